Background: an optimization exercise with open tools, aiming at small area, a short achievable clock period and few clock cycles per item. Do not read the settings as production practice.
At most, simulation tests tie the RTL to the original design; equivalence was not proved.
Runs are listed by start time; runs that overlapped did not see each other's results, and the first one shown may already differ from the original design.
Some runs may be left out. An edit can pass the tests and still lose a function that they never use.
Function not checked in runs 3 to 6, 11, 16, 18, 21 and 25: the RTL went through the layout flow alone.

`flow/design.v`:
```
package jst_pkg;
  localparam int MaxDepth = 64;
  localparam int DepthW   = $clog2(MaxDepth + 1);
  localparam int AddrW    = $clog2(MaxDepth);
  localparam int CntW     = 24;
  localparam int CpW      = 21;
  localparam int QDepth   = 4;
  localparam int QPtrW    = $clog2(QDepth);
  localparam int QCntW    = $clog2(QDepth + 1);
  typedef enum logic [3:0] {
    EV_NONE      = 4'd0,
    EV_OBJ_OPEN  = 4'd1,
    EV_OBJ_CLOSE = 4'd2,
    EV_ARR_OPEN  = 4'd3,
    EV_ARR_CLOSE = 4'd4,
    EV_STR_CHAR  = 4'd5,
    EV_STR_END   = 4'd6,
    EV_KEY_END   = 4'd7,
    EV_TRUE      = 4'd8,
    EV_FALSE     = 4'd9,
    EV_NULL      = 4'd10,
    EV_NUM_CHAR  = 4'd11,
    EV_NUM_END   = 4'd12
  } ev_t;
  typedef enum logic [1:0] {
    ST_PENDING = 2'd0,
    ST_DONE    = 2'd1,
    ST_ERROR   = 2'd2,
    ST_AFTER   = 2'd3
  } status_t;
  localparam logic CMD_CHAR   = 1'b0;
  localparam logic CMD_FINISH = 1'b1;
  typedef struct packed {
    ev_t             ev;
    logic            num_real;
    logic            key;
    logic [CpW-1:0]  cp;
  } event_t;
  typedef struct packed {
    logic            two;
    event_t          e0;
    event_t          e1;
    status_t         status;
    logic [CntW-1:0] line;
    logic [CntW-1:0] col;
  } core_res_t;
  typedef struct packed {
    event_t          e;
    status_t         status;
    logic [CntW-1:0] line;
    logic [CntW-1:0] col;
    logic            last;
  } out_rec_t;
  function automatic logic is_ws(input logic [7:0] b);
    is_ws = b == 8'h20 || b == 8'h09 || b == 8'h0A || b == 8'h0D;
  endfunction
  function automatic logic is_digit(input logic [7:0] b);
    is_digit = b >= "0" && b <= "9";
  endfunction
  function automatic logic [4:0] hex_val(input logic [7:0] b);
    logic [4:0] r;
    r = 5'd0;
    if (b >= "0" && b <= "9") r = {1'b1, b[3:0]};
    else if ((b >= "a" && b <= "f") || (b >= "A" && b <= "F")) r = {1'b1, b[3:0] + 4'd9};
    hex_val = r;
  endfunction
endpackage
module jst_core (
  input  logic      clk,
  input  logic      rst,
  input  logic      go,
  input  logic      cmd,
  input  logic [7:0] char_byte,
  output jst_pkg::core_res_t res
);
  localparam int MaxDepth = jst_pkg::MaxDepth;
  localparam int DepthW = jst_pkg::DepthW;
  localparam int AddrW = jst_pkg::AddrW;
  localparam int CntW = jst_pkg::CntW;
  localparam int CpW = jst_pkg::CpW;
  typedef enum logic [30:0] {
    S_VALUE   = 31'd1 << 0,
    S_DONE    = 31'd1 << 1,
    S_KEY     = 31'd1 << 2,
    S_COLON   = 31'd1 << 3,
    S_COMMA   = 31'd1 << 4,
    S_T1      = 31'd1 << 5,
    S_T2      = 31'd1 << 6,
    S_T3      = 31'd1 << 7,
    S_F1      = 31'd1 << 8,
    S_F2      = 31'd1 << 9,
    S_F3      = 31'd1 << 10,
    S_F4      = 31'd1 << 11,
    S_N1      = 31'd1 << 12,
    S_N2      = 31'd1 << 13,
    S_N3      = 31'd1 << 14,
    S_STR     = 31'd1 << 15,
    S_ESC     = 31'd1 << 16,
    S_UHEX    = 31'd1 << 17,
    S_PB      = 31'd1 << 18,
    S_PU      = 31'd1 << 19,
    S_LHEX    = 31'd1 << 20,
    S_NUM     = 31'd1 << 21,
    S_SIGN    = 31'd1 << 22,
    S_ZERO    = 31'd1 << 23,
    S_DOT     = 31'd1 << 24,
    S_FRAC    = 31'd1 << 25,
    S_EXP     = 31'd1 << 26,
    S_EXPSIGN = 31'd1 << 27,
    S_EXPNUM  = 31'd1 << 28,
    S_ERR     = 31'd1 << 29,
    S_AFTER   = 31'd1 << 30
  } state_t;
  typedef struct packed {
    state_t st;
    logic   pop;
    logic   jo_clear;
    jst_pkg::ev_t    ev;
  } punct_t;
  state_t            state, state_next;
  logic [DepthW-1:0] depth, depth_next;
  logic              just_opened, just_opened_next;
  logic [15:0]       hi_unit, hi_unit_next;
  logic [15:0]       lo_unit, lo_unit_next;
  logic [1:0]        hex_idx, hex_idx_next;
  logic              str_key, str_key_next;
  logic              top_kind, top_kind_next;
  logic              below_kind;
  logic [CntW-1:0]   line, line_next;
  logic [CntW-1:0]   col, col_next;
  logic              push, push_kind;
  logic              kinds [MaxDepth];
  logic [AddrW-1:0]  rd_addr;
  logic              top_obj;
  logic [4:0]        hv;
  logic [15:0]       unit_acc;
  punct_t            pr;
  state_t            mid_state;
  jst_pkg::event_t            e0, e1;
  logic              two;
  localparam logic [CntW-1:0] CntMax = '1;
  function automatic punct_t punct_step(input state_t s, input logic [7:0] b,
                                        input logic [DepthW-1:0] d, input logic tobj);
    punct_t p;
    logic   close;
    p.st       = s;
    p.pop      = 1'b0;
    p.jo_clear = 1'b0;
    p.ev       = jst_pkg::EV_NONE;
    close      = 1'b0;
    if (s == S_DONE) begin
      if (!jst_pkg::is_ws(b)) p.st = S_AFTER;
    end else if (!jst_pkg::is_ws(b)) begin
      if (b == ",") begin
        p.jo_clear = 1'b1;
        p.st       = tobj ? S_KEY : S_VALUE;
      end else if (b == "}" && tobj) close = 1'b1;
      else if (b == "]" && d != '0 && !tobj) close = 1'b1;
      else p.st = S_ERR;
    end
    if (close) begin
      p.pop = 1'b1;
      p.ev  = tobj ? jst_pkg::EV_OBJ_CLOSE : jst_pkg::EV_ARR_CLOSE;
      p.st  = (d != DepthW'(1)) ? S_COMMA : S_DONE;
    end
    punct_step = p;
  endfunction
  assign top_obj  = depth != '0 && top_kind;
  assign hv       = jst_pkg::hex_val(char_byte);
  assign unit_acc = {(state == S_UHEX) ? hi_unit[11:0] : lo_unit[11:0], hv[3:0]};
  assign pr       = punct_step(mid_state, char_byte, depth, top_obj);
  always_comb begin
    mid_state = state;
    if (go && cmd != jst_pkg::CMD_FINISH &&
        (state == S_NUM || state == S_ZERO || state == S_FRAC || state == S_EXPNUM) &&
        !((state != S_ZERO && jst_pkg::is_digit(char_byte)) ||
          (char_byte == "." && (state == S_NUM || state == S_ZERO)) ||
          ((char_byte == "e" || char_byte == "E") && state != S_EXPNUM)))
      mid_state = (depth != '0) ? S_COMMA : S_DONE;
  end
  always_comb begin
    state_next       = state;
    depth_next       = depth;
    just_opened_next = just_opened;
    hi_unit_next     = hi_unit;
    lo_unit_next     = lo_unit;
    hex_idx_next     = hex_idx;
    str_key_next     = str_key;
    top_kind_next    = top_kind;
    line_next        = line;
    col_next         = col;
    push             = 1'b0;
    push_kind        = 1'b0;
    e0               = '0;
    e1               = e0;
    two              = 1'b0;
    if (go) begin
      if (cmd == jst_pkg::CMD_FINISH) begin
        if (state == S_NUM || state == S_ZERO || state == S_FRAC || state == S_EXPNUM) begin
          e0.ev       = jst_pkg::EV_NUM_END;
          e0.num_real = state == S_FRAC || state == S_EXPNUM;
          state_next  = (depth != '0) ? S_COMMA : S_DONE;
        end
      end else begin
        if (char_byte == 8'h0A) begin
          if (line != CntMax) line_next = line + CntW'(1);
          col_next = '0;
        end else if (col != CntMax) begin
          col_next = col + CntW'(1);
        end
        unique case (state)
          S_DONE, S_COMMA: begin
            state_next = pr.st;
            e0.ev      = pr.ev;
            if (pr.jo_clear) just_opened_next = 1'b0;
          end
          S_VALUE: begin
            if (!jst_pkg::is_ws(char_byte)) begin
              if (char_byte == "{" || char_byte == "[") begin
                if (depth >= DepthW'(MaxDepth)) state_next = S_ERR;
                else begin
                  push             = 1'b1;
                  push_kind        = char_byte == "{";
                  depth_next       = depth + DepthW'(1);
                  just_opened_next = 1'b1;
                  top_kind_next    = push_kind;
                  e0.ev            = push_kind ? jst_pkg::EV_OBJ_OPEN : jst_pkg::EV_ARR_OPEN;
                  state_next       = push_kind ? S_KEY : S_VALUE;
                end
              end else if (char_byte == "t") state_next = S_T1;
              else if (char_byte == "f") state_next = S_F1;
              else if (char_byte == "n") state_next = S_N1;
              else if (char_byte == "\"") begin
                str_key_next = 1'b0;
                state_next   = S_STR;
              end else if (char_byte == "-" || jst_pkg::is_digit(char_byte)) begin
                e0.ev      = jst_pkg::EV_NUM_CHAR;
                e0.cp      = CpW'(char_byte);
                state_next = (char_byte == "-") ? S_SIGN :
                             (char_byte == "0") ? S_ZERO : S_NUM;
              end else if (char_byte == "]" && depth != '0 && !top_kind && just_opened) begin
                e0.ev         = jst_pkg::EV_ARR_CLOSE;
                depth_next    = depth - DepthW'(1);
                top_kind_next = below_kind;
                state_next    = (depth != DepthW'(1)) ? S_COMMA : S_DONE;
              end else state_next = S_ERR;
            end
          end
          S_KEY: begin
            if (!jst_pkg::is_ws(char_byte)) begin
              if (char_byte == "\"") begin
                str_key_next = 1'b1;
                state_next   = S_STR;
              end else if (char_byte == "}" && just_opened && depth != '0) begin
                e0.ev         = top_kind ? jst_pkg::EV_OBJ_CLOSE : jst_pkg::EV_ARR_CLOSE;
                depth_next    = depth - DepthW'(1);
                top_kind_next = below_kind;
                state_next    = (depth != DepthW'(1)) ? S_COMMA : S_DONE;
              end else state_next = S_ERR;
            end
          end
          S_COLON: begin
            if (!jst_pkg::is_ws(char_byte)) state_next = (char_byte == ":") ? S_VALUE : S_ERR;
          end
          S_T1: state_next = (char_byte == "r") ? S_T2 : S_ERR;
          S_T2: state_next = (char_byte == "u") ? S_T3 : S_ERR;
          S_F1: state_next = (char_byte == "a") ? S_F2 : S_ERR;
          S_F2: state_next = (char_byte == "l") ? S_F3 : S_ERR;
          S_F3: state_next = (char_byte == "s") ? S_F4 : S_ERR;
          S_N1: state_next = (char_byte == "u") ? S_N2 : S_ERR;
          S_N2: state_next = (char_byte == "l") ? S_N3 : S_ERR;
          S_T3, S_F4, S_N3: begin
            if ((state == S_T3 && char_byte == "e") || (state == S_F4 && char_byte == "e") ||
                (state == S_N3 && char_byte == "l")) begin
              e0.ev      = (state == S_T3) ? jst_pkg::EV_TRUE : (state == S_F4) ? jst_pkg::EV_FALSE : jst_pkg::EV_NULL;
              state_next = (depth != '0) ? S_COMMA : S_DONE;
            end else state_next = S_ERR;
          end
          S_STR: begin
            if (char_byte == "\"") begin
              e0.ev      = str_key ? jst_pkg::EV_KEY_END : jst_pkg::EV_STR_END;
              e0.key     = str_key;
              state_next = str_key ? S_COLON : (depth != '0) ? S_COMMA : S_DONE;
            end else if (char_byte == "\\") state_next = S_ESC;
            else if (char_byte < 8'h20) state_next = S_ERR;
            else begin
              e0.ev  = jst_pkg::EV_STR_CHAR;
              e0.key = str_key;
              e0.cp  = CpW'(char_byte);
            end
          end
          S_ESC: begin
            e0.ev      = jst_pkg::EV_STR_CHAR;
            e0.key     = str_key;
            state_next = S_STR;
            case (char_byte)
              "\"":    e0.cp = CpW'(8'h22);
              "\\":    e0.cp = CpW'(8'h5C);
              "/":     e0.cp = CpW'(8'h2F);
              "b":     e0.cp = CpW'(8'h08);
              "f":     e0.cp = CpW'(8'h0C);
              "n":     e0.cp = CpW'(8'h0A);
              "r":     e0.cp = CpW'(8'h0D);
              "t":     e0.cp = CpW'(8'h09);
              "u": begin
                e0           = '0;
                hi_unit_next = '0;
                hex_idx_next = '0;
                state_next   = S_UHEX;
              end
              default: begin
                e0         = '0;
                state_next = S_ERR;
              end
            endcase
          end
          S_UHEX: begin
            if (!hv[4]) state_next = S_ERR;
            else begin
              hi_unit_next = unit_acc;
              hex_idx_next = hex_idx + 2'd1;
              if (hex_idx == 2'd3) begin
                if (unit_acc[15:10] == 6'b110110) state_next = S_PB;
                else begin
                  e0.ev      = jst_pkg::EV_STR_CHAR;
                  e0.key     = str_key;
                  e0.cp      = CpW'(unit_acc);
                  state_next = S_STR;
                end
              end
            end
          end
          S_PB: state_next = (char_byte == "\\") ? S_PU : S_ERR;
          S_PU: begin
            if (char_byte == "u") begin
              lo_unit_next = '0;
              hex_idx_next = '0;
              state_next   = S_LHEX;
            end else state_next = S_ERR;
          end
          S_LHEX: begin
            if (!hv[4]) state_next = S_ERR;
            else begin
              lo_unit_next = unit_acc;
              hex_idx_next = hex_idx + 2'd1;
              if (hex_idx == 2'd3) begin
                if (unit_acc[15:10] == 6'b110111 && hi_unit[15:10] == 6'b110110) begin
                  e0.ev      = jst_pkg::EV_STR_CHAR;
                  e0.key     = str_key;
                  e0.cp      = CpW'(21'h10000) + CpW'({hi_unit[9:0], unit_acc[9:0]});
                  state_next = S_STR;
                end else state_next = S_ERR;
              end
            end
          end
          S_SIGN, S_DOT, S_EXPSIGN: begin
            if (jst_pkg::is_digit(char_byte)) begin
              e0.ev      = jst_pkg::EV_NUM_CHAR;
              e0.cp      = CpW'(char_byte);
              state_next = (state == S_SIGN) ? ((char_byte == "0") ? S_ZERO : S_NUM) :
                           (state == S_DOT) ? S_FRAC : S_EXPNUM;
            end else state_next = S_ERR;
          end
          S_EXP: begin
            if (jst_pkg::is_digit(char_byte) || char_byte == "-" || char_byte == "+") begin
              e0.ev      = jst_pkg::EV_NUM_CHAR;
              e0.cp      = CpW'(char_byte);
              state_next = jst_pkg::is_digit(char_byte) ? S_EXPNUM : S_EXPSIGN;
            end else state_next = S_ERR;
          end
          S_NUM, S_ZERO, S_FRAC, S_EXPNUM: begin
            if ((state != S_ZERO && jst_pkg::is_digit(char_byte)) ||
                (char_byte == "." && (state == S_NUM || state == S_ZERO)) ||
                ((char_byte == "e" || char_byte == "E") && state != S_EXPNUM)) begin
              e0.ev = jst_pkg::EV_NUM_CHAR;
              e0.cp = CpW'(char_byte);
              if (char_byte == ".") state_next = S_DOT;
              else if (char_byte == "e" || char_byte == "E") state_next = S_EXP;
            end else begin
              e0.ev            = jst_pkg::EV_NUM_END;
              e0.num_real      = state == S_FRAC || state == S_EXPNUM;
              state_next       = pr.st;
              e1.ev            = pr.ev;
              two              = pr.ev != jst_pkg::EV_NONE;
              if (pr.jo_clear) just_opened_next = 1'b0;
            end
          end
          S_ERR, S_AFTER: begin
          end
          default: state_next = S_ERR;
        endcase
        if ((state == S_DONE || state == S_COMMA || two) && pr.pop) begin
          depth_next    = depth - DepthW'(1);
          top_kind_next = below_kind;
        end
      end
    end
  end
  assign rd_addr = AddrW'(depth_next - DepthW'(2));
  always_ff @(posedge clk) begin
    if (push) kinds[depth[AddrW-1:0]] <= push_kind;
    below_kind <= kinds[rd_addr];
  end
  always_ff @(posedge clk) begin
    if (rst) begin
      state       <= S_VALUE;
      depth       <= '0;
      just_opened <= 1'b0;
      hi_unit     <= '0;
      lo_unit     <= '0;
      hex_idx     <= '0;
      str_key     <= 1'b0;
      top_kind    <= 1'b0;
      line        <= '0;
      col         <= '0;
    end else begin
      state       <= state_next;
      depth       <= depth_next;
      just_opened <= just_opened_next;
      hi_unit     <= hi_unit_next;
      lo_unit     <= lo_unit_next;
      hex_idx     <= hex_idx_next;
      str_key     <= str_key_next;
      top_kind    <= top_kind_next;
      line        <= line_next;
      col         <= col_next;
    end
  end
  always_comb begin
    res.two    = two;
    res.e0     = e0;
    res.e1     = e1;
    res.line   = line_next;
    res.col    = col_next;
    res.status = (state_next == S_DONE) ? jst_pkg::ST_DONE :
                 (state_next == S_ERR) ? jst_pkg::ST_ERROR :
                 (state_next == S_AFTER) ? jst_pkg::ST_AFTER : jst_pkg::ST_PENDING;
  end
endmodule
module jst_queue (
  input  logic      clk,
  input  logic      rst,
  input  logic      push_go,
  input  jst_pkg::core_res_t res,
  output logic      room,
  input  logic        out_ready,
  output logic        out_valid,
  output logic [3:0]  out_event_res,
  output logic        out_number_is_real,
  output logic        out_in_key,
  output logic [20:0] out_code_point,
  output logic [1:0]  out_status,
  output logic [23:0] out_line_number,
  output logic [23:0] out_column_number,
  output logic        out_last_of_run
);
  localparam int QDepth = jst_pkg::QDepth;
  localparam int QPtrW = jst_pkg::QPtrW;
  localparam int QCntW = jst_pkg::QCntW;
  localparam int RecW = 4 + 1 + 1 + jst_pkg::CpW + 2 + 2 * jst_pkg::CntW + 1;
  logic [RecW-1:0]  q [QDepth];
  logic [QPtrW-1:0] wr_ptr, rd_ptr;
  logic [QCntW-1:0] cnt, cnt_next;
  logic             pop;
  jst_pkg::out_rec_t         rec0, rec1, head;
  assign room = cnt <= QCntW'(QDepth - 2);
  assign pop  = out_valid && out_ready;
  assign head = q[rd_ptr];
  always_comb begin
    rec0.e      = res.e0;
    rec0.status = res.status;
    rec0.line   = res.line;
    rec0.col    = res.col;
    rec0.last   = !res.two;
    rec1        = rec0;
    rec1.e      = res.e1;
    rec1.last   = 1'b1;
    cnt_next = cnt - QCntW'(pop);
    if (push_go) cnt_next = cnt_next + (res.two ? QCntW'(2) : QCntW'(1));
  end
  always_ff @(posedge clk) begin
    for (int i = 0; i < QDepth; i++) begin
      if (push_go && wr_ptr == QPtrW'(i)) q[i] <= rec0;
      else if (push_go && res.two && wr_ptr + QPtrW'(1) == QPtrW'(i)) q[i] <= rec1;
    end
  end
  always_ff @(posedge clk) begin
    if (rst) begin
      wr_ptr <= '0;
      rd_ptr <= '0;
      cnt    <= '0;
    end else begin
      cnt <= cnt_next;
      if (pop) rd_ptr <= rd_ptr + QPtrW'(1);
      if (push_go) wr_ptr <= wr_ptr + (res.two ? QPtrW'(2) : QPtrW'(1));
    end
  end
  assign out_valid          = cnt != '0;
  assign out_event_res      = head.e.ev;
  assign out_number_is_real = head.e.num_real;
  assign out_in_key         = head.e.key;
  assign out_code_point     = head.e.cp;
  assign out_status         = head.status;
  assign out_line_number    = head.line;
  assign out_column_number  = head.col;
  assign out_last_of_run    = head.last;
endmodule
module json_stream_tokenizer_top (
  input  logic        clk,
  input  logic        rst,
  input  logic        in_valid,
  output logic        in_ready,
  input  logic        in_cmd,
  input  logic [7:0]  in_char_byte,
  output logic        out_valid,
  input  logic        out_ready,
  output logic [3:0]  out_event_res,
  output logic        out_number_is_real,
  output logic        out_in_key,
  output logic [20:0] out_code_point,
  output logic [1:0]  out_status,
  output logic [23:0] out_line_number,
  output logic [23:0] out_column_number,
  output logic        out_last_of_run
);
  logic       s1_valid;
  logic       s1_cmd;
  logic [7:0] s1_byte;
  logic       room;
  logic       go;
  jst_pkg::core_res_t  res;
  assign go       = s1_valid && room;
  assign in_ready = !s1_valid || go;
  always_ff @(posedge clk) begin
    if (rst) begin
      s1_valid <= 1'b0;
    end else if (in_ready) begin
      s1_valid <= in_valid;
    end
  end
  always_ff @(posedge clk) begin
    if (in_ready && in_valid) begin
      s1_cmd  <= in_cmd;
      s1_byte <= in_char_byte;
    end
  end
  jst_core u_core (
    .clk       (clk),
    .rst       (rst),
    .go        (go),
    .cmd       (s1_cmd),
    .char_byte (s1_byte),
    .res       (res)
  );
  jst_queue u_queue (
    .clk                (clk),
    .rst                (rst),
    .push_go            (go),
    .res                (res),
    .room               (room),
    .out_ready          (out_ready),
    .out_valid          (out_valid),
    .out_event_res      (out_event_res),
    .out_number_is_real (out_number_is_real),
    .out_in_key         (out_in_key),
    .out_code_point     (out_code_point),
    .out_status         (out_status),
    .out_line_number    (out_line_number),
    .out_column_number  (out_column_number),
    .out_last_of_run    (out_last_of_run)
  );
endmodule
```
`flow/run.sh`:
```
#!/bin/bash
# synth_recipe.tcl (not shown) runs the flow's synth.tcl, then flattens the netlist and writes it again
# the make line also repeats each setting of config.mk as NAME=value (left out here)
make -C /OpenROAD-flow-scripts/flow DESIGN_CONFIG=/design/flow/config.mk WORK_HOME=/design/flow/orfs CLKGATE_MAP_FILE= SYNTH_SCRIPT=/design/flow/synth_recipe.tcl finish
```
`flow/config.mk`:
```
export PLATFORM = sky130hd
export DESIGN_NAME = json_stream_tokenizer_top
export DESIGN_NICKNAME = json_stream_tokenizer_top
export VERILOG_FILES = /design/flow/design.v
export SDC_FILE = /design/flow/constraint.sdc
export NUM_CORES = 4
export LEC_CHECK = 0
export CAP_MARGIN = 20
export CORE_MARGIN = 2
export CORE_UTILIZATION = 40
export SLEW_MARGIN = 20
```
`flow/constraint.sdc`:
```
create_clock -name core_clock -period 6.0 [get_ports {clk}]
set_input_delay 1.2000 -clock core_clock [delete_from_list [all_inputs] [get_ports {clk}]]
set_output_delay 1.2000 -clock core_clock [all_outputs]
set_load 0.01 [all_outputs]
```
==> impl_metrics.toml, run 1 <==
[placed_design]
detailed_place_hpwl_mm = 53.8
post_dp_cell_area_mm2 = 0.0271
port_buffers = 92
place.gp.congestion = 0.977

[worst_setup_path]
arrival_ns = 5.65
crit_family = "compound AO/OA/AOI/OAI gates"
r2r_start = "s1_byte[3]"
crit_chain = "nor2_1 > nand2_1 > o21ai_1 > nor2_1 > o21ai_0 > a21oi_1 > nor3_1 > inv_1 > o31ai_1 > o21ai_0"
startpoint_type = "register"
slowest_delay_ns = 0.91
r2r_cells = 10
crit_start = "s1_byte[3]"
cp_data_required_time_ns = 6.34
timing.rr.end = "u_queue.q[0][75]"
end_kind = "register"
reg2reg_slack_ns = 0.70
criticalPathCategory = "reg -> reg"
worst-path-buf-inv = 1
slowest_stage = "o21ai_1"
crit_fanout = 23
endpoint = "u_queue.q[0][75]"
crit_cells = 10

[sta]
relSlewSlack_pct = 23.8
hold_violations = 0
hold-worst-slack_ns = 0.473
finalClockSkew_ns = 0.0427
tns_ns = 0
grt_setup_unrepaired = "false"
tightest_slew_ns = 1.13
fin_crit_sh_pct = 88.4
maxSlewViolCount = 0
period_needed_ns = 5.30
setup_viol = 0
fmax_mhz = 189

[synth]
syn_nets = 2388
synth_edf_count = 385
yosys_warnings = 4
ys_ff_latch = 513
synthCells = 2353
avgSynthCellArea_um2 = 10.7
synth_cell_types = 101
synthFlopType = "edfxtp_1"
synthArstFlopShare_pct = 0
yosysSeqAreaShare_pct = 56.2
netlist_area_mm2 = 0.0251

[clock_network]
hold_buffers = 0
cts_buffers = 56
clk_path_buf_depth = 3
insertion_delay_ns = 0.63
cts_setup_buffers = 0
cts_repair_resize_count = 0
h-tree-depth = 2
cts.sinks = 513
path_clk_slew_ns = 0.06
cts-root-buf = "clkbuf_16"
cts_tree = "built"

[floorplanning]
die_h_um = 255
die_w_um = 255
die-area_mm2 = 0.0649
num_rows = 91
start_util_pct = 40.6
core_area_mm2 = 0.0619
io_pins = 93

[layout]
antenna_cells = 0
areaGrowthSynthToFinish_pct = 15.3
postLayoutCellArea_mm2 = 0.0290
final_cell_mix = "edfxtp_1 (385), nor2_1 (355), nand2_1 (158)"
layout_commonest_cell = "edfxtp_1"
drive_gt1_share_pct = 8.75
fin_util_pct = 46.8
final_nets = 2443

[global_routing]
top_usage_layer = "met2"
antenna_found_initial = 0
grt_pass1_vias = 19119
grt_max_degree = 69
met3_usage_pct = 4.00
gr-usage-met2_pct = 38.4
gr-usage-all-layers_pct = 24.0
grt_overflow = 0
grt_first_pass_wirelength_mm = 119
gr-usage-met1_pct = 33.4

[drt]
wirelength_mm = 78.5
avgViaCountPerCell = 5.96
vias = 19619
wl_per_cell_um = 23.8
drc = 0
ant_nets = 0
firstDrtPassIters = 6
drt_iter0_drc = 1917

[flow_run]
maxCapViolations = 0

[hold_path]
hold_path_class = "reg -> reg"

[outcome]
status = "complete, no violations"
==> area by class of cell <==
class / instances / area [um2]
timing repair buffer: 151 / 1430
multi-input combinational: 1574 / 10000
clock buffer: 68 / 1470
sequential: 513 / 14100
inverter: 112 / 420
clock inverter: 38 / 442
fill: 5783 / 33000
tap: 837 / 1050
==> cell usage after synthesis, drive strengths merged, types with 7 or more instances <==
cell type	count	area (um2)
mux2i	105	1050
nand3	66	335
edfxtp	385	11600
xor2	28	245
inv	111	417
o211ai	10	80.1
dfxtp	128	2560
and2	18	113
nand3b	7	52.6
nor2	358	1340
nor4	32	279
ha	21	263
a22o	7	61.3
or3	26	163
and4	10	87.6
nand4b	11	96.3
or4	12	90.1
a21oi	90	462
o2111ai	10	105
a211o	7	62.6
a31oi	16	100
nor2b	55	344
a222oi	78	781
nand2	162	608
a32oi	9	78.8
o21ai	72	372
xnor2	42	394
buf	32	171
clkbuf	122	458
o31ai	7	52.6
o21a	9	67.6
nand4	42	282
nor3	79	405
o41ai	8	77.6
or2	14	87.6
a22oi	29	218
nand2b	7	43.8
o22ai	14	87.6
and3	22	143
==> worst min-delay path by stage <==
stage                        from            endpoint  slack (ns)  depth (start not counted)
2_1_floorplan  u_core.just_opened  u_core.just_opened        0.44                          2
3_3_place_gp   u_core.just_opened  u_core.just_opened        0.46                          2
3_5_place_dp   u_core.just_opened  u_core.just_opened        0.46                          2
4_1_cts        u_core.just_opened  u_core.just_opened        0.47                          2
5_1_grt        u_core.just_opened  u_core.just_opened        0.50                          2
6_report       u_core.just_opened  u_core.just_opened        0.47                          2
==> through the flow <==
| step | setup WS, ns | cells |
|---|---|---|
| floorplan | 1.22 | 2353 |
| global placement | 0.882 | 3185 |
| detailed placement | 0.803 | 3186 |
| CTS | 0.807 | 3292 |
| global route | 0.336 | 3293 |
| finish | 0.695 | 3293 |
==> kinds of logic (layout without fill, tap and decap cells) <==
family	count (synthesis)	count (layout)	share of synthesized area [%]
flip-flops	513	513	56.2
XOR/XNOR	70	70	2.54
AND/OR/NAND/NOR	943	943	18.6
buffers and inverters	266	369	4.18
AO/OA/AOI/OAI	427	427	12.7
multiplexers	112	112	4.63
adder cells (fa/ha/maj)	22	22	1.13
==> worst min-delay path: cells and delay by family (launching register included) <==
family          cells  cell delay (ns)
simple gates        1             0.05
compound gates      1             0.06
flops               1             0.31
==> sequential cells by signal, indices dropped and copies added, names as in the netlist <==
name / flops
s1_cmd: 1
u_core.col: 24
u_queue.q: 312
u_core.lo_unit: 12
u_queue.wr_ptr: 2
s1_byte: 8
u_queue.rd_ptr: 2
u_queue.cnt: 3
u_core.hi_unit: 16
u_core.line: 24
u_core.depth: 7
u_core.str_key: 1
u_core.hex_idx: 2
u_core.kinds: 64
s1_valid: 1
u_core.below_kind: 1
u_core.top_kind: 1
u_core.just_opened: 1
u_core.state: 31
==> layer usage <==
metal	share of wire, %	vias up
li1	-	8903
met1	44	9801
met2	46	775
met3	6.9	140
met4	2.9	0
met5	0	-
Testbench counts, summed over its fixed seeds: cycles 48,368, bytes 48,352.
Power of run 1 is not shown: the default activity estimate is doubtful for this run.
==> run 2, diff against run 1 <==
==> flow/design.v (replaced) <==
package jst_pkg;
  localparam int MaxDepth = 64;
  localparam int DepthW   = $clog2(MaxDepth + 1);
  localparam int CntW     = 24;
  localparam int CpW      = 21;
  localparam logic [3:0] EV_NONE      = 4'd0;
  localparam logic [3:0] EV_OBJ_OPEN  = 4'd1;
  localparam logic [3:0] EV_OBJ_CLOSE = 4'd2;
  localparam logic [3:0] EV_ARR_OPEN  = 4'd3;
  localparam logic [3:0] EV_ARR_CLOSE = 4'd4;
  localparam logic [3:0] EV_STR_CHAR  = 4'd5;
  localparam logic [3:0] EV_STR_END   = 4'd6;
  localparam logic [3:0] EV_KEY_END   = 4'd7;
  localparam logic [3:0] EV_TRUE      = 4'd8;
  localparam logic [3:0] EV_FALSE     = 4'd9;
  localparam logic [3:0] EV_NULL      = 4'd10;
  localparam logic [3:0] EV_NUM_CHAR  = 4'd11;
  localparam logic [3:0] EV_NUM_END   = 4'd12;
  localparam logic CMD_CHAR   = 1'b0;
  localparam logic CMD_FINISH = 1'b1;
endpackage
module jst_core (
  input  logic        clk,
  input  logic        rst,
  input  logic        acc,
  input  logic        take,
  input  logic        pend,
  input  logic        cmd,
  input  logic [7:0]  char_byte,
  output logic        two,
  output logic [3:0]  out_event_res,
  output logic        out_number_is_real,
  output logic        out_in_key,
  output logic [20:0] out_code_point,
  output logic [1:0]  out_status,
  output logic [23:0] out_line_number,
  output logic [23:0] out_column_number
);
  localparam int MaxDepth = jst_pkg::MaxDepth;
  localparam int DepthW   = jst_pkg::DepthW;
  localparam int CntW     = jst_pkg::CntW;
  localparam int CpW      = jst_pkg::CpW;
  localparam logic [4:0] S_VALUE   = 5'd0;
  localparam logic [4:0] S_DONE    = 5'd1;
  localparam logic [4:0] S_ERR     = 5'd2;
  localparam logic [4:0] S_AFTER   = 5'd3;
  localparam logic [4:0] S_KEY     = 5'd4;
  localparam logic [4:0] S_COLON   = 5'd5;
  localparam logic [4:0] S_COMMA   = 5'd6;
  localparam logic [4:0] S_T1      = 5'd7;
  localparam logic [4:0] S_T2      = 5'd8;
  localparam logic [4:0] S_T3      = 5'd9;
  localparam logic [4:0] S_F1      = 5'd10;
  localparam logic [4:0] S_F2      = 5'd11;
  localparam logic [4:0] S_F3      = 5'd12;
  localparam logic [4:0] S_F4      = 5'd13;
  localparam logic [4:0] S_N1      = 5'd14;
  localparam logic [4:0] S_N2      = 5'd15;
  localparam logic [4:0] S_N3      = 5'd16;
  localparam logic [4:0] S_STR     = 5'd17;
  localparam logic [4:0] S_ESC     = 5'd18;
  localparam logic [4:0] S_UHEX    = 5'd19;
  localparam logic [4:0] S_PB      = 5'd20;
  localparam logic [4:0] S_PU      = 5'd21;
  localparam logic [4:0] S_LHEX    = 5'd22;
  localparam logic [4:0] S_SIGN    = 5'd23;
  localparam logic [4:0] S_DOT     = 5'd24;
  localparam logic [4:0] S_EXP     = 5'd25;
  localparam logic [4:0] S_EXPSIGN = 5'd26;
  localparam logic [4:0] S_NUM     = 5'd28;
  localparam logic [4:0] S_ZERO    = 5'd29;
  localparam logic [4:0] S_FRAC    = 5'd30;
  localparam logic [4:0] S_EXPNUM  = 5'd31;
  logic [4:0]        state, state_next;
  logic [DepthW-1:0] depth, depth_next;
  logic              just_opened, just_opened_next;
  logic [1:0]        hex_idx, hex_idx_next;
  logic              str_key, str_key_next;
  logic [MaxDepth-1:0] stk;           
  logic              push, pop, push_kind;
  logic [CntW-1:0]   line, line_next;
  logic [CntW-1:0]   col, col_next;
  logic [CpW-1:0]    cp, cp_next;
  logic [3:0]        ev, ev0;
  logic              real_q, real0;
  logic              close_kind, close_kind0;
  logic [7:0]        b;
  logic              ws, dig, hexv;
  logic [3:0]        hv;
  logic              in_num, num_cont, top_obj, dnz, d1;
  logic [4:0]        vdone;
  localparam logic [CntW-1:0] CntMax = '1;
  assign b       = char_byte;
  assign ws      = b == 8'h20 || b == 8'h09 || b == 8'h0A || b == 8'h0D;
  assign dig     = b >= "0" && b <= "9";
  assign hexv    = dig || (b >= "a" && b <= "f") || (b >= "A" && b <= "F");
  assign hv      = dig ? b[3:0] : b[3:0] + 4'd9;
  assign top_obj = stk[0];
  assign dnz     = depth != '0;
  assign d1      = depth == DepthW'(1);
  assign vdone   = dnz ? S_COMMA : S_DONE;
  assign in_num  = state[4:2] == 3'b111;
  assign num_cont = (state != S_ZERO && dig) ||
                    (b == "." && (state == S_NUM || state == S_ZERO)) ||
                    ((b == "e" || b == "E") && state != S_EXPNUM);
  always_comb begin
    state_next       = state;
    depth_next       = depth;
    just_opened_next = just_opened;
    hex_idx_next     = hex_idx;
    str_key_next     = str_key;
    cp_next          = cp;
    push             = 1'b0;
    pop              = 1'b0;
    push_kind        = 1'b0;
    ev0              = jst_pkg::EV_NONE;
    real0            = 1'b0;
    close_kind0      = 1'b0;
    two              = 1'b0;
    line_next        = line;
    col_next         = col;
    if (cmd == jst_pkg::CMD_FINISH) begin
      if (in_num) begin
        ev0        = jst_pkg::EV_NUM_END;
        real0      = state[1];
        state_next = vdone;
      end
    end else begin
      if (b == 8'h0A) begin
        if (line != CntMax) line_next = line + CntW'(1);
        col_next = '0;
      end else if (col != CntMax) begin
        col_next = col + CntW'(1);
      end
      case (state)
        S_VALUE: begin
          if (!ws) begin
            if (b == "{" || b == "[") begin
              if (depth[DepthW-1]) state_next = S_ERR;
              else begin
                push             = 1'b1;
                push_kind        = b == "{";
                depth_next       = depth + DepthW'(1);
                just_opened_next = 1'b1;
                ev0              = push_kind ? jst_pkg::EV_OBJ_OPEN : jst_pkg::EV_ARR_OPEN;
                state_next       = push_kind ? S_KEY : S_VALUE;
              end
            end else if (b == "t") state_next = S_T1;
            else if (b == "f") state_next = S_F1;
            else if (b == "n") state_next = S_N1;
            else if (b == "\"") begin
              str_key_next = 1'b0;
              state_next   = S_STR;
            end else if (b == "-" || dig) begin
              ev0        = jst_pkg::EV_NUM_CHAR;
              cp_next    = CpW'(b);
              state_next = (b == "-") ? S_SIGN : (b == "0") ? S_ZERO : S_NUM;
            end else if (b == "]" && dnz && !top_obj && just_opened) begin
              ev0        = jst_pkg::EV_ARR_CLOSE;
              pop        = 1'b1;
              state_next = d1 ? S_DONE : S_COMMA;
            end else state_next = S_ERR;
          end
        end
        S_KEY: begin
          if (!ws) begin
            if (b == "\"") begin
              str_key_next = 1'b1;
              state_next   = S_STR;
            end else if (b == "}" && just_opened) begin
              ev0        = jst_pkg::EV_OBJ_CLOSE;
              pop        = 1'b1;
              state_next = d1 ? S_DONE : S_COMMA;
            end else state_next = S_ERR;
          end
        end
        S_COLON: if (!ws) state_next = (b == ":") ? S_VALUE : S_ERR;
        S_T1: state_next = (b == "r") ? S_T2 : S_ERR;
        S_T2: state_next = (b == "u") ? S_T3 : S_ERR;
        S_F1: state_next = (b == "a") ? S_F2 : S_ERR;
        S_F2: state_next = (b == "l") ? S_F3 : S_ERR;
        S_F3: state_next = (b == "s") ? S_F4 : S_ERR;
        S_N1: state_next = (b == "u") ? S_N2 : S_ERR;
        S_N2: state_next = (b == "l") ? S_N3 : S_ERR;
        S_T3, S_F4: begin
          if (b == "e") begin
            ev0        = (state == S_T3) ? jst_pkg::EV_TRUE : jst_pkg::EV_FALSE;
            state_next = vdone;
          end else state_next = S_ERR;
        end
        S_N3: begin
          if (b == "l") begin
            ev0        = jst_pkg::EV_NULL;
            state_next = vdone;
          end else state_next = S_ERR;
        end
        S_STR: begin
          if (b == "\"") begin
            ev0        = str_key ? jst_pkg::EV_KEY_END : jst_pkg::EV_STR_END;
            state_next = str_key ? S_COLON : vdone;
          end else if (b == "\\") state_next = S_ESC;
          else if (b < 8'h20) state_next = S_ERR;
          else begin
            ev0     = jst_pkg::EV_STR_CHAR;
            cp_next = CpW'(b);
          end
        end
        S_ESC: begin
          ev0        = jst_pkg::EV_STR_CHAR;
          state_next = S_STR;
          case (b)
            "\"":    cp_next = CpW'(8'h22);
            "\\":    cp_next = CpW'(8'h5C);
            "/":     cp_next = CpW'(8'h2F);
            "b":     cp_next = CpW'(8'h08);
            "f":     cp_next = CpW'(8'h0C);
            "n":     cp_next = CpW'(8'h0A);
            "r":     cp_next = CpW'(8'h0D);
            "t":     cp_next = CpW'(8'h09);
            "u": begin
              ev0          = jst_pkg::EV_NONE;
              hex_idx_next = '0;
              state_next   = S_UHEX;
            end
            default: begin
              ev0        = jst_pkg::EV_NONE;
              state_next = S_ERR;
            end
          endcase
        end
        S_UHEX: begin
          if (!hexv) state_next = S_ERR;
          else begin
            hex_idx_next = hex_idx + 2'd1;
            cp_next      = {5'd0, cp[11:0], hv};
            if (hex_idx == 2'd3) begin
              if (cp[11:6] == 6'b110110) begin
                cp_next[20:11] = {cp[5:0], hv};
                state_next     = S_PB;
              end else begin
                ev0        = jst_pkg::EV_STR_CHAR;
                state_next = S_STR;
              end
            end
          end
        end
        S_PB: state_next = (b == "\\") ? S_PU : S_ERR;
        S_PU: begin
          if (b == "u") begin
            hex_idx_next = '0;
            state_next   = S_LHEX;
          end else state_next = S_ERR;
        end
        S_LHEX: begin
          if (!hexv) state_next = S_ERR;
          else begin
            hex_idx_next = hex_idx + 2'd1;
            cp_next[9:0] = {cp[5:0], hv};
            if (hex_idx == 2'd0) cp_next[10] = hv != 4'hD;
            if (hex_idx == 2'd1) cp_next[10] = cp[10] || hv[3:2] != 2'b11;
            if (hex_idx == 2'd3) begin
              if (!cp[10]) begin
                ev0            = jst_pkg::EV_STR_CHAR;
                cp_next[20:10] = {1'b0, cp[20:11]} + 11'h040;
                state_next     = S_STR;
              end else state_next = S_ERR;
            end
          end
        end
        S_SIGN, S_DOT, S_EXPSIGN: begin
          if (dig) begin
            ev0        = jst_pkg::EV_NUM_CHAR;
            cp_next    = CpW'(b);
            state_next = (state == S_SIGN) ? ((b == "0") ? S_ZERO : S_NUM) :
                         (state == S_DOT) ? S_FRAC : S_EXPNUM;
          end else state_next = S_ERR;
        end
        S_EXP: begin
          if (dig || b == "-" || b == "+") begin
            ev0        = jst_pkg::EV_NUM_CHAR;
            cp_next    = CpW'(b);
            state_next = dig ? S_EXPNUM : S_EXPSIGN;
          end else state_next = S_ERR;
        end
        S_NUM, S_ZERO, S_FRAC, S_EXPNUM: begin
          if (num_cont) begin
            ev0     = jst_pkg::EV_NUM_CHAR;
            cp_next = CpW'(b);
            if (b == ".") state_next = S_DOT;
            else if (b == "e" || b == "E") state_next = S_EXP;
          end else begin
            ev0   = jst_pkg::EV_NUM_END;
            real0 = state[1];
            if (!dnz) begin
              state_next = ws ? S_DONE : S_AFTER;
            end else if (ws) begin
              state_next = S_COMMA;
            end else if (b == ",") begin
              just_opened_next = 1'b0;
              state_next       = top_obj ? S_KEY : S_VALUE;
            end else if ((b == "}" && top_obj) || (b == "]" && !top_obj)) begin
              two         = 1'b1;
              close_kind0 = top_obj;
              pop         = 1'b1;
              state_next  = d1 ? S_DONE : S_COMMA;
            end else state_next = S_ERR;
          end
        end
        S_DONE: if (!ws) state_next = S_AFTER;
        S_COMMA: begin
          if (ws) begin
          end else if (b == ",") begin
            just_opened_next = 1'b0;
            state_next       = top_obj ? S_KEY : S_VALUE;
          end else if ((b == "}" && top_obj) || (b == "]" && !top_obj)) begin
            ev0        = top_obj ? jst_pkg::EV_OBJ_CLOSE : jst_pkg::EV_ARR_CLOSE;
            pop        = 1'b1;
            state_next = d1 ? S_DONE : S_COMMA;
          end else state_next = S_ERR;
        end
        default: begin
        end
      endcase
      if (pop) depth_next = depth - DepthW'(1);
    end
  end
  always_ff @(posedge clk) begin
    if (rst) begin
      state <= S_VALUE;
      depth <= '0;
      line  <= '0;
      col   <= '0;
    end else if (acc) begin
      state <= state_next;
      depth <= depth_next;
      line  <= line_next;
      col   <= col_next;
    end
  end
  always_ff @(posedge clk) begin
    if (acc) begin
      just_opened <= just_opened_next;
      hex_idx     <= hex_idx_next;
      str_key     <= str_key_next;
      cp          <= cp_next;
      ev          <= ev0;
      real_q      <= real0;
      close_kind  <= close_kind0;
      if (push) stk <= {stk[MaxDepth-2:0], push_kind};
      else if (pop) stk <= {1'b0, stk[MaxDepth-1:1]};
    end else if (take && pend) begin
      ev     <= close_kind ? jst_pkg::EV_OBJ_CLOSE : jst_pkg::EV_ARR_CLOSE;
      real_q <= 1'b0;
    end
  end
  assign out_event_res      = ev;
  assign out_number_is_real = real_q;
  assign out_in_key         = str_key && (ev == jst_pkg::EV_STR_CHAR || ev == jst_pkg::EV_KEY_END);
  assign out_code_point     = (ev == jst_pkg::EV_STR_CHAR || ev == jst_pkg::EV_NUM_CHAR) ? cp : '0;
  assign out_status         = (state[4:2] == 3'b000) ? state[1:0] : 2'd0;
  assign out_line_number    = line;
  assign out_column_number  = col;
endmodule
module jst_queue (
  input  logic clk,
  input  logic rst,
  input  logic in_valid,
  output logic in_ready,
  input  logic out_ready,
  output logic out_valid,
  input  logic two,         
  output logic acc,         
  output logic take,        
  output logic pend         
);
  assign take     = out_valid && out_ready;
  assign in_ready = !out_valid || (out_ready && !pend);
  assign acc      = in_valid && in_ready;
  always_ff @(posedge clk) begin
    if (rst) out_valid <= 1'b0;
    else if (acc) out_valid <= 1'b1;
    else if (take && !pend) out_valid <= 1'b0;
  end
  always_ff @(posedge clk) begin
    if (acc) pend <= two;
    else if (take) pend <= 1'b0;
  end
endmodule
module json_stream_tokenizer_top (
  input  logic        clk,
  input  logic        rst,
  input  logic        in_valid,
  output logic        in_ready,
  input  logic        in_cmd,
  input  logic [7:0]  in_char_byte,
  output logic        out_valid,
  input  logic        out_ready,
  output logic [3:0]  out_event_res,
  output logic        out_number_is_real,
  output logic        out_in_key,
  output logic [20:0] out_code_point,
  output logic [1:0]  out_status,
  output logic [23:0] out_line_number,
  output logic [23:0] out_column_number,
  output logic        out_last_of_run
);
  logic acc, take, pend, two;
  jst_queue u_queue (
    .clk       (clk),
    .rst       (rst),
    .in_valid  (in_valid),
    .in_ready  (in_ready),
    .out_ready (out_ready),
    .out_valid (out_valid),
    .two       (two),
    .acc       (acc),
    .take      (take),
    .pend      (pend)
  );
  jst_core u_core (
    .clk                (clk),
    .rst                (rst),
    .acc                (acc),
    .take               (take),
    .pend               (pend),
    .cmd                (in_cmd),
    .char_byte          (in_char_byte),
    .two                (two),
    .out_event_res      (out_event_res),
    .out_number_is_real (out_number_is_real),
    .out_in_key         (out_in_key),
    .out_code_point     (out_code_point),
    .out_status         (out_status),
    .out_line_number    (out_line_number),
    .out_column_number  (out_column_number)
  );
  assign out_last_of_run = !pend;
endmodule
==> impl_metrics.toml, run 2 <==
[hold_path]
min_from = "u_core.line[11]"
hold_path_class = "reg -> reg"
hold_path_depth = 2

[drt]
drt_iter0_drc = 803
drc = 0
ant_nets = 0
vias = 8563
avgViaCountPerCell = 5.92
firstDrtPassIters = 7
wirelength_mm = 26.9
wl_per_cell_um = 18.6

[sta]
maxSlewViolCount = 0
tns_ns = 0
period_needed_ns = 4.65
finalClockSkew_ns = 0.0122
setup_viol = 0
fin_crit_sh_pct = 77.5
relSlewSlack_pct = 33.0
fmax_mhz = 215
grt_setup_unrepaired = "false"
tightest_slew_ns = 0.997
hold_violations = 0
hold-worst-slack_ns = 0.509

[clock_network]
hold_buffers = 0
clk_path_buf_depth = 2
cts_setup_buffers = 0
cts_tree = "built"
h-tree-depth = 4
cts_buffers = 17
cts_repair_resize_count = 0
insertion_delay_ns = 0.43
cts-root-buf = "clkbuf_16"
path_clk_slew_ns = 0.07
cts.sinks = 157

[worst_setup_path]
cp_data_required_time_ns = 6.08
startpoint_type = "input pin"
crit_chain = "clkdlybuf4s50_1 > inv_1 > ha_1 > or3b_1 > nor3_1 > or3_1 > o32ai_1 > nor2_1 > and4_1 > o21a_1"
crit_start = "in_char_byte[0]"
end_kind = "register"
criticalPathCategory = "in -> reg"
r2r_start = "u_core.state[1]"
slowest_delay_ns = 0.62
slowest_stage = "clkdlybuf4s50_1"
crit_fanout = 12
arrival_ns = 4.73
r2r_cells = 8

[synth]
synthCells = 1048
synth_cell_types = 88
synth_top_cell_area_share_pct = 29.6
synth_commonest_cells = "edfxtp_1 (96), nor2_1 (93), nand2_1 (86), dfxtp_1 (61), mux2_2 (59)"
synthFlopType = "edfxtp_1"
yosysMostFrequentCell = "edfxtp_1"
ys_ff_latch = 157
synth_edf_count = 96
netlist_area_mm2 = 0.00974
synthArstFlopShare_pct = 0
avgSynthCellArea_um2 = 9.30
syn_nets = 1075
yosys.area.top_type = "edfxtp_1"
netlist_top_cells_area = "edfxtp_1 (30%), dfxtp_1 (13%), mux2_2 (6.8%), nor2_1 (3.6%), nand2_1 (3.3%)"
yosysSeqAreaShare_pct = 42.1
yosys_warnings = 2

[layout]
regMostFlops = "u_core.stk"
largest_register_ffs = 64
layout_commonest_cell = "edfxtp_1"
areaGrowthSynthToFinish_pct = 18.0
final_nets = 1137
final_cell_mix = "edfxtp_1 (96), nor2_1 (92), clkdlybuf4s50_1 (92)"
antenna_cells = 0
drive_gt1_share_pct = 11.1

[flow_run]
maxCapViolations = 0

[floorplanning]
start_util_pct = 40.4
die-area_mm2 = 0.0256
io_pins = 93
die_h_um = 160
num_rows = 57
die_w_um = 160
core_area_mm2 = 0.0241

[global_routing]
grt_pass1_vias = 7983
gr-usage-all-layers_pct = 20.9
antenna_found_initial = 0
grt_first_pass_wirelength_mm = 43.4
grt_overflow = 0
grt_max_degree = 69

[placed_design]
detailed_place_hpwl_mm = 18.9
port_buffers = 92
place.gp.congestion = 1.01

[outcome]
status = "complete, no violations"
-- run 2: changes by cell type after synthesis, moves of 75 or more --
cell / previous run / this run
nor2_1: 358 / 93
inv_1: 110 / 35
mux2i_1: 105 / 5
a222oi_1: 78 / 0
edfxtp_1: 385 / 96
nand2_1: 162 / 86
clkbuf_1: 122 / 38
-- run 2: kinds of logic after synthesis --
| kind of cell | synth area share (%) |
|---|---|
| flip-flops | 42.1 |
| multiplexers | 7.80 |
| AO/OA/AOI/OAI | 16.3 |
| XOR/XNOR | 3.06 |
| buffers and inverters | 4.47 |
| adder cells (fa/ha/maj) | 1.80 |
| AND/OR/NAND/NOR | 24.5 |
-- run 2: worst paths after layout --
kind,to,slack [ns]
max,u_core.cp[15],1.35
min,u_core.line[11],0.51
max reg2reg,u_core.depth[1],2.24
min reg2reg,u_core.line[11],0.51
-- run 2: cell type report --
class                           instances  area, um2
Clock inverter                         15        165
Tap cell                              324        405
Clock buffer                           17        425
Fill cell                            2350      12600
Sequential cell                       157       4100
Inverter                               35        131
Multi-Input combinational cell        790       5220
Timing Repair Buffer                  109       1050
-- run 2: metal layers --
| layer | part of all wire [%] | vias up | global-route usage, % |
|---|---|---|---|
| met2 | 41 | 430 | 29.8 |
| met1 | 47 | 3988 | 30.0 |
| met3 | 9.0 | 84 | 5.19 |
| met5 | 0 | - | 0 |
| li1 | - | 4061 | - |
| met4 | 3.2 | 0 | 9.13 |
-- run 2: critical path, delay by kind of cell --
kind	cells	cell delay, ns
AO/OA/AOI/OAI	2	0.57
adder cells (fa/ha/maj)	1	0.37
buffers and inverters	2	0.86
AND/OR/NAND/NOR	5	1.72
-- run 2: metrics by stage --
step	cells	utilization, %	worst slack [ns]	area [um2]
2_1_floorplan	1048	-	0.964	9740
3_3_place_gp	1415	45.2	1.05	10900
3_5_place_dp	1415	45.2	0.976	10900
4_1_cts	1447	47.7	1.43	11500
5_1_grt	1447	47.7	1.14	11500
6_report	1447	47.7	1.35	11500
Testbench counts for the RTL of run 2, summed over its fixed seeds: cycles 48,360, bytes 48,352.
Power of run 2 is not shown: the default activity estimate is doubtful for this run.
==> run 3, diff against run 2 <==
--- a/flow/design.v
+++ b/flow/design.v
@@ -348,4 +348,2 @@
       close_kind  <= close_kind0;
-      if (push) stk <= {stk[MaxDepth-2:0], push_kind};
-      else if (pop) stk <= {1'b0, stk[MaxDepth-1:1]};
     end else if (take && pend) begin
@@ -355,2 +353,11 @@
   end
+  logic sh_push, sh_pop, sh_hold;
+  assign sh_push = acc && push;
+  assign sh_pop  = acc && pop;
+  assign sh_hold = !(sh_push || sh_pop);
+  always_ff @(posedge clk) begin
+    stk <= ({stk[MaxDepth-2:0], push_kind} & {MaxDepth{sh_push}}) |
+           ({1'b0, stk[MaxDepth-1:1]} & {MaxDepth{sh_pop}}) |
+           (stk & {MaxDepth{sh_hold}});
+  end
   assign out_event_res      = ev;
--- a/flow/config.mk
+++ b/flow/config.mk
@@ -10,2 +10,3 @@
 export CORE_UTILIZATION = 40
+export SETUP_SLACK_MARGIN = 2.0
 export SLEW_MARGIN = 20
==> impl_metrics.toml, run 3 <==
[drt]
drc = 0
wirelength_mm = 27.4
firstDrtPassIters = 9
ant_nets = 0
drt_iter0_drc = 999
vias = 8949
avgViaCountPerCell = 6.11
wl_per_cell_um = 18.7

[placed_design]
dp_cells = 1426
port_buffers = 92
dpl_worst_slack_ns = 1.05
place.gp.congestion = 0.987
detailed_place_hpwl_mm = 19.2

[layout]
regMostFlops = "u_core.stk"
areaGrowthSynthToFinish_pct = 19.8
final_nets = 1192
num-fill-cells = 2178
drive_gt1_share_pct = 8.06
largest_register_ffs = 64
regArea_mm2 = 0.00346
final_cell_mix = "dfxtp_1 (125), inv_1 (90), nor2_1 (90)"
multiInputGateArea_mm2 = 0.00520
stdcell_count = 1465
layout_commonest_cell = "dfxtp_1"

[synth]
yosys_warnings = 2
syn_nets = 1137
synthFlopType = "dfxtp_1"
netlist_area_mm2 = 0.00925
yosysSeqAreaShare_pct = 37.4
synth_cell_types = 87
netlist_top_cells_area = "dfxtp_1 (27%), edfxtp_1 (10%), a222oi_1 (6.8%), nor2_1 (3.8%), inv_1 (3.7%)"
synthCells = 1110
synth_edf_count = 32
synth_commonest_cells = "dfxtp_1 (125), nor2_1 (94), inv_1 (90), nand2_1 (89), a222oi_1 (63)"
yosysMostFrequentCell = "dfxtp_1"
yosys.area.top_type = "dfxtp_1"
synth_top_cell_area_share_pct = 27.1
avgSynthCellArea_um2 = 8.33
synthArstFlopShare_pct = 0
ys_ff_latch = 157

[worst_setup_path]
crit_fanout = 9
slowest_delay_ns = 0.65
slowest_stage = "clkdlybuf4s50_1"
worst-path-buf-inv = 1
crit_chain = "clkdlybuf4s50_1 > ha_2 > and2b_1 > and4_1 > nand4_1 > nor4_4 > or3b_2 > xnor2_1 > nor2_1"
reg2reg_slack_ns = 2.63
arrival_ns = 4.20
r2r_start = "u_core.state[4]"
timing.rr.end = "u_core.stk[25]"
r2r_cells = 9
criticalPathCategory = "in -> reg"
end_kind = "register"
cp_data_required_time_ns = 6.31
crit_family = "simple AND/OR/NAND/NOR gates"
startpoint_type = "input pin"

[clock_network]
cts.sinks = 157
cts_buffers = 17
path_clk_slew_ns = 0.07
insertion_delay_ns = 0.43
hold_buffers = 0
cts_tree = "built"
cts-root-buf = "clkbuf_16"
h-tree-depth = 4
clk_path_buf_depth = 2

[floorplanning]
core_area_mm2 = 0.0226
die-area_mm2 = 0.0244
die_w_um = 156
die_h_um = 156
start_util_pct = 40.9
io_pins = 93
num_rows = 55

[sta]
relSlewSlack_pct = 35.1
hold-worst-slack_ns = 0.485
grt_setup_unrepaired = "true"
setup_viol = 0
tightest_slew_ns = 0.970
hold_violations = 0
fmax_mhz = 257
tns_ns = 0
period_needed_ns = 3.89
fin_crit_sh_pct = 64.8
maxSlewViolCount = 0
finalClockSkew_ns = 0.0155
setup_ws_ns = 2.11

[hold_path]
hold_path_class = "reg -> reg"
whs_endpoint = "u_core.stk[63]"
min_from = "u_core.stk[63]"
hold_path_depth = 2

[global_routing]
grt_overflow = 0
grt_max_degree = 66
grt_pass1_vias = 8036
gr-usage-all-layers_pct = 22.1
grt_first_pass_wirelength_mm = 43.1
antenna_found_initial = 4

[flow_run]
maxCapViolations = 0

[outcome]
status = "complete, no violations"
==> run 3: metal layers <==
layer  part of all wire, %  up-vias  routed length [um]  track usage, %
li1                      -     4282                   -               -
met1                    45     4238               12400            30.3
met2                    44      364               12000            33.1
met3                   7.9       61                2170            5.61
met4                   3.1        4                 838            8.78
met5                  0.11        -                  29           0.621
==> run 3: per-stage QoR <==
| stage | cell area [um2] | util [%] |
|---|---|---|
| global route | 11100 | 48.9 |
| finish | 11100 | 49.0 |
| floorplan | 9250 | - |
| detailed placement | 10300 | 45.5 |
| CTS | 11000 | 48.6 |
| global placement | 10300 | 45.5 |
==> run 3: worst max path at each step <==
stage,start,endpoint,slack (ns),cells after the start
detailed placement,in_char_byte[0],u_core.cp[20],1.05,10
floorplan,in_char_byte[0],u_core.cp[0],2.05,10
global route,in_char_byte[1],u_core.cp[4],2.00,11
global placement,in_char_byte[0],u_core.cp[19],1.06,10
CTS,in_char_byte[6],u_core.cp[1],2.00,9
finish,in_char_byte[1],u_core.line[22],2.11,9
==> run 3: logic make-up after synthesis <==
logic type                 share of synthesized area (%)
and+or+nand+nor                                     25.7
buffers and inverters                               7.56
xor gates and xnor gates                            4.17
AOI/OAI and AO/OA                                   22.9
DFF                                                 37.4
adders and majority gates                           1.89
muxes                                              0.325
==> run 3: cell type report <==
class / instances / area share, %
diodes: 2 / 0.0452
clock buffers: 18 / 3.96
clock inverters: 14 / 1.50
inverters: 90 / 3.05
multi-input cells: 785 / 46.9
flip-flops and latches: 157 / 31.2
well taps: 285 / 3.22
repair buffers: 114 / 10.0
==> run 3: worst reg2reg max path, cell delays in order (launching register included) <==
cell and delay, ns:
dfxtp_1 0.52, buf_4 0.31, nor2_1 0.38, nand2_1 0.38, o32ai_2 0.40, a22o_2 0.36, o21ai_4 0.17, buf_6 0.29
a222oi_1 0.38, inv_1 0.07
==> run 3: timing repair <==
item	in CTS	in global routing
resized for setup	14	20
pin swaps	3	1
endpoints found under the setup margin	101	92
hold endpoints to repair	0	0
setup buffers	4	0
cloned	0	1
Power of run 3 is not shown: the default activity estimate is doubtful for this run.
==> run 4, diff against run 3 <==
--- a/flow/config.mk
+++ b/flow/config.mk
@@ -10,3 +10,3 @@
 export CORE_UTILIZATION = 40
-export SETUP_SLACK_MARGIN = 2.0
+export SETUP_SLACK_MARGIN = 3.0
 export SLEW_MARGIN = 20
==> impl_metrics.toml, run 4 <==
[drt]
drt_iter0_drc = 1311
wl_per_cell_um = 19.8
firstDrtPassIters = 10
vias = 9341
avgViaCountPerCell = 6.13
drc = 0
wirelength_mm = 30.2
ant_nets = 0

[placed_design]
place.gp.congestion = 0.983
post_dp_cell_area_mm2 = 0.0105
detailed_place_hpwl_mm = 20.3
port_buffers = 92

[synth]
yosys_warnings = 2
synth_edf_count = 32
netlist_top_cells_area = "dfxtp_1 (27%), edfxtp_1 (10%), a222oi_1 (6.8%), nor2_1 (3.8%), inv_1 (3.7%)"
synthFlopType = "dfxtp_1"
avgSynthCellArea_um2 = 8.33
syn_nets = 1137
synthCells = 1110
synth_cell_types = 87
netlist_area_mm2 = 0.00925
ys_ff_latch = 157
synth_commonest_cells = "dfxtp_1 (125), nor2_1 (94), inv_1 (90), nand2_1 (89), a222oi_1 (63)"
synth_top_cell_area_share_pct = 27.1
yosysMostFrequentCell = "dfxtp_1"
yosysSeqAreaShare_pct = 37.4
yosys.area.top_type = "dfxtp_1"
synthArstFlopShare_pct = 0

[layout]
layout_commonest_cell = "dfxtp_1"
final_nets = 1253
final_cell_mix = "dfxtp_1 (125), nand2_1 (87), inv_1 (87)"
areaGrowthSynthToFinish_pct = 30.4
drive_gt1_share_pct = 19.5
largest_register_ffs = 64
regMostFlops = "u_core.stk"
antenna_cells = 0
num-fill-cells = 2111
postLayoutCellArea_mm2 = 0.0121

[floorplanning]
die-area_mm2 = 0.0244
core_area_mm2 = 0.0226
die_h_um = 156
start_util_pct = 40.9
num_rows = 55
die_w_um = 156
io_pins = 93

[clock_network]
h-tree-depth = 4
cts_buffers = 17
hold_buffers = 0
cts-root-buf = "clkbuf_16"
clk_path_buf_depth = 2
insertion_delay_ns = 0.44
cts_tree = "built"
path_clk_slew_ns = 0.07
cts.sinks = 157

[global_routing]
grt_max_degree = 68
grt_overflow = 0
grt_pass1_vias = 8404
grt_first_pass_wirelength_mm = 46.5
gr-usage-all-layers_pct = 24.1
antenna_found_initial = 0

[sta]
tns_ns = 0
maxSlewViolCount = 0
hold_violations = 0
setup_viol = 0
fmax_mhz = 325
relSlewSlack_pct = 33.9
period_needed_ns = 3.08
grt_setup_unrepaired = "true"
finalClockSkew_ns = 0.00980
fin_crit_sh_pct = 51.3
tightest_slew_ns = 0.988

[worst_setup_path]
arrival_ns = 3.23
startpoint_type = "input pin"
criticalPathCategory = "in -> reg"
crit_fanout = 21
cp_data_required_time_ns = 6.15
end_kind = "register"

[flow_run]
maxCapViolations = 0

[outcome]
status = "complete, no violations"

[hold_path]
hold_path_class = "reg -> reg"
==> run 4: stage by stage <==
| step | hold WS (ns) | cells | utilization (%) | worst slack [ns] |
|---|---|---|---|---|
| 3_3_place_gp | 0.472 | 1426 | 46.5 | 1.32 |
| 2_1_floorplan | 0.445 | 1110 | - | 2.70 |
| 5_1_grt | 0.521 | 1524 | 53.3 | 2.87 |
| 6_report | 0.489 | 1524 | 53.3 | 2.92 |
| 3_5_place_dp | 0.480 | 1426 | 46.5 | 1.37 |
| 4_1_cts | 0.490 | 1497 | 51.3 | 2.88 |
==> run 4: final timing paths <==
path / end / slack, ns / startpoint / cells after the start
worst min-delay path: u_core.stk[63] / 0.49 / u_core.stk[62] / 2
worst max-delay path: u_core.cp[5] / 2.92 / in_char_byte[2] / 11
worst max register to register: u_core.state[1] / 3.22 / u_core.depth[0] / 9
worst min register to register: u_core.stk[63] / 0.49 / u_core.stk[62] / 2
==> run 4: logic make-up after synthesis <==
logic type / count (synthesis) / synth area share [%]
and+or+nand+nor: 443 / 25.7
xor gates and xnor gates: 44 / 4.17
AOI/OAI and AO/OA: 280 / 22.9
buffers and inverters: 169 / 7.56
adders and majority gates: 14 / 1.89
muxes: 3 / 0.325
DFF: 157 / 37.4
==> run 4: layout make-up <==
class,count,area (um2),area share [%]
Tap cell,285,357,2.96
Clock inverter,13,146,1.21
Sequential cell,157,3460,28.7
Multi-Input combinational cell,784,5650,46.9
Inverter,90,348,2.89
Clock buffer,19,443,3.67
Timing Repair Buffer,176,1650,13.7
==> run 4: worst max-delay path, stage by stage <==
cell	delay, ns
buf_8	0.15
buf_6	0.16
and2b_2	0.28
o2111ai_4	0.24
and2_4	0.21
a31oi_4	0.08
nor4_2	0.31
nand4_1	0.14
buf_6	0.15
a21oi_4	0.13
buf_6	0.14
==> run 4: metal layers <==
metal	up-vias	GRT usage [%]	part of all wire [%]
li1	4396	-	-
met1	4402	32.4	43
met2	453	37.5	46
met3	90	4.42	7.0
met4	0	11.4	3.9
met5	-	0	0
==> run 4: repair_timing <==
action,CTS,global route
pin swaps,21,25
setup endpoints to repair,191,142
setup buffers,36,25
gates resized for setup,141,80
cloned,3,2
Power of run 4 is not shown: the default activity estimate is doubtful for this run.
==> run 5, diff against run 4 <==
--- a/flow/design.v
+++ b/flow/design.v
@@ -86,2 +86,4 @@
   logic              close_kind, close_kind0;
+  logic [1:0]        status_q;
+  logic              key_q, cpen_q;
   logic [7:0]        b;
@@ -348,2 +350,5 @@
       close_kind  <= close_kind0;
+      status_q    <= (state_next[4:2] == 3'b000) ? state_next[1:0] : 2'd0;
+      key_q       <= str_key_next && (ev0 == jst_pkg::EV_STR_CHAR || ev0 == jst_pkg::EV_KEY_END);
+      cpen_q      <= ev0 == jst_pkg::EV_STR_CHAR || ev0 == jst_pkg::EV_NUM_CHAR;
     end else if (take && pend) begin
@@ -364,5 +369,5 @@
   assign out_number_is_real = real_q;
-  assign out_in_key         = str_key && (ev == jst_pkg::EV_STR_CHAR || ev == jst_pkg::EV_KEY_END);
-  assign out_code_point     = (ev == jst_pkg::EV_STR_CHAR || ev == jst_pkg::EV_NUM_CHAR) ? cp : '0;
-  assign out_status         = (state[4:2] == 3'b000) ? state[1:0] : 2'd0;
+  assign out_in_key         = key_q;
+  assign out_code_point     = cp & {CpW{cpen_q}};
+  assign out_status         = status_q;
   assign out_line_number    = line;
==> flow/flow/run.sh (new file) <==
#!/bin/bash
# Standard layout, with the port buffers inserted as buf_2 cells instead of the
# delay-buffer cell that buffer_ports picks by default.
set -euo pipefail
export BUFFER_PORTS_ARGS="-buffer_cell sky130_fd_sc_hd__buf_2"
bash standard.sh finish > standard_finish.log 2>&1
==> flow/standard.sh (new file) <==
#!/bin/bash
# synth_recipe.tcl (not shown) runs the flow's synth.tcl, then flattens the netlist and writes it again
# the make line also repeats each setting of config.mk as NAME=value (left out here)
make -C /OpenROAD-flow-scripts/flow DESIGN_CONFIG=/design/flow/config.mk WORK_HOME=/design/flow/orfs CLKGATE_MAP_FILE= SYNTH_SCRIPT=/design/flow/synth_recipe.tcl "${@:-finish}"
removed: flow/run.sh
==> impl_metrics.toml, run 5 <==
[worst_setup_path]
r2r_start = "u_core.state[1]"
crit_fanout = 5
arrival_ns = 3.50
cp_data_required_time_ns = 6.17
criticalPathCategory = "in -> reg"
crit_start = "in_char_byte[0]"
reg2reg_slack_ns = 3.01
timing.rr.end = "u_core.stk[51]"
r2r_cells = 9
startpoint_type = "input pin"
end_kind = "register"
endpoint = "u_core.cp[20]"

[drt]
met3_length_mm = 2.43
firstDrtPassIters = 11
dr.max_layer_used = "met4"
met2_length_mm = 14.4
wl_per_cell_um = 19.4
drc = 0
ant_nets = 0
wirelength_mm = 30.9
wirelength_met1_mm = 12.6
avgViaCountPerCell = 6.04
vias = 9629
drt_iter0_drc = 1612

[synth]
yosys.area.top_type = "dfxtp_1"
synthFlopType = "dfxtp_1"
synth_compound_area_share_pct = 21.5
avgSynthCellArea_um2 = 8.40
synthArstFlopShare_pct = 0
synth_cell_types = 94
synth_top_cell_area_share_pct = 26.5
synth_comb_area_leader = "simple AND/OR/NAND/NOR gates"
synth_edf_count = 36
synth-simple-area-share_pct = 25.5
synthCells = 1123
yosysSeqAreaShare_pct = 38.0
ys_ff_latch = 161
netlist_area_mm2 = 0.00943
netlist_top_cells_area = "dfxtp_1 (27%), edfxtp_1 (11%), a222oi_1 (6.6%), nor2_1 (4.7%), nand2_1 (3.7%)"
syn_nets = 1150
yosys_warnings = 2
yosysMostFrequentCell = "dfxtp_1"
synthXorXnorAreaFrac_pct = 4.92
synth.area.mux_share_pct = 0.783
synthAdderAreaFrac_pct = 1.86
synth_commonest_cells = "dfxtp_1 (125), nor2_1 (118), nand2_1 (94), inv_1 (90), a222oi_1 (62)"

[floorplanning]
die_w_um = 158
num_rows = 56
die-area_mm2 = 0.0248
core_area_mm2 = 0.0233
start_util_pct = 40.4
io_pins = 93
die_h_um = 158

[layout]
num-fill-cells = 2123
layout_commonest_cell = "dfxtp_1"
areaGrowthSynthToFinish_pct = 31.8
final_cell_mix = "dfxtp_1 (124), nor2_1 (112), inv_1 (87)"
drive_gt1_share_pct = 27.2
final_nets = 1288
largest_register_ffs = 64
regMostFlops = "u_core.stk"
stdcell_count = 1593
antenna_cells = 0

[clock_network]
cts.sinks = 161
cts_tree = "built"
clk_path_buf_depth = 2
path_clk_slew_ns = 0.08
cts-root-buf = "clkbuf_16"
insertion_delay_ns = 0.45
hold_buffers = 0
h-tree-depth = 4
cts_buffers = 17

[placed_design]
dp_cells = 1468
port_buffers = 92
place.gp.congestion = 1.01
detailed_place_hpwl_mm = 18.8

[flow_run]
maxCapViolations = 0

[sta]
setup_viol = 0
fmax_mhz = 300
fin_crit_sh_pct = 55.6
finalClockSkew_ns = 0.0186
hold_violations = 0
maxSlewViolCount = 0
tns_ns = 0
tightest_slew_ns = 1.12
relSlewSlack_pct = 24.9
period_needed_ns = 3.33
grt_setup_unrepaired = "true"

[global_routing]
grt_max_degree = 66
antenna_found_initial = 0
grt_overflow = 0
gr-usage-all-layers_pct = 23.8
grt_first_pass_wirelength_mm = 46.8
grt_pass1_vias = 8660

[hold_path]
hold_path_class = "reg -> reg"

[outcome]
status = "complete, no violations"
==> run 5: changes by cell type in the layout (fill, tap and decap cells not counted), moves of 15 or more <==
cell | before | now
and2_1 | 10 | 32
clkbuf_2 | 15 | 0
and3_1 | 31 | 10
nor2_1 | 85 | 112
buf_2 | 1 | 84
a21oi_1 | 49 | 34
clkdlybuf4s50_1 | 57 | 0
==> run 5: what timing repair did <==
action | CTS | global route
cloned | 6 | 12
setup endpoints to repair | 154 | 135
resized for setup | 102 | 61
pin swaps | 37 | 31
hold endpoints to repair | 0 | 0
setup buffers | 49 | 26
==> run 5: layout make-up <==
type	count	area (um2)	share of cell area (%)
multi-input combinational	806	5950	47.9
sequential	161	3580	28.9
timing repair buffer	183	1510	12.1
clock buffer	17	425	3.42
tap	319	399	3.21
inverter	92	367	2.95
clock inverter	15	189	1.52
==> run 5: critical path, stage by stage <==
cell and delay [ns]:
buf_12 0.12, inv_16 0.05, ha_4 0.15, inv_2 0.04, or4_4 0.41, a221o_1 0.38, nand2_2 0.09, o22a_1 0.17
nand4b_1 0.17, nor3_4 0.21, a21boi_4 0.26, buf_6 0.13, buf_12 0.10
==> run 5: worst min path at each step <==
stage	startpoint	to	slack [ns]	cells after the start
6_report	u_core.stk[63]	u_core.stk[62]	0.48	2
5_1_grt	u_core.stk[22]	u_core.stk[23]	0.52	2
4_1_cts	u_core.stk[63]	u_core.stk[63]	0.48	2
3_5_place_dp	u_core.stk[63]	u_core.stk[62]	0.47	2
3_3_place_gp	u_core.stk[63]	u_core.stk[63]	0.46	2
2_1_floorplan	u_core.stk[62]	u_core.stk[63]	0.45	2
==> run 5: metal layers <==
metal | GRT usage [%] | vias up
met5 | 0 | -
met4 | 12.6 | 0
met3 | 5.48 | 115
met2 | 37.1 | 494
met1 | 30.5 | 4584
li1 | - | 4436
==> run 5: stage by stage <==
step / hold slack [ns] / setup slack, ns / utilization, % / cell area [um2]
floorplan: 0.448 / 2.07 / - / 9700
global placement: 0.461 / 1.33 / 43.7 / 10200
detailed placement: 0.473 / 1.29 / 43.7 / 10200
CTS: 0.485 / 2.76 / 50.4 / 11800
global route: 0.521 / 2.63 / 53.2 / 12400
finish: 0.484 / 2.67 / 53.2 / 12400
==> run 5: logic make-up (layout without fill, tap and decap cells) <==
logic type | after synthesis | in the layout
adder cells (fa/ha/maj) | 14 | 14
flip-flops | 161 | 161
AND/OR/NAND/NOR | 459 | 471
multiplexers | 7 | 7
XOR/XNOR | 53 | 53
buffers and inverters | 168 | 307
AO/OA/AOI/OAI | 261 | 261
Power of run 5 is not shown: the default activity estimate is doubtful for this run.
==> run 6, diff against run 5 <==
--- a/flow/design.v
+++ b/flow/design.v
@@ -376,19 +376,52 @@
 module jst_queue (
-  input  logic clk,
-  input  logic rst,
-  input  logic in_valid,
-  output logic in_ready,
-  input  logic out_ready,
-  output logic out_valid,
-  input  logic two,         
-  output logic acc,         
-  output logic take,        
-  output logic pend         
+  input  logic       clk,
+  input  logic       rst,
+  input  logic       in_valid,
+  output logic       in_ready,
+  input  logic       in_cmd,
+  input  logic [7:0] in_char_byte,
+  input  logic       out_ready,
+  output logic       out_valid,
+  input  logic       two,         
+  output logic       go,          
+  output logic       cmd,         
+  output logic [7:0] char_byte,
+  output logic       pend         
 );
+  logic       a_v, b_v;
+  logic       b_cmd;
+  logic [7:0] b_byte;
+  logic       take, in_acc, a_free;
   assign take     = out_valid && out_ready;
-  assign in_ready = !out_valid || (out_ready && !pend);
-  assign acc      = in_valid && in_ready;
+  assign go       = a_v && (!out_valid || (out_ready && !pend));
+  assign in_ready = !b_v;
+  assign in_acc   = in_valid && !b_v;
+  assign a_free   = go || !a_v;
+  always_ff @(posedge clk) begin
+    if (rst) begin
+      a_v <= 1'b0;
+      b_v <= 1'b0;
+    end else if (a_free) begin
+      a_v <= b_v || in_acc;
+      b_v <= 1'b0;
+    end else if (in_acc) begin
+      b_v <= 1'b1;
+    end
+  end
+  always_ff @(posedge clk) begin
+    if (a_free && b_v) begin
+      cmd       <= b_cmd;
+      char_byte <= b_byte;
+    end else if (a_free && in_acc) begin
+      cmd       <= in_cmd;
+      char_byte <= in_char_byte;
+    end
+    if (!a_free && in_acc) begin
+      b_cmd  <= in_cmd;
+      b_byte <= in_char_byte;
+    end
+  end
   always_ff @(posedge clk) begin
     if (rst) out_valid <= 1'b0;
-    else if (acc) out_valid <= 1'b1;
+    else if (go) out_valid <= 1'b1;
     else if (take && !pend) out_valid <= 1'b0;
@@ -396,3 +429,3 @@
   always_ff @(posedge clk) begin
-    if (acc) pend <= two;
+    if (go) pend <= two;
     else if (take) pend <= 1'b0;
@@ -418,3 +451,6 @@
 );
-  logic acc, take, pend, two;
+  logic       go, take, pend, two;
+  logic       cmd;
+  logic [7:0] char_byte;
+  assign take = out_valid && out_ready;
   jst_queue u_queue (
@@ -424,2 +460,4 @@
     .in_ready  (in_ready),
+    .in_cmd    (in_cmd),
+    .in_char_byte (in_char_byte),
     .out_ready (out_ready),
@@ -427,4 +465,5 @@
     .two       (two),
-    .acc       (acc),
-    .take      (take),
+    .go        (go),
+    .cmd       (cmd),
+    .char_byte (char_byte),
     .pend      (pend)
@@ -434,7 +473,7 @@
     .rst                (rst),
-    .acc                (acc),
+    .acc                (go),
     .take               (take),
     .pend               (pend),
-    .cmd                (in_cmd),
-    .char_byte          (in_char_byte),
+    .cmd                (cmd),
+    .char_byte          (char_byte),
     .two                (two),
--- a/flow/config.mk
+++ b/flow/config.mk
@@ -10,3 +10,3 @@
 export CORE_UTILIZATION = 40
-export SETUP_SLACK_MARGIN = 3.0
+export SETUP_SLACK_MARGIN = 3.5
 export SLEW_MARGIN = 20
==> impl_metrics.toml, run 6 <==
[layout]
regMostFlops = "u_core.stk"
final_cell_mix = "nand2_1 (158), dfxtp_1 (126), nor2_1 (95)"
areaGrowthSynthToFinish_pct = 41.3
antenna_cells = 0
drive_gt1_share_pct = 39.0
largest_register_ffs = 64
layout_commonest_cell = "nand2_1"
stdcell_count = 1778
final_nets = 1457
num-fill-cells = 2224

[synth]
netlist_top_cells_area = "dfxtp_1 (24%), edfxtp_1 (16%), nand2_1 (7.9%), a22oi_1 (4.8%), nor2_1 (3.9%)"
synth_cell_types = 97
yosys_warnings = 2
synthFlopType = "dfxtp_1"
syn_nets = 1274
synth_edf_count = 54
avgSynthCellArea_um2 = 8.36
synthArstFlopShare_pct = 0
yosys.area.top_type = "dfxtp_1"
synth_top_cell_area_share_pct = 24.4
yosysSeqAreaShare_pct = 40.0
ys_ff_latch = 181
yosysMostFrequentCell = "nand2_1"
synth_commonest_cells = "nand2_1 (220), dfxtp_1 (127), nor2_1 (107), a22oi_1 (67), a21oi_1 (62)"
netlist_area_mm2 = 0.0104
synthCells = 1247

[sta]
grt_setup_unrepaired = "true"
fin_crit_sh_pct = 48.7
tightest_slew_ns = 0.970
maxSlewViolCount = 0
fmax_mhz = 342
relSlewSlack_pct = 35.3
finalClockSkew_ns = 0.0180
setup_viol = 0
setup_ws_ns = 3.08
period_needed_ns = 2.92
tns_ns = 0
hold_violations = 0

[drt]
wirelength_mm = 35.7
avgViaCountPerCell = 6.02
ant_nets = 0
dr.max_layer_used = "met4"
drt_iter0_drc = 1038
wirelength_met1_mm = 15.2
vias = 10701
met2_length_mm = 16.0
drc = 0
met3_length_mm = 3.03
wl_per_cell_um = 20.1
firstDrtPassIters = 6

[outcome]
status = "complete, no violations"

[global_routing]
grt_pass1_vias = 9820
grt_overflow = 0
grt_first_pass_wirelength_mm = 53.6
grt_max_degree = 39
antenna_found_initial = 0
gr-usage-all-layers_pct = 24.9

[clock_network]
cts_tree = "built"
cts_buffers = 17
cts-root-buf = "clkbuf_16"
insertion_delay_ns = 0.44
h-tree-depth = 4
path_clk_slew_ns = 0.08
cts.sinks = 181
clk_path_buf_depth = 2

[worst_setup_path]
criticalPathCategory = "reg -> reg"
crit_fanout = 9
arrival_ns = 3.17
cp_data_required_time_ns = 6.25
startpoint_type = "register"
end_kind = "register"

[placed_design]
port_buffers = 92
place.gp.congestion = 1.05
dp_cells = 1606
dpl_worst_slack_ns = 2.31
detailed_place_hpwl_mm = 21.5

[floorplanning]
io_pins = 93
num_rows = 59
start_util_pct = 40.3
die_h_um = 165
core_area_mm2 = 0.0258
die_w_um = 165
die-area_mm2 = 0.0274

[flow_run]
maxCapViolations = 0

[hold_path]
hold_path_class = "reg -> reg"
run 6: logic make-up after synthesis:
| kind of cell | after synthesis | synth area share [%] |
|---|---|---|
| flip-flops | 181 | 40.0 |
| AO/OA/AOI/OAI | 300 | 20.1 |
| XOR/XNOR | 47 | 3.95 |
| buffers and inverters | 107 | 4.53 |
| AND/OR/NAND/NOR | 587 | 28.6 |
| adder cells (fa/ha/maj) | 14 | 1.68 |
| multiplexers | 11 | 1.16 |
run 6: worst paths after layout:
check / from / end / cells past startpoint / slack [ns]
max: u_queue.char_byte[1] / u_core.cpen_q / 11 / 3.08
min: u_core.stk[56] / u_core.stk[56] / 2 / 0.47
min reg2reg: u_core.stk[56] / u_core.stk[56] / 2 / 0.47
max reg2reg: u_queue.char_byte[1] / u_core.cpen_q / 11 / 3.08
run 6: layout make-up:
cell class / count / area (um2) / area share (%)
Timing Repair Buffer: 241 / 2190 / 14.9
Tap cell: 335 / 419 / 2.85
Multi-Input combinational cell: 961 / 7250 / 49.2
Clock buffer: 19 / 454 / 3.08
Inverter: 28 / 115 / 0.782
Clock inverter: 13 / 129 / 0.875
Sequential cell: 181 / 4170 / 28.3
run 6: what timing repair did:
action	CTS	global route
gates cloned	9	12
resized for setup	123	175
pin swaps	48	71
setup buffers	89	30
hold buffers	0	0
endpoints found under the setup margin	189	170
run 6: metrics by stage:
| stage | hold WS, ns | instance area [um2] | utilization, % |
|---|---|---|---|
| 2_1_floorplan | 0.431 | 10900 | - |
| 3_3_place_gp | 0.444 | 11400 | 44.1 |
| 3_5_place_dp | 0.446 | 11400 | 44.1 |
| 4_1_cts | 0.459 | 13500 | 52.4 |
| 5_1_grt | 0.498 | 14700 | 57.0 |
| 6_report | 0.471 | 14700 | 57.0 |
run 6: worst max-delay path, stage by stage, from the launching register on:
cell	delay [ns]
edfxtp_1	0.48
buf_4	0.18
buf_4	0.13
ha_4	0.19
nor2b_1	0.16
a21oi_1	0.22
nor4_4	0.09
o221ai_4	0.26
o31a_1	0.36
and4_4	0.31
nand3_1	0.10
a21oi_1	0.25
run 6: layer usage:
layer  track usage, %  up-vias
met2             38.4      530
li1                 -     4938
met5                0        -
met3             6.44      121
met4             11.2        0
met1             32.7     5112
Power of run 6 is not shown: the default activity estimate is doubtful for this run.
==> run 7, diff against run 6 <==
--- a/flow/design.v
+++ b/flow/design.v
@@ -111,5 +111,2 @@
     just_opened_next = just_opened;
-    hex_idx_next     = hex_idx;
-    str_key_next     = str_key;
-    cp_next          = cp;
     push             = 1'b0;
@@ -152,8 +149,4 @@
             else if (b == "n") state_next = S_N1;
-            else if (b == "\"") begin
-              str_key_next = 1'b0;
-              state_next   = S_STR;
-            end else if (b == "-" || dig) begin
+            else if (b == "\"") state_next = S_STR; else if (b == "-" || dig) begin
               ev0        = jst_pkg::EV_NUM_CHAR;
-              cp_next    = CpW'(b);
               state_next = (b == "-") ? S_SIGN : (b == "0") ? S_ZERO : S_NUM;
@@ -168,6 +161,4 @@
           if (!ws) begin
-            if (b == "\"") begin
-              str_key_next = 1'b1;
-              state_next   = S_STR;
-            end else if (b == "}" && just_opened) begin
+            if (b == "\"") state_next = S_STR;
+            else if (b == "}" && just_opened) begin
               ev0        = jst_pkg::EV_OBJ_CLOSE;
@@ -204,6 +195,3 @@
           else if (b < 8'h20) state_next = S_ERR;
-          else begin
-            ev0     = jst_pkg::EV_STR_CHAR;
-            cp_next = CpW'(b);
-          end
+          else ev0 = jst_pkg::EV_STR_CHAR;
         end
@@ -212,21 +200,10 @@
           state_next = S_STR;
-          case (b)
-            "\"":    cp_next = CpW'(8'h22);
-            "\\":    cp_next = CpW'(8'h5C);
-            "/":     cp_next = CpW'(8'h2F);
-            "b":     cp_next = CpW'(8'h08);
-            "f":     cp_next = CpW'(8'h0C);
-            "n":     cp_next = CpW'(8'h0A);
-            "r":     cp_next = CpW'(8'h0D);
-            "t":     cp_next = CpW'(8'h09);
-            "u": begin
-              ev0          = jst_pkg::EV_NONE;
-              hex_idx_next = '0;
-              state_next   = S_UHEX;
-            end
-            default: begin
-              ev0        = jst_pkg::EV_NONE;
-              state_next = S_ERR;
-            end
-          endcase
+          if (b == "u") begin
+            ev0        = jst_pkg::EV_NONE;
+            state_next = S_UHEX;
+          end else if (!(b == "\"" || b == "\\" || b == "/" || b == "b" || b == "f" ||
+                         b == "n" || b == "r" || b == "t")) begin
+            ev0        = jst_pkg::EV_NONE;
+            state_next = S_ERR;
+          end
         end
@@ -234,13 +211,7 @@
           if (!hexv) state_next = S_ERR;
-          else begin
-            hex_idx_next = hex_idx + 2'd1;
-            cp_next      = {5'd0, cp[11:0], hv};
-            if (hex_idx == 2'd3) begin
-              if (cp[11:6] == 6'b110110) begin
-                cp_next[20:11] = {cp[5:0], hv};
-                state_next     = S_PB;
-              end else begin
-                ev0        = jst_pkg::EV_STR_CHAR;
-                state_next = S_STR;
-              end
+          else if (hex_idx == 2'd3) begin
+            if (cp[11:6] == 6'b110110) state_next = S_PB;
+            else begin
+              ev0        = jst_pkg::EV_STR_CHAR;
+              state_next = S_STR;
             end
@@ -249,22 +220,10 @@
         S_PB: state_next = (b == "\\") ? S_PU : S_ERR;
-        S_PU: begin
-          if (b == "u") begin
-            hex_idx_next = '0;
-            state_next   = S_LHEX;
-          end else state_next = S_ERR;
-        end
+        S_PU: state_next = (b == "u") ? S_LHEX : S_ERR;
         S_LHEX: begin
           if (!hexv) state_next = S_ERR;
-          else begin
-            hex_idx_next = hex_idx + 2'd1;
-            cp_next[9:0] = {cp[5:0], hv};
-            if (hex_idx == 2'd0) cp_next[10] = hv != 4'hD;
-            if (hex_idx == 2'd1) cp_next[10] = cp[10] || hv[3:2] != 2'b11;
-            if (hex_idx == 2'd3) begin
-              if (!cp[10]) begin
-                ev0            = jst_pkg::EV_STR_CHAR;
-                cp_next[20:10] = {1'b0, cp[20:11]} + 11'h040;
-                state_next     = S_STR;
-              end else state_next = S_ERR;
-            end
+          else if (hex_idx == 2'd3) begin
+            if (!cp[10]) begin
+              ev0        = jst_pkg::EV_STR_CHAR;
+              state_next = S_STR;
+            end else state_next = S_ERR;
           end
@@ -274,3 +233,2 @@
             ev0        = jst_pkg::EV_NUM_CHAR;
-            cp_next    = CpW'(b);
             state_next = (state == S_SIGN) ? ((b == "0") ? S_ZERO : S_NUM) :
@@ -282,3 +240,2 @@
             ev0        = jst_pkg::EV_NUM_CHAR;
-            cp_next    = CpW'(b);
             state_next = dig ? S_EXPNUM : S_EXPSIGN;
@@ -288,4 +245,3 @@
           if (num_cont) begin
-            ev0     = jst_pkg::EV_NUM_CHAR;
-            cp_next = CpW'(b);
+            ev0 = jst_pkg::EV_NUM_CHAR;
             if (b == ".") state_next = S_DOT;
@@ -328,2 +284,39 @@
   end
+  always_comb begin
+    hex_idx_next = (state == S_UHEX || state == S_LHEX) ? hex_idx + 2'd1 : 2'd0;
+    str_key_next = (state == S_KEY) ? 1'b1 : (state == S_VALUE) ? 1'b0 : str_key;
+    cp_next      = CpW'(b);
+    case (state)
+      S_ESC: begin
+        case (b)
+          "b":     cp_next = CpW'(8'h08);
+          "f":     cp_next = CpW'(8'h0C);
+          "n":     cp_next = CpW'(8'h0A);
+          "r":     cp_next = CpW'(8'h0D);
+          "t":     cp_next = CpW'(8'h09);
+          default: cp_next = CpW'(b);
+        endcase
+      end
+      S_UHEX: begin
+        cp_next = {5'd0, cp[11:0], hv};
+        if (hex_idx == 2'd3 && cp[11:6] == 6'b110110) cp_next[20:11] = {cp[5:0], hv};
+      end
+      S_PB, S_PU: cp_next = cp;
+      S_LHEX: begin
+        cp_next      = cp;
+        cp_next[9:0] = {cp[5:0], hv};
+        if (hex_idx == 2'd0) cp_next[10] = hv != 4'hD;
+        if (hex_idx == 2'd1) cp_next[10] = cp[10] || hv[3:2] != 2'b11;
+        if (hex_idx == 2'd3) cp_next[20:10] = {1'b0, cp[20:11]} + 11'h040;
+      end
+      default: ;
+    endcase
+  end
+  always_ff @(posedge clk) begin
+    if (acc && cmd == jst_pkg::CMD_CHAR) begin
+      hex_idx <= hex_idx_next;
+      str_key <= str_key_next;
+      cp      <= cp_next;
+    end
+  end
   always_ff @(posedge clk) begin
@@ -344,5 +337,2 @@
       just_opened <= just_opened_next;
-      hex_idx     <= hex_idx_next;
-      str_key     <= str_key_next;
-      cp          <= cp_next;
       ev          <= ev0;
--- a/flow/config.mk
+++ b/flow/config.mk
@@ -10,3 +10,3 @@
 export CORE_UTILIZATION = 40
-export SETUP_SLACK_MARGIN = 3.5
+export SETUP_SLACK_MARGIN = 3.3
 export SLEW_MARGIN = 20
==> impl_metrics.toml, run 7 <==
[sta]
fin_crit_sh_pct = 47.2
tightest_slew_ns = 0.932
grt_setup_unrepaired = "true"
hold_violations = 0
relSlewSlack_pct = 37.8
tns_ns = 0
finalClockSkew_ns = 0.0150
setup_viol = 0
period_needed_ns = 2.83
maxSlewViolCount = 0
setup_ws_ns = 3.17
fmax_mhz = 353

[synth]
syn_nets = 1246
synthAdderAreaFrac_pct = 1.70
ys_ff_latch = 181
synthXorXnorAreaFrac_pct = 3.57
yosysSeqAreaShare_pct = 40.4
yosysMostFrequentCell = "nand2_1"
netlist_top_cells_area = "dfxtp_1 (25%), edfxtp_1 (16%), nand2_1 (7.8%), a22oi_1 (4.8%), nor2_1 (3.6%)"
synth_compound_area_share_pct = 19.3
synth_cell_types = 92
synth_top_cell_area_share_pct = 24.7
synth-simple-area-share_pct = 29.0
avgSynthCellArea_um2 = 8.46
synth_comb_area_leader = "simple AND/OR/NAND/NOR gates"
yosys_warnings = 2
netlist_area_mm2 = 0.0103
synth_edf_count = 54
synth.area.mux_share_pct = 1.40
synth_commonest_cells = "nand2_1 (214), dfxtp_1 (127), nor2_1 (98), a22oi_1 (66)"
synthArstFlopShare_pct = 0
synthFlopType = "dfxtp_1"
yosys.area.top_type = "dfxtp_1"
synthCells = 1219

[worst_setup_path]
criticalPathCategory = "reg -> reg"
crit_fanout = 6
startpoint_type = "register"
slowest_stage = "or4_4"
arrival_ns = 3.01
reg2reg_slack_ns = 3.17
crit_chain = "buf_12 > buf_6 > nor4b_4 > buf_4 > and3_4 > a31oi_2 > a311oi_2 > or4_4 > nor4_4 > nor4b_2"
cp_data_required_time_ns = 6.18
slowest_delay_ns = 0.57
end_kind = "register"
worst-path-buf-inv = 3
crit_family = "simple AND/OR/NAND/NOR gates"

[clock_network]
hold_buffers = 0
cts_tree = "built"
h-tree-depth = 4
cts-root-buf = "clkbuf_16"
cts.sinks = 181
clk_path_buf_depth = 2
path_clk_slew_ns = 0.07
cts_buffers = 17
insertion_delay_ns = 0.44

[layout]
largest_register_ffs = 64
layout_commonest_cell = "nand2_1"
regMostFlops = "u_core.stk"
final_cell_mix = "nand2_1 (212), dfxtp_1 (126), buf_2 (92)"
areaGrowthSynthToFinish_pct = 26.6
drive_gt1_share_pct = 26.3
final_nets = 1381

[global_routing]
antenna_found_initial = 0
gr-usage-all-layers_pct = 23.2
grt_max_degree = 45
grt_pass1_vias = 9025
grt_overflow = 0
grt_first_pass_wirelength_mm = 50.1

[placed_design]
dpl_worst_slack_ns = 2.20
port_buffers = 92
detailed_place_hpwl_mm = 20.0
place.gp.congestion = 0.971

[drt]
wirelength_mm = 31.6
vias = 9976
firstDrtPassIters = 5
drt_iter0_drc = 1051
avgViaCountPerCell = 5.88
drc = 0
ant_nets = 0
wl_per_cell_um = 18.6

[hold_path]
hold_path_class = "reg -> reg"

[floorplanning]
num_rows = 58
io_pins = 93
die_h_um = 165
die_w_um = 165
start_util_pct = 40.8
core_area_mm2 = 0.0253
die-area_mm2 = 0.0271

[outcome]
status = "complete, no violations"

[flow_run]
maxCapViolations = 0
[run 7: changes by cell type after synthesis, moves of 6 or more]
| cell | change |
|---|---|
| nor2_1 | -9 |
| xnor2_1 | +6 |
| and3_1 | -12 |
| xor2_1 | -11 |
| nand2_1 | -6 |
| nor4_1 | +9 |
| a21oi_1 | -8 |
| nand3_1 | -16 |
| inv_1 | +6 |
[run 7: area by class of cell]
cell class	instances	area [um2]
diodes	1	2.50
clock buffers	19	434
fillers	2321	12200
repair buffers	190	1320
inverters	34	140
clock inverters	13	168
flip-flops and latches	181	4170
multi-input cells	930	6410
well taps	330	413
[run 7: path summary, 6_finish.rpt]
kind                                            from                 end  cells after the start
worst max-delay path            u_queue.char_byte[5]  u_core.status_q[0]                     10
worst max register to register  u_queue.char_byte[5]  u_core.status_q[0]                     10
worst min-delay path                  u_core.stk[21]      u_core.stk[21]                      2
worst min register to register        u_core.stk[21]      u_core.stk[21]                      2
[run 7: what timing repair did]
action,in CTS,in global routing
gates resized for setup,97,64
setup buffers,54,32
pin swaps,27,28
setup endpoints to repair,131,137
gates cloned,5,1
[run 7: metal layers]
layer	vias to the layer above	wire length (um)	GRT usage, %
li1	4741	-	-
met1	4732	14500	33.2
met2	444	13900	35.1
met3	59	2420	4.72
met4	0	746	7.08
met5	-	0	0
[run 7: metrics by stage]
stage | hold WS [ns] | instance area, um2 | instances | util [%]
floorplan | 0.431 | 10400 | 1219 | -
global placement | 0.443 | 11000 | 1573 | 43.5
detailed placement | 0.449 | 11000 | 1573 | 43.5
CTS | 0.458 | 12500 | 1664 | 49.5
global route | 0.475 | 13100 | 1697 | 51.7
finish | 0.457 | 13100 | 1698 | 51.7
[run 7: worst reg2reg max path, delay by kind of cell (launching register included)]
family / cells / cell delay [ns]
compound gates: 2 / 0.37
buf+inv: 3 / 0.46
flops: 1 / 0.50
simple gates: 5 / 1.24
[run 7: logic make-up after synthesis]
group / count (synthesis)
AND/OR/NAND/NOR: 571
AO/OA/AOI/OAI: 286
flip-flops: 181
buffers and inverters: 112
XOR/XNOR: 42
adder cells (fa/ha/maj): 14
multiplexers: 13
Testbench counts for the RTL of run 7, summed over its fixed seeds: cycles 48,368, bytes 48,352.
Power of run 7 is not shown: the default activity estimate is doubtful for this run.
==> run 8, diff against run 7 <==
--- a/flow/config.mk
+++ b/flow/config.mk
@@ -10,3 +10,3 @@
 export CORE_UTILIZATION = 40
-export SETUP_SLACK_MARGIN = 3.3
+export SETUP_SLACK_MARGIN = 3.0
 export SLEW_MARGIN = 20
==> impl_metrics.toml, run 8 <==
[floorplanning]
die-area_mm2 = 0.0271
core_area_mm2 = 0.0253
die_h_um = 165
num_rows = 58
io_pins = 93
die_w_um = 165
start_util_pct = 40.8

[drt]
firstDrtPassIters = 5
avgViaCountPerCell = 5.86
wirelength_mm = 29.7
drc = 0
ant_nets = 0
drt_iter0_drc = 1267
wl_per_cell_um = 18.0
vias = 9667

[worst_setup_path]
end_kind = "register"
crit_start = "u_queue.char_byte[0]"
slowest_delay_ns = 0.43
crit_family = "compound AO/OA/AOI/OAI gates"
arrival_ns = 3.23
crit_fanout = 13
criticalPathCategory = "reg -> reg"
startpoint_type = "register"
worst-path-buf-inv = 1
slowest_stage = "edfxtp_1"
reg2reg_slack_ns = 3.01
cp_data_required_time_ns = 6.25
r2r_start = "u_queue.char_byte[0]"
crit_chain = "inv_1 > ha_4 > nor2b_1 > o211a_1 > a21o_2 > o21ai_0 > a211o_1 > o31a_1 > nor4b_2"

[synth]
synth_edf_count = 54
synth_commonest_cells = "nand2_1 (214), dfxtp_1 (127), nor2_1 (98), a22oi_1 (66)"
synthArstFlopShare_pct = 0
yosys.area.top_type = "dfxtp_1"
yosysSeqAreaShare_pct = 40.4
yosysMostFrequentCell = "nand2_1"
synthAdderAreaFrac_pct = 1.70
synthXorXnorAreaFrac_pct = 3.57
netlist_area_mm2 = 0.0103
syn_nets = 1246
synth_comb_area_leader = "simple AND/OR/NAND/NOR gates"
synth-simple-area-share_pct = 29.0
netlist_top_cells_area = "dfxtp_1 (25%), edfxtp_1 (16%), nand2_1 (7.8%), a22oi_1 (4.8%), nor2_1 (3.6%)"
synthCells = 1219
synth.area.mux_share_pct = 1.40
synth_top_cell_area_share_pct = 24.7
synth_compound_area_share_pct = 19.3
synth_cell_types = 92
ys_ff_latch = 181
yosys_warnings = 2
avgSynthCellArea_um2 = 8.46
synthFlopType = "dfxtp_1"

[layout]
antenna_cells = 0
areaGrowthSynthToFinish_pct = 17.8
fin_util_pct = 48.1
layout_commonest_cell = "nand2_1"
postLayoutCellArea_mm2 = 0.0121
drive_gt1_share_pct = 18.5
largest_register_ffs = 64
multiInputGateArea_mm2 = 0.00591
regArea_mm2 = 0.00417
num-fill-cells = 2431
final_cell_mix = "nand2_1 (213), dfxtp_1 (126), nor2_1 (96)"
regMostFlops = "u_core.stk"
final_nets = 1336

[sta]
hold_violations = 0
finalClockSkew_ns = 0.0158
fmax_mhz = 335
tightest_slew_ns = 0.880
fin_crit_sh_pct = 49.8
relSlewSlack_pct = 41.4
setup_viol = 0
tns_ns = 0
period_needed_ns = 2.99
maxSlewViolCount = 0
setup_ws_ns = 3.01
grt_setup_unrepaired = "true"

[global_routing]
antenna_found_initial = 1
grt_pass1_vias = 8888
grt_first_pass_wirelength_mm = 48.4
grt_overflow = 0
gr-usage-all-layers_pct = 22.4
grt_max_degree = 48

[clock_network]
cts_buffers = 17
cts.sinks = 181
insertion_delay_ns = 0.44
path_clk_slew_ns = 0.07
hold_buffers = 0
cts-root-buf = "clkbuf_16"
clk_path_buf_depth = 2
h-tree-depth = 4
cts_tree = "built"

[hold_path]
hold_path_class = "reg -> reg"
min_from = "u_core.stk[2]"

[flow_run]
maxCapViolations = 0

[placed_design]
port_buffers = 92
post_dp_cell_area_mm2 = 0.0110
detailed_place_hpwl_mm = 19.9
place.gp.congestion = 0.964
dpl_worst_slack_ns = 2.42

[outcome]
status = "complete, no violations"
run 8: cell counts after synthesis:
Identical to the previous run, type by type.
run 8: stage by stage:
stage               instances  hold WS [ns]
detailed placement       1575         0.447
finish                   1651         0.452
global route             1651         0.474
CTS                      1638         0.455
global placement         1575         0.442
floorplan                1219         0.431
run 8: routing by layer:
| metal | share of wire (%) | up-vias | global-route usage, % |
|---|---|---|---|
| met1 | 47 | 4491 | 32.9 |
| met2 | 42 | 462 | 32.2 |
| met3 | 9.1 | 72 | 5.22 |
| met5 | 0.027 | - | 0 |
| li1 | - | 4640 | - |
| met4 | 2.7 | 2 | 7.19 |
run 8: area by class of cell:
cell class,count,share of cell area (%)
multi-input combinational,928,48.7
inverter,34,1.09
tap,330,3.40
sequential,181,34.3
clock buffer,21,3.87
clock inverter,10,0.773
timing repair buffer,147,7.87
run 8: logic make-up after synthesis:
logic type,after synthesis
flops,181
simple gates,571
buf+inv,112
compound gates,286
fa+ha+maj,14
xor+xnor,42
mux,13
run 8: tightest hold or removal path, cell delays in order (launching register included):
cell     delay, ns
dfxtp_1       0.32
nand2_1       0.05
nand2_1       0.04
run 8: path summary, 6_finish.rpt:
path,to,cells after the start
max,u_core.status_q[0],9
min,u_core.stk[2],2
max reg2reg,u_core.status_q[0],9
min reg2reg,u_core.stk[2],2
run 8: timing repair:
action | 4_1_cts | 5_1_grt
resized for setup | 16 | 30
setup buffers | 29 | 13
setup endpoints to repair | 99 | 83
gates cloned | 3 | 0
pin swaps | 3 | 6
Power of run 8 is not shown: the default activity estimate is doubtful for this run.
==> run 9, diff against run 8 <==
==> flow/run.sh (new file) <==
#!/bin/bash
# synth_recipe.tcl (not shown) runs the flow's synth.tcl, then flattens the netlist and writes it again
# the make line also repeats each setting of config.mk as NAME=value (left out here)
make -C /OpenROAD-flow-scripts/flow DESIGN_CONFIG=/design/flow/config.mk WORK_HOME=/design/flow/orfs CLKGATE_MAP_FILE= SYNTH_SCRIPT=/design/flow/synth_recipe.tcl finish
removed: flow/flow/run.sh
removed: flow/standard.sh
==> impl_metrics.toml, run 9 <==
[layout]
antenna_cells = 0
regMostFlops = "u_core.stk"
regArea_mm2 = 0.00416
drive_gt1_share_pct = 13.3
num-fill-cells = 2380
final_cell_mix = "nand2_1 (213), dfxtp_1 (127), nor2_1 (95)"
areaGrowthSynthToFinish_pct = 24.4
final_nets = 1348
largest_register_ffs = 64
multiInputGateArea_mm2 = 0.00599
layout_commonest_cell = "nand2_1"

[global_routing]
grt_overflow = 0
grt_max_degree = 48
gr-usage-met1_pct = 31.8
antenna_found_initial = 0
met3_usage_pct = 5.05
grt_pass1_vias = 9196
grt_first_pass_wirelength_mm = 49.0
top_usage_layer = "met2"
gr-usage-all-layers_pct = 22.5
gr-usage-met2_pct = 33.5

[clock_network]
insertion_delay_ns = 0.43
path_clk_slew_ns = 0.08
h-tree-depth = 4
cts_buffers = 17
cts_tree = "built"
cts.sinks = 181
clk_path_buf_depth = 2
cts-root-buf = "clkbuf_16"

[sta]
period_needed_ns = 2.98
grt_setup_unrepaired = "true"
hold_violations = 0
relSlewSlack_pct = 40.4
finalClockSkew_ns = 0.0127
tns_ns = 0
maxSlewViolCount = 0
fin_crit_sh_pct = 49.6
tightest_slew_ns = 0.894
setup_viol = 0
fmax_mhz = 336

[drt]
vias = 9860
firstDrtPassIters = 6
wl_per_cell_um = 18.2
ant_nets = 0
drt_iter0_drc = 1261
drc = 0
wirelength_mm = 30.4
avgViaCountPerCell = 5.93

[outcome]
status = "complete, no violations"

[worst_setup_path]
criticalPathCategory = "reg -> reg"
startpoint_type = "register"
crit_start = "u_queue.char_byte[0]"
cp_data_required_time_ns = 6.25
crit_fanout = 12
end_kind = "register"
r2r_start = "u_queue.char_byte[0]"
arrival_ns = 3.23

[synth]
synth_commonest_cells = "nand2_1 (214), dfxtp_1 (127), nor2_1 (98), a22oi_1 (66)"
yosys.area.top_type = "dfxtp_1"
syn_nets = 1246
netlist_top_cells_area = "dfxtp_1 (25%), edfxtp_1 (16%), nand2_1 (7.8%), a22oi_1 (4.8%), nor2_1 (3.6%)"
synthFlopType = "dfxtp_1"
synthArstFlopShare_pct = 0
ys_ff_latch = 181
synth_cell_types = 92
avgSynthCellArea_um2 = 8.46
synth_top_cell_area_share_pct = 24.7
synth_edf_count = 54
yosys_warnings = 2
netlist_area_mm2 = 0.0103
synthCells = 1219
yosysMostFrequentCell = "nand2_1"
yosysSeqAreaShare_pct = 40.4

[flow_run]
maxCapViolations = 0

[floorplanning]
start_util_pct = 40.8
die_w_um = 165
num_rows = 58
die_h_um = 165
io_pins = 93
core_area_mm2 = 0.0253
die-area_mm2 = 0.0271

[hold_path]
hold_path_class = "reg -> reg"
min_from = "u_core.stk[30]"

[placed_design]
place.gp.congestion = 1.03
port_buffers = 92
detailed_place_hpwl_mm = 19.6
==> run 9: cell count changes in the layout (fill, tap and decap cells not counted), sizes merged <==
cell	delta
clkdlybuf4s50	+91
buf	-82
bufinv	+3
clkinv	-3
inv	+2
clkbuf	-1
clkinvlp	+1
dlygate4sd2	+1
or4	+1
==> run 9: cell families after synthesis <==
family	share of synthesized area (%)
and+or+nand+nor	29.0
adders and majority gates	1.70
muxes	1.40
AOI/OAI and AO/OA	19.3
DFF	40.4
buffers and inverters	4.65
xor gates and xnor gates	3.57
==> run 9: per-stage QoR <==
stage	cell area (um2)	instances	util (%)	hold WS [ns]	setup slack [ns]
6_report	12800	1664	50.8	0.458	3.02
3_5_place_dp	11400	1576	45.3	0.447	2.05
3_3_place_gp	11400	1576	45.3	0.441	2.09
2_1_floorplan	10300	1219	-	0.431	2.98
4_1_cts	12600	1650	49.7	0.459	3.00
5_1_grt	12800	1664	50.8	0.470	2.90
==> run 9: area by class of cell <==
type                    instances  share of cell area, %
multi-input cells             929                   46.7
flip-flops and latches        181                   32.5
repair buffers                158                   11.5
clock buffers                  19                   3.62
well taps                     330                   3.22
clock inverters                13                   1.44
inverters                      34                   1.05
==> run 9: critical path, stage by stage, from the launching register on <==
cell	delay (ns)
edfxtp_1	0.43
buf_4	0.18
ha_4	0.21
o21bai_1	0.19
a21oi_1	0.10
buf_6	0.17
a211oi_4	0.27
o211ai_1	0.18
a2111o_1	0.44
o31a_1	0.31
nor4b_2	0.30
==> run 9: final timing paths <==
check	slack, ns	end	depth (start not counted)
setup / recovery	3.02	u_core.status_q[0]	10
hold / removal	0.46	u_core.stk[30]	2
setup reg to reg	3.02	u_core.status_q[0]	10
hold reg to reg	0.46	u_core.stk[30]	2
==> run 9: timing repair <==
item                       CTS  global route
pin swaps                   12             5
resized for setup           31            31
setup buffers               38            13
hold buffers                 0             0
setup endpoints to repair  135            77
cloned                       4             1
==> run 9: per-layer routing <==
metal,part of all wire (%),wire [um],vias up
met4,2.4,741,0
met1,46,13900,4675
met5,0,0,-
met3,8.6,2600,68
li1,-,-,4662
met2,43,13100,455
Power of run 9 is not shown: the default activity estimate is doubtful for this run.
==> run 10, diff against run 9 <==
--- a/flow/design.v
+++ b/flow/design.v
@@ -380,27 +380,13 @@
 );
-  logic       a_v, b_v;
-  logic       b_cmd;
-  logic [7:0] b_byte;
-  logic       take, in_acc, a_free;
+  logic a_v, take, in_acc;
   assign take     = out_valid && out_ready;
   assign go       = a_v && (!out_valid || (out_ready && !pend));
-  assign in_ready = !b_v;
-  assign in_acc   = in_valid && !b_v;
-  assign a_free   = go || !a_v;
+  assign in_ready = !a_v || go;
+  assign in_acc   = in_valid && in_ready;
   always_ff @(posedge clk) begin
-    if (rst) begin
-      a_v <= 1'b0;
-      b_v <= 1'b0;
-    end else if (a_free) begin
-      a_v <= b_v || in_acc;
-      b_v <= 1'b0;
-    end else if (in_acc) begin
-      b_v <= 1'b1;
-    end
+    if (rst) a_v <= 1'b0;
+    else if (in_ready) a_v <= in_valid;
   end
   always_ff @(posedge clk) begin
-    if (a_free && b_v) begin
-      cmd       <= b_cmd;
-      char_byte <= b_byte;
-    end else if (a_free && in_acc) begin
+    if (in_acc) begin
       cmd       <= in_cmd;
@@ -408,6 +394,2 @@
     end
-    if (!a_free && in_acc) begin
-      b_cmd  <= in_cmd;
-      b_byte <= in_char_byte;
-    end
   end
==> flow/flow/run.sh (new file) <==
#!/bin/bash
# Standard layout, with the port buffers inserted as buf_2 cells instead of the
# delay-buffer cell that buffer_ports picks by default.
set -euo pipefail
export BUFFER_PORTS_ARGS="-buffer_cell sky130_fd_sc_hd__buf_2"
bash standard.sh finish > standard_finish.log 2>&1
==> flow/standard.sh (new file) <==
#!/bin/bash
# synth_recipe.tcl (not shown) runs the flow's synth.tcl, then flattens the netlist and writes it again
# the make line also repeats each setting of config.mk as NAME=value (left out here)
make -C /OpenROAD-flow-scripts/flow DESIGN_CONFIG=/design/flow/config.mk WORK_HOME=/design/flow/orfs CLKGATE_MAP_FILE= SYNTH_SCRIPT=/design/flow/synth_recipe.tcl "${@:-finish}"
--- a/flow/config.mk
+++ b/flow/config.mk
@@ -10,2 +10,4 @@
 export CORE_UTILIZATION = 40
+export CTS_BUF_LIST = sky130_fd_sc_hd__clkbuf_8
+export CTS_CLUSTER_SIZE = 30
 export SETUP_SLACK_MARGIN = 3.0
removed: flow/run.sh
==> impl_metrics.toml, run 10 <==
[outcome]
status = "complete, no violations"

[drt]
vias = 9168
wl_per_cell_um = 18.5
drt_iter0_drc = 1354
ant_nets = 0
avgViaCountPerCell = 5.95
firstDrtPassIters = 7
drc = 0
wirelength_mm = 28.6

[synth]
synth.area.mux_share_pct = 0.419
netlist_top_cells_area = "dfxtp_1 (26%), edfxtp_1 (14%), a222oi_1 (6.6%), nand2_1 (3.8%), nor2_1 (3.8%)"
synth_cell_types = 94
yosys.area.top_type = "dfxtp_1"
yosysSeqAreaShare_pct = 40.5
synth-simple-area-share_pct = 24.3
synth_commonest_cells = "dfxtp_1 (126), nand2_1 (96), nor2_1 (96), inv_1 (92), a222oi_1 (63)"
synthFlopType = "dfxtp_1"
synthArstFlopShare_pct = 0
synth_edf_count = 45
synthXorXnorAreaFrac_pct = 4.31
synthCells = 1099
synth_compound_area_share_pct = 20.7
avgSynthCellArea_um2 = 8.70
synth_comb_area_leader = "simple AND/OR/NAND/NOR gates"
yosys_warnings = 2
yosysMostFrequentCell = "dfxtp_1"
ys_ff_latch = 171
syn_nets = 1126
synth_top_cell_area_share_pct = 26.4
synthAdderAreaFrac_pct = 1.83
netlist_area_mm2 = 0.00956

[floorplanning]
io_pins = 93
die_w_um = 159
num_rows = 56
die-area_mm2 = 0.0251
start_util_pct = 40.7
die_h_um = 159
core_area_mm2 = 0.0235

[sta]
finalClockSkew_ns = 0.0197
period_needed_ns = 3.07
hold_violations = 0
relSlewSlack_pct = 47.3
fmax_mhz = 326
fin_crit_sh_pct = 51.1
tightest_slew_ns = 0.790
setup_viol = 0
tns_ns = 0
grt_setup_unrepaired = "true"
hold-worst-slack_ns = 0.471
maxSlewViolCount = 0

[clock_network]
cts_tree = "built"
cts.sinks = 171
h-tree-depth = 4
clk_path_buf_depth = 2
insertion_delay_ns = 0.47
cts_buffers = 17
hold_buffers = 0
cts-root-buf = "clkbuf_8"
path_clk_slew_ns = 0.11

[global_routing]
gr-usage-all-layers_pct = 21.7
antenna_found_initial = 0
grt_pass1_vias = 8097
grt_first_pass_wirelength_mm = 43.6
grt_max_degree = 71
grt_overflow = 0

[placed_design]
dp_cells = 1444
detailed_place_hpwl_mm = 17.7
port_buffers = 92
place.gp.congestion = 1.01

[worst_setup_path]
cp_data_required_time_ns = 6.20
crit_fanout = 6
startpoint_type = "register"
end_kind = "register"
arrival_ns = 3.27
criticalPathCategory = "reg -> reg"

[hold_path]
hold_path_class = "reg -> reg"

[layout]
antenna_cells = 0
areaGrowthSynthToFinish_pct = 20.8
stdcell_count = 1541
drive_gt1_share_pct = 23.0
largest_register_ffs = 64
final_cell_mix = "dfxtp_1 (122), nor2_1 (95), nand2_1 (94)"
layout_commonest_cell = "dfxtp_1"
final_nets = 1236
regMostFlops = "u_core.stk"

[flow_run]
maxCapViolations = 0
[run 10: cell count changes after synthesis, sizes merged, moves of 11 or more]
cell / previous run / this run
a222oi: 0 / 63
a22oi: 66 / 1
nand3: 33 / 57
mux2: 11 / 0
inv: 34 / 94
nand2: 214 / 97
[run 10: per-layer routing]
layer	vias to the layer above	global-route usage, %	wire (um)
met2	427	32.6	12600
met3	67	5.14	2700
li1	4297	-	-
met5	-	0	0
met4	0	7.16	717
met1	4377	30.7	12600
[run 10: final timing paths]
path,start,end,slack [ns],cells past startpoint
min,u_core.stk[63],u_core.stk[63],0.47,2
max reg2reg,u_queue.char_byte[0],u_core.status_q[1],2.93,11
max,u_queue.char_byte[0],u_core.status_q[1],2.93,11
min reg2reg,u_core.stk[63],u_core.stk[63],0.47,2
[run 10: cell families after synthesis]
group                      count (synthesis)
and+or+nand+nor                          431
AOI/OAI and AO/OA                        262
DFF                                      171
adders and majority gates                 14
muxes                                      4
buffers and inverters                    170
xor gates and xnor gates                  47
[run 10: per-stage QoR]
| stage | instance area, um2 | util, % | setup WS [ns] |
|---|---|---|---|
| floorplan | 9560 | - | 3.06 |
| global placement | 10100 | 43.1 | 1.98 |
| detailed placement | 10100 | 43.1 | 1.95 |
| CTS | 11000 | 47.0 | 3.00 |
| global route | 11500 | 49.2 | 2.90 |
| finish | 11500 | 49.2 | 2.93 |
[run 10: timing repair]
item | in CTS | in global routing
resized for setup | 40 | 39
gates cloned | 2 | 8
pin swaps | 11 | 17
setup endpoints to repair | 117 | 126
setup buffers | 32 | 23
[run 10: worst max-delay path, cell delays in order (launching register included)]
cell and delay, ns:
edfxtp_1 0.46, buf_6 0.16, ha_4 0.18, o21ba_4 0.22
buf_4 0.14, o21ai_4 0.22, buf_4 0.19, o22ai_1 0.08
a222oi_1 0.46, o31ai_1 0.15, o31ai_1 0.45, nor2_1 0.10
[run 10: layout make-up]
type	instances	area (um2)
fill	2271	11900
multi-input combinational	760	5270
sequential	171	3880
timing repair buffer	165	1180
tap	319	399
inverter	94	359
clock buffer	20	275
clock inverter	12	173
Testbench counts for the RTL of run 10, summed over its fixed seeds: cycles 48,368, bytes 48,352.
Power of run 10 is not shown: the default activity estimate is doubtful for this run.
==> run 11, diff against run 10 <==
--- a/flow/design.v
+++ b/flow/design.v
@@ -89,3 +89,3 @@
   logic [7:0]        b;
-  logic              ws, dig, hexv;
+  logic              ws, dig, hexl, hexv, ctrl;
   logic [3:0]        hv;
@@ -96,5 +96,7 @@
   assign ws      = b == 8'h20 || b == 8'h09 || b == 8'h0A || b == 8'h0D;
-  assign dig     = b >= "0" && b <= "9";
-  assign hexv    = dig || (b >= "a" && b <= "f") || (b >= "A" && b <= "F");
-  assign hv      = dig ? b[3:0] : b[3:0] + 4'd9;
+  assign dig     = b[7:4] == 4'h3 && (!b[3] || b[2:1] == 2'b00);
+  assign hexl    = b[7:6] == 2'b01 && b[4:3] == 2'b00 && b[2:0] != 3'd0 && b[2:0] != 3'd7;
+  assign ctrl    = b[7:5] == 3'b000;
+  assign hexv    = dig || hexl;
+  assign hv      = dig ? b[3:0] : {1'b1, b[2:0] + 3'd1};
   assign top_obj = stk[0];
@@ -194,3 +196,3 @@
           end else if (b == "\\") state_next = S_ESC;
-          else if (b < 8'h20) state_next = S_ERR;
+          else if (ctrl) state_next = S_ERR;
           else ev0 = jst_pkg::EV_STR_CHAR;
--- a/flow/config.mk
+++ b/flow/config.mk
@@ -10,4 +10,2 @@
 export CORE_UTILIZATION = 40
-export CTS_BUF_LIST = sky130_fd_sc_hd__clkbuf_8
-export CTS_CLUSTER_SIZE = 30
 export SETUP_SLACK_MARGIN = 3.0
==> impl_metrics.toml, run 11 <==
[global_routing]
grt_overflow = 0
grt_first_pass_wirelength_mm = 47.8
grt_max_degree = 69
gr-usage-all-layers_pct = 22.9
grt_pass1_vias = 8772
antenna_found_initial = 0

[sta]
period_needed_ns = 3.01
setup_viol = 0
tns_ns = 0
finalClockSkew_ns = 0.0229
relSlewSlack_pct = 27.2
tightest_slew_ns = 1.09
fmax_mhz = 332
grt_setup_unrepaired = "true"
hold_violations = 0
maxSlewViolCount = 0
fin_crit_sh_pct = 50.2

[drt]
wl_per_cell_um = 18.5
ant_nets = 0
drt_iter0_drc = 822
wirelength_mm = 30.5
drc = 0
vias = 9592
firstDrtPassIters = 6
avgViaCountPerCell = 5.82

[worst_setup_path]
end_kind = "register"
slowest_stage = "and4bb_2"
crit_chain = "and4bb_2 > nand2_1 > a311oi_1 > o2111ai_1 > or4_4 > nor4_4 > buf_4 > nor4_1"
slowest_delay_ns = 0.58
criticalPathCategory = "reg -> reg"
arrival_ns = 3.19
cp_data_required_time_ns = 6.18
timing.rr.end = "u_core.status_q[1]"
r2r_cells = 8
startpoint_type = "register"
reg2reg_slack_ns = 2.99
crit_fanout = 14
r2r_start = "u_queue.char_byte[7]"

[synth]
netlist_top_cells_area = "dfxtp_1 (26%), edfxtp_1 (14%), nand2_1 (7.4%), a22oi_1 (4.8%), nor2_1 (3.9%)"
synthFlopType = "dfxtp_1"
yosys_warnings = 2
synth_commonest_cells = "nand2_1 (195), dfxtp_1 (126), nor2_1 (103), a22oi_1 (63), a21oi_1 (57)"
netlist_area_mm2 = 0.00984
yosysSeqAreaShare_pct = 39.4
synth_top_cell_area_share_pct = 25.6
yosys.area.top_type = "dfxtp_1"
synthCells = 1212
yosysMostFrequentCell = "nand2_1"
syn_nets = 1239
avgSynthCellArea_um2 = 8.12
ys_ff_latch = 171
synth_edf_count = 45
synthArstFlopShare_pct = 0
synth_cell_types = 83

[hold_path]
whs_endpoint = "u_core.stk[25]"
hold_path_class = "reg -> reg"
hold_path_depth = 2
min_from = "u_core.stk[25]"

[placed_design]
post_dp_cell_area_mm2 = 0.0105
place.gp.congestion = 0.981
port_buffers = 92
detailed_place_hpwl_mm = 20.6

[layout]
final_nets = 1338
regMostFlops = "u_core.stk"
areaGrowthSynthToFinish_pct = 19.8
postLayoutCellArea_mm2 = 0.0118
antenna_cells = 0
largest_register_ffs = 64
layout_commonest_cell = "nand2_1"
drive_gt1_share_pct = 19.4
final_cell_mix = "nand2_1 (194), dfxtp_1 (126), nor2_1 (100)"

[floorplanning]
num_rows = 57
core_area_mm2 = 0.0242
die_h_um = 161
start_util_pct = 40.6
die-area_mm2 = 0.0259
die_w_um = 161
io_pins = 93

[clock_network]
insertion_delay_ns = 0.44
cts.sinks = 171
path_clk_slew_ns = 0.08
clk_path_buf_depth = 2
hold_buffers = 0
cts_tree = "built"
cts-root-buf = "clkbuf_16"
h-tree-depth = 4
cts_buffers = 17

[flow_run]
maxCapViolations = 0

[outcome]
status = "complete, no violations"
==> run 11: worst max-delay path by stage <==
stage / start / to / slack (ns)
6_report: u_queue.char_byte[7] / u_core.status_q[1] / 2.99
5_1_grt: u_queue.char_byte[7] / u_core.status_q[1] / 2.93
4_1_cts: u_queue.char_byte[0] / u_core.status_q[1] / 2.96
3_5_place_dp: u_queue.char_byte[0] / u_core.stk[14] / 2.22
3_3_place_gp: u_queue.char_byte[5] / u_core.status_q[1] / 2.17
2_1_floorplan: out_ready / u_core.stk[55] / 3.08
==> run 11: logic make-up (layout without fill, tap and decap cells) <==
group                    after synthesis  in the layout  share of synthesized area [%]
AND/OR/NAND/NOR                      573            573                           29.4
adder cells (fa/ha/maj)               14             14                           1.78
multiplexers                           4              4                          0.407
buffers and inverters                116            225                           4.82
XOR/XNOR                              42             42                           3.74
AO/OA/AOI/OAI                        292            295                           20.5
flip-flops                           171            171                           39.4
==> run 11: cell type report <==
class                      count  area (um2)
clock buffer                  22         485
clock inverter                10         104
fill                        2393       12500
inverter                      39         154
multi-input combinational    928        5810
sequential                   171        3870
tap                          324         405
timing repair buffer         154         952
==> run 11: stage by stage <==
step	hold slack, ns	util, %	cells	worst slack (ns)
after global routing	0.477	48.6	1648	2.93
after detailed placement	0.449	43.3	1566	2.22
final	0.454	48.6	1648	2.99
after global placement	0.442	43.3	1566	2.17
after CTS	0.458	47.3	1626	2.96
after floorplan	0.431	-	1212	3.08
==> run 11: worst max-delay path: cells and delay by family, from the launching register on <==
kind / cells / cell delay (ns)
simple gates: 5 / 1.52
flops: 1 / 0.56
compound gates: 2 / 0.52
buf+inv: 1 / 0.17
==> run 11: layer usage <==
layer | routed length (um) | vias to the layer above | global-route usage [%]
li1 | - | 4632 | -
met1 | 14000 | 4545 | 31.6
met3 | 1870 | 60 | 4.16
met2 | 13800 | 355 | 36.3
met5 | 0 | - | 0
met4 | 807 | 0 | 7.91
==> run 11: what timing repair did <==
| item | CTS | global route |
|---|---|---|
| cloned | 2 | 1 |
| endpoints found under the setup margin | 83 | 87 |
| resized for setup | 40 | 32 |
| hold endpoints to repair | 0 | 0 |
| setup buffers | 26 | 21 |
| pin swaps | 6 | 10 |
Power of run 11 is not shown: the default activity estimate is doubtful for this run.
==> run 12, diff against run 11 <==
--- a/flow/design.v
+++ b/flow/design.v
@@ -89,3 +89,3 @@
   logic [7:0]        b;
-  logic              ws, dig, hexl, hexv, ctrl;
+  logic              ws, dig, hexv;
   logic [3:0]        hv;
@@ -96,7 +96,5 @@
   assign ws      = b == 8'h20 || b == 8'h09 || b == 8'h0A || b == 8'h0D;
-  assign dig     = b[7:4] == 4'h3 && (!b[3] || b[2:1] == 2'b00);
-  assign hexl    = b[7:6] == 2'b01 && b[4:3] == 2'b00 && b[2:0] != 3'd0 && b[2:0] != 3'd7;
-  assign ctrl    = b[7:5] == 3'b000;
-  assign hexv    = dig || hexl;
-  assign hv      = dig ? b[3:0] : {1'b1, b[2:0] + 3'd1};
+  assign dig     = b >= "0" && b <= "9";
+  assign hexv    = dig || (b >= "a" && b <= "f") || (b >= "A" && b <= "F");
+  assign hv      = dig ? b[3:0] : b[3:0] + 4'd9;
   assign top_obj = stk[0];
@@ -196,3 +194,3 @@
           end else if (b == "\\") state_next = S_ESC;
-          else if (ctrl) state_next = S_ERR;
+          else if (b < 8'h20) state_next = S_ERR;
           else ev0 = jst_pkg::EV_STR_CHAR;
--- a/flow/config.mk
+++ b/flow/config.mk
@@ -10,3 +10,3 @@
 export CORE_UTILIZATION = 40
-export SETUP_SLACK_MARGIN = 3.0
+export SETUP_SLACK_MARGIN = 3.3
 export SLEW_MARGIN = 20
==> impl_metrics.toml, run 12 <==
[synth]
netlist_area_mm2 = 0.00956
synthXorXnorAreaFrac_pct = 4.31
yosys_warnings = 2
synth_top_cell_area_share_pct = 26.4
synth.area.mux_share_pct = 0.419
netlist_top_cells_area = "dfxtp_1 (26%), edfxtp_1 (14%), a222oi_1 (6.6%), nand2_1 (3.8%), nor2_1 (3.8%)"
yosysMostFrequentCell = "dfxtp_1"
synthFlopType = "dfxtp_1"
synth-simple-area-share_pct = 24.3
avgSynthCellArea_um2 = 8.70
synth_comb_area_leader = "simple AND/OR/NAND/NOR gates"
syn_nets = 1126
synth_compound_area_share_pct = 20.7
synthArstFlopShare_pct = 0
synth_cell_types = 94
synthAdderAreaFrac_pct = 1.83
yosysSeqAreaShare_pct = 40.5
synthCells = 1099
synth_commonest_cells = "dfxtp_1 (126), nand2_1 (96), nor2_1 (96), inv_1 (92), a222oi_1 (63)"
yosys.area.top_type = "dfxtp_1"
ys_ff_latch = 171
synth_edf_count = 45

[layout]
regMostFlops = "u_core.stk"
areaGrowthSynthToFinish_pct = 28.0
largest_register_ffs = 64
final_cell_mix = "dfxtp_1 (123), nand2_1 (93), nor2_1 (90), buf_2 (90), inv_1 (87)"
layout_commonest_cell = "dfxtp_1"
final_nets = 1267
antenna_cells = 0
drive_gt1_share_pct = 26.6

[placed_design]
place.gp.congestion = 0.979
detailed_place_hpwl_mm = 17.8
port_buffers = 92

[clock_network]
cts_tree = "built"
cts-root-buf = "clkbuf_16"
h-tree-depth = 4
cts.sinks = 171
hold_buffers = 0
insertion_delay_ns = 0.45
path_clk_slew_ns = 0.08
clk_path_buf_depth = 2
cts_buffers = 17

[worst_setup_path]
crit_start = "u_queue.char_byte[1]"
crit_fanout = 16
timing.rr.end = "u_core.stk[9]"
r2r_cells = 12
end_kind = "register"
criticalPathCategory = "reg -> reg"
cp_data_required_time_ns = 6.31
arrival_ns = 3.31
reg2reg_slack_ns = 3.01
endpoint = "u_core.stk[9]"
startpoint_type = "register"
r2r_start = "u_queue.char_byte[1]"

[global_routing]
grt_overflow = 0
antenna_found_initial = 0
grt_max_degree = 41
grt_pass1_vias = 8373
grt_first_pass_wirelength_mm = 45.2
gr-usage-all-layers_pct = 22.8

[floorplanning]
die-area_mm2 = 0.0251
start_util_pct = 40.7
io_pins = 93
die_h_um = 159
core_area_mm2 = 0.0235
num_rows = 56
die_w_um = 159

[sta]
period_needed_ns = 2.99
fin_crit_sh_pct = 49.9
tightest_slew_ns = 0.775
fmax_mhz = 334
grt_setup_unrepaired = "true"
hold_violations = 0
maxSlewViolCount = 0
tns_ns = 0
finalClockSkew_ns = 0.0276
setup_viol = 0
relSlewSlack_pct = 48.3

[flow_run]
maxCapViolations = 0

[drt]
wirelength_met1_mm = 12.9
wl_per_cell_um = 18.7
firstDrtPassIters = 8
met2_length_mm = 13.2
vias = 9353
wirelength_mm = 29.4
drt_iter0_drc = 1158
drc = 0
met3_length_mm = 2.43
dr.max_layer_used = "met4"
ant_nets = 0
avgViaCountPerCell = 5.95

[hold_path]
hold_path_class = "reg -> reg"

[outcome]
status = "complete, no violations"
-- run 12: cell count changes after synthesis, moves of 12 or more --
cell and change:
a22oi_1 -62, a222oi_1 +63, xor2_1 +17, clkbuf_1 -17, nand2_1 -99, nor3_1 -12, xnor2_1 -12, inv_1 +54
-- run 12: what timing repair did --
| action | 4_1_cts | 5_1_grt |
|---|---|---|
| gates cloned | 8 | 4 |
| endpoints found under the setup margin | 174 | 129 |
| resized for setup | 65 | 53 |
| pin swaps | 19 | 17 |
| setup buffers | 54 | 29 |
-- run 12: worst min path at each step --
stage                         from              to  cells after the start
detailed placement  u_core.stk[63]  u_core.stk[62]                      2
CTS                 u_core.stk[63]  u_core.stk[63]                      2
floorplan           u_core.stk[63]  u_core.stk[62]                      2
global placement    u_core.stk[63]  u_core.stk[62]                      2
finish              u_core.stk[63]  u_core.stk[63]                      2
global route        u_core.stk[63]  u_core.stk[63]                      2
-- run 12: per-stage QoR --
stage / setup slack, ns / std cells / area [um2] / hold WS (ns) / utilization (%)
6_report: 3.01 / 1572 / 12200 / 0.470 / 52.1
2_1_floorplan: 3.30 / 1099 / 9630 / 0.436 / -
4_1_cts: 3.10 / 1539 / 11700 / 0.474 / 49.7
3_3_place_gp: 1.94 / 1445 / 10200 / 0.453 / 43.3
5_1_grt: 2.88 / 1572 / 12200 / 0.501 / 52.1
3_5_place_dp: 1.88 / 1445 / 10200 / 0.457 / 43.3
-- run 12: critical path: stages (launching register included) --
cell,delay [ns]
edfxtp_1,0.47
inv_2,0.16
ha_4,0.19
and3b_2,0.30
o211a_2,0.27
a211oi_4,0.07
a31oi_4,0.23
o221ai_4,0.16
buf_6,0.16
buf_4,0.12
and2_2,0.32
a222oi_1,0.31
inv_1,0.07
-- run 12: routing by layer --
| metal | vias to the layer above | global-route usage, % |
|---|---|---|
| met2 | 471 | 34.8 |
| met3 | 78 | 4.90 |
| met4 | 0 | 8.58 |
| met5 | - | 0 |
| met1 | 4440 | 31.6 |
| li1 | 4364 | - |
-- run 12: area by class of cell --
class	instances	area, um2
clock inverters	13	180
inverters	94	365
fillers	2177	11200
repair buffers	193	1480
multi-input cells	763	5480
well taps	319	399
flip-flops and latches	171	3880
clock buffers	19	453
-- run 12: logic make-up after synthesis --
kind of cell / after synthesis
buffers and inverters: 170
AND/OR/NAND/NOR: 431
adder cells (fa/ha/maj): 14
AO/OA/AOI/OAI: 262
flip-flops: 171
multiplexers: 4
XOR/XNOR: 47
Testbench counts for the RTL of run 12, summed over its fixed seeds: cycles 48,368, bytes 48,352.
Power of run 12 is not shown: the default activity estimate is doubtful for this run.
==> run 13, diff against run 12 <==
--- a/flow/config.mk
+++ b/flow/config.mk
@@ -9,4 +9,4 @@
 export CORE_MARGIN = 2
-export CORE_UTILIZATION = 40
-export SETUP_SLACK_MARGIN = 3.3
+export CORE_UTILIZATION = 55
+export SETUP_SLACK_MARGIN = 3.0
 export SLEW_MARGIN = 20
==> impl_metrics.toml, run 13 <==
[outcome]
status = "complete, no violations"

[sta]
period_needed_ns = 3.09
relSlewSlack_pct = 47.9
setup_viol = 0
fin_crit_sh_pct = 51.5
finalClockSkew_ns = 0.0108
tightest_slew_ns = 0.779
grt_setup_unrepaired = "true"
fmax_mhz = 324
setup_ws_ns = 2.91
maxSlewViolCount = 0
tns_ns = 0
hold_violations = 0

[layout]
regMostFlops = "u_core.stk"
largest_register_ffs = 64
drive_gt1_share_pct = 22.6
layout_commonest_cell = "dfxtp_1"
final_cell_mix = "dfxtp_1 (125), nor2_1 (93), nand2_1 (93)"
antenna_cells = 0
areaGrowthSynthToFinish_pct = 20.9
num-fill-cells = 1422
final_nets = 1237

[worst_setup_path]
criticalPathCategory = "reg -> reg"
cp_data_required_time_ns = 6.31
worst-path-buf-inv = 4
slowest_stage = "edfxtp_1"
end_kind = "register"
crit_chain = "buf_6 > ha_4 > o21ba_4 > o21a_4 > a211oi_4 > a31oi_4 > o221ai_4 > o21ai_4 > buf_12 > buf_16 > a222oi_1 > inv_1"
arrival_ns = 3.40
crit_fanout = 8
slowest_delay_ns = 0.47
startpoint_type = "register"
crit_family = "compound AO/OA/AOI/OAI gates"

[synth]
avgSynthCellArea_um2 = 8.70
yosys.area.top_type = "dfxtp_1"
syn_nets = 1126
synthArstFlopShare_pct = 0
ys_ff_latch = 171
synth_top_cell_area_share_pct = 26.4
yosysMostFrequentCell = "dfxtp_1"
yosys_warnings = 2
synth_commonest_cells = "dfxtp_1 (126), nand2_1 (96), nor2_1 (96), inv_1 (92), a222oi_1 (63)"
synth_cell_types = 94
yosysSeqAreaShare_pct = 40.5
synthCells = 1099
netlist_top_cells_area = "dfxtp_1 (26%), edfxtp_1 (14%), a222oi_1 (6.6%), nand2_1 (3.8%), nor2_1 (3.8%)"
synthFlopType = "dfxtp_1"
synth_edf_count = 45
netlist_area_mm2 = 0.00956

[global_routing]
grt_pass1_vias = 8146
met3_usage_pct = 6.08
gr-usage-met2_pct = 45.5
antenna_found_initial = 0
grt_overflow = 0
grt_max_degree = 41
top_usage_layer = "met2"
gr-usage-met1_pct = 38.6
grt_first_pass_wirelength_mm = 42.6
gr-usage-all-layers_pct = 29.1

[clock_network]
cts_buffers = 17
hold_buffers = 0
path_clk_slew_ns = 0.07
cts_tree = "built"
cts-root-buf = "clkbuf_16"
clk_path_buf_depth = 2
cts.sinks = 171
insertion_delay_ns = 0.43
h-tree-depth = 4

[drt]
avgViaCountPerCell = 6.44
ant_nets = 0
vias = 9331
firstDrtPassIters = 9
drc = 0
wl_per_cell_um = 19.2
wirelength_mm = 27.8
drt_iter0_drc = 1127

[floorplanning]
io_pins = 93
start_util_pct = 55.8
die_w_um = 136
die-area_mm2 = 0.0184
die_h_um = 136
core_area_mm2 = 0.0171
num_rows = 48

[placed_design]
place.gp.congestion = 0.959
detailed_place_hpwl_mm = 17.1
port_buffers = 92
dpl_worst_slack_ns = 1.87

[flow_run]
maxCapViolations = 0

[hold_path]
hold_path_class = "reg -> reg"
-- run 13: worst paths after layout --
check | from | endpoint | slack, ns | cells past startpoint
max | u_queue.char_byte[0] | u_core.stk[50] | 2.91 | 12
min reg2reg | u_core.stk[63] | u_core.stk[63] | 0.47 | 2
max reg2reg | u_queue.char_byte[0] | u_core.stk[50] | 2.91 | 12
min | u_core.stk[63] | u_core.stk[63] | 0.47 | 2
-- run 13: repair_timing --
action                                  CTS  global route
pin swaps                                 8            21
cloned                                    7             2
resized for setup                        33            42
endpoints found under the setup margin  118           112
setup buffers                            35            23
-- run 13: layer usage --
metal	wire, um	share of wire, %
met3	2540	9.1
met4	1090	3.9
met5	0	0
met2	12500	45
met1	11600	42
-- run 13: through the flow --
| step | instance area (um2) | std cells | hold WS (ns) | utilization, % |
|---|---|---|---|---|
| 2_1_floorplan | 9560 | 1099 | 0.436 | - |
| 3_3_place_gp | 9990 | 1349 | 0.457 | 58.3 |
| 3_5_place_dp | 9990 | 1349 | 0.456 | 58.3 |
| 4_1_cts | 11100 | 1423 | 0.473 | 65.0 |
| 5_1_grt | 11600 | 1448 | 0.490 | 67.5 |
| 6_report | 11600 | 1448 | 0.475 | 67.5 |
-- run 13: logic make-up (layout without fill, tap and decap cells) --
kind of cell,count (synthesis),in the layout,share of synthesized area (%)
muxes,4,4,0.419
and+or+nand+nor,431,433,24.3
buffers and inverters,170,292,7.82
AOI/OAI and AO/OA,262,262,20.7
adders and majority gates,14,14,1.83
DFF,171,171,40.5
xor gates and xnor gates,47,47,4.31
-- run 13: worst reg2reg max path: stages, from the launching register on --
cell	delay, ns
edfxtp_1	0.47
buf_6	0.18
ha_4	0.18
o21ba_4	0.21
o21a_4	0.23
a211oi_4	0.36
a31oi_4	0.16
o221ai_4	0.29
o21ai_4	0.15
buf_12	0.18
buf_16	0.14
a222oi_1	0.34
inv_1	0.08
-- run 13: final cells by class --
class                           count  area [um2]  share of cell area [%]
Clock buffer                       17         425                    3.68
Clock inverter                     15         148                    1.28
Inverter                           94         359                    3.11
Multi-Input combinational cell    760        5230                    45.2
Sequential cell                   171        3870                    33.5
Tap cell                          225         282                    2.44
Timing Repair Buffer              166        1240                    10.7
Power of run 13 is not shown: the default activity estimate is doubtful for this run.
==> run 14, diff against run 13 <==
--- a/flow/config.mk
+++ b/flow/config.mk
@@ -7,6 +7,6 @@
 export LEC_CHECK = 0
-export CAP_MARGIN = 20
+export CAP_MARGIN = 5
 export CORE_MARGIN = 2
-export CORE_UTILIZATION = 55
+export CORE_UTILIZATION = 40
 export SETUP_SLACK_MARGIN = 3.0
-export SLEW_MARGIN = 20
+export SLEW_MARGIN = 5
==> impl_metrics.toml, run 14 <==
[outcome]
status = "complete, no violations"

[placed_design]
port_buffers = 92
detailed_place_hpwl_mm = 17.7
place.gp.congestion = 1.01
dpl_worst_slack_ns = 1.95

[clock_network]
insertion_delay_ns = 0.44
hold_buffers = 0
cts-root-buf = "clkbuf_16"
cts.sinks = 171
cts_tree = "built"
path_clk_slew_ns = 0.07
cts_buffers = 17
h-tree-depth = 4
clk_path_buf_depth = 2

[global_routing]
antenna_found_initial = 0
grt_overflow = 0
grt_max_degree = 71
gr-usage-all-layers_pct = 22.0
grt_first_pass_wirelength_mm = 43.8
grt_pass1_vias = 8091

[sta]
fmax_mhz = 334
finalClockSkew_ns = 0.0136
setup_viol = 0
maxSlewViolCount = 0
fin_crit_sh_pct = 49.9
setup_ws_ns = 3.01
grt_setup_unrepaired = "true"
period_needed_ns = 2.99
tightest_slew_ns = 0.825
hold-worst-slack_ns = 0.464
tns_ns = 0
hold_violations = 0
relSlewSlack_pct = 45.0

[worst_setup_path]
startpoint_type = "register"
end_kind = "register"
crit_fanout = 9
reg2reg_slack_ns = 3.01
arrival_ns = 3.27
cp_data_required_time_ns = 6.28
criticalPathCategory = "reg -> reg"

[layout]
final_nets = 1218
areaGrowthSynthToFinish_pct = 20.0
antenna_cells = 0
multiInputGateArea_mm2 = 0.00520
drive_gt1_share_pct = 21.3
regArea_mm2 = 0.00388
regMostFlops = "u_core.stk"
largest_register_ffs = 64
num-fill-cells = 2275
layout_commonest_cell = "dfxtp_1"
final_cell_mix = "dfxtp_1 (122), nor2_1 (94), nand2_1 (94)"

[floorplanning]
num_rows = 56
core_area_mm2 = 0.0235
io_pins = 93
die_w_um = 159
start_util_pct = 40.7
die_h_um = 159
die-area_mm2 = 0.0251

[synth]
synthArstFlopShare_pct = 0
netlist_area_mm2 = 0.00956
yosysMostFrequentCell = "dfxtp_1"
synthFlopType = "dfxtp_1"
yosys_warnings = 2
netlist_top_cells_area = "dfxtp_1 (26%), edfxtp_1 (14%), a222oi_1 (6.6%), nand2_1 (3.8%), nor2_1 (3.8%)"
synth_cell_types = 94
avgSynthCellArea_um2 = 8.70
synth_commonest_cells = "dfxtp_1 (126), nand2_1 (96), nor2_1 (96), inv_1 (92), a222oi_1 (63)"
synth_top_cell_area_share_pct = 26.4
synth_edf_count = 45
synthCells = 1099
syn_nets = 1126
ys_ff_latch = 171
yosys.area.top_type = "dfxtp_1"
yosysSeqAreaShare_pct = 40.5

[drt]
ant_nets = 0
wirelength_mm = 27.9
vias = 9033
drc = 0
drt_iter0_drc = 1256
firstDrtPassIters = 8
wl_per_cell_um = 18.3
avgViaCountPerCell = 5.93

[hold_path]
hold_path_class = "reg -> reg"

[flow_run]
maxCapViolations = 0
## run 14: cell type report
type / instances / area share, %
well taps: 319 / 3.48
repair buffers: 148 / 8.66
multi-input cells: 759 / 45.3
clock inverters: 12 / 1.51
flip-flops and latches: 171 / 33.8
inverters: 94 / 3.15
clock buffers: 20 / 4.07
## run 14: worst paths after layout
check,startpoint,end,cells past startpoint
hold / removal,u_core.stk[63],u_core.stk[63],2
setup reg to reg,u_queue.char_byte[1],u_core.status_q[0],11
setup / recovery,u_queue.char_byte[1],u_core.status_q[0],11
hold reg to reg,u_core.stk[63],u_core.stk[63],2
## run 14: logic make-up after synthesis
kind of cell / after synthesis / share of synthesized area [%]
simple gates: 431 / 24.3
compound gates: 262 / 20.7
flops: 171 / 40.5
buf+inv: 170 / 7.82
xor+xnor: 47 / 4.31
fa+ha+maj: 14 / 1.83
mux: 4 / 0.419
## run 14: through the flow
step / utilization (%) / area, um2 / instances
final: 48.9 / 11500 / 1523
after CTS: 47.8 / 11200 / 1510
after global placement: 43.1 / 10100 / 1444
after floorplan: - / 9560 / 1099
after global routing: 48.9 / 11500 / 1523
after detailed placement: 43.1 / 10100 / 1444
## run 14: per-layer routing
| metal | track usage [%] | vias to the layer above | wire length, um |
|---|---|---|---|
| li1 | - | 4249 | - |
| met1 | 31.0 | 4256 | 12500 |
| met2 | 32.7 | 452 | 12100 |
| met3 | 5.25 | 76 | 2510 |
| met4 | 7.85 | 0 | 771 |
| met5 | 0 | - | 0 |
## run 14: what timing repair did
item,in CTS,in global routing
setup buffers,31,12
resized for setup,37,31
setup endpoints to repair,125,107
pin swaps,8,13
gates cloned,3,1
## run 14: critical path, cell delays in order, from the launching register on
cell and delay [ns]:
edfxtp_1 0.49, inv_2 0.10, ha_4 0.21, o21ba_4 0.24
o21a_4 0.24, buf_4 0.16, a31oi_1 0.25, o21ai_1 0.22
nor3_1 0.27, a21oi_1 0.13, or3_4 0.41, nor3_2 0.12
Power of run 14 is not shown: the default activity estimate is doubtful for this run.
==> run 15, diff against run 14 <==
--- a/flow/config.mk
+++ b/flow/config.mk
@@ -7,3 +7,3 @@
 export LEC_CHECK = 0
-export CAP_MARGIN = 5
+export CAP_MARGIN = 20
 export CORE_MARGIN = 2
@@ -11,2 +11,2 @@
 export SETUP_SLACK_MARGIN = 3.0
-export SLEW_MARGIN = 5
+export SLEW_MARGIN = 20
==> impl_metrics.toml, run 15 <==
[sta]
fmax_mhz = 334
relSlewSlack_pct = 45.0
setup_ws_ns = 3.01
tightest_slew_ns = 0.825
grt_setup_unrepaired = "true"
hold_violations = 0
period_needed_ns = 2.99
tns_ns = 0
maxSlewViolCount = 0
setup_viol = 0
finalClockSkew_ns = 0.0136
fin_crit_sh_pct = 49.9

[hold_path]
hold_path_class = "reg -> reg"

[drt]
drc = 0
wirelength_mm = 27.9
wl_per_cell_um = 18.3
drt_iter0_drc = 1256
avgViaCountPerCell = 5.93
ant_nets = 0
firstDrtPassIters = 8
vias = 9033

[synth]
yosys.area.top_type = "dfxtp_1"
synthFlopType = "dfxtp_1"
yosysSeqAreaShare_pct = 40.5
yosys_warnings = 2
netlist_area_mm2 = 0.00956
netlist_top_cells_area = "dfxtp_1 (26%), edfxtp_1 (14%), a222oi_1 (6.6%), nand2_1 (3.8%), nor2_1 (3.8%)"
synth_top_cell_area_share_pct = 26.4
yosysMostFrequentCell = "dfxtp_1"
ys_ff_latch = 171
synth_cell_types = 94
syn_nets = 1126
synth_edf_count = 45
synthArstFlopShare_pct = 0
synth_commonest_cells = "dfxtp_1 (126), nand2_1 (96), nor2_1 (96), inv_1 (92), a222oi_1 (63)"
synthCells = 1099
avgSynthCellArea_um2 = 8.70

[floorplanning]
die-area_mm2 = 0.0251
num_rows = 56
start_util_pct = 40.7
core_area_mm2 = 0.0235
io_pins = 93
die_h_um = 159
die_w_um = 159

[worst_setup_path]
reg2reg_slack_ns = 3.01
crit_start = "u_queue.char_byte[1]"
worst-path-buf-inv = 2
endpoint = "u_core.status_q[0]"
crit_fanout = 9
crit_cells = 11
cp_data_required_time_ns = 6.28
crit_family = "compound AO/OA/AOI/OAI gates"
criticalPathCategory = "reg -> reg"
crit_chain = "inv_2 > ha_4 > o21ba_4 > o21a_4 > buf_4 > a31oi_1 > o21ai_1 > nor3_1 > a21oi_1 > or3_4 > nor3_2"
timing.rr.end = "u_core.status_q[0]"
slowest_delay_ns = 0.49
r2r_start = "u_queue.char_byte[1]"
r2r_cells = 11
end_kind = "register"
arrival_ns = 3.27
slowest_stage = "edfxtp_1"
startpoint_type = "register"

[global_routing]
gr-usage-all-layers_pct = 22.0
grt_max_degree = 71
grt_pass1_vias = 8091
grt_overflow = 0
grt_first_pass_wirelength_mm = 43.8
antenna_found_initial = 0

[outcome]
status = "complete, no violations"

[placed_design]
port_buffers = 92
place.gp.congestion = 1.01
detailed_place_hpwl_mm = 17.7
dpl_worst_slack_ns = 1.95

[layout]
final_nets = 1218
areaGrowthSynthToFinish_pct = 20.0
final_cell_mix = "dfxtp_1 (122), nor2_1 (94), nand2_1 (94)"
fin_util_pct = 48.9
drive_gt1_share_pct = 21.3
largest_register_ffs = 64
layout_commonest_cell = "dfxtp_1"
num-fill-cells = 2275
regMostFlops = "u_core.stk"
antenna_cells = 0

[clock_network]
path_clk_slew_ns = 0.07
cts.sinks = 171
cts_buffers = 17
insertion_delay_ns = 0.44
clk_path_buf_depth = 2
cts_tree = "built"
hold_buffers = 0
cts-root-buf = "clkbuf_16"
h-tree-depth = 4

[flow_run]
maxCapViolations = 0
-- run 15: cell counts after synthesis --
No cell type changed its count.
-- run 15: per-layer routing --
metal  part of all wire, %  wire length [um]  up-vias  GRT usage [%]
met4                   2.8               771        0           7.85
met3                   9.0              2510       76           5.25
met2                    43             12100      452           32.7
met1                    45             12500     4256           31.0
li1                      -                 -     4249              -
met5                     0                 0        -              0
-- run 15: layout make-up --
class	instances	area, um2	area share [%]
clock buffer	20	467	4.07
clock inverter	12	173	1.51
inverter	94	362	3.15
multi-input combinational	759	5200	45.3
sequential	171	3880	33.8
tap	319	399	3.48
timing repair buffer	148	993	8.66
-- run 15: cells by family (layout without fill, tap and decap cells) --
group                      count (synthesis)  count (layout)  synth area share [%]
AOI/OAI and AO/OA                        262             262                  20.7
xor gates and xnor gates                  47              47                  4.31
adders and majority gates                 14              14                  1.83
buffers and inverters                    170             274                  7.82
DFF                                      171             171                  40.5
muxes                                      4               4                 0.419
and+or+nand+nor                          431             432                  24.3
-- run 15: worst min path at each step --
stage                        start              to  slack [ns]  cells after the start
global placement    u_core.stk[63]  u_core.stk[62]        0.45                      2
floorplan           u_core.stk[63]  u_core.stk[62]        0.44                      2
detailed placement  u_core.stk[63]  u_core.stk[62]        0.46                      2
CTS                 u_core.stk[63]  u_core.stk[63]        0.47                      2
global route        u_core.stk[63]  u_core.stk[62]        0.50                      2
finish              u_core.stk[63]  u_core.stk[63]        0.46                      2
-- run 15: stage by stage --
stage / instance area [um2] / instances / hold WS, ns
final: 11500 / 1523 / 0.464
after global routing: 11500 / 1523 / 0.500
after CTS: 11200 / 1510 / 0.472
after detailed placement: 10100 / 1444 / 0.456
after global placement: 10100 / 1444 / 0.448
after floorplan: 9560 / 1099 / 0.436
-- run 15: worst register-to-register path: cells and delay by family (launching register included) --
kind / cells / cell delay, ns
and+or+nand+nor: 3 / 0.80
DFF: 1 / 0.49
buffers and inverters: 2 / 0.26
AOI/OAI and AO/OA: 5 / 1.08
adders and majority gates: 1 / 0.21
-- run 15: timing repair --
| item | 4_1_cts | 5_1_grt |
|---|---|---|
| setup buffers | 31 | 12 |
| pin swaps | 8 | 13 |
| setup endpoints to repair | 125 | 107 |
| gates resized for setup | 37 | 31 |
| cloned | 3 | 1 |
Power of run 15 is not shown: the default activity estimate is doubtful for this run.
==> run 16, diff against run 15 <==
--- a/flow/design.v
+++ b/flow/design.v
@@ -20,2 +20,35 @@
   localparam logic CMD_FINISH = 1'b1;
+  localparam int NFlags  = 12;
+  localparam int F_WS    = 0;   
+  localparam int F_NL    = 1;   
+  localparam int F_DIG   = 2;   
+  localparam int F_HEX   = 3;   
+  localparam int F_CTRL  = 4;   
+  localparam int F_QUOTE = 5;   
+  localparam int F_BSL   = 6;   
+  localparam int F_COMMA = 7;   
+  localparam int F_RBRK  = 8;   
+  localparam int F_RBRC  = 9;   
+  localparam int F_LBRK  = 10;  
+  localparam int F_LBRC  = 11;  
+  function automatic logic [NFlags-1:0] byte_flags(input logic [7:0] b);
+    logic [NFlags-1:0] f;
+    logic              dig, hexl;
+    dig        = b[7:4] == 4'h3 && (!b[3] || b[2:1] == 2'b00);
+    hexl       = b[7:6] == 2'b01 && b[4:3] == 2'b00 && b[2:0] != 3'd0 && b[2:0] != 3'd7;
+    f          = '0;
+    f[F_WS]    = b == 8'h20 || b == 8'h09 || b == 8'h0A || b == 8'h0D;
+    f[F_NL]    = b == 8'h0A;
+    f[F_DIG]   = dig;
+    f[F_HEX]   = dig || hexl;
+    f[F_CTRL]  = b[7:5] == 3'b000;
+    f[F_QUOTE] = b == 8'h22;
+    f[F_BSL]   = b == 8'h5C;
+    f[F_COMMA] = b == 8'h2C;
+    f[F_RBRK]  = b == 8'h5D;
+    f[F_RBRC]  = b == 8'h7D;
+    f[F_LBRK]  = b == 8'h5B;
+    f[F_LBRC]  = b == 8'h7B;
+    byte_flags = f;
+  endfunction
 endpackage
@@ -29,2 +62,3 @@
   input  logic [7:0]  char_byte,
+  input  logic [jst_pkg::NFlags-1:0] flags,    
   output logic        two,
@@ -89,3 +123,3 @@
   logic [7:0]        b;
-  logic              ws, dig, hexv;
+  logic              ws, nl, dig, hexv, ctrl, quote, bsl, comma, rbrk, rbrc, lbrk, lbrc;
   logic [3:0]        hv;
@@ -95,6 +129,15 @@
   assign b       = char_byte;
-  assign ws      = b == 8'h20 || b == 8'h09 || b == 8'h0A || b == 8'h0D;
-  assign dig     = b >= "0" && b <= "9";
-  assign hexv    = dig || (b >= "a" && b <= "f") || (b >= "A" && b <= "F");
-  assign hv      = dig ? b[3:0] : b[3:0] + 4'd9;
+  assign ws      = flags[jst_pkg::F_WS];
+  assign nl      = flags[jst_pkg::F_NL];
+  assign dig     = flags[jst_pkg::F_DIG];
+  assign hexv    = flags[jst_pkg::F_HEX];
+  assign ctrl    = flags[jst_pkg::F_CTRL];
+  assign quote   = flags[jst_pkg::F_QUOTE];
+  assign bsl     = flags[jst_pkg::F_BSL];
+  assign comma   = flags[jst_pkg::F_COMMA];
+  assign rbrk    = flags[jst_pkg::F_RBRK];
+  assign rbrc    = flags[jst_pkg::F_RBRC];
+  assign lbrk    = flags[jst_pkg::F_LBRK];
+  assign lbrc    = flags[jst_pkg::F_LBRC];
+  assign hv      = dig ? b[3:0] : {1'b1, b[2:0] + 3'd1};
   assign top_obj = stk[0];
@@ -127,3 +170,3 @@
     end else begin
-      if (b == 8'h0A) begin
+      if (nl) begin
         if (line != CntMax) line_next = line + CntW'(1);
@@ -136,3 +179,3 @@
           if (!ws) begin
-            if (b == "{" || b == "[") begin
+            if (lbrc || lbrk) begin
               if (depth[DepthW-1]) state_next = S_ERR;
@@ -140,3 +183,3 @@
                 push             = 1'b1;
-                push_kind        = b == "{";
+                push_kind        = lbrc;
                 depth_next       = depth + DepthW'(1);
@@ -149,6 +192,6 @@
             else if (b == "n") state_next = S_N1;
-            else if (b == "\"") state_next = S_STR; else if (b == "-" || dig) begin
+            else if (quote) state_next = S_STR; else if (b == "-" || dig) begin
               ev0        = jst_pkg::EV_NUM_CHAR;
               state_next = (b == "-") ? S_SIGN : (b == "0") ? S_ZERO : S_NUM;
-            end else if (b == "]" && dnz && !top_obj && just_opened) begin
+            end else if (rbrk && dnz && !top_obj && just_opened) begin
               ev0        = jst_pkg::EV_ARR_CLOSE;
@@ -161,4 +204,4 @@
           if (!ws) begin
-            if (b == "\"") state_next = S_STR;
-            else if (b == "}" && just_opened) begin
+            if (quote) state_next = S_STR;
+            else if (rbrc && just_opened) begin
               ev0        = jst_pkg::EV_OBJ_CLOSE;
@@ -190,7 +233,7 @@
         S_STR: begin
-          if (b == "\"") begin
+          if (quote) begin
             ev0        = str_key ? jst_pkg::EV_KEY_END : jst_pkg::EV_STR_END;
             state_next = str_key ? S_COLON : vdone;
-          end else if (b == "\\") state_next = S_ESC;
-          else if (b < 8'h20) state_next = S_ERR;
+          end else if (bsl) state_next = S_ESC;
+          else if (ctrl) state_next = S_ERR;
           else ev0 = jst_pkg::EV_STR_CHAR;
@@ -203,3 +246,3 @@
             state_next = S_UHEX;
-          end else if (!(b == "\"" || b == "\\" || b == "/" || b == "b" || b == "f" ||
+          end else if (!(quote || bsl || b == "/" || b == "b" || b == "f" ||
                          b == "n" || b == "r" || b == "t")) begin
@@ -219,3 +262,3 @@
         end
-        S_PB: state_next = (b == "\\") ? S_PU : S_ERR;
+        S_PB: state_next = (bsl) ? S_PU : S_ERR;
         S_PU: state_next = (b == "u") ? S_LHEX : S_ERR;
@@ -255,6 +298,6 @@
               state_next = S_COMMA;
-            end else if (b == ",") begin
+            end else if (comma) begin
               just_opened_next = 1'b0;
               state_next       = top_obj ? S_KEY : S_VALUE;
-            end else if ((b == "}" && top_obj) || (b == "]" && !top_obj)) begin
+            end else if ((rbrc && top_obj) || (rbrk && !top_obj)) begin
               two         = 1'b1;
@@ -269,6 +312,6 @@
           if (ws) begin
-          end else if (b == ",") begin
+          end else if (comma) begin
             just_opened_next = 1'b0;
             state_next       = top_obj ? S_KEY : S_VALUE;
-          end else if ((b == "}" && top_obj) || (b == "]" && !top_obj)) begin
+          end else if ((rbrc && top_obj) || (rbrk && !top_obj)) begin
             ev0        = top_obj ? jst_pkg::EV_OBJ_CLOSE : jst_pkg::EV_ARR_CLOSE;
@@ -378,12 +421,23 @@
   output logic [7:0] char_byte,
+  output logic [jst_pkg::NFlags-1:0] flags,   
   output logic       pend         
 );
-  logic a_v, take, in_acc;
+  logic a_v, a_v_next, out_valid_next, take, in_acc;
+  logic free_q;   
   assign take     = out_valid && out_ready;
   assign go       = a_v && (!out_valid || (out_ready && !pend));
-  assign in_ready = !a_v || go;
+  assign in_ready = free_q || (out_ready && !pend);
   assign in_acc   = in_valid && in_ready;
+  always_comb begin
+    a_v_next       = in_ready ? in_valid : a_v;
+    out_valid_next = go ? 1'b1 : (take && !pend) ? 1'b0 : out_valid;
+    if (rst) begin
+      a_v_next       = 1'b0;
+      out_valid_next = 1'b0;
+    end
+  end
   always_ff @(posedge clk) begin
-    if (rst) a_v <= 1'b0;
-    else if (in_ready) a_v <= in_valid;
+    a_v       <= a_v_next;
+    out_valid <= out_valid_next;
+    free_q    <= !a_v_next || !out_valid_next;
   end
@@ -393,2 +447,3 @@
       char_byte <= in_char_byte;
+      flags     <= jst_pkg::byte_flags(in_char_byte);
     end
@@ -396,7 +451,2 @@
   always_ff @(posedge clk) begin
-    if (rst) out_valid <= 1'b0;
-    else if (go) out_valid <= 1'b1;
-    else if (take && !pend) out_valid <= 1'b0;
-  end
-  always_ff @(posedge clk) begin
     if (go) pend <= two;
@@ -426,2 +476,3 @@
   logic [7:0] char_byte;
+  logic [jst_pkg::NFlags-1:0] flags;
   assign take = out_valid && out_ready;
@@ -440,2 +491,3 @@
     .char_byte (char_byte),
+    .flags     (flags),
     .pend      (pend)
@@ -450,2 +502,3 @@
     .char_byte          (char_byte),
+    .flags              (flags),
     .two                (two),
--- a/flow/config.mk
+++ b/flow/config.mk
@@ -10,3 +10,3 @@
 export CORE_UTILIZATION = 40
-export SETUP_SLACK_MARGIN = 3.0
+export SETUP_SLACK_MARGIN = 3.2
 export SLEW_MARGIN = 20
==> impl_metrics.toml, run 16 <==
[global_routing]
grt_first_pass_wirelength_mm = 48.3
grt_pass1_vias = 9014
grt_max_degree = 66
grt_overflow = 0
antenna_found_initial = 0
gr-usage-all-layers_pct = 22.2

[clock_network]
h-tree-depth = 4
cts.sinks = 184
path_clk_slew_ns = 0.08
insertion_delay_ns = 0.45
cts_tree = "built"
cts_buffers = 17
clk_path_buf_depth = 2
cts-root-buf = "clkbuf_16"

[layout]
layout_commonest_cell = "nand2_1"
multiInputGateArea_mm2 = 0.00587
regArea_mm2 = 0.00426
fin_util_pct = 48.9
areaGrowthSynthToFinish_pct = 19.3
final_nets = 1346
postLayoutCellArea_mm2 = 0.0123
final_cell_mix = "nand2_1 (153), dfxtp_1 (124), o21ai_0 (100)"
antenna_cells = 0
num-fill-cells = 2415
regMostFlops = "u_core.stk"
drive_gt1_share_pct = 19.8
largest_register_ffs = 64

[drt]
drc = 0
drt_iter0_drc = 944
wirelength_mm = 30.6
wl_per_cell_um = 18.4
avgViaCountPerCell = 5.91
vias = 9819
ant_nets = 0
firstDrtPassIters = 6

[worst_setup_path]
startpoint_type = "input pin"
r2r_start = "u_queue.char_byte[0]"
timing.rr.end = "u_core.status_q[0]"
criticalPathCategory = "in -> out"
reg2reg_slack_ns = 3.21
end_kind = "primary output"
arrival_ns = 1.79
r2r_cells = 9
crit_fanout = 3
cp_data_required_time_ns = 4.80

[sta]
maxSlewViolCount = 0
fin_crit_sh_pct = 49.8
relSlewSlack_pct = 31.7
setup_viol = 0
fmax_mhz = 335
finalClockSkew_ns = 0.0190
hold_violations = 0
grt_setup_unrepaired = "true"
tns_ns = 0
tightest_slew_ns = 1.02
period_needed_ns = 2.99

[synth]
avgSynthCellArea_um2 = 8.49
yosysMostFrequentCell = "nand2_1"
synth_edf_count = 57
netlist_area_mm2 = 0.0103
synthArstFlopShare_pct = 0
yosys.area.top_type = "dfxtp_1"
netlist_top_cells_area = "dfxtp_1 (25%), edfxtp_1 (17%), nand2_1 (5.6%), o21ai_0 (4.9%), a22oi_1 (4.6%)"
synth_cell_types = 93
yosys_warnings = 2
synth_top_cell_area_share_pct = 24.6
synth_commonest_cells = "nand2_1 (155), dfxtp_1 (127), o21ai_0 (102), nor2_1 (100), a22oi_1 (63)"
ys_ff_latch = 184
syn_nets = 1245
synthFlopType = "dfxtp_1"
yosysSeqAreaShare_pct = 41.1
synthCells = 1218

[floorplanning]
die_w_um = 165
io_pins = 93
core_area_mm2 = 0.0253
start_util_pct = 40.9
num_rows = 58
die_h_um = 165
die-area_mm2 = 0.0272

[outcome]
status = "complete, no violations"

[placed_design]
port_buffers = 92
detailed_place_hpwl_mm = 19.7
place.gp.congestion = 0.977
post_dp_cell_area_mm2 = 0.0109

[hold_path]
whs_endpoint = "u_core.stk[63]"
hold_path_class = "reg -> reg"
hold_path_depth = 1
min_from = "u_core.stk[63]"

[flow_run]
maxCapViolations = 0
run 16: changes by cell type after synthesis, moves of 7 or more:
cell | before | now
buf_2 | 32 | 18
o21ai_0 | 42 | 102
buf_4 | 2 | 9
nand2_1 | 96 | 155
buf_6 | 8 | 1
nand3_1 | 56 | 44
nand4_1 | 19 | 29
inv_1 | 92 | 35
edfxtp_1 | 45 | 57
a222oi_1 | 63 | 0
a22oi_1 | 1 | 63
a21oi_1 | 55 | 43
clkbuf_1 | 30 | 40
nor3_1 | 23 | 31
run 16: kinds of logic after synthesis:
kind of cell / count (synthesis) / synth area share [%]
flops: 184 / 41.1
simple gates: 534 / 27.1
buf+inv: 114 / 5.25
xor+xnor: 47 / 3.98
compound gates: 318 / 20.1
fa+ha+maj: 14 / 1.69
mux: 7 / 0.702
run 16: how the worst max path moves through the flow:
stage	from	endpoint	slack [ns]	depth (start not counted)
after floorplan	out_ready	u_core.col[21]	3.16	8
final	out_ready	in_ready	3.01	5
after global routing	out_ready	in_ready	2.98	5
after detailed placement	out_ready	u_core.stk[45]	1.67	10
after CTS	out_ready	in_ready	2.99	5
after global placement	out_ready	u_core.stk[39]	1.78	10
run 16: routing by layer:
metal / global-route usage [%] / part of all wire (%) / vias to the layer above
li1: - / - / 4698
met1: 31.0 / 46 / 4613
met2: 33.3 / 44 / 430
met3: 4.45 / 7.3 / 78
met4: 9.76 / 3.1 / 0
met5: 0 / 0 / -
run 16: critical path: stages:
cell and delay, ns:
buf_6 0.09, and2b_2 0.21, nor2_4 0.12, inv_2 0.06, buf_6 0.11
run 16: repair_timing:
| item | in CTS | in global routing |
|---|---|---|
| gates resized for setup | 41 | 34 |
| cloned | 2 | 2 |
| hold buffers | 0 | 0 |
| setup buffers | 32 | 20 |
| hold endpoints to repair | 0 | 0 |
| pin swaps | 9 | 9 |
| setup endpoints to repair | 134 | 106 |
run 16: layout make-up:
class,instances,area share [%]
flip-flops and latches,184,34.5
clock buffers,17,3.45
well taps,330,3.35
clock inverters,15,1.66
inverters,37,1.24
repair buffers,156,8.21
multi-input cells,923,47.6
run 16: stage by stage:
step	cells	setup slack [ns]	hold WS, ns
floorplan	1218	3.16	0.442
global placement	1574	1.78	0.447
detailed placement	1574	1.67	0.456
CTS	1640	2.99	0.476
global route	1662	2.98	0.495
finish	1662	3.01	0.472
Power of run 16 is not shown: the default activity estimate is doubtful for this run.
==> run 17, diff against run 16 <==
--- a/flow/design.v
+++ b/flow/design.v
@@ -20,35 +20,2 @@
   localparam logic CMD_FINISH = 1'b1;
-  localparam int NFlags  = 12;
-  localparam int F_WS    = 0;   
-  localparam int F_NL    = 1;   
-  localparam int F_DIG   = 2;   
-  localparam int F_HEX   = 3;   
-  localparam int F_CTRL  = 4;   
-  localparam int F_QUOTE = 5;   
-  localparam int F_BSL   = 6;   
-  localparam int F_COMMA = 7;   
-  localparam int F_RBRK  = 8;   
-  localparam int F_RBRC  = 9;   
-  localparam int F_LBRK  = 10;  
-  localparam int F_LBRC  = 11;  
-  function automatic logic [NFlags-1:0] byte_flags(input logic [7:0] b);
-    logic [NFlags-1:0] f;
-    logic              dig, hexl;
-    dig        = b[7:4] == 4'h3 && (!b[3] || b[2:1] == 2'b00);
-    hexl       = b[7:6] == 2'b01 && b[4:3] == 2'b00 && b[2:0] != 3'd0 && b[2:0] != 3'd7;
-    f          = '0;
-    f[F_WS]    = b == 8'h20 || b == 8'h09 || b == 8'h0A || b == 8'h0D;
-    f[F_NL]    = b == 8'h0A;
-    f[F_DIG]   = dig;
-    f[F_HEX]   = dig || hexl;
-    f[F_CTRL]  = b[7:5] == 3'b000;
-    f[F_QUOTE] = b == 8'h22;
-    f[F_BSL]   = b == 8'h5C;
-    f[F_COMMA] = b == 8'h2C;
-    f[F_RBRK]  = b == 8'h5D;
-    f[F_RBRC]  = b == 8'h7D;
-    f[F_LBRK]  = b == 8'h5B;
-    f[F_LBRC]  = b == 8'h7B;
-    byte_flags = f;
-  endfunction
 endpackage
@@ -62,3 +29,2 @@
   input  logic [7:0]  char_byte,
-  input  logic [jst_pkg::NFlags-1:0] flags,    
   output logic        two,
@@ -120,6 +86,4 @@
   logic              close_kind, close_kind0;
-  logic [1:0]        status_q;
-  logic              key_q, cpen_q;
   logic [7:0]        b;
-  logic              ws, nl, dig, hexv, ctrl, quote, bsl, comma, rbrk, rbrc, lbrk, lbrc;
+  logic              ws, dig, hexv;
   logic [3:0]        hv;
@@ -129,15 +93,6 @@
   assign b       = char_byte;
-  assign ws      = flags[jst_pkg::F_WS];
-  assign nl      = flags[jst_pkg::F_NL];
-  assign dig     = flags[jst_pkg::F_DIG];
-  assign hexv    = flags[jst_pkg::F_HEX];
-  assign ctrl    = flags[jst_pkg::F_CTRL];
-  assign quote   = flags[jst_pkg::F_QUOTE];
-  assign bsl     = flags[jst_pkg::F_BSL];
-  assign comma   = flags[jst_pkg::F_COMMA];
-  assign rbrk    = flags[jst_pkg::F_RBRK];
-  assign rbrc    = flags[jst_pkg::F_RBRC];
-  assign lbrk    = flags[jst_pkg::F_LBRK];
-  assign lbrc    = flags[jst_pkg::F_LBRC];
-  assign hv      = dig ? b[3:0] : {1'b1, b[2:0] + 3'd1};
+  assign ws      = b == 8'h20 || b == 8'h09 || b == 8'h0A || b == 8'h0D;
+  assign dig     = b >= "0" && b <= "9";
+  assign hexv    = dig || (b >= "a" && b <= "f") || (b >= "A" && b <= "F");
+  assign hv      = dig ? b[3:0] : b[3:0] + 4'd9;
   assign top_obj = stk[0];
@@ -170,3 +125,3 @@
     end else begin
-      if (nl) begin
+      if (b == 8'h0A) begin
         if (line != CntMax) line_next = line + CntW'(1);
@@ -179,3 +134,3 @@
           if (!ws) begin
-            if (lbrc || lbrk) begin
+            if (b == "{" || b == "[") begin
               if (depth[DepthW-1]) state_next = S_ERR;
@@ -183,3 +138,3 @@
                 push             = 1'b1;
-                push_kind        = lbrc;
+                push_kind        = b == "{";
                 depth_next       = depth + DepthW'(1);
@@ -192,6 +147,6 @@
             else if (b == "n") state_next = S_N1;
-            else if (quote) state_next = S_STR; else if (b == "-" || dig) begin
+            else if (b == "\"") state_next = S_STR; else if (b == "-" || dig) begin
               ev0        = jst_pkg::EV_NUM_CHAR;
               state_next = (b == "-") ? S_SIGN : (b == "0") ? S_ZERO : S_NUM;
-            end else if (rbrk && dnz && !top_obj && just_opened) begin
+            end else if (b == "]" && dnz && !top_obj && just_opened) begin
               ev0        = jst_pkg::EV_ARR_CLOSE;
@@ -204,4 +159,4 @@
           if (!ws) begin
-            if (quote) state_next = S_STR;
-            else if (rbrc && just_opened) begin
+            if (b == "\"") state_next = S_STR;
+            else if (b == "}" && just_opened) begin
               ev0        = jst_pkg::EV_OBJ_CLOSE;
@@ -233,7 +188,7 @@
         S_STR: begin
-          if (quote) begin
+          if (b == "\"") begin
             ev0        = str_key ? jst_pkg::EV_KEY_END : jst_pkg::EV_STR_END;
             state_next = str_key ? S_COLON : vdone;
-          end else if (bsl) state_next = S_ESC;
-          else if (ctrl) state_next = S_ERR;
+          end else if (b == "\\") state_next = S_ESC;
+          else if (b < 8'h20) state_next = S_ERR;
           else ev0 = jst_pkg::EV_STR_CHAR;
@@ -246,3 +201,3 @@
             state_next = S_UHEX;
-          end else if (!(quote || bsl || b == "/" || b == "b" || b == "f" ||
+          end else if (!(b == "\"" || b == "\\" || b == "/" || b == "b" || b == "f" ||
                          b == "n" || b == "r" || b == "t")) begin
@@ -262,3 +217,3 @@
         end
-        S_PB: state_next = (bsl) ? S_PU : S_ERR;
+        S_PB: state_next = (b == "\\") ? S_PU : S_ERR;
         S_PU: state_next = (b == "u") ? S_LHEX : S_ERR;
@@ -298,6 +253,6 @@
               state_next = S_COMMA;
-            end else if (comma) begin
+            end else if (b == ",") begin
               just_opened_next = 1'b0;
               state_next       = top_obj ? S_KEY : S_VALUE;
-            end else if ((rbrc && top_obj) || (rbrk && !top_obj)) begin
+            end else if ((b == "}" && top_obj) || (b == "]" && !top_obj)) begin
               two         = 1'b1;
@@ -312,6 +267,6 @@
           if (ws) begin
-          end else if (comma) begin
+          end else if (b == ",") begin
             just_opened_next = 1'b0;
             state_next       = top_obj ? S_KEY : S_VALUE;
-          end else if ((rbrc && top_obj) || (rbrk && !top_obj)) begin
+          end else if ((b == "}" && top_obj) || (b == "]" && !top_obj)) begin
             ev0        = top_obj ? jst_pkg::EV_OBJ_CLOSE : jst_pkg::EV_ARR_CLOSE;
@@ -383,5 +338,2 @@
       close_kind  <= close_kind0;
-      status_q    <= (state_next[4:2] == 3'b000) ? state_next[1:0] : 2'd0;
-      key_q       <= str_key_next && (ev0 == jst_pkg::EV_STR_CHAR || ev0 == jst_pkg::EV_KEY_END);
-      cpen_q      <= ev0 == jst_pkg::EV_STR_CHAR || ev0 == jst_pkg::EV_NUM_CHAR;
     end else if (take && pend) begin
@@ -402,5 +354,5 @@
   assign out_number_is_real = real_q;
-  assign out_in_key         = key_q;
-  assign out_code_point     = cp & {CpW{cpen_q}};
-  assign out_status         = status_q;
+  assign out_in_key         = str_key && (ev == jst_pkg::EV_STR_CHAR || ev == jst_pkg::EV_KEY_END);
+  assign out_code_point     = (ev == jst_pkg::EV_STR_CHAR || ev == jst_pkg::EV_NUM_CHAR) ? cp : '0;
+  assign out_status         = (state[4:2] == 3'b000) ? state[1:0] : 2'd0;
   assign out_line_number    = line;
@@ -421,3 +373,2 @@
   output logic [7:0] char_byte,
-  output logic [jst_pkg::NFlags-1:0] flags,   
   output logic       pend         
@@ -447,3 +398,2 @@
       char_byte <= in_char_byte;
-      flags     <= jst_pkg::byte_flags(in_char_byte);
     end
@@ -476,3 +426,2 @@
   logic [7:0] char_byte;
-  logic [jst_pkg::NFlags-1:0] flags;
   assign take = out_valid && out_ready;
@@ -491,3 +440,2 @@
     .char_byte (char_byte),
-    .flags     (flags),
     .pend      (pend)
@@ -502,3 +450,2 @@
     .char_byte          (char_byte),
-    .flags              (flags),
     .two                (two),
--- a/flow/config.mk
+++ b/flow/config.mk
@@ -10,3 +10,3 @@
 export CORE_UTILIZATION = 40
-export SETUP_SLACK_MARGIN = 3.2
+export SETUP_SLACK_MARGIN = 3.0
 export SLEW_MARGIN = 20
==> impl_metrics.toml, run 17 <==
[outcome]
status = "complete, no violations"

[worst_setup_path]
startpoint_type = "register"
criticalPathCategory = "reg -> reg"
crit_cells = 7
crit_chain = "or4b_4 > nor2_1 > o32ai_2 > o21ai_2 > inv_1 > o41ai_1 > a31oi_1"
cp_data_required_time_ns = 6.16
r2r_cells = 7
slowest_stage = "or4b_4"
end_kind = "register"
crit_family = "simple AND/OR/NAND/NOR gates"
slowest_delay_ns = 0.67
arrival_ns = 3.10
worst-path-buf-inv = 1
crit_fanout = 14

[drt]
avgViaCountPerCell = 5.88
drt_iter0_drc = 1051
firstDrtPassIters = 7
drc = 0
ant_nets = 0
wl_per_cell_um = 17.7
vias = 9134
wirelength_mm = 27.6

[synth]
avgSynthCellArea_um2 = 8.21
synth_compound_area_share_pct = 21.7
yosysSeqAreaShare_pct = 40.0
yosysMostFrequentCell = "nand2_1"
synth_commonest_cells = "nand2_1 (142), dfxtp_1 (127), o21ai_0 (105), nor2_1 (86), a22oi_1 (68)"
synthAdderAreaFrac_pct = 1.86
synth_comb_area_leader = "simple AND/OR/NAND/NOR gates"
syn_nets = 1177
synth_edf_count = 41
synthArstFlopShare_pct = 0
synth_cell_types = 80
synthFlopType = "dfxtp_1"
synth-simple-area-share_pct = 26.3
ys_ff_latch = 168
synthCells = 1150
netlist_top_cells_area = "dfxtp_1 (27%), edfxtp_1 (13%), nand2_1 (5.6%), o21ai_0 (5.6%), a22oi_1 (5.4%)"
netlist_area_mm2 = 0.00944
synthXorXnorAreaFrac_pct = 4.73
synth.area.mux_share_pct = 0.676
yosys.area.top_type = "dfxtp_1"
synth_top_cell_area_share_pct = 26.9
yosys_warnings = 2

[sta]
finalClockSkew_ns = 0.0153
period_needed_ns = 2.94
hold_violations = 0
tns_ns = 0
fmax_mhz = 341
relSlewSlack_pct = 28.0
fin_crit_sh_pct = 48.9
maxSlewViolCount = 0
tightest_slew_ns = 1.07
setup_viol = 0
grt_setup_unrepaired = "true"
setup_ws_ns = 3.06

[placed_design]
dpl_worst_slack_ns = 1.96
detailed_place_hpwl_mm = 18.0
place.gp.congestion = 0.996
port_buffers = 92
post_dp_cell_area_mm2 = 0.0101

[layout]
final_nets = 1249
antenna_cells = 0
layout_commonest_cell = "nand2_1"
num-fill-cells = 2268
largest_register_ffs = 64
regArea_mm2 = 0.00377
multiInputGateArea_mm2 = 0.00543
regMostFlops = "u_core.stk"
areaGrowthSynthToFinish_pct = 17.6
drive_gt1_share_pct = 17.6
final_cell_mix = "nand2_1 (140), dfxtp_1 (126), o21ai_0 (103)"
postLayoutCellArea_mm2 = 0.0111

[global_routing]
grt_pass1_vias = 8000
grt_first_pass_wirelength_mm = 43.0
grt_max_degree = 72
grt_overflow = 0
gr-usage-all-layers_pct = 21.5
antenna_found_initial = 0

[clock_network]
cts_buffers = 17
insertion_delay_ns = 0.44
path_clk_slew_ns = 0.07
cts_tree = "built"
cts-root-buf = "clkbuf_16"
hold_buffers = 0
h-tree-depth = 4
cts.sinks = 168
clk_path_buf_depth = 2

[floorplanning]
die_h_um = 158
io_pins = 93
die_w_um = 158
die-area_mm2 = 0.0248
start_util_pct = 40.5
num_rows = 56
core_area_mm2 = 0.0233

[hold_path]
hold_path_depth = 1
hold_path_class = "reg -> reg"

[flow_run]
maxCapViolations = 0
-- run 17: cell types whose count changed in the layout (fill, tap and decap cells not counted), sizes merged, moves of 9 or more --
cell	delta
nand2	-17
nand4	-12
buf	-25
a31oi	-9
and3	+19
edfxtp	-16
and2	-20
nor2	-14
-- run 17: worst paths after layout --
check	startpoint	end	slack, ns
worst max register to register	u_queue.char_byte[7]	u_core.ev[2]	3.06
worst max-delay path	u_queue.char_byte[7]	u_core.ev[2]	3.06
worst min-delay path	u_core.stk[63]	u_core.stk[63]	0.48
worst min register to register	u_core.stk[63]	u_core.stk[63]	0.48
-- run 17: what timing repair did --
action | in CTS | in global routing
pin swaps | 3 | 6
gates cloned | 2 | 3
endpoints found under the setup margin | 97 | 109
resized for setup | 21 | 31
endpoints found under the hold margin | 0 | 0
setup buffers | 13 | 12
-- run 17: routing by layer --
layer,track usage (%),wire (um)
met1,31.4,12600
met2,30.7,11800
met3,4.52,2410
met4,8.57,702
met5,0,0
-- run 17: final cells by class --
type,count,share of cell area (%)
flip-flops and latches,168,34.0
inverters,34,1.22
clock inverters,13,1.19
clock buffers,19,3.90
well taps,319,3.60
repair buffers,130,7.15
multi-input cells,871,48.9
-- run 17: kinds of logic (layout without fill, tap and decap cells) --
logic type	Yosys count	after routing
buf+inv	114	196
mux	6	6
compound gates	313	313
flops	168	168
simple gates	484	487
xor+xnor	51	51
fa+ha+maj	14	14
-- run 17: through the flow --
stage,hold slack (ns),std cells,util (%)
6_report,0.480,1554,47.6
2_1_floorplan,0.442,1150,-
3_5_place_dp,0.464,1492,43.2
5_1_grt,0.501,1554,47.6
3_3_place_gp,0.451,1492,43.2
4_1_cts,0.480,1539,46.4
Testbench counts for the RTL of run 17, summed over its fixed seeds: cycles 48,368, bytes 48,352.
Power of run 17 is not shown: the default activity estimate is doubtful for this run.
==> run 18, diff against run 17 <==
--- a/flow/design.v
+++ b/flow/design.v
@@ -20,2 +20,35 @@
   localparam logic CMD_FINISH = 1'b1;
+  localparam int NFlags  = 12;
+  localparam int F_WS    = 0;   
+  localparam int F_NL    = 1;   
+  localparam int F_DIG   = 2;   
+  localparam int F_HEX   = 3;   
+  localparam int F_CTRL  = 4;   
+  localparam int F_QUOTE = 5;   
+  localparam int F_BSL   = 6;   
+  localparam int F_COMMA = 7;   
+  localparam int F_RBRK  = 8;   
+  localparam int F_RBRC  = 9;   
+  localparam int F_LBRK  = 10;  
+  localparam int F_LBRC  = 11;  
+  function automatic logic [NFlags-1:0] byte_flags(input logic [7:0] b);
+    logic [NFlags-1:0] f;
+    logic              dig, hexl;
+    dig        = b[7:4] == 4'h3 && (!b[3] || b[2:1] == 2'b00);
+    hexl       = b[7:6] == 2'b01 && b[4:3] == 2'b00 && b[2:0] != 3'd0 && b[2:0] != 3'd7;
+    f          = '0;
+    f[F_WS]    = b == 8'h20 || b == 8'h09 || b == 8'h0A || b == 8'h0D;
+    f[F_NL]    = b == 8'h0A;
+    f[F_DIG]   = dig;
+    f[F_HEX]   = dig || hexl;
+    f[F_CTRL]  = b[7:5] == 3'b000;
+    f[F_QUOTE] = b == 8'h22;
+    f[F_BSL]   = b == 8'h5C;
+    f[F_COMMA] = b == 8'h2C;
+    f[F_RBRK]  = b == 8'h5D;
+    f[F_RBRC]  = b == 8'h7D;
+    f[F_LBRK]  = b == 8'h5B;
+    f[F_LBRC]  = b == 8'h7B;
+    byte_flags = f;
+  endfunction
 endpackage
@@ -29,2 +62,3 @@
   input  logic [7:0]  char_byte,
+  input  logic [jst_pkg::NFlags-1:0] flags,    
   output logic        two,
@@ -87,3 +121,3 @@
   logic [7:0]        b;
-  logic              ws, dig, hexv;
+  logic              ws, nl, dig, hexv, ctrl, quote, bsl, comma, rbrk, rbrc, lbrk, lbrc;
   logic [3:0]        hv;
@@ -93,6 +127,15 @@
   assign b       = char_byte;
-  assign ws      = b == 8'h20 || b == 8'h09 || b == 8'h0A || b == 8'h0D;
-  assign dig     = b >= "0" && b <= "9";
-  assign hexv    = dig || (b >= "a" && b <= "f") || (b >= "A" && b <= "F");
-  assign hv      = dig ? b[3:0] : b[3:0] + 4'd9;
+  assign ws      = flags[jst_pkg::F_WS];
+  assign nl      = flags[jst_pkg::F_NL];
+  assign dig     = flags[jst_pkg::F_DIG];
+  assign hexv    = flags[jst_pkg::F_HEX];
+  assign ctrl    = flags[jst_pkg::F_CTRL];
+  assign quote   = flags[jst_pkg::F_QUOTE];
+  assign bsl     = flags[jst_pkg::F_BSL];
+  assign comma   = flags[jst_pkg::F_COMMA];
+  assign rbrk    = flags[jst_pkg::F_RBRK];
+  assign rbrc    = flags[jst_pkg::F_RBRC];
+  assign lbrk    = flags[jst_pkg::F_LBRK];
+  assign lbrc    = flags[jst_pkg::F_LBRC];
+  assign hv      = dig ? b[3:0] : {1'b1, b[2:0] + 3'd1};
   assign top_obj = stk[0];
@@ -125,3 +168,3 @@
     end else begin
-      if (b == 8'h0A) begin
+      if (nl) begin
         if (line != CntMax) line_next = line + CntW'(1);
@@ -134,3 +177,3 @@
           if (!ws) begin
-            if (b == "{" || b == "[") begin
+            if (lbrc || lbrk) begin
               if (depth[DepthW-1]) state_next = S_ERR;
@@ -138,3 +181,3 @@
                 push             = 1'b1;
-                push_kind        = b == "{";
+                push_kind        = lbrc;
                 depth_next       = depth + DepthW'(1);
@@ -147,6 +190,6 @@
             else if (b == "n") state_next = S_N1;
-            else if (b == "\"") state_next = S_STR; else if (b == "-" || dig) begin
+            else if (quote) state_next = S_STR; else if (b == "-" || dig) begin
               ev0        = jst_pkg::EV_NUM_CHAR;
               state_next = (b == "-") ? S_SIGN : (b == "0") ? S_ZERO : S_NUM;
-            end else if (b == "]" && dnz && !top_obj && just_opened) begin
+            end else if (rbrk && dnz && !top_obj && just_opened) begin
               ev0        = jst_pkg::EV_ARR_CLOSE;
@@ -159,4 +202,4 @@
           if (!ws) begin
-            if (b == "\"") state_next = S_STR;
-            else if (b == "}" && just_opened) begin
+            if (quote) state_next = S_STR;
+            else if (rbrc && just_opened) begin
               ev0        = jst_pkg::EV_OBJ_CLOSE;
@@ -188,7 +231,7 @@
         S_STR: begin
-          if (b == "\"") begin
+          if (quote) begin
             ev0        = str_key ? jst_pkg::EV_KEY_END : jst_pkg::EV_STR_END;
             state_next = str_key ? S_COLON : vdone;
-          end else if (b == "\\") state_next = S_ESC;
-          else if (b < 8'h20) state_next = S_ERR;
+          end else if (bsl) state_next = S_ESC;
+          else if (ctrl) state_next = S_ERR;
           else ev0 = jst_pkg::EV_STR_CHAR;
@@ -201,3 +244,3 @@
             state_next = S_UHEX;
-          end else if (!(b == "\"" || b == "\\" || b == "/" || b == "b" || b == "f" ||
+          end else if (!(quote || bsl || b == "/" || b == "b" || b == "f" ||
                          b == "n" || b == "r" || b == "t")) begin
@@ -217,3 +260,3 @@
         end
-        S_PB: state_next = (b == "\\") ? S_PU : S_ERR;
+        S_PB: state_next = (bsl) ? S_PU : S_ERR;
         S_PU: state_next = (b == "u") ? S_LHEX : S_ERR;
@@ -253,6 +296,6 @@
               state_next = S_COMMA;
-            end else if (b == ",") begin
+            end else if (comma) begin
               just_opened_next = 1'b0;
               state_next       = top_obj ? S_KEY : S_VALUE;
-            end else if ((b == "}" && top_obj) || (b == "]" && !top_obj)) begin
+            end else if ((rbrc && top_obj) || (rbrk && !top_obj)) begin
               two         = 1'b1;
@@ -267,6 +310,6 @@
           if (ws) begin
-          end else if (b == ",") begin
+          end else if (comma) begin
             just_opened_next = 1'b0;
             state_next       = top_obj ? S_KEY : S_VALUE;
-          end else if ((b == "}" && top_obj) || (b == "]" && !top_obj)) begin
+          end else if ((rbrc && top_obj) || (rbrk && !top_obj)) begin
             ev0        = top_obj ? jst_pkg::EV_OBJ_CLOSE : jst_pkg::EV_ARR_CLOSE;
@@ -373,2 +416,3 @@
   output logic [7:0] char_byte,
+  output logic [jst_pkg::NFlags-1:0] flags,   
   output logic       pend         
@@ -377,5 +421,6 @@
   logic free_q;   
+  logic npend;    
   assign take     = out_valid && out_ready;
   assign go       = a_v && (!out_valid || (out_ready && !pend));
-  assign in_ready = free_q || (out_ready && !pend);
+  assign in_ready = free_q || (out_ready && npend);
   assign in_acc   = in_valid && in_ready;
@@ -398,2 +443,3 @@
       char_byte <= in_char_byte;
+      flags     <= jst_pkg::byte_flags(in_char_byte);
     end
@@ -401,4 +447,9 @@
   always_ff @(posedge clk) begin
-    if (go) pend <= two;
-    else if (take) pend <= 1'b0;
+    if (go) begin
+      pend  <= two;
+      npend <= !two;
+    end else if (take) begin
+      pend  <= 1'b0;
+      npend <= 1'b1;
+    end
   end
@@ -426,2 +477,3 @@
   logic [7:0] char_byte;
+  logic [jst_pkg::NFlags-1:0] flags;
   assign take = out_valid && out_ready;
@@ -440,2 +492,3 @@
     .char_byte (char_byte),
+    .flags     (flags),
     .pend      (pend)
@@ -450,2 +503,3 @@
     .char_byte          (char_byte),
+    .flags              (flags),
     .two                (two),
--- a/flow/config.mk
+++ b/flow/config.mk
@@ -10,3 +10,3 @@
 export CORE_UTILIZATION = 40
-export SETUP_SLACK_MARGIN = 3.0
+export SETUP_SLACK_MARGIN = 3.2
 export SLEW_MARGIN = 20
==> impl_metrics.toml, run 18 <==
[layout]
areaGrowthSynthToFinish_pct = 21.4
antenna_cells = 0
stdcell_count = 1617
fin_util_pct = 49.5
regMostFlops = "u_core.stk"
final_nets = 1306
layout_commonest_cell = "dfxtp_1"
num-fill-cells = 2286
largest_register_ffs = 64
drive_gt1_share_pct = 19.3
final_cell_mix = "dfxtp_1 (124), o21ai_0 (110), inv_1 (100)"

[worst_setup_path]
slowest_delay_ns = 0.15
end_kind = "primary output"
crit_chain = "buf_8 > a21oi_4 > inv_1 > buf_2"
crit_fanout = 3
worst-path-buf-inv = 3
cp_data_required_time_ns = 4.80
crit_cells = 4
crit_start = "out_ready"
startpoint_type = "input pin"
r2r_cells = 8
timing.rr.end = "u_core.depth[3]"
reg2reg_slack_ns = 3.26
crit_family = "buffers and inverters"
criticalPathCategory = "in -> out"
endpoint = "in_ready"
arrival_ns = 1.64
slowest_stage = "a21oi_4"
r2r_start = "u_queue.flags[2]"

[global_routing]
antenna_found_initial = 0
grt_max_degree = 43
grt_overflow = 0
grt_pass1_vias = 8697
gr-usage-all-layers_pct = 21.8
grt_first_pass_wirelength_mm = 46.3

[sta]
finalClockSkew_ns = 0.0154
period_needed_ns = 2.84
setup_ws_ns = 3.16
maxSlewViolCount = 0
grt_setup_unrepaired = "true"
relSlewSlack_pct = 47.7
setup_viol = 0
tns_ns = 0
hold_violations = 0
tightest_slew_ns = 0.783
fmax_mhz = 352
fin_crit_sh_pct = 47.4

[floorplanning]
io_pins = 93
core_area_mm2 = 0.0243
die-area_mm2 = 0.0261
num_rows = 57
die_h_um = 161
start_util_pct = 40.8
die_w_um = 161

[synth]
yosysMostFrequentCell = "dfxtp_1"
synthCells = 1183
netlist_area_mm2 = 0.00992
syn_nets = 1209
yosysSeqAreaShare_pct = 42.0
netlist_top_cells_area = "dfxtp_1 (26%), edfxtp_1 (16%), o21ai_0 (5.8%), a22oi_1 (4.8%), inv_1 (3.8%)"
synth_commonest_cells = "dfxtp_1 (127), o21ai_0 (114), inv_1 (101), nor2_1 (96), nand2_1 (81)"
synth_cell_types = 74
yosys_warnings = 2
avgSynthCellArea_um2 = 8.38
ys_ff_latch = 181
synthArstFlopShare_pct = 0
synth_edf_count = 54
synthFlopType = "dfxtp_1"
synth_top_cell_area_share_pct = 25.6
yosys.area.top_type = "dfxtp_1"

[drt]
wl_per_cell_um = 17.9
ant_nets = 0
wirelength_mm = 28.9
firstDrtPassIters = 8
avgViaCountPerCell = 5.86
drc = 0
vias = 9477
drt_iter0_drc = 923

[clock_network]
cts.sinks = 181
cts_tree = "built"
insertion_delay_ns = 0.44
h-tree-depth = 4
cts-root-buf = "clkbuf_16"
hold_buffers = 0
clk_path_buf_depth = 2
cts_buffers = 17
path_clk_slew_ns = 0.07

[placed_design]
detailed_place_hpwl_mm = 19.0
port_buffers = 92
dp_cells = 1539
place.gp.congestion = 1.02
dpl_worst_slack_ns = 2.14

[flow_run]
maxCapViolations = 0

[hold_path]
hold_path_depth = 2
hold_path_class = "reg -> reg"

[outcome]
status = "complete, no violations"
## run 18: changes by cell type after synthesis, sizes merged, moves of 10 or more
cell | previous run | this run
a31oi | 6 | 17
o21ai | 107 | 117
inv | 33 | 101
edfxtp | 41 | 54
nand2 | 142 | 81
xnor2 | 27 | 15
clkbuf | 61 | 50
## run 18: worst min-delay path by stage
stage	from	endpoint	slack (ns)
2_1_floorplan	u_core.stk[63]	u_core.stk[63]	0.44
3_3_place_gp	u_core.stk[63]	u_core.stk[63]	0.45
3_5_place_dp	u_core.stk[63]	u_core.stk[63]	0.46
4_1_cts	u_core.stk[63]	u_core.stk[63]	0.47
5_1_grt	u_core.stk[44]	u_core.stk[44]	0.50
6_report	u_core.stk[63]	u_core.stk[63]	0.47
## run 18: repair_timing
action / 4_1_cts / 5_1_grt
setup endpoints to repair: 173 / 123
setup buffers: 25 / 15
resized for setup: 61 / 42
cloned: 5 / 0
pin swaps: 16 / 7
## run 18: cell type report
type / count / area, um2 / share of cell area, %
timing repair buffer: 146 / 987 / 8.20
sequential: 181 / 4170 / 34.7
tap: 324 / 405 / 3.37
clock inverter: 12 / 159 / 1.32
multi-input combinational: 833 / 5470 / 45.5
inverter: 101 / 383 / 3.18
clock buffer: 20 / 458 / 3.80
## run 18: kinds of logic (layout without fill, tap and decap cells)
kind of cell             after synthesis  in the layout  synth area share (%)
AO/OA/AOI/OAI                        333            335                  22.0
XOR/XNOR                              39             39                  3.44
adder cells (fa/ha/maj)               13             13                  1.64
buffers and inverters                172            279                  6.66
flip-flops                           181            181                  42.0
multiplexers                          10             10                  1.05
AND/OR/NAND/NOR                      435            436                  23.3
## run 18: per-layer routing
metal	wire [um]	up-vias	GRT usage (%)	part of all wire, %
met5	0	-	0	0
li1	-	4533	-	-
met3	2280	74	4.44	7.9
met2	12900	426	33.9	45
met4	835	0	7.75	2.9
met1	12900	4444	30.2	45
## run 18: metrics by stage
step	hold WS [ns]	instance area [um2]
6_report	0.470	12000
5_1_grt	0.501	12000
4_1_cts	0.474	11700
3_5_place_dp	0.460	10600
3_3_place_gp	0.455	10600
2_1_floorplan	0.443	9940
## run 18: worst min-delay path, cell delays in order, from the launching register on
cell	delay, ns
dfxtp_1	0.31
inv_1	0.04
o21ai_0	0.07
Power of run 18 is not shown: the default activity estimate is doubtful for this run.
==> run 19, diff against run 18 <==
==> flow/design.v: back to that of run 17 <==
--- a/flow/config.mk
+++ b/flow/config.mk
@@ -10,3 +10,4 @@
 export CORE_UTILIZATION = 40
-export SETUP_SLACK_MARGIN = 3.2
+export SETUP_SLACK_MARGIN = 3.0
 export SLEW_MARGIN = 20
+export TNS_END_PERCENT = 5
==> impl_metrics.toml, run 19 <==
[drt]
dr.max_layer_used = "met4"
drt_iter0_drc = 873
firstDrtPassIters = 6
met2_length_mm = 11.6
wirelength_met1_mm = 12.6
ant_nets = 0
vias = 8922
drc = 0
wirelength_mm = 26.8
avgViaCountPerCell = 5.77
wl_per_cell_um = 17.3
met3_length_mm = 1.96

[global_routing]
grt_pass1_vias = 8356
gr-usage-all-layers_pct = 22.0
grt_first_pass_wirelength_mm = 43.9
antenna_found_initial = 0
grt_overflow = 0
grt_max_degree = 72

[layout]
drive_gt1_share_pct = 16.1
regMostFlops = "u_core.stk"
final_cell_mix = "nand2_1 (141), dfxtp_1 (126), o21ai_0 (103)"
postLayoutCellArea_mm2 = 0.0109
num-fill-cells = 2300
largest_register_ffs = 64
regArea_mm2 = 0.00377
multiInputGateArea_mm2 = 0.00535
areaGrowthSynthToFinish_pct = 15.7
final_nets = 1242
antenna_cells = 0
layout_commonest_cell = "nand2_1"

[clock_network]
cts.sinks = 168
clk_path_buf_depth = 2
cts_buffers = 17
cts_tree = "built"
insertion_delay_ns = 0.43
h-tree-depth = 4
path_clk_slew_ns = 0.07
cts-root-buf = "clkbuf_16"

[outcome]
status = "complete, no violations"

[synth]
netlist_top_cells_area = "dfxtp_1 (27%), edfxtp_1 (13%), nand2_1 (5.6%), o21ai_0 (5.6%), a22oi_1 (5.4%)"
synthXorXnorAreaFrac_pct = 4.73
yosysSeqAreaShare_pct = 40.0
synth_compound_area_share_pct = 21.7
synth_edf_count = 41
synthAdderAreaFrac_pct = 1.86
yosys_warnings = 2
synthFlopType = "dfxtp_1"
netlist_area_mm2 = 0.00944
synth_commonest_cells = "nand2_1 (142), dfxtp_1 (127), o21ai_0 (105), nor2_1 (86), a22oi_1 (68)"
ys_ff_latch = 168
synth-simple-area-share_pct = 26.3
avgSynthCellArea_um2 = 8.21
synth.area.mux_share_pct = 0.676
synth_comb_area_leader = "simple AND/OR/NAND/NOR gates"
synth_top_cell_area_share_pct = 26.9
syn_nets = 1177
synthCells = 1150
synthArstFlopShare_pct = 0
yosys.area.top_type = "dfxtp_1"
yosysMostFrequentCell = "nand2_1"
synth_cell_types = 80

[hold_path]
hold_path_class = "reg -> reg"

[sta]
period_needed_ns = 3.07
setup_viol = 0
tightest_slew_ns = 0.918
finalClockSkew_ns = 0.0141
fmax_mhz = 326
tns_ns = 0
hold_violations = 0
fin_crit_sh_pct = 51.2
relSlewSlack_pct = 38.3
maxSlewViolCount = 0
grt_setup_unrepaired = "true"

[placed_design]
place.gp.congestion = 1.03
detailed_place_hpwl_mm = 18.1
port_buffers = 92
post_dp_cell_area_mm2 = 0.0101

[worst_setup_path]
criticalPathCategory = "reg -> reg"
cp_data_required_time_ns = 6.17
startpoint_type = "register"
crit_fanout = 9
end_kind = "register"
arrival_ns = 3.24

[floorplanning]
die_w_um = 158
die-area_mm2 = 0.0248
io_pins = 93
core_area_mm2 = 0.0233
start_util_pct = 40.5
num_rows = 56
die_h_um = 158

[flow_run]
maxCapViolations = 0
[run 19: cell count changes in the layout (fill, tap and decap cells not counted), moves of 12 or more]
cell,delta
buf_4,-12
buf_6,-12
edfxtp_1,-13
inv_1,-69
nand2_1,+63
xnor2_1,+12
[run 19: layout make-up]
cell class	instances	area share [%]
Inverter	34	1.19
Timing Repair Buffer	123	6.49
Multi-Input combinational cell	871	49.0
Clock inverter	13	1.17
Tap cell	319	3.65
Sequential cell	168	34.6
Clock buffer	19	3.96
[run 19: timing repair]
action / CTS / global route
hold buffers: 0 / 0
cloned: 3 / 0
setup buffers: 14 / 6
resized for setup: 23 / 9
endpoints found under the setup margin: 109 / 112
pin swaps: 4 / 2
[run 19: path summary, 6_finish.rpt]
check / start / endpoint / slack, ns / depth (start not counted)
worst max-delay path: u_queue.char_byte[0] / u_core.ev[1] / 2.93 / 9
worst min-delay path: u_core.stk[63] / u_core.stk[63] / 0.48 / 1
worst max register to register: u_queue.char_byte[0] / u_core.ev[1] / 2.93 / 9
worst min register to register: u_core.stk[63] / u_core.stk[63] / 0.48 / 1
[run 19: cells by family after synthesis]
family,Yosys count
multiplexers,6
buffers and inverters,114
XOR/XNOR,51
AO/OA/AOI/OAI,313
flip-flops,168
adder cells (fa/ha/maj),14
AND/OR/NAND/NOR,484
[run 19: routing by layer]
layer / global-route usage (%) / vias up
met5: 0 / -
met4: 8.61 / 0
met3: 4.41 / 55
met2: 33.3 / 339
met1: 30.9 / 4190
li1: - / 4338
[run 19: critical path, cell delays in order, from the launching register on]
cell      delay (ns)
edfxtp_1        0.41
buf_4           0.18
ha_2            0.25
and3b_1         0.29
nor3b_2         0.20
o32ai_1         0.55
or3_1           0.34
o211a_1         0.21
a21oi_1         0.07
or2_2           0.29
[run 19: through the flow]
stage          setup WS, ns  instances  hold slack (ns)  utilization (%)
5_1_grt                2.82       1547            0.482             46.8
2_1_floorplan          2.87       1150            0.442                -
4_1_cts                2.98       1541            0.478             46.5
3_3_place_gp           1.79       1492            0.453             43.2
3_5_place_dp           1.69       1492            0.460             43.2
6_report               2.93       1547            0.477             46.8
Testbench counts for the RTL of run 19, summed over its fixed seeds: cycles 48,368, bytes 48,352.
Power of run 19 is not shown: the default activity estimate is doubtful for this run.
==> run 20, diff against run 19 <==
--- a/flow/config.mk
+++ b/flow/config.mk
@@ -10,4 +10,3 @@
 export CORE_UTILIZATION = 40
-export SETUP_SLACK_MARGIN = 3.0
+export SETUP_SLACK_MARGIN = 3.3
 export SLEW_MARGIN = 20
-export TNS_END_PERCENT = 5
==> impl_metrics.toml, run 20 <==
[clock_network]
cts_tree = "built"
cts_buffers = 17
h-tree-depth = 4
cts-root-buf = "clkbuf_16"
clk_path_buf_depth = 2
cts.sinks = 168
insertion_delay_ns = 0.44
path_clk_slew_ns = 0.07

[floorplanning]
die_h_um = 158
core_area_mm2 = 0.0233
num_rows = 56
io_pins = 93
die-area_mm2 = 0.0248
start_util_pct = 40.5
die_w_um = 158

[synth]
synthFlopType = "dfxtp_1"
synth_top_cell_area_share_pct = 26.9
synth_cell_types = 80
netlist_top_cells_area = "dfxtp_1 (27%), edfxtp_1 (13%), nand2_1 (5.6%), o21ai_0 (5.6%), a22oi_1 (5.4%)"
yosys_warnings = 2
synth_commonest_cells = "nand2_1 (142), dfxtp_1 (127), o21ai_0 (105), nor2_1 (86), a22oi_1 (68)"
synthCells = 1150
ys_ff_latch = 168
avgSynthCellArea_um2 = 8.21
yosysMostFrequentCell = "nand2_1"
netlist_area_mm2 = 0.00944
synthArstFlopShare_pct = 0
synth_edf_count = 41
yosysSeqAreaShare_pct = 40.0
syn_nets = 1177
yosys.area.top_type = "dfxtp_1"

[drt]
vias = 9425
dr.max_layer_used = "met4"
drc = 0
drt_iter0_drc = 967
met2_length_mm = 13.2
wl_per_cell_um = 18.6
avgViaCountPerCell = 5.87
met3_length_mm = 2.54
ant_nets = 0
wirelength_mm = 29.9
firstDrtPassIters = 6
wirelength_met1_mm = 13.2

[sta]
tns_ns = 0
fin_crit_sh_pct = 47.1
fmax_mhz = 354
tightest_slew_ns = 0.929
relSlewSlack_pct = 37.9
setup_viol = 0
grt_setup_unrepaired = "true"
hold_violations = 0
period_needed_ns = 2.82
maxSlewViolCount = 0
finalClockSkew_ns = 0.0164

[layout]
stdcell_count = 1606
largest_register_ffs = 64
final_nets = 1301
regMostFlops = "u_core.stk"
postLayoutCellArea_mm2 = 0.0120
num-fill-cells = 2161
layout_commonest_cell = "nand2_1"
antenna_cells = 0
drive_gt1_share_pct = 25.0
final_cell_mix = "nand2_1 (138), dfxtp_1 (122), o21ai_0 (95)"
areaGrowthSynthToFinish_pct = 27.4

[worst_setup_path]
r2r_start = "u_queue.char_byte[7]"
arrival_ns = 1.62
crit_fanout = 6
crit_start = "u_core.ev[3]"
reg2reg_slack_ns = 3.27
timing.rr.end = "u_core.ev[2]"
startpoint_type = "register"
end_kind = "primary output"
r2r_cells = 7
criticalPathCategory = "reg -> out"
cp_data_required_time_ns = 4.80

[global_routing]
grt_pass1_vias = 8580
grt_overflow = 0
gr-usage-all-layers_pct = 23.2
grt_max_degree = 46
antenna_found_initial = 0
grt_first_pass_wirelength_mm = 46.0

[placed_design]
dp_cells = 1491
post_dp_cell_area_mm2 = 0.0101
place.gp.congestion = 0.984
port_buffers = 92
detailed_place_hpwl_mm = 18.2

[hold_path]
whs_endpoint = "u_core.stk[37]"
hold_path_depth = 2
min_from = "u_core.stk[37]"
hold_path_class = "reg -> reg"

[outcome]
status = "complete, no violations"

[flow_run]
maxCapViolations = 0
-- run 20: layer usage --
layer	global-route usage (%)	vias to the layer above
li1	-	4455
met1	32.1	4428
met2	35.7	460
met3	5.15	82
met4	8.27	0
met5	0	-
-- run 20: critical path, cell delays in order, from the launching register on --
cell and delay (ns):
edfxtp_1 0.43, nor2_1 0.11, nand2_1 0.07, o21ai_2 0.10
buf_4 0.19, and3_1 0.16, buf_2 0.13
-- run 20: what timing repair did --
action / CTS / global route
gates resized for setup: 58 / 87
setup endpoints to repair: 160 / 133
pin swaps: 12 / 23
gates cloned: 6 / 6
setup buffers: 40 / 31
hold buffers: 0 / 0
-- run 20: layout make-up --
| type | instances | area, um2 | area share, % |
|---|---|---|---|
| Sequential cell | 168 | 3780 | 31.5 |
| Inverter | 34 | 150 | 1.25 |
| Clock buffer | 18 | 429 | 3.57 |
| Timing Repair Buffer | 181 | 1340 | 11.2 |
| Tap cell | 319 | 399 | 3.32 |
| Clock inverter | 14 | 128 | 1.06 |
| Multi-Input combinational cell | 872 | 5790 | 48.2 |
-- run 20: worst max-delay path by stage --
stage                        endpoint  slack (ns)  depth (start not counted)
floorplan             u_core.line[16]        3.15                         11
global placement      u_core.line[19]        2.32                         12
detailed placement    u_core.line[19]        2.25                         12
CTS                 out_code_point[7]        3.13                          6
global route        out_code_point[4]        3.09                          6
finish              out_code_point[7]        3.18                          6
-- run 20: cell families (layout without fill, tap and decap cells) --
family	Yosys count	count (layout)	share of synthesized area, %
flops	168	168	40.0
mux	6	6	0.676
simple gates	484	487	26.3
compound gates	313	314	21.7
fa+ha+maj	14	14	1.86
xor+xnor	51	51	4.73
buf+inv	114	247	4.80
-- run 20: through the flow --
step | setup slack [ns] | hold slack (ns) | utilization, %
6_report | 3.18 | 0.467 | 51.5
5_1_grt | 3.09 | 0.500 | 51.5
4_1_cts | 3.13 | 0.477 | 48.7
3_5_place_dp | 2.25 | 0.462 | 43.5
3_3_place_gp | 2.32 | 0.451 | 43.5
2_1_floorplan | 3.15 | 0.442 | -
Power of run 20 is not shown: the default activity estimate is doubtful for this run.
==> run 21, diff against run 20 <==
--- a/flow/design.v
+++ b/flow/design.v
@@ -377,5 +377,6 @@
   logic free_q;   
+  logic npend;    
   assign take     = out_valid && out_ready;
   assign go       = a_v && (!out_valid || (out_ready && !pend));
-  assign in_ready = free_q || (out_ready && !pend);
+  assign in_ready = free_q || (out_ready && npend);
   assign in_acc   = in_valid && in_ready;
@@ -401,4 +402,9 @@
   always_ff @(posedge clk) begin
-    if (go) pend <= two;
-    else if (take) pend <= 1'b0;
+    if (go) begin
+      pend  <= two;
+      npend <= !two;
+    end else if (take) begin
+      pend  <= 1'b0;
+      npend <= 1'b1;
+    end
   end
==> impl_metrics.toml, run 21 <==
[outcome]
status = "complete, no violations"

[sta]
relSlewSlack_pct = 43.3
maxSlewViolCount = 0
tightest_slew_ns = 0.849
finalClockSkew_ns = 0.0109
fmax_mhz = 354
setup_viol = 0
hold_violations = 0
fin_crit_sh_pct = 47.0
grt_setup_unrepaired = "true"
hold-worst-slack_ns = 0.467
tns_ns = 0
period_needed_ns = 2.82

[hold_path]
hold_path_depth = 2
hold_path_class = "reg -> reg"

[drt]
drt_iter0_drc = 1082
wl_per_cell_um = 18.8
firstDrtPassIters = 6
wirelength_mm = 30.5
drc = 0
vias = 9677
ant_nets = 0
avgViaCountPerCell = 5.98

[synth]
synth_edf_count = 42
yosys.area.top_type = "dfxtp_1"
netlist_top_cells_area = "dfxtp_1 (26%), edfxtp_1 (13%), nand2_1 (5.7%), a22oi_1 (5.0%), nor2_1 (3.7%)"
synth_top_cell_area_share_pct = 26.3
yosys_warnings = 2
ys_ff_latch = 169
netlist_area_mm2 = 0.00967
synthFlopType = "dfxtp_1"
avgSynthCellArea_um2 = 8.40
yosysSeqAreaShare_pct = 39.4
synth_commonest_cells = "nand2_1 (146), dfxtp_1 (127), nor2_1 (94), a22oi_1 (65), o21ai_1 (54)"
syn_nets = 1178
yosysMostFrequentCell = "nand2_1"
synthCells = 1151
synthArstFlopShare_pct = 0
synth_cell_types = 93

[placed_design]
port_buffers = 92
detailed_place_hpwl_mm = 18.6
dp_cells = 1492
place.gp.congestion = 0.985

[worst_setup_path]
cp_data_required_time_ns = 4.80
criticalPathCategory = "reg -> out"
crit_fanout = 6
end_kind = "primary output"
r2r_cells = 11
arrival_ns = 1.62
startpoint_type = "register"

[layout]
final_cell_mix = "nand2_1 (143), dfxtp_1 (125), nor2_1 (92)"
regMostFlops = "u_core.stk"
final_nets = 1314
largest_register_ffs = 64
layout_commonest_cell = "nand2_1"
stdcell_count = 1619
antenna_cells = 0
drive_gt1_share_pct = 25.0
areaGrowthSynthToFinish_pct = 26.3

[clock_network]
cts_buffers = 17
clk_path_buf_depth = 2
path_clk_slew_ns = 0.07
h-tree-depth = 4
cts_tree = "built"
cts.sinks = 169
insertion_delay_ns = 0.44
cts-root-buf = "clkbuf_16"

[flow_run]
maxCapViolations = 0

[floorplanning]
die_w_um = 159
num_rows = 56
die-area_mm2 = 0.0254
io_pins = 93
start_util_pct = 40.9
die_h_um = 159
core_area_mm2 = 0.0236

[global_routing]
antenna_found_initial = 0
grt_max_degree = 77
grt_pass1_vias = 8726
gr-usage-all-layers_pct = 22.9
grt_overflow = 0
grt_first_pass_wirelength_mm = 47.5
run 21: cell type report:
class                      instances  area (um2)
tap                              319         399
inverter                          23        91.3
clock inverter                    11         101
fill                            2220       11400
clock buffer                      21         472
timing repair buffer             200        1500
sequential                       169        3810
multi-input combinational        876        5830
run 21: routing by layer:
layer	global-route usage [%]	part of all wire, %
met5	0	0
met4	8.88	3.7
met3	6.88	10
met2	34.4	43
met1	31.0	43
run 21: logic make-up (layout without fill, tap and decap cells):
logic type      count (synthesis)  after routing  share of synthesized area [%]
compound gates                307            308                           21.1
xor+xnor                       51             51                           4.62
fa+ha+maj                      14             14                           1.81
buf+inv                       107            255                           4.96
flops                         169            169                           39.4
mux                             7              7                          0.777
simple gates                  496            496                           27.4
run 21: path summary, 6_finish.rpt:
path                              from  slack, ns                 to
hold / removal          u_core.stk[29]       0.47     u_core.stk[29]
hold reg to reg         u_core.stk[29]       0.47     u_core.stk[29]
setup reg to reg  u_queue.char_byte[1]       3.28    u_core.depth[4]
setup / recovery          u_core.ev[1]       3.18  out_code_point[0]
run 21: metrics by stage:
| step | util (%) | cell area (um2) | setup slack [ns] |
|---|---|---|---|
| final | 51.7 | 12200 | 3.18 |
| after global routing | 51.7 | 12200 | 3.09 |
| after detailed placement | 43.5 | 10300 | 2.39 |
| after floorplan | - | 9680 | 3.30 |
| after global placement | 43.5 | 10300 | 2.51 |
| after CTS | 48.9 | 11500 | 3.16 |
run 21: worst max-delay path, cell delays in order (launching register included):
cell and delay, ns:
edfxtp_1 0.41, nor2_1 0.12, nand2_1 0.07, o21ai_2 0.11, buf_4 0.20, and3_1 0.15, buf_2 0.12
run 21: timing repair:
| action | in CTS | in global routing |
|---|---|---|
| hold buffers | 0 | 0 |
| setup buffers | 36 | 52 |
| pin swaps | 8 | 31 |
| gates cloned | 7 | 0 |
| setup endpoints to repair | 140 | 129 |
| gates resized for setup | 57 | 67 |
Power of run 21 is not shown: the default activity estimate is doubtful for this run.
==> run 22, diff against run 21 <==
--- a/flow/design.v
+++ b/flow/design.v
@@ -377,6 +377,5 @@
   logic free_q;   
-  logic npend;    
   assign take     = out_valid && out_ready;
   assign go       = a_v && (!out_valid || (out_ready && !pend));
-  assign in_ready = free_q || (out_ready && npend);
+  assign in_ready = free_q || (out_ready && !pend);
   assign in_acc   = in_valid && in_ready;
@@ -402,9 +401,4 @@
   always_ff @(posedge clk) begin
-    if (go) begin
-      pend  <= two;
-      npend <= !two;
-    end else if (take) begin
-      pend  <= 1'b0;
-      npend <= 1'b1;
-    end
+    if (go) pend <= two;
+    else if (take) pend <= 1'b0;
   end
--- a/flow/config.mk
+++ b/flow/config.mk
@@ -10,3 +10,3 @@
 export CORE_UTILIZATION = 40
-export SETUP_SLACK_MARGIN = 3.3
+export SETUP_SLACK_MARGIN = 3.15
 export SLEW_MARGIN = 20
==> impl_metrics.toml, run 22 <==
[outcome]
status = "complete, no violations"

[clock_network]
h-tree-depth = 4
cts.sinks = 168
insertion_delay_ns = 0.43
hold_buffers = 0
cts_tree = "built"
cts_buffers = 17
path_clk_slew_ns = 0.07
cts-root-buf = "clkbuf_16"
clk_path_buf_depth = 2

[layout]
largest_register_ffs = 64
antenna_cells = 0
final_cell_mix = "nand2_1 (138), dfxtp_1 (125), o21ai_0 (101)"
layout_commonest_cell = "nand2_1"
drive_gt1_share_pct = 19.9
num-fill-cells = 2206
final_nets = 1257
regMostFlops = "u_core.stk"
regArea_mm2 = 0.00378
areaGrowthSynthToFinish_pct = 21.6
multiInputGateArea_mm2 = 0.00557

[synth]
synthXorXnorAreaFrac_pct = 4.73
synthCells = 1150
synthArstFlopShare_pct = 0
synthAdderAreaFrac_pct = 1.86
ys_ff_latch = 168
synth_commonest_cells = "nand2_1 (142), dfxtp_1 (127), o21ai_0 (105), nor2_1 (86), a22oi_1 (68)"
synth.area.mux_share_pct = 0.676
synthFlopType = "dfxtp_1"
synth_comb_area_leader = "simple AND/OR/NAND/NOR gates"
yosysSeqAreaShare_pct = 40.0
synth_cell_types = 80
netlist_area_mm2 = 0.00944
yosys.area.top_type = "dfxtp_1"
netlist_top_cells_area = "dfxtp_1 (27%), edfxtp_1 (13%), nand2_1 (5.6%), o21ai_0 (5.6%), a22oi_1 (5.4%)"
synth_edf_count = 41
synth-simple-area-share_pct = 26.3
yosys_warnings = 2
synth_compound_area_share_pct = 21.7
synth_top_cell_area_share_pct = 26.9
yosysMostFrequentCell = "nand2_1"
syn_nets = 1177
avgSynthCellArea_um2 = 8.21

[drt]
firstDrtPassIters = 7
ant_nets = 0
vias = 9131
drc = 0
drt_iter0_drc = 959
avgViaCountPerCell = 5.85
wirelength_mm = 28.0
wl_per_cell_um = 17.9

[worst_setup_path]
startpoint_type = "register"
criticalPathCategory = "reg -> out"
cp_data_required_time_ns = 4.80
crit_fanout = 5
arrival_ns = 1.66
end_kind = "primary output"

[sta]
fmax_mhz = 349
tns_ns = 0
fin_crit_sh_pct = 47.7
grt_setup_unrepaired = "true"
tightest_slew_ns = 1.03
hold-worst-slack_ns = 0.476
setup_viol = 0
hold_violations = 0
maxSlewViolCount = 0
relSlewSlack_pct = 30.4
period_needed_ns = 2.86
finalClockSkew_ns = 0.0109

[floorplanning]
core_area_mm2 = 0.0233
start_util_pct = 40.5
num_rows = 56
die-area_mm2 = 0.0248
die_w_um = 158
io_pins = 93
die_h_um = 158

[placed_design]
detailed_place_hpwl_mm = 18.0
place.gp.congestion = 1.03
port_buffers = 92

[global_routing]
grt_first_pass_wirelength_mm = 44.5
grt_max_degree = 46
antenna_found_initial = 0
grt_pass1_vias = 8281
gr-usage-all-layers_pct = 22.4
grt_overflow = 0

[flow_run]
maxCapViolations = 0

[hold_path]
hold_path_class = "reg -> reg"
-- run 22: worst paths after layout --
kind / from / end / slack (ns) / cells after the start
worst max-delay path: u_core.ev[3] / out_code_point[6] / 3.14 / 6
worst min-delay path: u_core.stk[63] / u_core.stk[63] / 0.48 / 1
worst max register to register: u_queue.char_byte[7] / u_core.ev[2] / 3.18 / 8
worst min register to register: u_core.stk[63] / u_core.stk[63] / 0.48 / 1
-- run 22: layout make-up --
cell class / count / share of cell area [%]
Timing Repair Buffer: 139 / 8.52
Clock inverter: 15 / 1.65
Tap cell: 319 / 3.48
Multi-Input combinational cell: 870 / 48.5
Sequential cell: 168 / 32.9
Clock buffer: 17 / 3.70
Inverter: 34 / 1.29
-- run 22: routing by layer --
metal | track usage (%) | vias to the layer above | share of wire (%)
met5 | 0 | - | 0
met4 | 8.70 | 0 | 3.3
met3 | 5.31 | 87 | 8.2
met2 | 33.2 | 418 | 43
met1 | 31.4 | 4259 | 46
li1 | - | 4367 | -
-- run 22: stage by stage --
stage	utilization, %	setup slack [ns]	cells	area, um2
2_1_floorplan	-	3.15	1150	9530
3_3_place_gp	43.4	2.40	1491	10100
3_5_place_dp	43.4	2.34	1491	10100
4_1_cts	47.7	3.13	1546	11100
5_1_grt	49.2	3.03	1562	11500
6_report	49.2	3.14	1562	11500
-- run 22: critical path, stage by stage (launching register included) --
cell      delay [ns]
edfxtp_1        0.43
nor2_1          0.12
nand2_1         0.09
o21ai_4         0.10
buf_4           0.18
and3_1          0.17
buf_2           0.13
-- run 22: repair_timing --
item / CTS / global route
resized for setup: 35 / 56
endpoints found under the setup margin: 114 / 126
pin swaps: 5 / 8
cloned: 5 / 2
setup buffers: 18 / 14
-- run 22: cells by family after synthesis --
family          count (synthesis)
compound gates                313
xor+xnor                       51
buf+inv                       114
fa+ha+maj                      14
simple gates                  484
flops                         168
mux                             6
Testbench counts for the RTL of run 22, summed over its fixed seeds: cycles 48,368, bytes 48,352.
Power of run 22 is not shown: the default activity estimate is doubtful for this run.
==> run 23, diff against run 22 <==
--- a/flow/config.mk
+++ b/flow/config.mk
@@ -10,2 +10,3 @@
 export CORE_UTILIZATION = 40
+export PLACE_DENSITY = 0.8
 export SETUP_SLACK_MARGIN = 3.15
==> impl_metrics.toml, run 23 <==
[drt]
drt_iter0_drc = 1161
wirelength_mm = 29.6
wl_per_cell_um = 18.7
avgViaCountPerCell = 6.03
firstDrtPassIters = 5
vias = 9528
drc = 0
ant_nets = 0

[worst_setup_path]
slowest_delay_ns = 0.49
arrival_ns = 3.20
cp_data_required_time_ns = 6.34
startpoint_type = "register"
crit_family = "simple AND/OR/NAND/NOR gates"
criticalPathCategory = "reg -> reg"
end_kind = "register"
timing.rr.end = "u_core.stk[59]"
reg2reg_slack_ns = 3.14
crit_fanout = 19
crit_chain = "inv_2 > ha_4 > or3b_4 > nor2_4 > nor3_4 > or3_4 > buf_4 > o21ai_4 > nand2_1 > o21ai_0"
r2r_cells = 10
worst-path-buf-inv = 2
r2r_start = "u_queue.char_byte[0]"
slowest_stage = "or3_4"

[global_routing]
grt_pass1_vias = 8591
grt_first_pass_wirelength_mm = 45.6
grt_overflow = 0
gr-usage-all-layers_pct = 23.0
antenna_found_initial = 0
grt_max_degree = 65

[sta]
fmax_mhz = 350
hold_violations = 0
relSlewSlack_pct = 21.8
tightest_slew_ns = 1.17
setup_viol = 0
finalClockSkew_ns = 0.0158
period_needed_ns = 2.86
maxSlewViolCount = 0
grt_setup_unrepaired = "true"
tns_ns = 0
fin_crit_sh_pct = 47.6

[outcome]
status = "complete, no violations"

[clock_network]
cts-root-buf = "clkbuf_16"
hold_buffers = 0
cts_buffers = 17
clk_path_buf_depth = 2
insertion_delay_ns = 0.44
h-tree-depth = 4
cts.sinks = 168
cts_tree = "built"
path_clk_slew_ns = 0.08

[floorplanning]
die_h_um = 158
core_area_mm2 = 0.0233
die-area_mm2 = 0.0248
die_w_um = 158
io_pins = 93
num_rows = 56
start_util_pct = 40.5

[placed_design]
detailed_place_hpwl_mm = 18.5
dp_cells = 1491
post_dp_cell_area_mm2 = 0.0101
place.gp.congestion = 0.995
port_buffers = 92

[hold_path]
whs_endpoint = "u_core.stk[63]"
hold_path_depth = 1
hold_path_class = "reg -> reg"
min_from = "u_core.stk[63]"

[layout]
areaGrowthSynthToFinish_pct = 22.3
postLayoutCellArea_mm2 = 0.0116
layout_commonest_cell = "nand2_1"
fin_util_pct = 49.5
drive_gt1_share_pct = 20.8
largest_register_ffs = 64
regMostFlops = "u_core.stk"
antenna_cells = 0
final_nets = 1276
stdcell_count = 1581
final_cell_mix = "nand2_1 (139), dfxtp_1 (126), o21ai_0 (101)"

[synth]
synthFlopType = "dfxtp_1"
synth_cell_types = 80
syn_nets = 1177
ys_ff_latch = 168
yosysMostFrequentCell = "nand2_1"
avgSynthCellArea_um2 = 8.21
synthCells = 1150
synthArstFlopShare_pct = 0
synth_edf_count = 41
yosysSeqAreaShare_pct = 40.0
netlist_top_cells_area = "dfxtp_1 (27%), edfxtp_1 (13%), nand2_1 (5.6%), o21ai_0 (5.6%), a22oi_1 (5.4%)"
yosys.area.top_type = "dfxtp_1"
yosys_warnings = 2
netlist_area_mm2 = 0.00944
synth_commonest_cells = "nand2_1 (142), dfxtp_1 (127), o21ai_0 (105), nor2_1 (86), a22oi_1 (68)"
synth_top_cell_area_share_pct = 26.9

[flow_run]
maxCapViolations = 0
## run 23: area by class of cell
class / count / area [um2]
clock buffer: 18 / 439
multi-input combinational: 872 / 5580
clock inverter: 14 / 158
sequential: 168 / 3770
inverter: 34 / 148
tap: 319 / 399
fill: 2109 / 11800
timing repair buffer: 156 / 1050
## run 23: worst max path at each step
stage / startpoint / end / cells past startpoint
2_1_floorplan: out_ready / u_core.line[16] / 11
3_3_place_gp: u_queue.char_byte[5] / u_core.stk[8] / 8
3_5_place_dp: u_queue.char_byte[5] / u_core.stk[12] / 8
4_1_cts: u_core.ev[1] / out_code_point[16] / 6
5_1_grt: u_queue.char_byte[0] / u_core.stk[37] / 10
6_report: u_queue.char_byte[0] / u_core.stk[59] / 10
## run 23: per-stage QoR
step | hold WS [ns] | worst slack, ns
floorplan | 0.442 | 3.15
global placement | 0.455 | 2.20
detailed placement | 0.462 | 2.18
CTS | 0.477 | 3.13
global route | 0.507 | 3.06
finish | 0.475 | 3.14
## run 23: cell families (layout without fill, tap and decap cells)
kind of cell / Yosys count / after routing / share of synthesized area, %
XOR/XNOR: 51 / 51 / 4.73
AO/OA/AOI/OAI: 313 / 314 / 21.7
multiplexers: 6 / 6 / 0.676
flip-flops: 168 / 168 / 40.0
AND/OR/NAND/NOR: 484 / 487 / 26.3
adder cells (fa/ha/maj): 14 / 14 / 1.86
buffers and inverters: 114 / 222 / 4.80
## run 23: metal layers
metal	global-route usage (%)	wire length, um	vias to the layer above
li1	-	-	4408
met1	31.7	12700	4480
met2	34.4	13100	554
met3	5.64	2790	86
met4	9.35	1020	0
met5	0	0	-
## run 23: worst register-to-register path, stage by stage, from the launching register on
cell	delay, ns
edfxtp_1	0.41
inv_2	0.12
ha_4	0.19
or3b_4	0.44
nor2_4	0.19
nor3_4	0.06
or3_4	0.49
buf_4	0.18
o21ai_4	0.42
nand2_1	0.13
o21ai_0	0.12
## run 23: timing repair
action	in CTS	in global routing
cloned	4	5
pin swaps	5	13
hold endpoints to repair	0	0
setup buffers	25	24
gates resized for setup	36	44
setup endpoints to repair	126	73
Power of run 23 is not shown: the default activity estimate is doubtful for this run.
==> run 24, diff against run 23 <==
--- a/flow/design.v
+++ b/flow/design.v
@@ -86,2 +86,3 @@
   logic              close_kind, close_kind0;
+  logic              cpen_q;         
   logic [7:0]        b;
@@ -338,2 +339,3 @@
       close_kind  <= close_kind0;
+      cpen_q      <= ev0 == jst_pkg::EV_STR_CHAR || ev0 == jst_pkg::EV_NUM_CHAR;
     end else if (take && pend) begin
@@ -355,3 +357,3 @@
   assign out_in_key         = str_key && (ev == jst_pkg::EV_STR_CHAR || ev == jst_pkg::EV_KEY_END);
-  assign out_code_point     = (ev == jst_pkg::EV_STR_CHAR || ev == jst_pkg::EV_NUM_CHAR) ? cp : '0;
+  assign out_code_point     = cp & {CpW{cpen_q}};
   assign out_status         = (state[4:2] == 3'b000) ? state[1:0] : 2'd0;
--- a/flow/config.mk
+++ b/flow/config.mk
@@ -10,3 +10,2 @@
 export CORE_UTILIZATION = 40
-export PLACE_DENSITY = 0.8
 export SETUP_SLACK_MARGIN = 3.15
==> impl_metrics.toml, run 24 <==
[sta]
maxSlewViolCount = 0
period_needed_ns = 2.82
hold_violations = 0
grt_setup_unrepaired = "true"
hold-worst-slack_ns = 0.455
setup_viol = 0
fmax_mhz = 355
tns_ns = 0
relSlewSlack_pct = 31.7
finalClockSkew_ns = 0.0114
fin_crit_sh_pct = 47.0
tightest_slew_ns = 1.02

[worst_setup_path]
cp_data_required_time_ns = 4.80
crit_start = "out_ready"
arrival_ns = 1.62
end_kind = "primary output"
criticalPathCategory = "in -> out"
crit_fanout = 3
r2r_start = "u_queue.char_byte[6]"
startpoint_type = "input pin"

[layout]
antenna_cells = 0
layout_commonest_cell = "nand2_1"
final_nets = 1282
largest_register_ffs = 64
drive_gt1_share_pct = 19.2
final_cell_mix = "nand2_1 (202), dfxtp_1 (124), buf_2 (90)"
regMostFlops = "u_core.stk"
fin_util_pct = 49.1
areaGrowthSynthToFinish_pct = 21.4

[synth]
yosys.area.top_type = "dfxtp_1"
synthCells = 1159
yosys_warnings = 2
avgSynthCellArea_um2 = 8.14
synth_commonest_cells = "nand2_1 (205), dfxtp_1 (127), nor2_1 (88), a22oi_1 (67), nand3_1 (52)"
netlist_top_cells_area = "dfxtp_1 (27%), edfxtp_1 (13%), nand2_1 (8.2%), a22oi_1 (5.3%), nor2_1 (3.5%)"
yosysMostFrequentCell = "nand2_1"
syn_nets = 1186
yosysSeqAreaShare_pct = 40.3
synthArstFlopShare_pct = 0
synthFlopType = "dfxtp_1"
netlist_area_mm2 = 0.00944
ys_ff_latch = 169
synth_cell_types = 82
synth_edf_count = 42
synth_top_cell_area_share_pct = 26.9

[drt]
ant_nets = 0
drc = 0
wirelength_mm = 28.7
firstDrtPassIters = 6
avgViaCountPerCell = 5.83
wl_per_cell_um = 18.1
vias = 9257
drt_iter0_drc = 1020

[floorplanning]
die_w_um = 158
die_h_um = 158
num_rows = 56
die-area_mm2 = 0.0248
core_area_mm2 = 0.0233
io_pins = 93
start_util_pct = 40.4

[hold_path]
hold_path_class = "reg -> reg"
min_from = "u_core.stk[56]"

[global_routing]
grt_pass1_vias = 8337
antenna_found_initial = 0
grt_overflow = 0
gr-usage-all-layers_pct = 22.6
grt_first_pass_wirelength_mm = 44.6
grt_max_degree = 68

[clock_network]
clk_path_buf_depth = 2
h-tree-depth = 4
cts.sinks = 169
cts-root-buf = "clkbuf_16"
path_clk_slew_ns = 0.07
insertion_delay_ns = 0.43
cts_buffers = 17
cts_tree = "built"

[outcome]
status = "complete, no violations"

[flow_run]
maxCapViolations = 0

[placed_design]
port_buffers = 92
detailed_place_hpwl_mm = 18.7
place.gp.congestion = 0.996
==> run 24: changes by cell type after synthesis, moves of 7 or more <==
cell / previous run / this run
a31oi_1: 6 / 14
and2_1: 8 / 27
and3_1: 38 / 14
buf_2: 14 / 25
clkbuf_1: 61 / 37
inv_1: 32 / 25
nand2_1: 142 / 205
nand4_1: 17 / 24
nor2b_1: 18 / 10
o21ai_0: 105 / 36
o21ai_1: 1 / 8
or3_1: 13 / 20
xor2_1: 24 / 17
==> run 24: layout make-up <==
class	instances	area, um2
fillers	2259	11900
well taps	319	399
multi-input cells	897	5590
clock inverters	13	150
flip-flops and latches	169	3810
clock buffers	19	453
inverters	28	123
repair buffers	142	935
==> run 24: cells by family (layout without fill, tap and decap cells) <==
group	Yosys count	after routing	synth area share [%]
XOR/XNOR	41	41	3.80
adder cells (fa/ha/maj)	14	14	1.86
multiplexers	6	6	0.636
flip-flops	169	169	40.3
buffers and inverters	99	202	4.31
AO/OA/AOI/OAI	259	259	18.5
AND/OR/NAND/NOR	571	577	30.6
==> run 24: metrics by stage <==
step / area [um2] / setup slack (ns) / cells
floorplan: 9470 / 3.14 / 1159
global placement: 10100 / 2.29 / 1511
detailed placement: 10100 / 2.23 / 1511
CTS: 11200 / 3.15 / 1572
global route: 11500 / 3.14 / 1587
finish: 11500 / 3.18 / 1587
==> run 24: metal layers <==
| layer | wire length (um) | up-vias | GRT usage, % | share of wire (%) |
|---|---|---|---|---|
| met4 | 841 | 0 | 8.53 | 2.9 |
| li1 | - | 4432 | - | - |
| met1 | 12900 | 4379 | 30.9 | 45 |
| met3 | 1840 | 71 | 4.79 | 6.4 |
| met5 | 0 | - | 0 | 0 |
| met2 | 13100 | 375 | 34.9 | 46 |
==> run 24: worst paths after layout <==
check                                 endpoint  slack (ns)  cells after the start
worst max-delay path                  in_ready        3.18                      4
worst min-delay path            u_core.stk[56]        0.46                      2
worst max register to register    u_core.ev[2]        3.21                      8
worst min register to register  u_core.stk[56]        0.46                      2
==> run 24: worst max-delay path, stage by stage <==
cell and delay [ns]:
buf_8 0.11, a21oi_4 0.14, inv_2 0.05, buf_6 0.11
==> run 24: repair_timing <==
action | in CTS | in global routing
gates resized for setup | 55 | 28
cloned | 5 | 2
setup buffers | 24 | 13
pin swaps | 8 | 8
hold buffers | 0 | 0
setup endpoints to repair | 117 | 83
Testbench counts for the RTL of run 24, summed over its fixed seeds: cycles 48,368, bytes 48,352.
Power of run 24 is not shown: the default activity estimate is doubtful for this run.
==> run 25, diff against run 24 <==
--- a/flow/design.v
+++ b/flow/design.v
@@ -379,5 +379,6 @@
   logic free_q;   
+  logic npend;    
   assign take     = out_valid && out_ready;
   assign go       = a_v && (!out_valid || (out_ready && !pend));
-  assign in_ready = free_q || (out_ready && !pend);
+  assign in_ready = free_q || (out_ready && npend);
   assign in_acc   = in_valid && in_ready;
@@ -403,4 +404,9 @@
   always_ff @(posedge clk) begin
-    if (go) pend <= two;
-    else if (take) pend <= 1'b0;
+    if (go) begin
+      pend  <= two;
+      npend <= !two;
+    end else if (take) begin
+      pend  <= 1'b0;
+      npend <= 1'b1;
+    end
   end
--- a/flow/config.mk
+++ b/flow/config.mk
@@ -10,3 +10,3 @@
 export CORE_UTILIZATION = 40
-export SETUP_SLACK_MARGIN = 3.15
+export SETUP_SLACK_MARGIN = 3.25
 export SLEW_MARGIN = 20
==> impl_metrics.toml, run 25 <==
[global_routing]
grt_pass1_vias = 8289
grt_first_pass_wirelength_mm = 44.8
grt_overflow = 0
antenna_found_initial = 0
grt_max_degree = 69
gr-usage-all-layers_pct = 21.4

[clock_network]
cts.sinks = 170
clk_path_buf_depth = 2
cts_tree = "built"
cts_buffers = 17
insertion_delay_ns = 0.45
hold_buffers = 0
path_clk_slew_ns = 0.07
cts-root-buf = "clkbuf_16"
h-tree-depth = 4

[synth]
yosys_warnings = 2
yosysSeqAreaShare_pct = 39.7
synth_cell_types = 94
synthArstFlopShare_pct = 0
netlist_top_cells_area = "dfxtp_1 (26%), edfxtp_1 (13%), nand2_1 (5.7%), a22oi_1 (4.9%), o21ai_0 (4.7%)"
avgSynthCellArea_um2 = 8.38
synthFlopType = "dfxtp_1"
yosys.area.top_type = "dfxtp_1"
syn_nets = 1179
synth_commonest_cells = "nand2_1 (147), dfxtp_1 (127), nor2_1 (95), o21ai_0 (90), a22oi_1 (63)"
synthCells = 1152
yosysMostFrequentCell = "nand2_1"
synth_top_cell_area_share_pct = 26.3
synth_edf_count = 43
ys_ff_latch = 170
netlist_area_mm2 = 0.00965

[worst_setup_path]
crit_chain = "inv_2 > ha_4 > nand4_1 > buf_4 > a2111oi_4 > nand3_4 > o211ai_4 > buf_6 > buf_4 > nor3_1 > or4_4 > a21oi_2"
slowest_delay_ns = 0.49
r2r_cells = 12
crit_fanout = 6
crit_top_cell = "buf_4"
startpoint_type = "register"
timing.rr.end = "u_core.depth[2]"
slowest_stage = "edfxtp_1"
cp_data_required_time_ns = 6.38
end_kind = "register"
criticalPathCategory = "reg -> reg"
reg2reg_slack_ns = 3.15
arrival_ns = 3.23
r2r_start = "u_queue.char_byte[1]"

[layout]
final_cell_mix = "nand2_1 (144), dfxtp_1 (123), nor2_1 (91)"
largest_register_ffs = 64
fin_util_pct = 50.7
num-fill-cells = 2226
regMostFlops = "u_core.stk"
drive_gt1_share_pct = 22.2
areaGrowthSynthToFinish_pct = 24.0
stdcell_count = 1587
antenna_cells = 0
final_nets = 1282
layout_commonest_cell = "nand2_1"

[hold_path]
hold_path_depth = 1
min_from = "u_core.stk[63]"
hold_path_class = "reg -> reg"
whs_endpoint = "u_core.stk[63]"

[placed_design]
dpl_worst_slack_ns = 2.28
dp_cells = 1496
port_buffers = 92
detailed_place_hpwl_mm = 18.0
place.gp.congestion = 0.991

[floorplanning]
core_area_mm2 = 0.0236
start_util_pct = 40.9
die_w_um = 159
num_rows = 56
die_h_um = 159
die-area_mm2 = 0.0254
io_pins = 93

[sta]
setup_viol = 0
fin_crit_sh_pct = 47.5
fmax_mhz = 351
grt_setup_unrepaired = "true"
relSlewSlack_pct = 29.7
setup_ws_ns = 3.15
maxSlewViolCount = 0
period_needed_ns = 2.85
tns_ns = 0
hold_violations = 0
finalClockSkew_ns = 0.0165
tightest_slew_ns = 1.04

[drt]
drt_iter0_drc = 853
vias = 9350
ant_nets = 0
wl_per_cell_um = 18.2
wirelength_mm = 28.9
drc = 0
firstDrtPassIters = 8
avgViaCountPerCell = 5.89

[flow_run]
maxCapViolations = 0

[outcome]
status = "complete, no violations"
[run 25: changes by cell type after synthesis, moves of 10 or more]
cell	change
nor3_1	-20
nand2_1	-58
and2_1	+12
or3_1	-12
nand3_1	-10
nand2b_1	-10
o21ai_0	+54
[run 25: cell type report]
cell class	count	area, um2	share of cell area, %
multi-input cells	871	5830	48.7
flip-flops and latches	170	3850	32.1
repair buffers	161	1190	9.98
clock buffers	22	495	4.14
well taps	319	399	3.33
inverters	34	128	1.07
clock inverters	10	75.1	0.627
[run 25: cell families (layout without fill, tap and decap cells)]
| family | count (synthesis) | after routing | share of synthesized area (%) |
|---|---|---|---|
| multiplexers | 7 | 7 | 0.765 |
| buffers and inverters | 112 | 227 | 4.82 |
| AO/OA/AOI/OAI | 313 | 314 | 22.0 |
| flip-flops | 170 | 170 | 39.7 |
| AND/OR/NAND/NOR | 487 | 487 | 26.4 |
| XOR/XNOR | 49 | 49 | 4.45 |
| adder cells (fa/ha/maj) | 14 | 14 | 1.81 |
[run 25: through the flow]
step	hold WS, ns	area (um2)
2_1_floorplan	0.443	9670
3_3_place_gp	0.456	10300
3_5_place_dp	0.459	10300
4_1_cts	0.474	11400
5_1_grt	0.486	12000
6_report	0.469	12000
[run 25: how the worst max path moves through the flow]
stage	start	endpoint	slack, ns	depth (start not counted)
after floorplan	u_queue.char_byte[1]	u_core.state[4]	3.26	11
after global placement	u_queue.char_byte[0]	u_core.stk[45]	2.26	11
after detailed placement	u_queue.char_byte[0]	u_core.stk[41]	2.28	11
after CTS	out_ready	in_ready	3.13	4
after global routing	u_queue.char_byte[1]	u_core.depth[2]	3.07	12
final	u_queue.char_byte[1]	u_core.depth[2]	3.15	12
[run 25: repair_timing]
action / in CTS / in global routing
pin swaps: 8 / 14
resized for setup: 62 / 57
setup buffers: 30 / 23
cloned: 2 / 4
setup endpoints to repair: 136 / 153
[run 25: worst max-delay path: cells and delay by family, from the launching register on]
family                     cells  cell delay, ns
adders and majority gates      1            0.19
and+or+nand+nor                4            0.79
buffers and inverters          4            0.67
AOI/OAI and AO/OA              3            0.63
DFF                            1            0.49
[run 25: per-layer routing]
layer,GRT usage (%),up-vias,wire length (um)
li1,-,4441,-
met1,30.6,4423,13100
met2,31.7,417,12700
met3,4.92,69,2400
met4,7.48,0,700
met5,0,-,0
Power of run 25 is not shown: the default activity estimate is doubtful for this run.
==> run 26, diff against run 25 <==
--- a/flow/design.v
+++ b/flow/design.v
@@ -379,6 +379,5 @@
   logic free_q;   
-  logic npend;    
   assign take     = out_valid && out_ready;
   assign go       = a_v && (!out_valid || (out_ready && !pend));
-  assign in_ready = free_q || (out_ready && npend);
+  assign in_ready = free_q || (out_ready && !pend);
   assign in_acc   = in_valid && in_ready;
@@ -404,9 +403,4 @@
   always_ff @(posedge clk) begin
-    if (go) begin
-      pend  <= two;
-      npend <= !two;
-    end else if (take) begin
-      pend  <= 1'b0;
-      npend <= 1'b1;
-    end
+    if (go) pend <= two;
+    else if (take) pend <= 1'b0;
   end
--- a/flow/config.mk
+++ b/flow/config.mk
@@ -10,3 +10,3 @@
 export CORE_UTILIZATION = 40
-export SETUP_SLACK_MARGIN = 3.25
+export SETUP_SLACK_MARGIN = 3.22
 export SLEW_MARGIN = 20
==> impl_metrics.toml, run 26 <==
[layout]
multiInputGateArea_mm2 = 0.00563
regArea_mm2 = 0.00381
largest_register_ffs = 64
areaGrowthSynthToFinish_pct = 25.2
regMostFlops = "u_core.stk"
final_cell_mix = "nand2_1 (201), dfxtp_1 (124), buf_2 (92)"
drive_gt1_share_pct = 22.2
layout_commonest_cell = "nand2_1"
antenna_cells = 0
final_nets = 1317
num-fill-cells = 2226

[synth]
synth_edf_count = 42
netlist_area_mm2 = 0.00944
syn_nets = 1186
synth.area.mux_share_pct = 0.636
synth_cell_types = 82
synthAdderAreaFrac_pct = 1.86
synthFlopType = "dfxtp_1"
synth_top_cell_area_share_pct = 26.9
yosys.area.top_type = "dfxtp_1"
yosysSeqAreaShare_pct = 40.3
synth_compound_area_share_pct = 18.5
synthCells = 1159
synth_commonest_cells = "nand2_1 (205), dfxtp_1 (127), nor2_1 (88), a22oi_1 (67), nand3_1 (52)"
netlist_top_cells_area = "dfxtp_1 (27%), edfxtp_1 (13%), nand2_1 (8.2%), a22oi_1 (5.3%), nor2_1 (3.5%)"
synthXorXnorAreaFrac_pct = 3.80
synth-simple-area-share_pct = 30.6
synth_comb_area_leader = "simple AND/OR/NAND/NOR gates"
avgSynthCellArea_um2 = 8.14
ys_ff_latch = 169
synthArstFlopShare_pct = 0
yosysMostFrequentCell = "nand2_1"
yosys_warnings = 2

[clock_network]
cts.sinks = 169
insertion_delay_ns = 0.44
clk_path_buf_depth = 2
cts_buffers = 17
cts_tree = "built"
path_clk_slew_ns = 0.06
h-tree-depth = 4
cts-root-buf = "clkbuf_16"

[drt]
vias = 9521
ant_nets = 0
wirelength_mm = 30.4
drc = 0
firstDrtPassIters = 7
wl_per_cell_um = 18.7
avgViaCountPerCell = 5.87
drt_iter0_drc = 914

[placed_design]
port_buffers = 92
detailed_place_hpwl_mm = 19.1
place.gp.congestion = 1.01

[floorplanning]
core_area_mm2 = 0.0233
die-area_mm2 = 0.0248
num_rows = 56
die_h_um = 158
start_util_pct = 40.4
die_w_um = 158
io_pins = 93

[sta]
fmax_mhz = 355
tns_ns = 0
period_needed_ns = 2.82
setup_viol = 0
hold_violations = 0
grt_setup_unrepaired = "true"
tightest_slew_ns = 0.929
fin_crit_sh_pct = 47.0
relSlewSlack_pct = 37.2
maxSlewViolCount = 0
finalClockSkew_ns = 0.0163

[worst_setup_path]
timing.rr.end = "u_core.ev[0]"
slowest_delay_ns = 0.13
r2r_cells = 9
cp_data_required_time_ns = 4.80
slowest_stage = "a21oi_4"
criticalPathCategory = "in -> out"
crit_chain = "buf_8 > a21oi_4 > inv_1 > buf_2"
arrival_ns = 1.62
startpoint_type = "input pin"
crit_fanout = 3
end_kind = "primary output"
r2r_start = "u_queue.char_byte[4]"
reg2reg_slack_ns = 3.23
worst-path-buf-inv = 3
crit_family = "buffers and inverters"

[global_routing]
gr-usage-all-layers_pct = 23.6
grt_overflow = 0
grt_pass1_vias = 8310
grt_max_degree = 68
antenna_found_initial = 0
grt_first_pass_wirelength_mm = 46.0

[hold_path]
min_from = "u_core.stk[1]"
whs_endpoint = "u_core.stk[1]"
hold_path_class = "reg -> reg"
hold_path_depth = 2

[outcome]
status = "complete, no violations"

[flow_run]
maxCapViolations = 0
-- run 26: worst reg2reg max path, cell delays in order (launching register included) --
cell	delay [ns]
edfxtp_1	0.51
buf_4	0.17
buf_4	0.09
and4bb_2	0.27
nand3_1	0.23
o2111ai_2	0.23
o22ai_2	0.26
o21ai_0	0.20
o31ai_1	0.47
nor2_1	0.09
-- run 26: cell type report --
| type | count | share of cell area, % |
|---|---|---|
| multi-input cells | 894 | 47.7 |
| flip-flops and latches | 169 | 32.3 |
| repair buffers | 180 | 10.9 |
| clock buffers | 18 | 3.72 |
| well taps | 319 | 3.38 |
| clock inverters | 14 | 1.10 |
| inverters | 28 | 0.974 |
-- run 26: how the worst max path moves through the flow --
| stage | start | to | slack [ns] | cells after the start |
|---|---|---|---|---|
| CTS | out_ready | in_ready | 3.16 | 4 |
| detailed placement | out_ready | u_core.col[21] | 2.28 | 11 |
| finish | out_ready | in_ready | 3.18 | 4 |
| global route | out_ready | in_ready | 3.16 | 4 |
| global placement | u_queue.char_byte[1] | u_core.stk[0] | 2.33 | 10 |
| floorplan | out_ready | u_core.col[21] | 3.14 | 11 |
-- run 26: layer usage --
layer	routed length, um	global-route usage (%)	vias to the layer above
met2	13700	36.1	430
met3	2210	5.45	95
met4	1260	9.96	0
met1	13200	32.0	4481
met5	0	0	-
li1	-	-	4515
-- run 26: cells by family after synthesis --
kind of cell | after synthesis
muxes | 6
buffers and inverters | 99
adders and majority gates | 14
AOI/OAI and AO/OA | 259
and+or+nand+nor | 571
xor gates and xnor gates | 41
DFF | 169
-- run 26: timing repair --
action / CTS / global route
setup buffers: 36 / 35
resized for setup: 66 / 34
endpoints found under the setup margin: 128 / 124
cloned: 5 / 2
hold buffers: 0 / 0
pin swaps: 10 / 11
-- run 26: metrics by stage --
stage	area [um2]	hold slack, ns	utilization (%)	setup slack [ns]	cells
floorplan	9490	0.431	-	3.14	1159
global placement	10100	0.441	43.5	2.33	1512
detailed placement	10100	0.446	43.5	2.28	1512
CTS	11400	0.455	48.8	3.16	1585
global route	11800	0.471	50.6	3.16	1622
finish	11800	0.455	50.6	3.18	1622
Testbench counts for the RTL of run 26, summed over its fixed seeds: cycles 48,368, bytes 48,352.
Power of run 26 is not shown: the default activity estimate is doubtful for this run.
==> run 27, diff against run 26 <==
--- a/flow/config.mk
+++ b/flow/config.mk
@@ -10,3 +10,3 @@
 export CORE_UTILIZATION = 40
-export SETUP_SLACK_MARGIN = 3.22
+export SETUP_SLACK_MARGIN = 3.08
 export SLEW_MARGIN = 20
==> impl_metrics.toml, run 27 <==
[outcome]
status = "complete, no violations"

[worst_setup_path]
slowest_delay_ns = 0.15
end_kind = "primary output"
slowest_stage = "a21oi_4"
crit_top_cell = "buf_2"
cp_data_required_time_ns = 4.80
startpoint_type = "input pin"
crit_family = "buffers and inverters"
crit_chain = "buf_2 > a21oi_4 > inv_1 > buf_2"
criticalPathCategory = "in -> out"
arrival_ns = 1.66
crit_fanout = 3
r2r_cells = 9
worst-path-buf-inv = 3
crit_cells = 4

[layout]
regMostFlops = "u_core.stk"
drive_gt1_share_pct = 17.9
final_cell_mix = "nand2_1 (203), dfxtp_1 (125), buf_2 (92)"
num-fill-cells = 2262
layout_commonest_cell = "nand2_1"
largest_register_ffs = 64
areaGrowthSynthToFinish_pct = 19.4
final_nets = 1272
fin_util_pct = 48.3

[clock_network]
clk_path_buf_depth = 2
cts.sinks = 169
path_clk_slew_ns = 0.06
cts_tree = "built"
h-tree-depth = 4
cts_buffers = 17
insertion_delay_ns = 0.43
cts-root-buf = "clkbuf_16"

[sta]
maxSlewViolCount = 0
tns_ns = 0
relSlewSlack_pct = 44.0
fin_crit_sh_pct = 47.7
hold_violations = 0
setup_viol = 0
grt_setup_unrepaired = "true"
period_needed_ns = 2.86
finalClockSkew_ns = 0.0184
fmax_mhz = 350
tightest_slew_ns = 0.839

[synth]
yosys_warnings = 2
synthArstFlopShare_pct = 0
synth_top_cell_area_share_pct = 26.9
ys_ff_latch = 169
yosysSeqAreaShare_pct = 40.3
avgSynthCellArea_um2 = 8.14
yosysMostFrequentCell = "nand2_1"
synthCells = 1159
synth_cell_types = 82
syn_nets = 1186
synthFlopType = "dfxtp_1"
netlist_area_mm2 = 0.00944
synth_edf_count = 42
synth_commonest_cells = "nand2_1 (205), dfxtp_1 (127), nor2_1 (88), a22oi_1 (67), nand3_1 (52)"
yosys.area.top_type = "dfxtp_1"
netlist_top_cells_area = "dfxtp_1 (27%), edfxtp_1 (13%), nand2_1 (8.2%), a22oi_1 (5.3%), nor2_1 (3.5%)"

[floorplanning]
start_util_pct = 40.4
die_w_um = 158
io_pins = 93
num_rows = 56
die_h_um = 158
core_area_mm2 = 0.0233
die-area_mm2 = 0.0248

[placed_design]
port_buffers = 92
detailed_place_hpwl_mm = 18.9
place.gp.congestion = 0.942

[drt]
firstDrtPassIters = 6
ant_nets = 0
drc = 0
avgViaCountPerCell = 5.84
wirelength_mm = 28.3
drt_iter0_drc = 791
vias = 9222
wl_per_cell_um = 17.9

[global_routing]
grt_pass1_vias = 8063
gr-usage-all-layers_pct = 22.3
grt_first_pass_wirelength_mm = 43.9
antenna_found_initial = 1
grt_max_degree = 68
grt_overflow = 0

[hold_path]
hold_path_depth = 2
hold_path_class = "reg -> reg"

[flow_run]
maxCapViolations = 0
-- run 27: worst paths after layout --
check	slack [ns]	start	to
max	3.14	out_ready	in_ready
min	0.45	u_core.stk[5]	u_core.stk[5]
max reg2reg	3.15	u_core.state[2]	u_core.stk[63]
min reg2reg	0.45	u_core.stk[5]	u_core.stk[5]
-- run 27: worst register-to-register path: cells and delay by family (launching register included) --
family,cells,cell delay [ns]
AO/OA/AOI/OAI,2,0.44
buffers and inverters,2,0.47
flip-flops,1,0.31
AND/OR/NAND/NOR,5,1.53
-- run 27: layout make-up --
class	instances	area, um2	share of cell area [%]
repair buffers	134	813	7.22
inverters	28	115	1.02
multi-input cells	895	5540	49.1
clock inverters	12	126	1.12
diodes	1	2.50	0.0222
clock buffers	20	468	4.15
flip-flops and latches	169	3810	33.8
well taps	319	399	3.54
-- run 27: metal layers --
metal  routed length [um]  vias up  global-route usage, %
met5                    0        -                      0
met4                 1070        0                   10.1
met3                 1970       87                   4.41
met2                12700      401                   33.7
met1                12600     4313                   30.8
li1                     -     4421                      -
-- run 27: stage by stage --
stage,instance area [um2],hold WS (ns),cells,setup slack (ns)
after floorplan,9440,0.431,1159,3.08
after global placement,10100,0.444,1512,1.92
after detailed placement,10100,0.448,1512,1.80
after CTS,11000,0.458,1558,3.08
after global routing,11300,0.474,1577,3.07
final,11300,0.455,1578,3.14
-- run 27: cell families after synthesis --
family	count (synthesis)	share of synthesized area, %
muxes	6	0.636
xor gates and xnor gates	41	3.80
AOI/OAI and AO/OA	259	18.5
buffers and inverters	99	4.31
DFF	169	40.3
and+or+nand+nor	571	30.6
adders and majority gates	14	1.86
-- run 27: timing repair --
action,4_1_cts,5_1_grt
endpoints found under the setup margin,152,108
pin swaps,5,6
cloned,4,0
setup buffers,10,19
hold buffers,0,0
gates resized for setup,40,29
Power of run 27 is not shown: the default activity estimate is doubtful for this run.

==> port drivers added, routing unchanged <==
The flow's constraints put no driver on any port. The routed layouts listed below were extracted and timed again, unchanged, in two steps.
Step 1 assumes that a clkbuf_16 drives the clock port and a buf_2 every other input.
Step 2 times the ports against the registers' clock, not the clock port: input delays grow and output delays shrink by t, the midpoint of the rising clock arrivals with the driver on.
a / b / c = no drivers / after step 1 / after step 2; a / b = the first two.
run | shift t [ns] | setup slack, ns | worst setup path after step 2 | slew at the worst register clock pin (ns) | pins driven straight from the clock port
run 1 | 0.672 | 0.695 / 0.695 / 0.695 | register to register | 0.07 / 0.07 | 1
run 2 | 0.472 | 1.347 / 1.376 / 0.904 | input to register | 0.08 / 0.08 | 1
run 3 | 0.468 | 2.110 / 2.131 / 1.663 | input to register | 0.08 / 0.08 | 1
run 4 | 0.479 | 2.923 / 2.913 / 2.434 | input to register | 0.07 / 0.07 | 1
run 5 | 0.484 | 2.667 / 2.628 / 2.143 | input to register | 0.09 / 0.09 | 1
run 6 | 0.478 | 3.080 / 3.080 / 2.876 | input to register | 0.08 / 0.08 | 1
run 7 | 0.480 | 3.166 / 3.166 / 2.945 | input to register | 0.08 / 0.08 | 1
run 8 | 0.476 | 3.013 / 3.013 / 2.710 | input to register | 0.08 / 0.08 | 1
run 9 | 0.475 | 3.022 / 3.022 / 2.723 | input to register | 0.08 / 0.08 | 1
run 10 | 0.501 | 2.932 / 2.932 / 2.577 | input to register | 0.11 / 0.11 | 1
run 11 | 0.476 | 2.988 / 2.988 / 2.678 | input to register | 0.09 / 0.09 | 1
run 12 | 0.484 | 3.007 / 3.007 / 2.647 | input to register | 0.08 / 0.08 | 1
run 13 | 0.474 | 2.911 / 2.911 / 2.508 | input to register | 0.08 / 0.08 | 1
run 14 | 0.474 | 3.006 / 3.006 / 2.694 | input to register | 0.08 / 0.08 | 1
run 15 | 0.474 | 3.006 / 3.006 / 2.694 | input to register | 0.08 / 0.08 | 1
run 16 | 0.489 | 3.012 / 2.967 / 2.890 | input to register | 0.09 / 0.09 | 1
run 17 | 0.476 | 3.063 / 3.060 / 2.728 | input to register | 0.07 / 0.07 | 1
run 18 | 0.477 | 3.158 / 3.107 / 2.793 | input to register | 0.08 / 0.08 | 1
run 19 | 0.473 | 2.929 / 2.929 / 2.553 | input to register | 0.08 / 0.08 | 1
run 20 | 0.477 | 3.177 / 3.130 / 2.955 | input to register | 0.08 / 0.08 | 1
run 21 | 0.478 | 3.177 / 3.121 / 2.785 | input to register | 0.07 / 0.07 | 1
run 22 | 0.477 | 3.139 / 3.090 / 2.720 | input to register | 0.08 / 0.08 | 1
run 23 | 0.478 | 3.144 / 3.118 / 2.769 | input to register | 0.08 / 0.08 | 1
run 24 | 0.475 | 3.179 / 3.128 / 2.805 | input to register | 0.08 / 0.08 | 1
run 25 | 0.483 | 3.150 / 3.120 / 2.867 | input to register | 0.08 / 0.08 | 1
run 26 | 0.475 | 3.180 / 3.137 / 2.817 | input to register | 0.08 / 0.08 | 1
run 27 | 0.469 | 3.140 / 3.104 / 2.717 | input to register | 0.08 / 0.08 | 1
After both steps setup and hold are still met in every run listed. The setup slack of run 5, which loses most, moves by -0.039 ns with the drivers and by -0.524 ns with both steps.
